What follows belongs to an exercise in optimizing a design on an open flow for a short achievable clock period and few clock cycles; a production flow would make more cautious choices.
Only simulation tests tie the RTL to the original design; equivalence was not proved.
The runs stand in the order in which they began. Some may have run side by side, so a run need not build on the results above it, and the first need not be the original design.
Some runs may be left out. An edit can pass the tests and still lose a function that they never use.

==> config.mk <==
export PLATFORM = sky130hd
export DESIGN_NAME = legv8Top
export DESIGN_NICKNAME = legv8Top
export VERILOG_FILES = /design/flow/design.v
export SDC_FILE = /design/flow/constraint.sdc
export NUM_CORES = 8
export LEC_CHECK = 0
export CAP_MARGIN = 20
export CORE_MARGIN = 2
export CORE_UTILIZATION = 30
export SLEW_MARGIN = 20
==> design.v <==
`timescale 1ns/1ps
package legv8Pkg;
    typedef enum logic [2:0] {
        aluPassB = 3'b000,
        aluAdd   = 3'b010,
        aluSub   = 3'b011
    } aluOp_t;
    typedef enum logic [1:0] {
        brNone  = 2'b00,
        brPcRel = 2'b01,
        brReg   = 2'b10
    } brSel_t;
    typedef enum logic [1:0] {
        srcReg   = 2'b00,
        srcImm12 = 2'b01,
        srcImm9  = 2'b10
    } aluSrc_t;
    typedef enum logic [1:0] {
        wbAlu  = 2'b00,
        wbMem  = 2'b01,
        wbLink = 2'b10
    } wbSel_t;
    typedef struct packed {
        aluOp_t  aluOp;
        aluSrc_t aluSrc;
        wbSel_t  memToReg;
        brSel_t  brTaken;
        logic    reg2Loc;    
        logic    reg2Write;  
        logic    regWrite;
        logic    memWrite;
        logic    memRead;
        logic    uncondBr;   
        logic    flagWrite;
    } ctrlSig_t;
    typedef struct packed {
        logic negative;
        logic zero;
        logic overflow;
        logic carry;
    } aluFlags_t;
    typedef struct packed {
        logic                   cyc;
        logic                   stb;
        logic                   we;
        logic [64-1:0] adr;
        logic [64-1:0] datW;
    } wbReq_t;
    typedef struct packed {
        logic                   ack;
        logic [64-1:0] datR;
    } wbRsp_t;
endpackage
`timescale 1ns/1ps
module controlSignal
(
    input  logic [31:0] instr,
    input  logic        aluZero,
    input  logic        bltTaken,
    output legv8Pkg::ctrlSig_t    ctrl
);
    always_comb begin
        ctrl = '0;
        casez (instr[31:21])
            11'b000101?????: begin  
                ctrl.brTaken  = legv8Pkg::brPcRel;
                ctrl.uncondBr = 1'b1;
            end
            11'b01010100???: begin  
                ctrl.brTaken = bltTaken ? legv8Pkg::brPcRel : legv8Pkg::brNone;  
            end
            11'b100101?????: begin  
                ctrl.brTaken   = legv8Pkg::brPcRel;
                ctrl.uncondBr  = 1'b1;
                ctrl.regWrite  = 1'b1;
                ctrl.reg2Write = 1'b1;
                ctrl.memToReg  = legv8Pkg::wbLink;
            end
            11'b11010110000: begin  
                ctrl.brTaken = legv8Pkg::brReg;  
            end
            11'b10110100???: begin  
                ctrl.aluOp   = legv8Pkg::aluPassB;
                ctrl.reg2Loc = 1'b0;
                ctrl.brTaken = aluZero ? legv8Pkg::brPcRel : legv8Pkg::brNone;
            end
            11'b10010001000: begin  
                ctrl.aluOp    = legv8Pkg::aluAdd;
                ctrl.aluSrc   = legv8Pkg::srcImm12;
                ctrl.regWrite = 1'b1;
            end
            11'b10101011000: begin  
                ctrl.aluOp     = legv8Pkg::aluAdd;
                ctrl.reg2Loc   = 1'b1;
                ctrl.regWrite  = 1'b1;
                ctrl.flagWrite = 1'b1;
            end
            11'b11101011000: begin  
                ctrl.aluOp     = legv8Pkg::aluSub;
                ctrl.reg2Loc   = 1'b1;
                ctrl.regWrite  = 1'b1;
                ctrl.flagWrite = 1'b1;
            end
            11'b11111000010: begin  
                ctrl.aluOp    = legv8Pkg::aluAdd;
                ctrl.aluSrc   = legv8Pkg::srcImm9;
                ctrl.memRead  = 1'b1;
                ctrl.regWrite = 1'b1;
                ctrl.memToReg = legv8Pkg::wbMem;
            end
            11'b11111000000: begin  
                ctrl.aluOp    = legv8Pkg::aluAdd;
                ctrl.aluSrc   = legv8Pkg::srcImm9;
                ctrl.reg2Loc  = 1'b0;    
                ctrl.memWrite = 1'b1;
            end
            default: begin
                ctrl.brTaken = legv8Pkg::brNone;
            end
        endcase
    end
endmodule
`timescale 1ns/1ps
module regFile (
    input  logic                      clk,
    input  logic                      rstN,
    input  logic [5-1:0] rdIdxA,
    input  logic [5-1:0] rdIdxB,
    input  logic [5-1:0] wrIdx,
    input  logic                      wrEn,
    input  logic [64-1:0]    wrData,
    output logic [64-1:0]    rdDataA,
    output logic [64-1:0]    rdDataB
);
    localparam logic [5-1:0] zeroIdx = 5'(32 - 1);
    logic [64-1:0] regs [32];
    always_ff @(posedge clk or negedge rstN) begin
        if (!rstN) begin
            for (int i = 0; i < 32; i++) begin
                regs[i] <= '0;
            end
        end else if (wrEn && (wrIdx != zeroIdx)) begin
            regs[wrIdx] <= wrData;  
        end
    end
    assign rdDataA = regs[rdIdxA];
    assign rdDataB = regs[rdIdxB];
endmodule
`timescale 1ns/1ps
module aluUnit
(
    input  logic [64-1:0] opA,
    input  logic [64-1:0] opB,
    input  legv8Pkg::aluOp_t                 aluOp,
    output logic [64-1:0] result,
    output legv8Pkg::aluFlags_t              flags
);
    localparam int msb = 64 - 1;
    logic [64-1:0] opBEff;
    logic                   carryIn;
    logic [64:0]   sum;
    assign carryIn = (aluOp == legv8Pkg::aluSub);
    assign opBEff  = carryIn ? ~opB : opB;
    assign sum     = {1'b0, opA} + {1'b0, opBEff} + {{64{1'b0}}, carryIn};
    always_comb begin
        case (aluOp)
            legv8Pkg::aluAdd, legv8Pkg::aluSub: begin
                result         = sum[msb:0];
                flags.carry    = sum[64];  
                flags.overflow = (opA[msb] == opBEff[msb]) && (sum[msb] != opA[msb]);
            end
            default: begin
                result         = opB;
                flags.carry    = 1'b0;
                flags.overflow = 1'b0;
            end
        endcase
        flags.negative = result[msb];
        flags.zero     = (result == '0);
    end
endmodule
`timescale 1ns/1ps
module dataBusMaster
(
    input  logic                   clk,
    input  logic                   rstN,
    input  logic                   start,
    input  logic                   write,
    input  logic [64-1:0] addr,
    input  logic [64-1:0] wrData,
    output legv8Pkg::wbReq_t                 wbReq,
    input  legv8Pkg::wbRsp_t                 wbRsp,
    output logic                   busy,
    output logic                   done,
    output logic [64-1:0] rdData
);
    typedef enum logic [1:0] {
        stIdle,
        stActive
    } busState_t;
    busState_t              state;
    logic                   cyc;
    logic                   stb;
    logic                   we;
    logic [64-1:0] adrQ;
    logic [64-1:0] datWQ;
    always_ff @(posedge clk or negedge rstN) begin
        if (!rstN) begin
            state <= stIdle;
            cyc   <= 1'b0;
            stb   <= 1'b0;
            we    <= 1'b0;
        end else begin
            case (state)
                stIdle: begin
                    if (start) begin
                        state <= stActive;
                        cyc   <= 1'b1;
                        stb   <= 1'b1;
                        we    <= write;
                    end
                end
                stActive: begin
                    if (wbRsp.ack) begin
                        state <= stIdle;
                        cyc   <= 1'b0;
                        stb   <= 1'b0;
                        we    <= 1'b0;
                    end
                end
                default:  state <= stIdle;
            endcase
        end
    end
    always_ff @(posedge clk) begin
        if ((state == stIdle) && start) begin
            adrQ  <= addr;
            datWQ <= wrData;
        end
    end
    assign wbReq = {cyc, stb, we, adrQ, datWQ};
    assign busy   = (state == stActive) ? !wbRsp.ack : start;
    assign done   = (state == stActive) && wbRsp.ack;
    assign rdData = wbRsp.datR;
endmodule
`timescale 1ns/1ps
module legv8Cpu
(
    input  logic                   clk,
    input  logic                   rstN,
    output logic [64-1:0] instrAddr,
    input  logic [31:0]            instr,
    output legv8Pkg::wbReq_t                 wbReq,
    input  legv8Pkg::wbRsp_t                 wbRsp
);
    logic [64-1:0]    pc;
    logic [64-1:0]    pcPlus4;
    logic [64-1:0]    brOffset;
    logic [64-1:0]    nextPc;
    logic [64-1:0]    imm12Ext;
    logic [64-1:0]    imm9Ext;
    legv8Pkg::ctrlSig_t                  ctrl;
    legv8Pkg::aluFlags_t                 aluFlags;
    legv8Pkg::aluFlags_t                 flagReg;
    logic                      bltTaken;
    logic [5-1:0] rdIdxB;
    logic [5-1:0] wrIdx;
    logic                      regWrEn;
    logic [64-1:0]    wrData;
    logic [64-1:0]    rdDataA;
    logic [64-1:0]    rdDataB;
    logic [64-1:0]    aluOpB;
    logic [64-1:0]    aluResult;
    logic                      memStart;
    logic                      busBusy;
    logic                      busDone;
    logic [64-1:0]    busRdData;
    assign instrAddr = pc;
    assign pcPlus4   = pc + 64'(4);
    assign imm12Ext = {{(64-12){1'b0}}, instr[21:10]};
    assign imm9Ext  = {{(64-9){instr[20]}}, instr[20:12]};
    assign brOffset = ctrl.uncondBr ? {{(64-28){instr[25]}}, instr[25:0], 2'b00}
                                    : {{(64-21){instr[23]}}, instr[23:5], 2'b00};
    always_comb begin
        case (ctrl.brTaken)
            legv8Pkg::brPcRel: nextPc = pc + brOffset;
            legv8Pkg::brReg:   nextPc = rdDataA;
            default: nextPc = pcPlus4;
        endcase
    end
    always_ff @(posedge clk or negedge rstN) begin
        if (!rstN) begin
            pc <= '0;
        end else if (!busBusy) begin
            pc <= nextPc;  
        end
    end
    assign bltTaken = flagReg.negative ^ flagReg.overflow;
    always_ff @(posedge clk or negedge rstN) begin
        if (!rstN) begin
            flagReg <= '0;
        end else if (ctrl.flagWrite) begin
            flagReg <= aluFlags;
        end
    end
    controlSignal controlSignal_i (
        .instr    (instr),
        .aluZero  (aluFlags.zero),
        .bltTaken (bltTaken),
        .ctrl     (ctrl)
    );
    assign rdIdxB = ctrl.reg2Loc ? instr[20:16] : instr[4:0];
    assign wrIdx  = ctrl.reg2Write ? 5'(30) : instr[4:0];
    always_comb begin
        case (ctrl.memToReg)
            legv8Pkg::wbMem:   wrData = busRdData;
            legv8Pkg::wbLink:  wrData = pcPlus4;
            default: wrData = aluResult;
        endcase
    end
    assign regWrEn = ctrl.regWrite && (!memStart || busDone);
    regFile regFile_i (
        .clk     (clk),
        .rstN    (rstN),
        .rdIdxA  (instr[9:5]),
        .rdIdxB  (rdIdxB),
        .wrIdx   (wrIdx),
        .wrEn    (regWrEn),
        .wrData  (wrData),
        .rdDataA (rdDataA),
        .rdDataB (rdDataB)
    );
    always_comb begin
        case (ctrl.aluSrc)
            legv8Pkg::srcImm12: aluOpB = imm12Ext;
            legv8Pkg::srcImm9:  aluOpB = imm9Ext;
            default:  aluOpB = rdDataB;
        endcase
    end
    aluUnit aluUnit_i (
        .opA    (rdDataA),
        .opB    (aluOpB),
        .aluOp  (ctrl.aluOp),
        .result (aluResult),
        .flags  (aluFlags)
    );
    assign memStart = ctrl.memRead || ctrl.memWrite;
    dataBusMaster dataBusMaster_i (
        .clk    (clk),
        .rstN   (rstN),
        .start  (memStart),
        .write  (ctrl.memWrite),
        .addr   (aluResult),
        .wrData (rdDataB),
        .wbReq  (wbReq),
        .wbRsp  (wbRsp),
        .busy   (busBusy),
        .done   (busDone),
        .rdData (busRdData)
    );
endmodule
`timescale 1ns/1ps
module legv8Top (
    input  logic                   clk,
    input  logic                   rstN,
    output logic [64-1:0] instrAddr,
    input  logic [31:0]            instr,
    output logic                   wbCyc,
    output logic                   wbStb,
    output logic                   wbWe,
    output logic [64-1:0] wbAdr,
    output logic [64-1:0] wbDatW,
    input  logic                   wbAck,
    input  logic [64-1:0] wbDatR
);
    legv8Pkg::wbReq_t wbReq;
    legv8Pkg::wbRsp_t wbRsp;
    assign wbRsp = {wbAck, wbDatR};
    assign {wbCyc, wbStb, wbWe, wbAdr, wbDatW} = wbReq;
    legv8Cpu legv8Cpu_i (
        .clk       (clk),
        .rstN      (rstN),
        .instrAddr (instrAddr),
        .instr     (instr),
        .wbReq     (wbReq),
        .wbRsp     (wbRsp)
    );
endmodule
==> constraint.sdc <==
create_clock -name core_clock -period 15.0 [get_ports {clk}]
set_input_delay 3.0000 -clock core_clock [delete_from_list [all_inputs] [get_ports {clk}]]
set_output_delay 3.0000 -clock core_clock [all_outputs]
set_load 0.01 [all_outputs]
==> run.sh <==
#!/bin/bash
# synth_recipe.tcl (not shown) runs the flow's synth.tcl, then flattens the netlist and writes it again
# the make line also repeats each setting of config.mk as NAME=value (left out here)
make -C /OpenROAD-flow-scripts/flow DESIGN_CONFIG=/design/flow/config.mk WORK_HOME=/design/flow/orfs CLKGATE_MAP_FILE= SYNTH_SCRIPT=/design/flow/synth_recipe.tcl finish
==> impl_metrics.py, run 1 <==
metrics = {
    "status": {
        "outcome": "finished clean",
    },
    "grt": {
        "globalRoute.totalOverflow": 0,
        "grt_usage_pct": 33.3,
        "pin_count_of_the_biggest_net_entering_global_routing": 169,
        "grt_first_pass_wirelength_microns": 923000,
        "first_global_vias": 110038,
        "antenna_found_initial": 56,
    },
    "setup_path": {
        "cp-startpoint": "instr[25]",
        "slowest_delay_ns": 1.16,
        "timing.critical_path.from_type": "input pin",
        "critical_path_arrival_ns": 14.95,
        "setup.worst_path.class": "in -> reg",
        "reg2reg_slack_ns": 5.21,
        "cpMaxStageDelayCell": "sky130_fd_sc_hd__nor4_1",
        "path_max_fanout": 92,
        "ff2ff_path_depth": 31,
        "end_kind": "flip-flop",
        "worst_setup_path_endpoint": "legv8Cpu_i.pc[9]",
        "cp_num_cells": 35,
        "worstReg2RegStart": "legv8Cpu_i.regFile_i.regs[25][4]",
        "cp.required_ns": 15.81,
        "path_delay_family": "simple AND/OR/NAND/NOR gates",
        "worstReg2RegEnd": "legv8Cpu_i.pc[9]",
        "crit_buf_inv": 4,
        "crit_path_frequent_cell": "sky130_fd_sc_hd__nand4_1",
    },
    "cts": {
        "tritoncts_num_sinks": 2244,
        "cts_htree_levels": 4,
        "clock-root-buffer": "sky130_fd_sc_hd__clkbuf_16",
        "clock_insertion_delay_worst_skew_ns": 0.99,
        "postCtsSetupRepairBufs": 0,
        "cts_hold_buf": 0,
        "tritoncts": "done",
        "cts_inserted_buffers": 238,
        "cts_resized": 0,
        "cts_clk_pin_slew_worst_paths_ns": 0.06,
        "clock_tree.buffer_depth": 4,
    },
    "cells_and_area": {
        "final-instance-count-excl-fill": 17834,
        "post_route_cells_drive_above_1_share_pct": 9.44,
        "num-nets-final": 12645,
        "syn2layout_area_growth_pct": 15.6,
        "register_area_sq_mm": 0.0568,
        "layout.filler_cells": 39339,
        "multi_input_comb_area_sq_mm": 0.0555,
        "finalInstanceArea_sq_mm": 0.135,
    },
    "floorplan": {
        "core.rowCount": 228,
        "pin_count": 294,
        "vertical_extent_of_the_die_microns": 627,
        "initial_standard_cell_utilization_of_the_core_pct": 30.1,
        "die_outline_width_microns": 627,
        "design.core.area_sq_mm": 0.386,
        "die_area_sq_mm": 0.393,
    },
    "min_path": {
        "hold_path_class": "reg -> reg",
    },
    "synthesis": {
        "synth_area_sq_mm": 0.116,
        "yosys.area.top_type_share_pct": 45.5,
        "yosysSeqAreaShare_pct": 48.8,
        "synth_common_cells": "sky130_fd_sc_hd__nand2_1 (2353), sky130_fd_sc_hd__o21ai_0 (2200), sky130_fd_sc_hd__dfrtp_1 (2116)",
        "synth_cell_types": 104,
        "synth.ff_latch_count": 2244,
        "post-synth-top-area-cell": "sky130_fd_sc_hd__dfrtp_1",
        "yosysWarningCount": 6,
        "synth-main-ff-cell": "sky130_fd_sc_hd__dfrtp_1",
        "cell_count_after_synthesis": 12694,
        "post_synth.cell_area_avg_sq_um": 9.17,
        "synth_edf_count": 128,
        "asyncSetResetFlopFracSynth_pct": 94.3,
        "synth.area.top_cells": "sky130_fd_sc_hd__dfrtp_1 (46%), sky130_fd_sc_hd__o21ai_0 (9.5%), sky130_fd_sc_hd__nand2_1 (7.6%)",
        "synthMostInstantiatedCell": "sky130_fd_sc_hd__nand2_1",
    },
    "detailed_routing": {
        "vias_per_cell": 6.66,
        "routed-via-count": 118700,
        "detailedRoute.firstIterationViolations": 20452,
        "drc": 0,
        "wl_per_cell_microns": 38.1,
        "routed_wl_microns": 679000,
        "drt_pass1_iterations": 15,
        "antenna_left": 0,
    },
    "timing": {
        "setup_violations": 0,
        "rsz0062_at_grt": "false",
        "finalSetupTns_ns": 0,
        "slew_violations": 0,
        "period_minus_slack_ns": 14.14,
        "finClkSkew_ns": 0.103,
        "fmaxAchievable_mhz": 70.7,
        "max_slew_margin_vs_limit_pct": 9.32,
        "finalCritPeriodShare_pct": 94.3,
        "number_of_hold_violations_in_the_final_report": 0,
        "worstMarginPinSlew_ns": 1.36,
    },
    "placement": {
        "dpl_cell_area_sq_mm": 0.126,
        "gp_congestion": 1.04,
        "numPlacedInstances": 17346,
        "detailedPlacementHpwl_microns": 428000,
        "io_buffer_count": 293,
    },
    "flow_run": {
        "drv_cap": 0,
    },
}
## placed cells by master, fill, tap and decap left out, types with 48 or more instances in the layout
cell,count
sky130_fd_sc_hd__inv_1,75
sky130_fd_sc_hd__buf_4,447
sky130_fd_sc_hd__a22oi_1,443
sky130_fd_sc_hd__clkbuf_16,245
sky130_fd_sc_hd__a22o_1,638
sky130_fd_sc_hd__clkdlybuf4s50_1,292
sky130_fd_sc_hd__a21o_1,100
sky130_fd_sc_hd__ha_1,125
sky130_fd_sc_hd__a31oi_1,55
sky130_fd_sc_hd__nor2b_1,48
sky130_fd_sc_hd__o21ai_0,2136
sky130_fd_sc_hd__edfxtp_1,128
sky130_fd_sc_hd__nand2_1,2320
sky130_fd_sc_hd__nand3_1,161
sky130_fd_sc_hd__a221oi_1,745
sky130_fd_sc_hd__a21oi_1,316
sky130_fd_sc_hd__a221o_1,71
sky130_fd_sc_hd__nand4_1,298
sky130_fd_sc_hd__nor2_1,264
sky130_fd_sc_hd__o22a_1,89
sky130_fd_sc_hd__nor3_1,100
sky130_fd_sc_hd__dfrtp_1,2116
sky130_fd_sc_hd__xnor2_1,180
sky130_fd_sc_hd__a222oi_1,75
sky130_fd_sc_hd__xor2_1,52
sky130_fd_sc_hd__mux2_2,58
## cell families after synthesis
logic type	share of synthesized area, %
AO/OA/AOI/OAI	29.3
XOR/XNOR	1.75
adder cells (fa/ha/maj)	1.43
buffers and inverters	4.49
flip-flops	48.8
multiplexers	0.934
AND/OR/NAND/NOR	13.3
## through the flow
step,hold WS [ns],utilization (%),worst slack (ns)
final,0.402,34.8,0.856
after global routing,0.415,34.8,0.992
after CTS,0.404,34.8,1.44
after detailed placement,0.390,32.6,0.502
after global placement,0.386,32.6,0.609
after floorplan,0.444,-,3.39
## sequential cells by signal (all words and copies together) (netlist names)
| register | cells |
|---|---|
| legv8Cpu_i.dataBusMaster_i.adrQ | 64 |
| legv8Cpu_i.flagReg | 2 |
| legv8Cpu_i.regFile_i.regs | 2048 |
| legv8Cpu_i.pc | 64 |
| legv8Cpu_i.dataBusMaster_i.cyc | 1 |
| legv8Cpu_i.dataBusMaster_i.we | 1 |
| legv8Cpu_i.dataBusMaster_i.datWQ | 64 |
## layer usage
| metal | wire length, microns | vias up | GRT usage (%) | part of all wire, % |
|---|---|---|---|---|
| li1 | - | 46825 | - | - |
| met1 | 244000 | 57587 | 40.8 | 36 |
| met2 | 270000 | 10801 | 46.8 | 40 |
| met3 | 106000 | 3434 | 14.8 | 16 |
| met4 | 58300 | 53 | 22.4 | 8.6 |
| met5 | 847 | - | 0.963 | 0.12 |
## how the worst min path moves through the flow
stage | from | to | slack [ns] | cells after the start
3_3_place_gp | legv8Cpu_i.regFile_i.regs[31][21] | legv8Cpu_i.regFile_i.regs[31][21] | 0.39 | 0
3_5_place_dp | legv8Cpu_i.regFile_i.regs[31][63] | legv8Cpu_i.regFile_i.regs[31][63] | 0.39 | 0
2_1_floorplan | legv8Cpu_i.regFile_i.regs[31][1] | legv8Cpu_i.regFile_i.regs[31][1] | 0.44 | 1
4_1_cts | legv8Cpu_i.regFile_i.regs[31][63] | legv8Cpu_i.regFile_i.regs[31][63] | 0.40 | 0
5_1_grt | legv8Cpu_i.regFile_i.regs[31][59] | legv8Cpu_i.regFile_i.regs[31][59] | 0.42 | 0
6_report | legv8Cpu_i.regFile_i.regs[31][63] | legv8Cpu_i.regFile_i.regs[31][63] | 0.40 | 0
## final cells by class
class                   count  area share (%)
clock inverters           117            1.09
repair buffers            776            5.21
flip-flops and latches   2244            42.2
well taps                5175            4.81
clock buffers             321            5.12
multi-input cells        9076            41.2
inverters                  78           0.220
diodes                     47          0.0874
## worst register-to-register path, delay by kind of cell (launching register included)
kind | cells | cell delay, ns
AO/OA/AOI/OAI | 15 | 4.94
XOR/XNOR | 2 | 0.25
adder cells (fa/ha/maj) | 2 | 0.72
buffers and inverters | 2 | 0.37
flip-flops | 1 | 0.48
multiplexers | 1 | 0.63
AND/OR/NAND/NOR | 9 | 2.30
Testbench counts, summed over its fixed seeds: cycles 166,146.
Power of run 1 is not shown: the default activity estimate is doubtful for this run.
==> run 2, diff against run 1 <==
==> design.v (replaced) <==
`timescale 1ns/1ps
package legv8Pkg;
    typedef enum logic [2:0] {
        aluPassB = 3'b000,
        aluAdd   = 3'b010,
        aluSub   = 3'b011
    } aluOp_t;
    typedef enum logic [1:0] {
        brNone  = 2'b00,
        brPcRel = 2'b01,
        brReg   = 2'b10
    } brSel_t;
    typedef enum logic [1:0] {
        srcReg   = 2'b00,
        srcImm12 = 2'b01,
        srcImm9  = 2'b10
    } aluSrc_t;
    typedef enum logic [1:0] {
        wbAlu  = 2'b00,
        wbMem  = 2'b01,
        wbLink = 2'b10
    } wbSel_t;
    typedef struct packed {
        aluOp_t  aluOp;
        aluSrc_t aluSrc;
        wbSel_t  memToReg;
        brSel_t  brTaken;
        logic    reg2Loc;    
        logic    reg2Write;  
        logic    regWrite;
        logic    memWrite;
        logic    memRead;
        logic    uncondBr;   
        logic    flagWrite;
    } ctrlSig_t;
    typedef struct packed {
        logic negative;
        logic zero;
        logic overflow;
        logic carry;
    } aluFlags_t;
    typedef struct packed {
        logic                   cyc;
        logic                   stb;
        logic                   we;
        logic [64-1:0] adr;
        logic [64-1:0] datW;
    } wbReq_t;
    typedef struct packed {
        logic                   ack;
        logic [64-1:0] datR;
    } wbRsp_t;
endpackage
`timescale 1ns/1ps
`timescale 1ns/1ps
`timescale 1ns/1ps
`timescale 1ns/1ps
`timescale 1ns/1ps
module legv8Cpu
(
    input  logic        clk,
    input  logic        rstN,
    output logic [63:0] instrAddr,
    input  logic [31:0] instr,
    output logic        wbCyc,
    output logic        wbStb,
    output logic        wbWe,
    output logic [63:0] wbAdr,
    output logic [63:0] wbDatW,
    input  logic        wbAck,
    input  logic [63:0] wbDatR
);
    localparam int QD = 4;   
    localparam int QW = 2;
    logic [63:0] pcF;
    logic [63:0] x [31];
    logic [30:0] z;          
    logic [30:0] pend;       
    logic        flagN, flagV;
    logic        rdV;
    logic        rADDS, rSUBS, rLD, rST, rBL, rBR, rUseImm, rWr;
    logic        rCbzOpen, rBcondOpen, rBrOpen;
    logic [4:0]  rRn, rRm, rRt, rWrIdx;
    logic [30:0] rSelA, rSelM, rSelT;
    logic [63:0] rImm, rLink, rTgt;
    logic        exV, exWr, exFlag, exMem, exSt, exLdw, exSub;
    logic [4:0]  exRd;
    logic [30:0] exWe;
    logic [63:0] exA, exB, exT;
    logic        busV, busWe, busLdw;
    logic [63:0] busAdr, busDat;
    logic [4:0]  busRd;
    logic        qWe  [QD];
    logic        qLdw [QD];
    logic [63:0] qAdr [QD];
    logic [63:0] qDat [QD];
    logic [4:0]  qRd  [QD];
    logic [QW-1:0] qHead, qTail;
    logic [QW:0]   qCnt;
    assign instrAddr = pcF;
    assign wbCyc  = busV;
    assign wbStb  = busV;
    assign wbWe   = busWe;
    assign wbAdr  = busAdr;
    assign wbDatW = busDat;
    logic [63:0] exBx, exSum;
    logic        exZero, exOvf, exN;
    assign exBx  = exB ^ {64{exSub}};
    assign exSum = exA + exBx + {63'd0, exSub};
    assign exN   = exSum[63];
    assign exOvf = (exA[63] == exBx[63]) && (exSum[63] != exA[63]);
    logic [63:0] exP, exO;
    assign exP    = exA ^ exBx;
    assign exO    = exA | exBx;
    assign exZero = (exP[0] == exSub) && (&(exP[63:1] ~^ exO[62:0]));
    logic exWrV;
    assign exWrV = exV & exWr;
    logic        ackLd;
    logic [30:0] ackOH;
    logic        ackZero;
    assign ackLd   = busV & wbAck & ~busWe & busLdw;
    assign ackZero = (wbDatR == 64'd0);
    always_comb begin
        ackOH = '0;
        if (ackLd && busRd != 5'd31) ackOH[busRd] = 1'b1;
    end
    function automatic logic [63:0] aoRead(input logic [30:0] sel);
        aoRead = '0;
        for (int i = 0; i < 31; i++)
            aoRead = aoRead | ({64{sel[i] & ~z[i]}} & x[i]);
    endfunction
    logic fwdExA, fwdExM, fwdExT, fwdBusA, fwdBusM, fwdBusT;
    assign fwdExA  = exWrV & (exRd == rRn);
    assign fwdExM  = exWrV & (exRd == rRm);
    assign fwdExT  = exWrV & (exRd == rRt);
    assign fwdBusA = ackLd & (busRd == rRn);
    assign fwdBusM = ackLd & (busRd == rRm);
    assign fwdBusT = ackLd & (busRd == rRt);
    logic [63:0] aoA, aoM, rdA, rdM, rdT;
    assign aoA = aoRead(rSelA);
    assign aoM = aoRead(rSelM);
    assign rdA = fwdExA ? exSum : fwdBusA ? wbDatR : aoA;
    assign rdM = fwdExM ? exSum : fwdBusM ? wbDatR : aoM;
    assign rdT = fwdExT ? exSum : fwdBusT ? wbDatR : aoRead(rSelT);
    logic [63:0] rzA, rzB, rzP, rzO;
    logic        rdResZero, rdResKnown;
    assign rzA = rBL ? rLink : aoA;
    assign rzB = rBL ? 64'd0 : ((rUseImm ? rImm : aoM) ^ {64{rSUBS}});
    assign rzP = rzA ^ rzB;
    assign rzO = rzA | rzB;
    assign rdResZero  = (rzP[0] == rSUBS) && (&(rzP[63:1] ~^ rzO[62:0]));
    assign rdResKnown = ~rLD & ~(fwdExA | fwdExM | fwdBusA | fwdBusM);
    logic [31:0] pendNow;
    assign pendNow = {1'b0, pend & ~ackOH};
    logic rUseA, rUseM, rMem, qRoom, rdHaz, rdStall, rdGo;
    assign rUseA = rADDS | rSUBS | rLD | rST | rBR | (rUseImm & ~rLD & ~rST);
    assign rUseM = rADDS | rSUBS;
    assign rMem  = rLD | rST;
    assign qRoom = ({1'b0, qCnt} + {3'd0, exV & exMem}) < QD;
    assign rdHaz = (rUseA & pendNow[rRn]) | (rUseM & pendNow[rRm]) | (rST & pendNow[rRt]) |
                   (rCbzOpen & pend[rRt]) | (rWr & pendNow[rWrIdx]) | (rMem & ~qRoom);
    assign rdStall = rdV & rdHaz;
    assign rdGo    = rdV & ~rdHaz;
    logic exFlagV;
    assign exFlagV = exV & exFlag;
    logic rdZeroT, redirectEarly, redirectLate, redirect;
    logic [63:0] rdTarget;
    assign rdZeroT = (rRt == 5'd31) | (fwdExT ? exZero : z[rRt]);
    assign redirectEarly = rdGo & (rBrOpen | (rCbzOpen & rdZeroT) |
                                   (rBcondOpen & ~exFlagV & (flagN ^ flagV)));
    assign redirectLate  = rdGo & rBcondOpen & exFlagV & (exN ^ exOvf);
    assign redirect      = redirectEarly | redirectLate;
    assign rdTarget      = rBR ? rdA : rTgt;
    logic [10:0] op;
    logic [4:0]  fRn, fRm, fRt;
    logic fB, fBL, fBcond, fCBZ, fBR, fADDI, fADDS, fSUBS, fLD, fST;
    assign op  = instr[31:21];
    assign fRn = instr[9:5];
    assign fRm = instr[20:16];
    assign fRt = instr[4:0];
    always_comb begin
        fB     = (op[10:5] == 6'b000101);
        fBL    = (op[10:5] == 6'b100101);
        fBcond = (op[10:3] == 8'b01010100);
        fCBZ   = (op[10:3] == 8'b10110100);
        fBR    = (op == 11'b11010110000);
        fADDI  = (op == 11'b10010001000);
        fADDS  = (op == 11'b10101011000);
        fSUBS  = (op == 11'b11101011000);
        fLD    = (op == 11'b11111000010);
        fST    = (op == 11'b11111000000);
    end
    function automatic logic [30:0] oneHot(input logic [4:0] idx);
        oneHot = '0;
        if (idx != 5'd31) oneHot[idx] = 1'b1;
    endfunction
    logic rdWrites, rdFlags;
    assign rdWrites = rdV & rWr;
    assign rdFlags  = rdV & (rADDS | rSUBS);
    logic fZeroKnown, fZero, fRdHit;
    assign fRdHit     = rdWrites & (rWrIdx == fRt);
    assign fZeroKnown = (fRt == 5'd31) |
                        (fRdHit ? rdResKnown : ~pend[fRt]);
    always_comb begin
        if (fRt == 5'd31)                  fZero = 1'b1;
        else if (fRdHit)                   fZero = rdResZero;
        else if (exWrV && exRd == fRt)     fZero = exZero;
        else                               fZero = z[fRt];
    end
    logic fBr30;
    assign fBr30 = fBR & (fRn == 5'd30) & ~(rdWrites & (rWrIdx == 5'd30)) &
                   ~(exWrV & (exRd == 5'd30)) & ~pend[30];
    logic [63:0] pcPlus4, tgt26, tgt19;
    assign pcPlus4 = pcF + 64'd4;
    assign tgt26   = pcF + {{36{instr[25]}}, instr[25:0], 2'b00};
    assign tgt19   = pcF + {{43{instr[23]}}, instr[23:5], 2'b00};
    logic fCbzOpen, fBcondOpen, take26, take19;
    assign fCbzOpen   = fCBZ & ~fZeroKnown;
    assign fBcondOpen = fBcond & (rdFlags | exFlagV);
    assign take26     = fB | fBL;
    assign take19     = (fBcond & ~rdFlags & ~exFlagV & (flagN ^ flagV)) | (fCBZ & fZeroKnown & fZero);
    logic [63:0] nextPcA, nextPc;
    always_comb begin
        if (rdStall)            nextPcA = pcF;
        else if (redirectEarly) nextPcA = rdTarget;
        else if (take26)        nextPcA = tgt26;
        else if (take19)        nextPcA = tgt19;
        else if (fBr30)         nextPcA = z[30] ? 64'd0 : x[30];
        else                    nextPcA = pcPlus4;
    end
    assign nextPc = redirectLate ? rTgt : nextPcA;
    always_ff @(posedge clk or negedge rstN) begin
        if (!rstN) pcF <= '0;
        else       pcF <= nextPc;
    end
    always_ff @(posedge clk or negedge rstN) begin
        if (!rstN)         rdV <= 1'b0;
        else if (!rdStall) rdV <= ~redirect;
    end
    logic fWr;
    assign fWr = ((fADDI | fADDS | fSUBS | fLD) & (fRt != 5'd31)) | fBL;
    always_ff @(posedge clk) begin
        if (!rdStall) begin
            rADDS      <= fADDS;
            rSUBS      <= fSUBS;
            rLD        <= fLD;
            rST        <= fST;
            rBL        <= fBL;
            rBR        <= fBR;
            rBrOpen    <= fBR & ~fBr30;
            rUseImm    <= fADDI | fLD | fST;
            rWr        <= fWr;
            rCbzOpen   <= fCbzOpen;
            rBcondOpen <= fBcondOpen;
            rRn        <= fRn;
            rRm        <= fRm;
            rRt        <= fRt;
            rWrIdx     <= fBL ? 5'd30 : fRt;
            rSelA      <= oneHot(fRn);
            rSelM      <= oneHot(fRm);
            rSelT      <= oneHot(fRt);
            rImm       <= fADDI ? {52'd0, instr[21:10]} : {{55{instr[20]}}, instr[20:12]};
            rLink      <= pcPlus4;
            rTgt       <= tgt19;
        end
    end
    always_ff @(posedge clk or negedge rstN) begin
        if (!rstN) exV <= 1'b0;
        else       exV <= rdGo & (rWr | rMem | rADDS | rSUBS);
    end
    always_ff @(posedge clk) begin
        exWr   <= rWr & ~rLD;
        exFlag <= rADDS | rSUBS;
        exMem  <= rMem;
        exSt   <= rST;
        exLdw  <= rLD & rWr;
        exSub  <= rSUBS;
        exRd   <= rWrIdx;
        exWe   <= (rdGo & rWr & ~rLD) ? oneHot(rWrIdx) : 31'd0;
        exA    <= rBL ? rLink : rdA;
        exB    <= rBL ? 64'd0 : (rUseImm ? rImm : rdM);
        exT    <= rdT;
    end
    always_ff @(posedge clk) begin
        for (int i = 0; i < 31; i++) begin
            if (exWe[i])
                x[i] <= exSum;
            else if (ackOH[i])
                x[i] <= wbDatR;
        end
    end
    always_ff @(posedge clk or negedge rstN) begin
        if (!rstN) begin
            z <= '1;
        end else begin
            for (int i = 0; i < 31; i++) begin
                if (exWe[i])
                    z[i] <= exZero;
                else if (ackOH[i])
                    z[i] <= ackZero;
            end
        end
    end
    always_ff @(posedge clk or negedge rstN) begin
        if (!rstN) begin
            flagN <= 1'b0;
            flagV <= 1'b0;
        end else if (exFlagV) begin
            flagN <= exN;
            flagV <= exOvf;
        end
    end
    always_ff @(posedge clk or negedge rstN) begin
        if (!rstN) pend <= '0;
        else       pend <= (pend & ~ackOH) | ((rdGo & rLD & rWr) ? oneHot(rRt) : 31'd0);
    end
    logic push, busFree, qEmpty, bypass, pop;
    assign push    = exV & exMem;
    assign busFree = ~busV | wbAck;
    assign qEmpty  = (qCnt == 0);
    assign pop     = busFree & ~qEmpty;
    assign bypass  = busFree & qEmpty & push;
    always_ff @(posedge clk) begin
        if (push) begin
            qWe[qTail]  <= exSt;
            qLdw[qTail] <= exLdw;
            qAdr[qTail] <= exSum;
            qDat[qTail] <= exT;
            qRd[qTail]  <= exRd;
        end
    end
    always_ff @(posedge clk or negedge rstN) begin
        if (!rstN) begin
            qHead <= '0;
            qTail <= '0;
            qCnt  <= '0;
        end else begin
            if (push && !bypass) qTail <= qTail + 1'b1;
            if (pop) qHead <= qHead + 1'b1;
            qCnt <= qCnt + (QW+1)'(push && !bypass) - (QW+1)'(pop);
        end
    end
    always_ff @(posedge clk or negedge rstN) begin
        if (!rstN) begin
            busV <= 1'b0;
        end else if (busFree) begin
            busV <= ~qEmpty | push;
        end
    end
    always_ff @(posedge clk or negedge rstN) begin
        if (!rstN) begin
            busWe  <= 1'b0;
            busAdr <= '0;
            busDat <= '0;
        end else if (busFree) begin
            if (!qEmpty) begin
                busWe  <= qWe[qHead];
                busAdr <= qAdr[qHead];
                busDat <= qDat[qHead];
            end else begin
                busWe  <= exSt;
                busAdr <= exSum;
                busDat <= exT;
            end
        end
    end
    always_ff @(posedge clk) begin
        if (busFree) begin
            if (!qEmpty) begin
                busLdw <= qLdw[qHead];
                busRd  <= qRd[qHead];
            end else begin
                busLdw <= exLdw;
                busRd  <= exRd;
            end
        end
    end
endmodule
`timescale 1ns/1ps
module legv8Top (
    input  logic                   clk,
    input  logic                   rstN,
    output logic [64-1:0] instrAddr,
    input  logic [31:0]            instr,
    output logic                   wbCyc,
    output logic                   wbStb,
    output logic                   wbWe,
    output logic [64-1:0] wbAdr,
    output logic [64-1:0] wbDatW,
    input  logic                   wbAck,
    input  logic [64-1:0] wbDatR
);
    legv8Cpu legv8Cpu_i (
        .clk       (clk),
        .rstN      (rstN),
        .instrAddr (instrAddr),
        .instr     (instr),
        .wbCyc     (wbCyc),
        .wbStb     (wbStb),
        .wbWe      (wbWe),
        .wbAdr     (wbAdr),
        .wbDatW    (wbDatW),
        .wbAck     (wbAck),
        .wbDatR    (wbDatR)
    );
endmodule
==> flow/run.sh (new file) <==
#!/bin/bash
# Layout flow: the standard ORFS flow (standard.sh, with its synthesis
# unchanged) with a few extra settings from flow/extra.mk appended to
# the standard flow's config.mk. Each tool's output is in standard_flow.log and in the
# ORFS logs under orfs/logs/.
set -euo pipefail
cat flow/extra.mk >> config.mk
bash standard.sh finish > standard_flow.log 2>&1
==> flow/extra.mk (new file) <==
# Added to the standard flow's config.mk by flow/run.sh.
# Timing repair aims for this much setup slack at the 15 ns clock, so that it
# works on the paths that set the achieved period (about 15 - 10.5 ns).
export SETUP_SLACK_MARGIN = 10.5
export TNS_END_PERCENT = 30
# Skip the floorplan-stage repair (it runs on wire-load estimates and does
# not converge with the margin above); ABC's buffers are removed instead.
export REMOVE_ABC_BUFFERS = 1
# Port buffers from the plain buffer family, so that repair can size them.
export BUFFER_PORTS_ARGS = -buffer_cell sky130_fd_sc_hd__buf_4
==> standard.sh (new file) <==
#!/bin/bash
# synth_recipe.tcl (not shown) runs the flow's synth.tcl, then flattens the netlist and writes it again
# the make line also repeats each setting of config.mk as NAME=value (left out here)
make -C /OpenROAD-flow-scripts/flow DESIGN_CONFIG=/design/flow/config.mk WORK_HOME=/design/flow/orfs CLKGATE_MAP_FILE= SYNTH_SCRIPT=/design/flow/synth_recipe.tcl "${@:-finish}"
--- a/config.mk
+++ b/config.mk
@@ -7,5 +7,16 @@
 export LEC_CHECK = 0
+export ABC_CLOCK_PERIOD_IN_PS = 4000
 export CAP_MARGIN = 20
 export CORE_MARGIN = 2
-export CORE_UTILIZATION = 30
+export CORE_UTILIZATION = 50
 export SLEW_MARGIN = 20
+# Added to bench's config.mk by flow/run.sh.
+# Timing repair aims for this much setup slack at the 15 ns clock, so that it
+# works on the paths that set the achieved period (about 15 - 10.5 ns).
+export SETUP_SLACK_MARGIN = 10.5
+export TNS_END_PERCENT = 30
+# Skip the floorplan-stage repair (it runs on wire-load estimates and does
+# not converge with the margin above); ABC's buffers are removed instead.
+export REMOVE_ABC_BUFFERS = 1
+# Port buffers from the plain buffer family, so that repair can size them.
+export BUFFER_PORTS_ARGS = -buffer_cell sky130_fd_sc_hd__buf_4
removed: run.sh
==> impl_metrics.py, run 2 <==
metrics = {
    "grt": {
        "pin_count_of_the_biggest_net_entering_global_routing": 75,
        "globalRoute.totalOverflow": 2,
        "grt_usage_pct": 71.4,
    },
    "floorplan": {
        "vertical_extent_of_the_die_microns": 623,
        "pin_count": 294,
        "die_outline_width_microns": 623,
        "core.rowCount": 227,
        "initial_standard_cell_utilization_of_the_core_pct": 50.1,
    },
    "synthesis": {
        "asyncSetResetFlopFracSynth_pct": 8.11,
        "synth_common_cells": "sky130_fd_sc_hd__edfxtp_1 (2792), sky130_fd_sc_hd__mux2_2 (1929), sky130_fd_sc_hd__clkbuf_1 (1438)",
        "post-synth-top-area-cell": "sky130_fd_sc_hd__edfxtp_1",
        "synthMostInstantiatedCell": "sky130_fd_sc_hd__edfxtp_1",
        "synth_cell_types": 104,
        "synth.area.top_cells": "sky130_fd_sc_hd__edfxtp_1 (44%), sky130_fd_sc_hd__mux2_2 (11%), sky130_fd_sc_hd__a22oi_1 (4.8%)",
        "synth.ff_latch_count": 3293,
        "synth_edf_count": 2792,
        "cell_count_after_synthesis": 16387,
        "yosysSeqAreaShare_pct": 49.8,
        "post_synth.cell_area_avg_sq_um": 11.7,
        "synth-main-ff-cell": "sky130_fd_sc_hd__edfxtp_1",
        "yosys.area.top_type_share_pct": 43.8,
        "yosysWarningCount": 2,
        "synth_area_sq_mm": 0.191,
    },
    "cts": {
        "cts_htree_levels": 5,
        "cts_inserted_buffers": 365,
        "cts_hold_buf": 0,
        "tritoncts_num_sinks": 3293,
        "clock_tree.buffer_depth": 4,
        "clock-root-buffer": "sky130_fd_sc_hd__clkbuf_16",
    },
    "placement": {
        "detailedPlacementHpwl_microns": 804000,
        "io_buffer_count": 293,
        "numPlacedInstances": 20583,
        "gp_congestion": 1.10,
    },
    "status": {
        "failing_step": "5_1_grt",
        "outcome": "aborted with a tool error",
        "error_message": "[ERROR GRT-0232] Routing congestion too high. Check the congestion heatmap in the GUI.",
    },
}
## run 2: cell count changes after synthesis, moves of 436 or more
cell / before / now
sky130_fd_sc_hd__nor2_1: 289 / 725
sky130_fd_sc_hd__mux2_2: 61 / 1929
sky130_fd_sc_hd__nand2_1: 2353 / 613
sky130_fd_sc_hd__dfrtp_1: 2116 / 236
sky130_fd_sc_hd__o21ai_0: 2200 / 355
sky130_fd_sc_hd__a22oi_1: 443 / 1220
sky130_fd_sc_hd__edfxtp_1: 128 / 2792
## run 2: cells by family after synthesis
kind of cell	after synthesis	synth area share, %
adders and majority gates	343	2.26
DFF	3293	49.8
muxes	2296	14.4
AOI/OAI and AO/OA	4730	18.7
xor gates and xnor gates	538	2.47
buffers and inverters	2086	4.13
and+or+nand+nor	3101	8.21
## run 2: worst max-delay path by stage
stage          slack (ns)                   to  depth (start not counted)
4_1_cts              8.41   legv8Cpu_i.pcF[49]                         26
3_3_place_gp         5.07  legv8Cpu_i.rSelT[7]                         14
3_5_place_dp         5.15    legv8Cpu_i.rRt[0]                         14
2_1_floorplan        3.68   legv8Cpu_i.pcF[43]                         13
## run 2: timing repair
action | 4_1_cts
endpoints found under the setup margin | 4869
cloned | 152
gates resized for setup | 1546
setup buffers | 484
pin swaps | 214
endpoints found under the hold margin | 0
## run 2: per-stage QoR
step	util, %	instance area [sq um]	hold slack [ns]	setup slack, ns
after CTS	59.8	228000	0.477	8.41
after detailed placement	52.5	200000	0.465	5.15
after global placement	52.4	200000	0.457	5.07
after floorplan	-	184000	0.355	3.68
## run 2: per-layer routing
layer	overflow	global-route usage [%]
met1	0	76.0
met2	2	80.8
met3	0	61.0
met4	0	63.6
met5	0	38.6
Testbench counts for the RTL of run 2, summed over its fixed seeds: cycles 121,717.
==> run 3, diff against run 2 <==
--- a/design.v
+++ b/design.v
@@ -74,3 +74,8 @@
     localparam int QW = 2;
-    logic [63:0] pcF;
+    logic [9:0]  pcLo;       
+    logic [51:0] pcHiQ;      
+    logic [1:0]  pcB;        
+    logic [15:0] dOff;       
+    logic        dC;
+    logic        hiX;        
     logic [63:0] x [31];
@@ -80,7 +85,8 @@
     logic        rdV;
-    logic        rADDS, rSUBS, rLD, rST, rBL, rBR, rUseImm, rWr;
+    logic        rADDI, rADDS, rSUBS, rLD, rST, rBL, rBR, rWr;
     logic        rCbzOpen, rBcondOpen, rBrOpen;
     logic [4:0]  rRn, rRm, rRt, rWrIdx;
-    logic [30:0] rSelA, rSelM, rSelT;
-    logic [63:0] rImm, rLink, rTgt;
+    logic [30:0] rSelA, rSelM, rSelT, rNeed;
+    logic [25:0] rI;         
+    logic [63:0] rPc;
     logic        exV, exWr, exFlag, exMem, exSt, exLdw, exSub;
@@ -99,3 +105,4 @@
     logic [QW:0]   qCnt;
-    assign instrAddr = pcF;
+    logic [51:0] pcHiOut;
+    assign instrAddr = {pcHiOut, pcLo, pcB};
     assign wbCyc  = busV;
@@ -105,5 +112,9 @@
     assign wbDatW = busDat;
+    function automatic logic [30:0] oneHot(input logic [4:0] idx);
+        oneHot = '0;
+        if (idx != 5'd31) oneHot[idx] = 1'b1;
+    endfunction
     logic [63:0] exBx, exSum;
     logic        exZero, exOvf, exN;
-    assign exBx  = exB ^ {64{exSub}};
+    assign exBx  = exB;
     assign exSum = exA + exBx + {63'd0, exSub};
@@ -115,4 +126,5 @@
     assign exZero = (exP[0] == exSub) && (&(exP[63:1] ~^ exO[62:0]));
-    logic exWrV;
-    assign exWrV = exV & exWr;
+    logic exWrV, exFlagV;
+    assign exWrV   = exV & exWr;
+    assign exFlagV = exV & exFlag;
     logic        ackLd;
@@ -131,3 +143,3 @@
     endfunction
-    logic fwdExA, fwdExM, fwdExT, fwdBusA, fwdBusM, fwdBusT;
+    logic fwdExA, fwdExM, fwdExT, fwdBusA, fwdBusM;
     assign fwdExA  = exWrV & (exRd == rRn);
@@ -137,38 +149,32 @@
     assign fwdBusM = ackLd & (busRd == rRm);
-    assign fwdBusT = ackLd & (busRd == rRt);
-    logic [63:0] aoA, aoM, rdA, rdM, rdT;
+    logic [63:0] aoA, rdA, rdM;
     assign aoA = aoRead(rSelA);
-    assign aoM = aoRead(rSelM);
-    assign rdA = fwdExA ? exSum : fwdBusA ? wbDatR : aoA;
-    assign rdM = fwdExM ? exSum : fwdBusM ? wbDatR : aoM;
-    assign rdT = fwdExT ? exSum : fwdBusT ? wbDatR : aoRead(rSelT);
-    logic [63:0] rzA, rzB, rzP, rzO;
-    logic        rdResZero, rdResKnown;
-    assign rzA = rBL ? rLink : aoA;
-    assign rzB = rBL ? 64'd0 : ((rUseImm ? rImm : aoM) ^ {64{rSUBS}});
-    assign rzP = rzA ^ rzB;
-    assign rzO = rzA | rzB;
-    assign rdResZero  = (rzP[0] == rSUBS) && (&(rzP[63:1] ~^ rzO[62:0]));
-    assign rdResKnown = ~rLD & ~(fwdExA | fwdExM | fwdBusA | fwdBusM);
-    logic [31:0] pendNow;
-    assign pendNow = {1'b0, pend & ~ackOH};
-    logic rUseA, rUseM, rMem, qRoom, rdHaz, rdStall, rdGo;
-    assign rUseA = rADDS | rSUBS | rLD | rST | rBR | (rUseImm & ~rLD & ~rST);
-    assign rUseM = rADDS | rSUBS;
-    assign rMem  = rLD | rST;
-    assign qRoom = ({1'b0, qCnt} + {3'd0, exV & exMem}) < QD;
-    assign rdHaz = (rUseA & pendNow[rRn]) | (rUseM & pendNow[rRm]) | (rST & pendNow[rRt]) |
-                   (rCbzOpen & pend[rRt]) | (rWr & pendNow[rWrIdx]) | (rMem & ~qRoom);
+    assign rdA = fwdExA ? exSum : aoA;
+    assign rdM = fwdExM ? exSum : aoRead(rSelM);
+    logic [30:0] busOH, missing;
+    logic        hazFixed, hazBus, rMem, qRoom, rdHaz, rdStall, rdGo;
+    assign busOH    = oneHot(busRd);
+    assign missing  = rNeed & pend;
+    assign rMem     = rLD | rST;
+    assign qRoom    = ({1'b0, qCnt} + {3'd0, exV & exMem}) < QD;
+    logic cbzWait, brWait;
+    assign cbzWait  = rCbzOpen & (|(rSelT & pend));
+    assign brWait   = rBrOpen & (|(rSelA & pend));
+    assign hazFixed = (|(missing & ~busOH)) | cbzWait | brWait | (rMem & ~qRoom);
+    assign hazBus   = |(missing & busOH);
+    assign rdHaz    = hazFixed | (hazBus & ~ackLd);
     assign rdStall = rdV & rdHaz;
     assign rdGo    = rdV & ~rdHaz;
-    logic exFlagV;
-    assign exFlagV = exV & exFlag;
+    logic [63:0] rdTgt19, rdLink, rdTarget;
+    assign rdTgt19 = rPc + {{43{rI[23]}}, rI[23:5], 2'b00};
+    assign rdLink  = rPc + 64'd4;
     logic rdZeroT, redirectEarly, redirectLate, redirect;
-    logic [63:0] rdTarget;
     assign rdZeroT = (rRt == 5'd31) | (fwdExT ? exZero : z[rRt]);
-    assign redirectEarly = rdGo & (rBrOpen | (rCbzOpen & rdZeroT) |
-                                   (rBcondOpen & ~exFlagV & (flagN ^ flagV)));
-    assign redirectLate  = rdGo & rBcondOpen & exFlagV & (exN ^ exOvf);
+    logic [63:0] brT;
+    assign brT = fwdExA ? exSum : aoA;
+    assign redirectEarly = rdV & ((rBrOpen & ~brWait) | (rCbzOpen & ~cbzWait & rdZeroT) |
+                                  (rBcondOpen & ~exFlagV & (flagN ^ flagV)));
+    assign redirectLate  = rdV & rBcondOpen & exFlagV & (exN ^ exOvf);
     assign redirect      = redirectEarly | redirectLate;
-    assign rdTarget      = rBR ? rdA : rTgt;
+    assign rdTarget      = rBrOpen ? brT : rdTgt19;
     logic [10:0] op;
@@ -192,6 +198,2 @@
     end
-    function automatic logic [30:0] oneHot(input logic [4:0] idx);
-        oneHot = '0;
-        if (idx != 5'd31) oneHot[idx] = 1'b1;
-    endfunction
     logic rdWrites, rdFlags;
@@ -199,12 +201,5 @@
     assign rdFlags  = rdV & (rADDS | rSUBS);
-    logic fZeroKnown, fZero, fRdHit;
-    assign fRdHit     = rdWrites & (rWrIdx == fRt);
-    assign fZeroKnown = (fRt == 5'd31) |
-                        (fRdHit ? rdResKnown : ~pend[fRt]);
-    always_comb begin
-        if (fRt == 5'd31)                  fZero = 1'b1;
-        else if (fRdHit)                   fZero = rdResZero;
-        else if (exWrV && exRd == fRt)     fZero = exZero;
-        else                               fZero = z[fRt];
-    end
+    logic fZeroKnown, fZero;
+    assign fZeroKnown = (fRt == 5'd31);
+    assign fZero      = 1'b1;
     logic fBr30;
@@ -212,6 +207,2 @@
                    ~(exWrV & (exRd == 5'd30)) & ~pend[30];
-    logic [63:0] pcPlus4, tgt26, tgt19;
-    assign pcPlus4 = pcF + 64'd4;
-    assign tgt26   = pcF + {{36{instr[25]}}, instr[25:0], 2'b00};
-    assign tgt19   = pcF + {{43{instr[23]}}, instr[23:5], 2'b00};
     logic fCbzOpen, fBcondOpen, take26, take19;
@@ -221,15 +212,79 @@
     assign take19     = (fBcond & ~rdFlags & ~exFlagV & (flagN ^ flagV)) | (fCBZ & fZeroKnown & fZero);
-    logic [63:0] nextPcA, nextPc;
+    logic [63:0] x30;
+    assign x30 = z[30] ? 64'd0 : x[30];
+    logic [51:0] hiTrue;
+    logic [63:0] pcFull;
+    assign hiTrue = hiX ? x30[63:12] : (pcHiQ + {{36{dOff[15]}}, dOff} + {51'd0, dC});
+    assign pcFull = {hiTrue, pcLo, pcB};
+    logic [10:0] loInc, lo26, lo19;
+    assign loInc = {1'b0, pcLo} + 11'd1;
+    assign lo26  = {1'b0, pcLo} + {1'b0, instr[9:0]};
+    assign lo19  = {1'b0, pcLo} + {1'b0, instr[14:5]};
+    logic        setFull;    
+    logic [63:0] fullT;
+    logic [9:0]  nLo;
+    logic [15:0] nOff;
+    logic        nC;
     always_comb begin
-        if (rdStall)            nextPcA = pcF;
-        else if (redirectEarly) nextPcA = rdTarget;
-        else if (take26)        nextPcA = tgt26;
-        else if (take19)        nextPcA = tgt19;
-        else if (fBr30)         nextPcA = z[30] ? 64'd0 : x[30];
-        else                    nextPcA = pcPlus4;
+        setFull = 1'b0;
+        fullT   = rdTarget;
+        nLo     = pcLo;
+        nOff    = '0;
+        nC      = 1'b0;
+        if (rdStall) begin
+            nLo = pcLo;
+        end else if (redirectEarly) begin
+            setFull = 1'b1;
+        end else if (take26) begin
+            nLo  = lo26[9:0];
+            nOff = instr[25:10];
+            nC   = lo26[10];
+        end else if (take19) begin
+            nLo  = lo19[9:0];
+            nOff = {{7{instr[23]}}, instr[23:15]};
+            nC   = lo19[10];
+        end else if (fBr30) begin
+            nLo = x30[11:2];
+        end else begin
+            nLo = loInc[9:0];
+            nC  = loInc[10];
+        end
+    end
+    always_ff @(posedge clk) begin
+        if (redirectLate)  pcHiOut <= rdTgt19[63:12];
+        else if (setFull)  pcHiOut <= fullT[63:12];
+        else               pcHiOut <= hiTrue;
     end
-    assign nextPc = redirectLate ? rTgt : nextPcA;
+    logic brX;
+    assign brX = ~rdStall & ~redirectEarly & ~take26 & ~take19 & fBr30;
     always_ff @(posedge clk or negedge rstN) begin
-        if (!rstN) pcF <= '0;
-        else       pcF <= nextPc;
+        if (!rstN) begin
+            pcLo  <= '0;
+            pcHiQ <= '0;
+            pcB   <= '0;
+            dOff  <= '0;
+            dC    <= 1'b0;
+            hiX   <= 1'b0;
+        end else if (redirectLate) begin
+            pcLo  <= rdTgt19[11:2];
+            pcHiQ <= rdTgt19[63:12];
+            pcB   <= rdTgt19[1:0];
+            dOff  <= '0;
+            dC    <= 1'b0;
+            hiX   <= 1'b0;
+        end else if (setFull) begin
+            pcLo  <= fullT[11:2];
+            pcHiQ <= fullT[63:12];
+            pcB   <= fullT[1:0];
+            dOff  <= '0;
+            dC    <= 1'b0;
+            hiX   <= 1'b0;
+        end else begin
+            pcLo  <= nLo;
+            pcHiQ <= hiTrue;
+            if (brX) pcB <= x30[1:0];
+            dOff  <= nOff;
+            dC    <= nC;
+            hiX   <= brX;
+        end
     end
@@ -239,6 +294,9 @@
     end
-    logic fWr;
-    assign fWr = ((fADDI | fADDS | fSUBS | fLD) & (fRt != 5'd31)) | fBL;
+    logic fWr, fUseA, fUseM;
+    assign fWr   = ((fADDI | fADDS | fSUBS | fLD) & (fRt != 5'd31)) | fBL;
+    assign fUseA = fADDI | fADDS | fSUBS | fLD | fST;
+    assign fUseM = fADDS | fSUBS;
     always_ff @(posedge clk) begin
         if (!rdStall) begin
+            rADDI      <= fADDI;
             rADDS      <= fADDS;
@@ -250,3 +308,2 @@
             rBrOpen    <= fBR & ~fBr30;
-            rUseImm    <= fADDI | fLD | fST;
             rWr        <= fWr;
@@ -255,3 +312,3 @@
             rRn        <= fRn;
-            rRm        <= fRm;
+            rRm        <= fST ? fRt : fRm;
             rRt        <= fRt;
@@ -259,9 +316,14 @@
             rSelA      <= oneHot(fRn);
-            rSelM      <= oneHot(fRm);
+            rSelM      <= oneHot(fST ? fRt : fRm);
             rSelT      <= oneHot(fRt);
-            rImm       <= fADDI ? {52'd0, instr[21:10]} : {{55{instr[20]}}, instr[20:12]};
-            rLink      <= pcPlus4;
-            rTgt       <= tgt19;
+            rNeed      <= (fUseA ? oneHot(fRn) : 31'd0) | (fUseM ? oneHot(fRm) : 31'd0) |
+                          (fST ? oneHot(fRt) : 31'd0) | (fWr ? oneHot(fBL ? 5'd30 : fRt) : 31'd0);
+            rI         <= instr[25:0];
+            rPc        <= pcFull;
         end
     end
+    logic [63:0] rdImm;
+    logic        rUseImm;
+    assign rUseImm = rADDI | rLD | rST;
+    assign rdImm = rADDI ? {52'd0, rI[21:10]} : {{55{rI[20]}}, rI[20:12]};
     always_ff @(posedge clk or negedge rstN) begin
@@ -279,5 +341,6 @@
         exWe   <= (rdGo & rWr & ~rLD) ? oneHot(rWrIdx) : 31'd0;
-        exA    <= rBL ? rLink : rdA;
-        exB    <= rBL ? 64'd0 : (rUseImm ? rImm : rdM);
-        exT    <= rdT;
+        exA    <= (fwdBusA & ~rBL) ? wbDatR : (rBL ? rdLink : rdA);
+        exB    <= (fwdBusM & ~rBL & ~rUseImm) ? (wbDatR ^ {64{rSUBS}}) :
+                  (rBL ? 64'd0 : (rUseImm ? rdImm : (rdM ^ {64{rSUBS}})));
+        exT    <= fwdBusM ? wbDatR : rdM;    
     end
--- a/flow/extra.mk
+++ b/flow/extra.mk
@@ -4,3 +4,3 @@
 export SETUP_SLACK_MARGIN = 10.5
-export TNS_END_PERCENT = 30
+export TNS_END_PERCENT = 100
 # Skip the floorplan-stage repair (it runs on wire-load estimates and does
--- a/config.mk
+++ b/config.mk
@@ -7,6 +7,8 @@
 export LEC_CHECK = 0
-export ABC_CLOCK_PERIOD_IN_PS = 4000
+export ABC_CLOCK_PERIOD_IN_PS = 1000
 export CAP_MARGIN = 20
+export CELL_PAD_IN_SITES_DETAIL_PLACEMENT = 1
+export CELL_PAD_IN_SITES_GLOBAL_PLACEMENT = 1
 export CORE_MARGIN = 2
-export CORE_UTILIZATION = 50
+export CORE_UTILIZATION = 35
 export SLEW_MARGIN = 20
@@ -16,3 +18,3 @@
 export SETUP_SLACK_MARGIN = 10.5
-export TNS_END_PERCENT = 30
+export TNS_END_PERCENT = 100
 # Skip the floorplan-stage repair (it runs on wire-load estimates and does
==> impl_metrics.py, run 3 <==
metrics = {
    "synthesis": {
        "synth_fa_ha_area_share_pct": 2.18,
        "cell_count_after_synthesis": 14601,
        "synth.ff_latch_count": 3333,
        "yosysSeqAreaShare_pct": 54.8,
        "synth.area.top_cells": "sky130_fd_sc_hd__edfxtp_1 (47%), sky130_fd_sc_hd__mux2_2 (11%), sky130_fd_sc_hd__dfrtp_1 (3.6%)",
        "synth-xor-area-share_pct": 1.80,
        "asyncSetResetFlopFracSynth_pct": 8.55,
        "synth_cell_types": 92,
        "post_synth.cell_area_avg_sq_um": 12.0,
        "synth-main-ff-cell": "sky130_fd_sc_hd__edfxtp_1",
        "synth-compound-area-share_pct": 16.0,
        "synth_comb_area_leader": "compound AO/OA/AOI/OAI gates",
        "synth_simple_gate_area_share_pct": 7.87,
        "synthMuxAreaShare_pct": 13.5,
        "post-synth-top-area-cell": "sky130_fd_sc_hd__edfxtp_1",
        "yosys.area.top_type_share_pct": 47.4,
        "synth_edf_count": 2762,
        "yosysWarningCount": 2,
        "synthMostInstantiatedCell": "sky130_fd_sc_hd__edfxtp_1",
        "synth_area_sq_mm": 0.175,
        "synth_common_cells": "sky130_fd_sc_hd__edfxtp_1 (2762), sky130_fd_sc_hd__mux2_2 (1750), sky130_fd_sc_hd__clkbuf_1 (1228)",
    },
    "setup_path": {
        "path_max_fanout": 2,
        "timing.critical_path.from_type": "flip-flop",
        "worstPathCellList": "buf_6",
        "critical_path_arrival_ns": 1.82,
        "crit_buf_inv": 1,
        "path_delay_family": "flip-flops",
        "slowest_delay_ns": 0.57,
        "cp.required_ns": 12.00,
        "setup.worst_path.class": "reg -> out",
        "end_kind": "output pin",
        "reg2reg_slack_ns": 10.20,
        "cpMaxStageDelayCell": "sky130_fd_sc_hd__dfrtp_2",
    },
    "cells_and_area": {
        "layout_common_cells": "sky130_fd_sc_hd__edfxtp_1 (2762), sky130_fd_sc_hd__mux2_2 (1750), sky130_fd_sc_hd__nand2_1 (891)",
        "syn2layout_area_growth_pct": 18.0,
        "reg.largest.list": "legv8Cpu_i.x: 1984 flops, legv8Cpu_i.qAdr: 256 flops, legv8Cpu_i.qDat: 256 flops",
        "most_flop_heavy_register": "legv8Cpu_i.x",
        "largest_register_ff_count": 1984,
        "num-nets-final": 15024,
        "layout_commonest_cell": "sky130_fd_sc_hd__edfxtp_1",
        "post_route_cells_drive_above_1_share_pct": 29.2,
        "finalInstanceArea_sq_mm": 0.206,
    },
    "grt": {
        "busiest_layer": "met2",
        "grt.met1_usage_pct": 49.9,
        "antenna_found_initial": 115,
        "groute.layer.met2.usage_pct": 54.6,
        "globalRoute.totalOverflow": 0,
        "grt_first_pass_wirelength_microns": 1380000,
        "pin_count_of_the_biggest_net_entering_global_routing": 141,
        "grt.met3_usage_pct": 17.4,
        "grt_usage_pct": 40.0,
        "first_global_vias": 148379,
    },
    "min_path": {
        "hold_path_class": "reg -> reg",
    },
    "placement": {
        "io_buffer_count": 293,
        "detailedPlacementHpwl_microns": 650000,
        "dpl_cell_area_sq_mm": 0.186,
        "gp_congestion": 0.998,
    },
    "timing": {
        "finalCritPeriodShare_pct": 32.1,
        "finalSetupTns_ns": 0,
        "worstMarginPinSlew_ns": 1.29,
        "finClkSkew_ns": 0.100,
        "period_minus_slack_ns": 4.82,
        "max_slew_margin_vs_limit_pct": 13.8,
        "number_of_hold_violations_in_the_final_report": 0,
        "setup_violations": 0,
        "rsz0062_at_grt": "true",
        "slew_violations": 0,
        "fmaxAchievable_mhz": 208,
        "hold_ws_ns": 0.479,
    },
    "detailed_routing": {
        "drc": 0,
        "routed_wl_microns": 1060000,
        "detailedRoute.firstIterationViolations": 31968,
        "drt_pass1_iterations": 13,
        "routed-via-count": 159693,
        "vias_per_cell": 7.33,
        "wl_per_cell_microns": 48.8,
        "antenna_left": 0,
    },
    "floorplan": {
        "die_area_sq_mm": 0.506,
        "design.core.area_sq_mm": 0.498,
        "pin_count": 294,
        "initial_standard_cell_utilization_of_the_core_pct": 35.2,
        "core.rowCount": 259,
        "die_outline_width_microns": 711,
        "vertical_extent_of_the_die_microns": 711,
    },
    "cts": {
        "clock-root-buffer": "sky130_fd_sc_hd__clkbuf_16",
        "clock_insertion_delay_worst_skew_ns": 1.12,
        "tritoncts_num_sinks": 3333,
        "cts_clk_pin_slew_worst_paths_ns": 0.06,
        "clock_tree.buffer_depth": 4,
        "cts_inserted_buffers": 390,
        "tritoncts": "done",
        "cts_htree_levels": 5,
        "cts_hold_buf": 0,
    },
    "flow_run": {
        "drv_cap": 0,
    },
    "status": {
        "outcome": "finished clean",
    },
}
## run 3: cell types whose count changed after synthesis, sizes merged, moves of 180 or more
cell    change
a221oi    -243
nand3     -183
nand2     +311
a22o      -239
clkbuf    -208
a22oi     -377
mux2      -180
## run 3: cell type report
type / count / area [sq um]
sequential: 3333 / 96200
multi-input combinational: 9515 / 76200
clock inverter: 225 / 2640
antenna: 152 / 380
timing repair buffer: 1110 / 10900
clock buffer: 507 / 10800
fill: 51635 / 291000
tap: 6655 / 8330
inverter: 272 / 1130
timing repair inverter: 3 / 26.3
## run 3: per-stage QoR
stage          std cells  util (%)  setup WS, ns
5_1_grt            21641      41.4         10.21
6_report           21772      41.5         10.18
3_3_place_gp       20592      37.3          7.07
2_1_floorplan      13105         -          3.84
3_5_place_dp       20593      37.3          7.17
4_1_cts            21495      40.9         10.20
## run 3: worst paths after layout
path                                           start               endpoint  cells past startpoint
worst max-delay path               legv8Cpu_i.pcB[1]           instrAddr[1]                      1
worst min-delay path              legv8Cpu_i.exT[63]  legv8Cpu_i.busDat[63]                      2
worst max register to register  legv8Cpu_i.rSelA[14]     legv8Cpu_i.exA[15]                     11
worst min register to register    legv8Cpu_i.exT[63]  legv8Cpu_i.busDat[63]                      2
max in group asynchronous                       rstN  legv8Cpu_i.busAdr[62]                      3
min in group asynchronous                       rstN    legv8Cpu_i.pcHiQ[8]                      1
## run 3: logic make-up after synthesis
family          Yosys count
compound gates         3885
flops                  3333
simple gates           2986
mux                    1970
buf+inv                1768
xor+xnor                359
fa+ha+maj               300
## run 3: routing by layer
layer | vias to the layer above | part of all wire [%] | wire length [microns]
met2 | 16511 | 39 | 418000
met1 | 80776 | 36 | 378000
met3 | 5136 | 16 | 165000
met4 | 71 | 9.5 | 101000
li1 | 57199 | - | -
met5 | - | 0.12 | 1320
## run 3: repair_timing
action                     4_1_cts  5_1_grt
setup endpoints to repair     2760      860
cloned                          22        9
setup buffers                  148      115
gates resized for setup        735      333
pin swaps                       42       66
Testbench counts for the RTL of run 3, summed over its fixed seeds: cycles 124,635.
Power of run 3 is not shown: the default activity estimate is doubtful for this run.
==> run 4, diff against run 3 <==
--- a/design.v
+++ b/design.v
@@ -144,5 +144,2 @@
     logic fwdExA, fwdExM, fwdExT, fwdBusA, fwdBusM;
-    assign fwdExA  = exWrV & (exRd == rRn);
-    assign fwdExM  = exWrV & (exRd == rRm);
-    assign fwdExT  = exWrV & (exRd == rRt);
     assign fwdBusA = ackLd & (busRd == rRn);
@@ -159,7 +156,9 @@
     assign qRoom    = ({1'b0, qCnt} + {3'd0, exV & exMem}) < QD;
-    logic cbzWait, brWait;
+    logic cbzWait, brPend, brBus, brWait;
     assign cbzWait  = rCbzOpen & (|(rSelT & pend));
-    assign brWait   = rBrOpen & (|(rSelA & pend));
+    assign brPend   = rBrOpen & (|(rSelA & pend));
+    assign brBus    = brPend & busV & ~busWe & busLdw & (busRd == rRn);
+    assign brWait   = brPend & ~brBus;
     assign hazFixed = (|(missing & ~busOH)) | cbzWait | brWait | (rMem & ~qRoom);
-    assign hazBus   = |(missing & busOH);
+    assign hazBus   = (|(missing & busOH)) | brBus;
     assign rdHaz    = hazFixed | (hazBus & ~ackLd);
@@ -170,3 +169,3 @@
     assign rdLink  = rPc + 64'd4;
-    logic rdZeroT, redirectEarly, redirectLate, redirect;
+    logic rdZeroT, redirectEarly, redirectLate, redirectBus, redirect;
     assign rdZeroT = (rRt == 5'd31) | (fwdExT ? exZero : z[rRt]);
@@ -174,6 +173,7 @@
     assign brT = fwdExA ? exSum : aoA;
-    assign redirectEarly = rdV & ((rBrOpen & ~brWait) | (rCbzOpen & ~cbzWait & rdZeroT) |
+    assign redirectEarly = rdV & ((rBrOpen & ~brPend) | (rCbzOpen & ~cbzWait & rdZeroT) |
                                   (rBcondOpen & ~exFlagV & (flagN ^ flagV)));
     assign redirectLate  = rdV & rBcondOpen & exFlagV & (exN ^ exOvf);
-    assign redirect      = redirectEarly | redirectLate;
+    assign redirectBus   = rdV & brBus & ~hazFixed & ackLd;
+    assign redirect      = redirectEarly | redirectLate | redirectBus;
     assign rdTarget      = rBrOpen ? brT : rdTgt19;
@@ -253,3 +253,4 @@
     always_ff @(posedge clk) begin
-        if (redirectLate)  pcHiOut <= rdTgt19[63:12];
+        if (redirectBus)   pcHiOut <= wbDatR[63:12];
+        else if (redirectLate)  pcHiOut <= rdTgt19[63:12];
         else if (setFull)  pcHiOut <= fullT[63:12];
@@ -267,2 +268,9 @@
             hiX   <= 1'b0;
+        end else if (redirectBus) begin
+            pcLo  <= wbDatR[11:2];
+            pcHiQ <= wbDatR[63:12];
+            pcB   <= wbDatR[1:0];
+            dOff  <= '0;
+            dC    <= 1'b0;
+            hiX   <= 1'b0;
         end else if (redirectLate) begin
@@ -294,2 +302,21 @@
     end
+    logic [4:0] fRmx;
+    assign fRmx = instr[24] ? fRm : fRt;
+    logic rdWrEx;    
+    assign rdWrEx = rWr & ~rLD;
+    always_ff @(posedge clk or negedge rstN) begin
+        if (!rstN) begin
+            fwdExA <= 1'b0;
+            fwdExM <= 1'b0;
+            fwdExT <= 1'b0;
+        end else if (rdStall) begin
+            fwdExA <= 1'b0;
+            fwdExM <= 1'b0;
+            fwdExT <= 1'b0;
+        end else begin
+            fwdExA <= rdV & rdWrEx & (fRn  == rWrIdx);
+            fwdExM <= rdV & rdWrEx & (fRmx == rWrIdx);
+            fwdExT <= rdV & rdWrEx & (fRt  == rWrIdx);
+        end
+    end
     logic fWr, fUseA, fUseM;
@@ -312,3 +339,3 @@
             rRn        <= fRn;
-            rRm        <= fST ? fRt : fRm;
+            rRm        <= fRmx;
             rRt        <= fRt;
@@ -316,3 +343,3 @@
             rSelA      <= oneHot(fRn);
-            rSelM      <= oneHot(fST ? fRt : fRm);
+            rSelM      <= oneHot(fRmx);
             rSelT      <= oneHot(fRt);
==> impl_metrics.py, run 4 <==
metrics = {
    "setup_path": {
        "timing.critical_path.from_type": "input pin",
        "path_max_fanout": 37,
        "crit_path_frequent_cell": "sky130_fd_sc_hd__nor4_4",
        "crit_buf_inv": 4,
        "end_kind": "flip-flop",
        "cpMaxStageDelayCell": "sky130_fd_sc_hd__nor4_4",
        "cp_num_cells": 9,
        "slowest_delay_ns": 0.79,
        "setup.worst_path.class": "in -> reg",
        "worstPathCellList": "buf_12 -> nor4_4 -> nand4_1 -> nor4_4 -> buf_4 -> clkbuf_16 -> inv_6 -> o21ai_2 -> mux2_4",
        "cp-startpoint": "wbDatR[39]",
        "critical_path_arrival_ns": 5.80,
        "path_delay_family": "simple AND/OR/NAND/NOR gates",
        "reg2reg_slack_ns": 10.23,
        "worst_setup_path_endpoint": "legv8Cpu_i.z[0]",
        "ff2ff_path_depth": 8,
        "worstReg2RegStart": "legv8Cpu_i.z[13]",
        "worstReg2RegEnd": "legv8Cpu_i.exT[34]",
        "cp.required_ns": 15.96,
    },
    "cts": {
        "cts_htree_levels": 5,
        "cts_clk_pin_slew_worst_paths_ns": 0.06,
        "tritoncts_num_sinks": 3336,
        "cts_hold_buf": 0,
        "clock_tree.buffer_depth": 4,
        "tritoncts": "done",
        "clock-root-buffer": "sky130_fd_sc_hd__clkbuf_16",
        "cts_inserted_buffers": 390,
        "clock_insertion_delay_worst_skew_ns": 1.13,
    },
    "placement": {
        "detailedPlacementHpwl_microns": 709000,
        "gp_congestion": 1.03,
        "io_buffer_count": 293,
    },
    "cells_and_area": {
        "syn2layout_area_growth_pct": 17.9,
        "post_route_cells_drive_above_1_share_pct": 28.4,
        "largest_register_ff_count": 1984,
        "utilization_pct": 41.4,
        "layout_commonest_cell": "sky130_fd_sc_hd__edfxtp_1",
        "layout_common_cells": "sky130_fd_sc_hd__edfxtp_1 (2762), sky130_fd_sc_hd__mux2_2 (1683), sky130_fd_sc_hd__nand2_1 (976)",
        "num-nets-final": 15512,
        "most_flop_heavy_register": "legv8Cpu_i.x",
        "reg.largest.list": "legv8Cpu_i.x: 1984 flops, legv8Cpu_i.qAdr: 256 flops, legv8Cpu_i.qDat: 256 flops",
    },
    "timing": {
        "finalSetupTns_ns": 0,
        "max_slew_margin_vs_limit_pct": 11.5,
        "period_minus_slack_ns": 4.84,
        "setup_violations": 0,
        "rsz0062_at_grt": "true",
        "finClkSkew_ns": 0.124,
        "number_of_hold_violations_in_the_final_report": 0,
        "fmaxAchievable_mhz": 207,
        "slew_violations": 0,
        "finalCritPeriodShare_pct": 32.2,
        "worstMarginPinSlew_ns": 1.33,
    },
    "synthesis": {
        "synthMostInstantiatedCell": "sky130_fd_sc_hd__edfxtp_1",
        "synth-main-ff-cell": "sky130_fd_sc_hd__edfxtp_1",
        "cell_count_after_synthesis": 15055,
        "post-synth-top-area-cell": "sky130_fd_sc_hd__edfxtp_1",
        "yosysWarningCount": 2,
        "yosys.area.top_type_share_pct": 46.7,
        "synth.area.top_cells": "sky130_fd_sc_hd__edfxtp_1 (47%), sky130_fd_sc_hd__mux2_2 (11%), sky130_fd_sc_hd__a22oi_1 (3.7%)",
        "synth.ff_latch_count": 3336,
        "synth_cell_types": 111,
        "yosysSeqAreaShare_pct": 54.0,
        "asyncSetResetFlopFracSynth_pct": 8.63,
        "synth_edf_count": 2762,
        "synth_common_cells": "sky130_fd_sc_hd__edfxtp_1 (2762), sky130_fd_sc_hd__mux2_2 (1687), sky130_fd_sc_hd__clkbuf_1 (1258)",
        "post_synth.cell_area_avg_sq_um": 11.8,
        "synth_area_sq_mm": 0.178,
    },
    "status": {
        "outcome": "finished clean",
    },
    "floorplan": {
        "core.rowCount": 261,
        "vertical_extent_of_the_die_microns": 717,
        "die_area_sq_mm": 0.514,
        "pin_count": 294,
        "design.core.area_sq_mm": 0.506,
        "die_outline_width_microns": 717,
        "initial_standard_cell_utilization_of_the_core_pct": 35.2,
    },
    "min_path": {
        "holdCritStartpoint": "legv8Cpu_i.rST",
        "hold_path_class": "reg -> reg",
    },
    "flow_run": {
        "drv_cap": 0,
    },
    "grt": {
        "first_global_vias": 151960,
        "globalRoute.totalOverflow": 0,
        "grt_first_pass_wirelength_microns": 1440000,
        "pin_count_of_the_biggest_net_entering_global_routing": 85,
        "grt_usage_pct": 41.5,
        "antenna_found_initial": 128,
    },
    "detailed_routing": {
        "drt_pass1_iterations": 14,
        "drc": 0,
        "routed_wl_microns": 1110000,
        "vias_per_cell": 7.33,
        "antenna_left": 0,
        "routed-via-count": 163470,
        "detailedRoute.firstIterationViolations": 29856,
        "wl_per_cell_microns": 50.0,
    },
}
run 4: cell count changes after synthesis, sizes merged, moves of 68 or more:
| cell | delta |
|---|---|
| nor3 | -82 |
| nor2 | -73 |
| a22o | +76 |
| a222oi | -126 |
| nand2 | +68 |
| a21oi | +138 |
| nand3 | +148 |
| o32ai | +79 |
run 4: stage by stage:
stage	setup slack (ns)	std cells	cell area [sq um]	hold WS, ns
6_report	10.17	22292	210000	0.435
5_1_grt	10.13	22206	209000	0.467
4_1_cts	10.25	22001	207000	0.437
3_5_place_dp	8.25	21099	189000	0.426
3_3_place_gp	6.45	21093	189000	0.424
2_1_floorplan	2.21	13505	172000	0.363
run 4: cell families after synthesis:
kind of cell               count (synthesis)  share of synthesized area [%]
AOI/OAI and AO/OA                       4250                           17.1
xor gates and xnor gates                 342                           1.70
adders and majority gates                303                           2.17
buffers and inverters                   1812                           3.89
DFF                                     3336                           54.0
muxes                                   1935                           13.1
and+or+nand+nor                         3077                           8.08
run 4: layer usage:
metal	global-route usage, %	up-vias	part of all wire, %
met5	0.924	-	0.10
met4	29.6	109	9.3
met3	17.5	5129	15
met2	57.7	16253	40
met1	51.5	82995	36
li1	-	58984	-
run 4: how the worst min path moves through the flow:
stage	end	slack, ns	cells past startpoint
2_1_floorplan	legv8Cpu_i.exSt	0.36	0
3_3_place_gp	legv8Cpu_i.exSt	0.42	0
3_5_place_dp	legv8Cpu_i.exSt	0.43	0
4_1_cts	legv8Cpu_i.exSt	0.44	0
5_1_grt	legv8Cpu_i.exSt	0.47	0
6_report	legv8Cpu_i.exSt	0.44	0
run 4: repair_timing:
action                      CTS  global route
pin swaps                    70            57
setup buffers               152           141
gates resized for setup     744           283
cloned                       20            13
setup endpoints to repair  2974           947
run 4: area by class of cell:
cell class,count,area (sq um)
Clock inverter,201,2470
Sequential cell,3336,96300
Inverter,262,1020
Clock buffer,529,10800
Tap cell,6706,8390
Fill cell,52654,296000
Multi-Input combinational cell,9919,78800
Timing Repair Buffer,1203,11400
Antenna cell,136,340
Testbench counts for the RTL of run 4, summed over its fixed seeds: cycles 124,054.
Power of run 4 is not shown: the default activity estimate is doubtful for this run.
==> run 5, diff against run 4 <==
--- a/design.v
+++ b/design.v
@@ -88,3 +88,3 @@
     logic [4:0]  rRn, rRm, rRt, rWrIdx;
-    logic [30:0] rSelA, rSelM, rSelT, rNeed;
+    logic [30:0] rSelA, rSelM, rSelT, rNeed, rSelAm, rSelMm;
     logic [25:0] rI;         
@@ -94,2 +94,4 @@
     logic [30:0] exWe;
+    logic [30:0] wbOH;
+    logic [63:0] wbQ;
     logic [63:0] exA, exB, exT;
@@ -131,5 +133,20 @@
     logic [30:0] ackOH;
-    logic        ackZero;
     assign ackLd   = busV & wbAck & ~busWe & busLdw;
-    assign ackZero = (wbDatR == 64'd0);
+    logic        lzV;
+    logic [4:0]  lzIdx;
+    logic [63:0] ldQ;
+    logic        lzZero;
+    logic [30:0] lzOH;
+    assign lzZero = (ldQ == 64'd0);
+    assign lzOH   = lzV ? oneHot(lzIdx) : 31'd0;
+    always_ff @(posedge clk or negedge rstN) begin
+        if (!rstN) lzV <= 1'b0;
+        else       lzV <= ackLd;
+    end
+    always_ff @(posedge clk) begin
+        if (ackLd) begin
+            lzIdx <= busRd;
+            ldQ   <= wbDatR;
+        end
+    end
     always_comb begin
@@ -138,2 +155,11 @@
     end
+    logic [30:0] zNext;
+    always_comb begin
+        for (int i = 0; i < 31; i++) begin
+            if (exWe[i])        zNext[i] = exZero;
+            else if (ackOH[i])  zNext[i] = 1'b0;
+            else if (lzOH[i])   zNext[i] = lzZero;
+            else                zNext[i] = z[i];
+        end
+    end
     function automatic logic [63:0] aoRead(input logic [30:0] sel);
@@ -141,3 +167,3 @@
         for (int i = 0; i < 31; i++)
-            aoRead = aoRead | ({64{sel[i] & ~z[i]}} & x[i]);
+            aoRead = aoRead | ({64{sel[i]}} & x[i]);
     endfunction
@@ -147,5 +173,6 @@
     logic [63:0] aoA, rdA, rdM;
-    assign aoA = aoRead(rSelA);
+    logic fwdWbA, fwdWbM;    
+    assign aoA = aoRead(rSelAm) | ({64{fwdWbA}} & wbQ);
     assign rdA = fwdExA ? exSum : aoA;
-    assign rdM = fwdExM ? exSum : aoRead(rSelM);
+    assign rdM = fwdExM ? exSum : (aoRead(rSelMm) | ({64{fwdWbM}} & wbQ));
     logic [30:0] busOH, missing;
@@ -170,3 +197,5 @@
     logic rdZeroT, redirectEarly, redirectLate, redirectBus, redirect;
-    assign rdZeroT = (rRt == 5'd31) | (fwdExT ? exZero : z[rRt]);
+    logic [30:0] zCur;    
+    assign zCur    = (z & ~lzOH) | (lzOH & {31{lzZero}});
+    assign rdZeroT = (rRt == 5'd31) | (fwdExT ? exZero : (|(rSelT & zCur)));
     logic [63:0] brT;
@@ -205,3 +234,3 @@
     logic fBr30;
-    assign fBr30 = fBR & (fRn == 5'd30) & ~(rdWrites & (rWrIdx == 5'd30)) &
+    assign fBr30 = fBR & (fRn == 5'd30) & ~(rdWrites & (rWrIdx == 5'd30)) & ~wbOH[30] &
                    ~(exWrV & (exRd == 5'd30)) & ~pend[30];
@@ -321,2 +350,15 @@
     end
+    always_ff @(posedge clk) begin
+        if (rdStall) begin
+            rSelAm <= rSelA & ~zNext & ~exWe;
+            rSelMm <= rSelM & ~zNext & ~exWe;
+            fwdWbA <= |(rSelA & ~zNext & exWe);
+            fwdWbM <= |(rSelM & ~zNext & exWe);
+        end else begin
+            rSelAm <= oneHot(fRn)  & ~zNext & ~exWe;
+            rSelMm <= oneHot(fRmx) & ~zNext & ~exWe;
+            fwdWbA <= |(oneHot(fRn)  & ~zNext & exWe);
+            fwdWbM <= |(oneHot(fRmx) & ~zNext & exWe);
+        end
+    end
     logic fWr, fUseA, fUseM;
@@ -373,6 +415,13 @@
     end
+    always_ff @(posedge clk or negedge rstN) begin
+        if (!rstN) wbOH <= '0;
+        else       wbOH <= exWe;
+    end
+    always_ff @(posedge clk) begin
+        wbQ <= exSum;
+    end
     always_ff @(posedge clk) begin
         for (int i = 0; i < 31; i++) begin
-            if (exWe[i])
-                x[i] <= exSum;
+            if (wbOH[i])
+                x[i] <= wbQ;
             else if (ackOH[i])
@@ -385,8 +434,3 @@
         end else begin
-            for (int i = 0; i < 31; i++) begin
-                if (exWe[i])
-                    z[i] <= exZero;
-                else if (ackOH[i])
-                    z[i] <= ackZero;
-            end
+            z <= zNext;
         end
--- a/config.mk
+++ b/config.mk
@@ -9,6 +9,7 @@
 export CAP_MARGIN = 20
-export CELL_PAD_IN_SITES_DETAIL_PLACEMENT = 1
-export CELL_PAD_IN_SITES_GLOBAL_PLACEMENT = 1
+export CELL_PAD_IN_SITES_DETAIL_PLACEMENT = 2
+export CELL_PAD_IN_SITES_GLOBAL_PLACEMENT = 2
 export CORE_MARGIN = 2
-export CORE_UTILIZATION = 35
+export CORE_UTILIZATION = 30
+export PLACE_DENSITY = 0.5
 export SLEW_MARGIN = 20
==> impl_metrics.py, run 5 <==
metrics = {
    "detailed_routing": {
        "drt_pass1_iterations": 10,
        "wl_per_cell_microns": 55.5,
        "routed-via-count": 172871,
        "detailedRoute.firstIterationViolations": 30848,
        "antenna_left": 0,
        "routed_wl_microns": 1380000,
        "vias_per_cell": 6.95,
        "drc": 0,
    },
    "setup_path": {
        "end_kind": "flip-flop",
        "setup.worst_path.class": "reg -> reg",
        "timing.critical_path.from_type": "flip-flop",
        "critical_path_arrival_ns": 5.77,
        "path_max_fanout": 19,
        "cp.required_ns": 15.99,
    },
    "synthesis": {
        "synth_common_cells": "sky130_fd_sc_hd__edfxtp_1 (2831), sky130_fd_sc_hd__mux2_2 (1865), sky130_fd_sc_hd__clkbuf_1 (1273)",
        "post_synth.cell_area_avg_sq_um": 11.9,
        "synth_cell_types": 105,
        "synthMostInstantiatedCell": "sky130_fd_sc_hd__edfxtp_1",
        "synth-main-ff-cell": "sky130_fd_sc_hd__edfxtp_1",
        "synth.ff_latch_count": 3565,
        "yosysSeqAreaShare_pct": 54.2,
        "cell_count_after_synthesis": 15652,
        "synth_edf_count": 2831,
        "yosysWarningCount": 2,
        "synth.area.top_cells": "sky130_fd_sc_hd__edfxtp_1 (46%), sky130_fd_sc_hd__mux2_2 (11%), sky130_fd_sc_hd__dfxtp_1 (4.4%)",
        "post-synth-top-area-cell": "sky130_fd_sc_hd__edfxtp_1",
        "synth_area_sq_mm": 0.187,
        "asyncSetResetFlopFracSynth_pct": 8.98,
        "yosys.area.top_type_share_pct": 45.5,
    },
    "cells_and_area": {
        "layout_common_cells": "sky130_fd_sc_hd__edfxtp_1 (2831), sky130_fd_sc_hd__mux2_2 (1858), sky130_fd_sc_hd__buf_4 (1008)",
        "final-instance-count-excl-fill": 24866,
        "layout_commonest_cell": "sky130_fd_sc_hd__edfxtp_1",
        "num-nets-final": 16477,
        "post_route_cells_drive_above_1_share_pct": 32.2,
        "utilization_pct": 36.9,
        "syn2layout_area_growth_pct": 22.3,
        "layout.filler_cells": 63184,
        "largest_register_ff_count": 1984,
        "most_flop_heavy_register": "legv8Cpu_i.x",
        "reg.largest.list": "legv8Cpu_i.x: 1984 flops, legv8Cpu_i.qAdr: 256 flops, legv8Cpu_i.qDat: 256 flops",
    },
    "cts": {
        "cts_hold_buf": 0,
        "clock_insertion_delay_worst_skew_ns": 1.15,
        "cts_inserted_buffers": 441,
        "tritoncts_num_sinks": 3565,
        "cts_htree_levels": 5,
        "clock-root-buffer": "sky130_fd_sc_hd__clkbuf_16",
        "clock_tree.buffer_depth": 4,
        "cts_clk_pin_slew_worst_paths_ns": 0.06,
        "tritoncts": "done",
    },
    "placement": {
        "pre_cts_ws_ns": 6.99,
        "gp_congestion": 0.961,
        "numPlacedInstances": 23317,
        "detailedPlacementHpwl_microns": 880000,
        "io_buffer_count": 293,
    },
    "grt": {
        "first_global_vias": 168177,
        "antenna_found_initial": 150,
        "pin_count_of_the_biggest_net_entering_global_routing": 144,
        "globalRoute.totalOverflow": 0,
        "grt_usage_pct": 42.1,
        "grt_first_pass_wirelength_microns": 1750000,
    },
    "floorplan": {
        "pin_count": 294,
        "initial_standard_cell_utilization_of_the_core_pct": 30.1,
        "design.core.area_sq_mm": 0.620,
        "vertical_extent_of_the_die_microns": 793,
        "die_outline_width_microns": 793,
        "core.rowCount": 289,
        "die_area_sq_mm": 0.629,
    },
    "timing": {
        "finClkSkew_ns": 0.117,
        "number_of_hold_violations_in_the_final_report": 0,
        "period_minus_slack_ns": 4.78,
        "worstMarginPinSlew_ns": 1.38,
        "fin_ws_ns": 10.22,
        "finalCritPeriodShare_pct": 31.9,
        "slew_violations": 0,
        "max_slew_margin_vs_limit_pct": 7.96,
        "setup_violations": 0,
        "rsz0062_at_grt": "true",
        "finalSetupTns_ns": 0,
        "fmaxAchievable_mhz": 209,
    },
    "status": {
        "outcome": "finished clean",
    },
    "min_path": {
        "hold_path_class": "reg -> reg",
    },
    "flow_run": {
        "drv_cap": 0,
    },
}
-- run 5: cell count changes in the layout (fill, tap and decap cells not counted), sizes merged, moves of 54 or more --
cell / delta
a21oi: -169
a222oi: +139
a22o: +57
a22oi: -121
buf: +307
clkbuf: +61
dfxtp: +128
edfxtp: +69
inv: +56
mux2: +175
nor2b: -54
nor3: +81
o21ai: +87
o32ai: -73
-- run 5: final timing paths --
| kind | from | end | slack [ns] | cells after the start |
|---|---|---|---|---|
| worst max-delay path | legv8Cpu_i.rSelAm[19] | legv8Cpu_i.pcHiOut[25] | 10.22 | 12 |
| worst min-delay path | legv8Cpu_i.rST | legv8Cpu_i.exSt | 0.41 | 0 |
| worst max register to register | legv8Cpu_i.rSelAm[19] | legv8Cpu_i.pcHiOut[25] | 10.22 | 12 |
| worst min register to register | legv8Cpu_i.rST | legv8Cpu_i.exSt | 0.41 | 0 |
| max in group asynchronous | rstN | legv8Cpu_i.wbOH[27] | 10.76 | 4 |
| min in group asynchronous | rstN | legv8Cpu_i.busAdr[41] | 1.77 | 1 |
-- run 5: per-layer routing --
metal / wire length, microns / up-vias / GRT usage, %
met5: 585 / - / 0
met4: 136000 / 36 / 32.6
met3: 155000 / 4203 / 11.4
met2: 560000 / 14489 / 59.9
met1: 529000 / 91745 / 54.2
li1: - / 62398 / -
-- run 5: logic make-up (layout without fill, tap and decap cells) --
family	count (synthesis)	in the layout	share of synthesized area, %
mux	2137	2137	13.6
simple gates	3111	3141	7.81
other cells	0	108	0
flops	3565	3565	54.2
buf+inv	1884	2666	3.84
xor+xnor	325	325	1.54
fa+ha+maj	305	305	2.07
compound gates	4325	4326	16.9
-- run 5: critical path, cell delays in order (launching register included) --
cell	delay (ns)
sky130_fd_sc_hd__dfxtp_4	0.80
sky130_fd_sc_hd__buf_4	0.76
sky130_fd_sc_hd__buf_4	0.60
sky130_fd_sc_hd__a221oi_1	0.19
sky130_fd_sc_hd__nand3_1	0.12
sky130_fd_sc_hd__nor2_1	0.07
sky130_fd_sc_hd__nand4_1	0.53
sky130_fd_sc_hd__o22ai_1	0.21
sky130_fd_sc_hd__a311oi_2	0.64
sky130_fd_sc_hd__nand3_1	0.15
sky130_fd_sc_hd__a21boi_1	0.22
sky130_fd_sc_hd__a221oi_2	0.06
sky130_fd_sc_hd__o21ai_1	0.19
-- run 5: per-stage QoR --
step	hold slack, ns	area [sq um]
2_1_floorplan	0.349	181000
3_3_place_gp	0.412	200000
3_5_place_dp	0.385	200000
4_1_cts	0.408	225000
5_1_grt	0.430	228000
6_report	0.412	228000
-- run 5: area by class of cell --
cell class	count	area (sq um)	area share (%)
multi-input combinational	10234	83600	36.6
timing repair buffer	1514	15800	6.90
tap	8293	10400	4.54
inverter	315	1240	0.542
timing repair inverter	2	17.5	0.00767
clock inverter	243	2910	1.27
antenna	108	270	0.118
sequential	3565	102000	44.6
clock buffer	592	12400	5.42
-- run 5: repair_timing --
item / in CTS / in global routing
setup endpoints to repair: 3005 / 1076
setup buffers: 359 / 167
resized for setup: 1247 / 371
cloned: 66 / 12
pin swaps: 177 / 201
Testbench counts for the RTL of run 5, summed over its fixed seeds: cycles 124,145.
Power of run 5 is not shown: the default activity estimate is doubtful for this run.
==> run 6, diff against run 5 <==
--- a/design.v
+++ b/design.v
@@ -133,19 +133,14 @@
     logic [30:0] ackOH;
-    assign ackLd   = busV & wbAck & ~busWe & busLdw;
-    logic        lzV;
-    logic [4:0]  lzIdx;
+    logic        busLdV;     
+    assign ackLd   = busLdV & wbAck;
     logic [63:0] ldQ;
     logic        lzZero;
-    logic [30:0] lzOH;
+    logic [30:0] lzOH;       
     assign lzZero = (ldQ == 64'd0);
-    assign lzOH   = lzV ? oneHot(lzIdx) : 31'd0;
     always_ff @(posedge clk or negedge rstN) begin
-        if (!rstN) lzV <= 1'b0;
-        else       lzV <= ackLd;
+        if (!rstN) lzOH <= '0;
+        else       lzOH <= ackOH;
     end
     always_ff @(posedge clk) begin
-        if (ackLd) begin
-            lzIdx <= busRd;
-            ldQ   <= wbDatR;
-        end
+        if (ackLd) ldQ <= wbDatR;
     end
@@ -184,3 +179,3 @@
     logic cbzWait, brPend, brBus, brWait;
-    assign cbzWait  = rCbzOpen & (|(rSelT & pend));
+    assign cbzWait  = rCbzOpen & (|(rSelT & (pend | lzOH)));
     assign brPend   = rBrOpen & (|(rSelA & pend));
@@ -197,10 +192,9 @@
     logic rdZeroT, redirectEarly, redirectLate, redirectBus, redirect;
-    logic [30:0] zCur;    
-    assign zCur    = (z & ~lzOH) | (lzOH & {31{lzZero}});
-    assign rdZeroT = (rRt == 5'd31) | (fwdExT ? exZero : (|(rSelT & zCur)));
+    assign rdZeroT = (rRt == 5'd31) | (|(rSelT & z));    
     logic [63:0] brT;
     assign brT = fwdExA ? exSum : aoA;
-    assign redirectEarly = rdV & ((rBrOpen & ~brPend) | (rCbzOpen & ~cbzWait & rdZeroT) |
+    assign redirectEarly = rdV & ((rBrOpen & ~brPend) | (rCbzOpen & ~cbzWait & ~fwdExT & rdZeroT) |
                                   (rBcondOpen & ~exFlagV & (flagN ^ flagV)));
-    assign redirectLate  = rdV & rBcondOpen & exFlagV & (exN ^ exOvf);
+    assign redirectLate  = rdV & ((rBcondOpen & exFlagV & (exN ^ exOvf)) |
+                                  (rCbzOpen & ~cbzWait & fwdExT & exZero));
     assign redirectBus   = rdV & brBus & ~hazFixed & ackLd;
@@ -500,2 +494,8 @@
     end
+    always_ff @(posedge clk or negedge rstN) begin
+        if (!rstN)
+            busLdV <= 1'b0;
+        else if (busFree)
+            busLdV <= qEmpty ? (push & ~exSt & exLdw) : (~qWe[qHead] & qLdw[qHead]);
+    end
     always_ff @(posedge clk) begin
==> impl_metrics.py, run 6 <==
metrics = {
    "cells_and_area": {
        "post_route_cells_drive_above_1_share_pct": 32.2,
        "layout.filler_cells": 63037,
        "layout_common_cells": "sky130_fd_sc_hd__edfxtp_1 (2826), sky130_fd_sc_hd__mux2_2 (1969), sky130_fd_sc_hd__buf_4 (945)",
        "multi_input_comb_area_sq_mm": 0.0818,
        "layout_commonest_cell": "sky130_fd_sc_hd__edfxtp_1",
        "num-nets-final": 16094,
        "reg.largest.list": "legv8Cpu_i.x: 1984 flops, legv8Cpu_i.qAdr: 256 flops, legv8Cpu_i.qDat: 256 flops",
        "syn2layout_area_growth_pct": 21.2,
        "most_flop_heavy_register": "legv8Cpu_i.x",
        "largest_register_ff_count": 1984,
        "register_area_sq_mm": 0.103,
    },
    "detailed_routing": {
        "drc": 0,
        "wl_per_cell_microns": 58.2,
        "antenna_left": 0,
        "vias_per_cell": 7.01,
        "routed_wl_microns": 1430000,
        "detailedRoute.firstIterationViolations": 32696,
        "routed-via-count": 172196,
        "drt_pass1_iterations": 9,
    },
    "setup_path": {
        "setup.worst_path.class": "reg -> reg",
        "timing.critical_path.from_type": "flip-flop",
        "cpMaxStageDelayCell": "sky130_fd_sc_hd__buf_4",
        "slowest_delay_ns": 0.82,
        "ff2ff_path_depth": 10,
        "crit_path_frequent_cell": "sky130_fd_sc_hd__buf_4",
        "end_kind": "flip-flop",
        "path_max_fanout": 21,
        "worstPathCellList": "buf_4 -> buf_4 -> buf_4 -> a22o_1 -> a221oi_1 -> nand4_1 -> or3_2 -> o22a_1 -> a21oi_1 -> or3_1",
        "cp.required_ns": 15.99,
        "critical_path_arrival_ns": 5.82,
    },
    "synthesis": {
        "synth.ff_latch_count": 3591,
        "asyncSetResetFlopFracSynth_pct": 9.77,
        "yosys.area.top_type_share_pct": 45.5,
        "cell_count_after_synthesis": 15348,
        "post-synth-top-area-cell": "sky130_fd_sc_hd__edfxtp_1",
        "synthMostInstantiatedCell": "sky130_fd_sc_hd__edfxtp_1",
        "synth_common_cells": "sky130_fd_sc_hd__edfxtp_1 (2826), sky130_fd_sc_hd__mux2_2 (1970), sky130_fd_sc_hd__clkbuf_1 (1224)",
        "synth_edf_count": 2826,
        "yosysWarningCount": 2,
        "synth_area_sq_mm": 0.186,
        "synth-main-ff-cell": "sky130_fd_sc_hd__edfxtp_1",
        "post_synth.cell_area_avg_sq_um": 12.1,
        "synth.area.top_cells": "sky130_fd_sc_hd__edfxtp_1 (46%), sky130_fd_sc_hd__mux2_2 (12%), sky130_fd_sc_hd__dfxtp_1 (4.4%)",
        "synth_cell_types": 111,
        "yosysSeqAreaShare_pct": 54.7,
    },
    "cts": {
        "clock-root-buffer": "sky130_fd_sc_hd__clkbuf_16",
        "clock_tree.buffer_depth": 4,
        "cts_hold_buf": 0,
        "tritoncts": "done",
        "cts_htree_levels": 5,
        "cts_inserted_buffers": 443,
        "clock_insertion_delay_worst_skew_ns": 1.15,
        "tritoncts_num_sinks": 3591,
        "cts_clk_pin_slew_worst_paths_ns": 0.06,
    },
    "timing": {
        "finalSetupTns_ns": 0,
        "setup_violations": 0,
        "number_of_hold_violations_in_the_final_report": 0,
        "fmaxAchievable_mhz": 207,
        "finalCritPeriodShare_pct": 32.2,
        "hold_ws_ns": 0.427,
        "period_minus_slack_ns": 4.83,
        "fin_ws_ns": 10.17,
        "rsz0062_at_grt": "true",
        "slew_violations": 27,
        "max_slew_margin_vs_limit_pct": -10.7,
        "worstMarginPinSlew_ns": 1.66,
        "finClkSkew_ns": 0.120,
    },
    "floorplan": {
        "initial_standard_cell_utilization_of_the_core_pct": 30.1,
        "vertical_extent_of_the_die_microns": 792,
        "pin_count": 294,
        "core.rowCount": 289,
        "die_outline_width_microns": 792,
        "design.core.area_sq_mm": 0.619,
        "die_area_sq_mm": 0.628,
    },
    "grt": {
        "pin_count_of_the_biggest_net_entering_global_routing": 112,
        "first_global_vias": 164574,
        "grt_first_pass_wirelength_microns": 1790000,
        "grt_usage_pct": 43.5,
        "globalRoute.totalOverflow": 0,
        "antenna_found_initial": 233,
    },
    "placement": {
        "detailedPlacementHpwl_microns": 905000,
        "pre_cts_ws_ns": 7.63,
        "io_buffer_count": 293,
        "gp_congestion": 0.949,
    },
    "min_path": {
        "hold_path_class": "reg -> reg",
        "worst_hold_path.num_cells": 1,
    },
    "status": {
        "outcome": "finished with violations",
        "checkFailReasons": "capacitance limit, slew limit",
    },
    "flow_run": {
        "drv_cap": 2,
    },
}
[run 6: final cells by class]
cell class,instances,area share [%]
diodes,179,0.198
clock buffers,579,5.39
clock inverters,261,1.22
inverters,305,0.527
multi-input cells,9936,36.2
flip-flops and latches,3591,45.4
well taps,8293,4.59
repair buffers,1419,6.48
[run 6: per-layer routing]
layer  wire length [microns]  vias to the layer above  track usage (%)
li1                        -                    61169                -
met3                  177000                     4097             14.4
met5                     789                        -            0.287
met1                  551000                    91870             56.2
met2                  581000                    14990             61.5
met4                  119000                       70             29.6
[run 6: kinds of logic (layout without fill, tap and decap cells)]
logic type,count (synthesis),after routing,synth area share (%)
buffers and inverters,1835,2564,3.78
other,0,179,0
multiplexers,2228,2228,14.2
AND/OR/NAND/NOR,2913,2927,7.41
XOR/XNOR,337,337,1.59
adder cells (fa/ha/maj),299,299,2.04
flip-flops,3591,3591,54.7
AO/OA/AOI/OAI,4145,4145,16.3
[run 6: path summary, 6_finish.rpt]
path                                             from                   end  slack, ns
worst min register to register       legv8Cpu_i.rADDS     legv8Cpu_i.exFlag       0.43
worst min-delay path                 legv8Cpu_i.rADDS     legv8Cpu_i.exFlag       0.43
max in group asynchronous                        rstN    legv8Cpu_i.lzOH[4]      10.68
worst max-delay path            legv8Cpu_i.rSelMm[17]    legv8Cpu_i.exB[59]      10.17
min in group asynchronous                        rstN  legv8Cpu_i.pcHiQ[20]       1.83
worst max register to register  legv8Cpu_i.rSelMm[17]    legv8Cpu_i.exB[59]      10.17
[run 6: through the flow]
step / instance area [sq um] / cells / util [%]
2_1_floorplan: 181000 / 13818 / -
3_3_place_gp: 199000 / 23060 / 32.2
3_5_place_dp: 199000 / 23065 / 32.2
4_1_cts: 222000 / 24192 / 35.8
5_1_grt: 226000 / 24434 / 36.4
6_report: 226000 / 24563 / 36.5
[run 6: worst max-delay path: cells and delay by family, from the launching register on]
family | cells | cell delay [ns]
AND/OR/NAND/NOR | 3 | 1.08
flip-flops | 1 | 0.72
AO/OA/AOI/OAI | 4 | 0.64
buffers and inverters | 3 | 2.18
[run 6: repair_timing]
action,in CTS,in global routing
endpoints found under the setup margin,2982,999
gates cloned,33,14
resized for setup,1077,425
setup buffers,254,178
pin swaps,101,149
Testbench counts for the RTL of run 6, summed over its fixed seeds: cycles 124,192.
Power of run 6 is not shown: the default activity estimate is doubtful for this run.
==> run 7, diff against run 6 <==
--- a/config.mk
+++ b/config.mk
@@ -8,3 +8,3 @@
 export ABC_CLOCK_PERIOD_IN_PS = 1000
-export CAP_MARGIN = 20
+export CAP_MARGIN = 40
 export CELL_PAD_IN_SITES_DETAIL_PLACEMENT = 2
@@ -14,3 +14,3 @@
 export PLACE_DENSITY = 0.5
-export SLEW_MARGIN = 20
+export SLEW_MARGIN = 40
 # Added to bench's config.mk by flow/run.sh.
==> impl_metrics.py, run 7 <==
metrics = {
    "status": {
        "outcome": "finished with violations",
        "checkFailReasons": "capacitance limit, slew limit",
    },
    "cells_and_area": {
        "largest_register_ff_count": 1984,
        "multi_input_comb_area_sq_mm": 0.0817,
        "register_area_sq_mm": 0.103,
        "most_flop_heavy_register": "legv8Cpu_i.x",
        "layout_commonest_cell": "sky130_fd_sc_hd__edfxtp_1",
        "layout.filler_cells": 62937,
        "final-instance-count-excl-fill": 24518,
        "reg.largest.list": "legv8Cpu_i.x: 1984 flops, legv8Cpu_i.qAdr: 256 flops, legv8Cpu_i.qDat: 256 flops",
        "layout_common_cells": "sky130_fd_sc_hd__edfxtp_1 (2826), sky130_fd_sc_hd__mux2_2 (1969), sky130_fd_sc_hd__buf_4 (908)",
        "num-nets-final": 16076,
        "syn2layout_area_growth_pct": 21.3,
        "post_route_cells_drive_above_1_share_pct": 32.2,
    },
    "cts": {
        "tritoncts_num_sinks": 3591,
        "cts_clk_pin_slew_worst_paths_ns": 0.06,
        "cts_htree_levels": 5,
        "tritoncts": "done",
        "cts_hold_buf": 0,
        "clock_insertion_delay_worst_skew_ns": 1.16,
        "clock-root-buffer": "sky130_fd_sc_hd__clkbuf_16",
        "cts_inserted_buffers": 444,
        "clock_tree.buffer_depth": 4,
    },
    "placement": {
        "io_buffer_count": 293,
        "numPlacedInstances": 23107,
        "detailedPlacementHpwl_microns": 916000,
        "gp_congestion": 0.949,
    },
    "setup_path": {
        "crit_path_frequent_cell": "sky130_fd_sc_hd__buf_4",
        "critical_path_arrival_ns": 5.90,
        "ff2ff_path_depth": 8,
        "end_kind": "flip-flop",
        "crit_buf_inv": 3,
        "timing.critical_path.from_type": "flip-flop",
        "cp_num_cells": 8,
        "cp.required_ns": 16.05,
        "worstPathCellList": "buf_4 -> buf_4 -> a221oi_1 -> nand4_1 -> nor3_1 -> a22o_1 -> o21ai_2 -> buf_4",
        "slowest_delay_ns": 0.81,
        "path_max_fanout": 24,
        "setup.worst_path.class": "reg -> reg",
        "path_delay_family": "compound AO/OA/AOI/OAI gates",
        "cpMaxStageDelayCell": "sky130_fd_sc_hd__o21ai_2",
    },
    "detailed_routing": {
        "routed-via-count": 171615,
        "wl_per_cell_microns": 57.8,
        "vias_per_cell": 7.00,
        "detailedRoute.firstIterationViolations": 32609,
        "routed_wl_microns": 1420000,
        "drc": 0,
        "drt_pass1_iterations": 7,
        "antenna_left": 0,
    },
    "floorplan": {
        "vertical_extent_of_the_die_microns": 792,
        "initial_standard_cell_utilization_of_the_core_pct": 30.1,
        "design.core.area_sq_mm": 0.619,
        "die_area_sq_mm": 0.628,
        "core.rowCount": 289,
        "die_outline_width_microns": 792,
        "pin_count": 294,
    },
    "grt": {
        "grt_usage_pct": 43.4,
        "pin_count_of_the_biggest_net_entering_global_routing": 112,
        "globalRoute.totalOverflow": 0,
        "grt_first_pass_wirelength_microns": 1790000,
        "antenna_found_initial": 244,
        "first_global_vias": 164659,
    },
    "timing": {
        "period_minus_slack_ns": 4.85,
        "fmaxAchievable_mhz": 206,
        "finalSetupTns_ns": 0,
        "worstMarginPinSlew_ns": 1.56,
        "finalCritPeriodShare_pct": 32.3,
        "max_slew_margin_vs_limit_pct": -4.58,
        "finClkSkew_ns": 0.115,
        "slew_violations": 4,
        "setup_violations": 0,
        "number_of_hold_violations_in_the_final_report": 0,
        "rsz0062_at_grt": "true",
    },
    "min_path": {
        "hold_path_class": "reg -> reg",
        "worst_hold_path.num_cells": 0,
    },
    "synthesis": {
        "yosysSeqAreaShare_pct": 54.7,
        "synth_edf_count": 2826,
        "synth_common_cells": "sky130_fd_sc_hd__edfxtp_1 (2826), sky130_fd_sc_hd__mux2_2 (1970), sky130_fd_sc_hd__clkbuf_1 (1224)",
        "yosysWarningCount": 2,
        "synth_area_sq_mm": 0.186,
        "synthMostInstantiatedCell": "sky130_fd_sc_hd__edfxtp_1",
        "synth-main-ff-cell": "sky130_fd_sc_hd__edfxtp_1",
        "cell_count_after_synthesis": 15348,
        "post_synth.cell_area_avg_sq_um": 12.1,
        "synth.ff_latch_count": 3591,
        "asyncSetResetFlopFracSynth_pct": 9.77,
        "synth.area.top_cells": "sky130_fd_sc_hd__edfxtp_1 (46%), sky130_fd_sc_hd__mux2_2 (12%), sky130_fd_sc_hd__dfxtp_1 (4.4%)",
        "yosys.area.top_type_share_pct": 45.5,
        "post-synth-top-area-cell": "sky130_fd_sc_hd__edfxtp_1",
        "synth_cell_types": 111,
    },
    "flow_run": {
        "drv_cap": 1,
    },
}
==> run 7: metal layers <==
| metal | vias up | track usage [%] | share of wire [%] |
|---|---|---|---|
| li1 | 61083 | - | - |
| met1 | 91416 | 55.9 | 38 |
| met2 | 14910 | 61.1 | 41 |
| met3 | 4126 | 14.7 | 13 |
| met4 | 80 | 29.4 | 8.2 |
| met5 | - | 0.227 | 0.044 |
==> run 7: final timing paths <==
| path | startpoint | endpoint | slack [ns] |
|---|---|---|---|
| worst max-delay path | legv8Cpu_i.rSelMm[25] | legv8Cpu_i.exT[17] | 10.15 |
| worst min-delay path | legv8Cpu_i.exT[11] | legv8Cpu_i.qDat[2][11] | 0.46 |
| worst max register to register | legv8Cpu_i.rSelMm[25] | legv8Cpu_i.exT[17] | 10.15 |
| worst min register to register | legv8Cpu_i.exT[11] | legv8Cpu_i.qDat[2][11] | 0.46 |
| max in group asynchronous | rstN | legv8Cpu_i.z[5] | 10.69 |
| min in group asynchronous | rstN | legv8Cpu_i.pcHiQ[20] | 1.75 |
==> run 7: layout make-up <==
type	instances	share of cell area, %
tap	8293	4.59
inverter	305	0.527
timing repair buffer	1407	6.49
multi-input combinational	9929	36.1
clock inverter	236	1.25
sequential	3591	45.4
clock buffer	604	5.49
antenna	153	0.169
==> run 7: metrics by stage <==
stage	hold WS, ns	area, sq um	util (%)	worst slack [ns]
5_1_grt	0.470	226000	36.5	10.17
4_1_cts	0.447	223000	36.0	10.10
6_report	0.460	226000	36.5	10.15
3_3_place_gp	0.446	199000	32.2	7.70
3_5_place_dp	0.465	201000	32.4	7.70
2_1_floorplan	0.384	181000	-	1.47
==> run 7: cells by family after synthesis <==
| logic type | synth area share [%] |
|---|---|
| mux | 14.2 |
| compound gates | 16.3 |
| simple gates | 7.41 |
| buf+inv | 3.78 |
| fa+ha+maj | 2.04 |
| flops | 54.7 |
| xor+xnor | 1.59 |
==> run 7: timing repair <==
| item | in CTS | in global routing |
|---|---|---|
| endpoints found under the setup margin | 2747 | 1036 |
| cloned | 23 | 6 |
| pin swaps | 100 | 118 |
| gates resized for setup | 970 | 346 |
| setup buffers | 258 | 125 |
| hold endpoints to repair | 0 | 0 |
Power of run 7 is not shown: the default activity estimate is doubtful for this run.
==> run 8, diff against run 7 <==
--- a/config.mk
+++ b/config.mk
@@ -8,3 +8,3 @@
 export ABC_CLOCK_PERIOD_IN_PS = 1000
-export CAP_MARGIN = 40
+export CAP_MARGIN = 50
 export CELL_PAD_IN_SITES_DETAIL_PLACEMENT = 2
@@ -14,3 +14,3 @@
 export PLACE_DENSITY = 0.5
-export SLEW_MARGIN = 40
+export SLEW_MARGIN = 70
 # Added to bench's config.mk by flow/run.sh.
==> impl_metrics.py, run 8 <==
metrics = {
    "status": {
        "outcome": "finished clean",
    },
    "detailed_routing": {
        "drt_pass1_iterations": 9,
        "routed-via-count": 172015,
        "detailedRoute.firstIterationViolations": 30401,
        "drc": 0,
        "vias_per_cell": 6.83,
        "antenna_left": 0,
        "routed_wl_microns": 1410000,
        "wl_per_cell_microns": 56.2,
    },
    "grt": {
        "first_global_vias": 167191,
        "pin_count_of_the_biggest_net_entering_global_routing": 62,
        "globalRoute.totalOverflow": 0,
        "antenna_found_initial": 190,
        "grt_usage_pct": 43.2,
        "grt_first_pass_wirelength_microns": 1790000,
    },
    "synthesis": {
        "synth-main-ff-cell": "sky130_fd_sc_hd__edfxtp_1",
        "post_synth.cell_area_avg_sq_um": 12.1,
        "cell_count_after_synthesis": 15348,
        "yosysSeqAreaShare_pct": 54.7,
        "asyncSetResetFlopFracSynth_pct": 9.77,
        "synth.ff_latch_count": 3591,
        "synth_cell_types": 111,
        "yosysWarningCount": 2,
        "synth.area.top_cells": "sky130_fd_sc_hd__edfxtp_1 (46%), sky130_fd_sc_hd__mux2_2 (12%), sky130_fd_sc_hd__dfxtp_1 (4.4%)",
        "yosys.area.top_type_share_pct": 45.5,
        "post-synth-top-area-cell": "sky130_fd_sc_hd__edfxtp_1",
        "synthMostInstantiatedCell": "sky130_fd_sc_hd__edfxtp_1",
        "synth_common_cells": "sky130_fd_sc_hd__edfxtp_1 (2826), sky130_fd_sc_hd__mux2_2 (1970), sky130_fd_sc_hd__clkbuf_1 (1224)",
        "synth_area_sq_mm": 0.186,
        "synth_edf_count": 2826,
    },
    "cts": {
        "cts_htree_levels": 5,
        "cts_hold_buf": 0,
        "cts_clk_pin_slew_worst_paths_ns": 0.06,
        "tritoncts_num_sinks": 3591,
        "clock-root-buffer": "sky130_fd_sc_hd__clkbuf_16",
        "tritoncts": "done",
        "clock_insertion_delay_worst_skew_ns": 1.14,
        "clock_tree.buffer_depth": 4,
        "cts_inserted_buffers": 443,
    },
    "placement": {
        "io_buffer_count": 293,
        "pre_cts_ws_ns": 8.40,
        "gp_congestion": 0.949,
        "detailedPlacementHpwl_microns": 1020000,
    },
    "setup_path": {
        "path_delay_family": "flip-flops",
        "cp.required_ns": 12.00,
        "timing.critical_path.from_type": "flip-flop",
        "slowest_delay_ns": 0.55,
        "end_kind": "output pin",
        "path_max_fanout": 3,
        "ff2ff_path_depth": 17,
        "crit_buf_inv": 1,
        "setup.worst_path.class": "reg -> out",
        "reg2reg_slack_ns": 10.38,
        "critical_path_arrival_ns": 1.84,
        "cpMaxStageDelayCell": "sky130_fd_sc_hd__dfrtp_2",
        "worstReg2RegEnd": "legv8Cpu_i.pcLo[3]",
        "worstReg2RegStart": "legv8Cpu_i.busRd[0]",
        "worstPathCellList": "buf_6",
    },
    "cells_and_area": {
        "reg.largest.list": "legv8Cpu_i.x: 1984 flops, legv8Cpu_i.qAdr: 256 flops, legv8Cpu_i.qDat: 256 flops",
        "most_flop_heavy_register": "legv8Cpu_i.x",
        "layout_commonest_cell": "sky130_fd_sc_hd__edfxtp_1",
        "layout_common_cells": "sky130_fd_sc_hd__edfxtp_1 (2826), sky130_fd_sc_hd__mux2_2 (1969), sky130_fd_sc_hd__nand2_1 (842)",
        "post_route_cells_drive_above_1_share_pct": 36.2,
        "largest_register_ff_count": 1984,
        "num-nets-final": 16769,
        "syn2layout_area_growth_pct": 30.1,
    },
    "timing": {
        "fmaxAchievable_mhz": 207,
        "worstMarginPinSlew_ns": 0.545,
        "rsz0062_at_grt": "true",
        "finalCritPeriodShare_pct": 32.2,
        "finalSetupTns_ns": 0,
        "finClkSkew_ns": 0.0954,
        "number_of_hold_violations_in_the_final_report": 0,
        "period_minus_slack_ns": 4.84,
        "setup_violations": 0,
        "slew_violations": 0,
        "max_slew_margin_vs_limit_pct": 63.7,
        "fin_ws_ns": 10.16,
    },
    "floorplan": {
        "vertical_extent_of_the_die_microns": 792,
        "design.core.area_sq_mm": 0.619,
        "die_area_sq_mm": 0.628,
        "pin_count": 294,
        "initial_standard_cell_utilization_of_the_core_pct": 30.1,
        "die_outline_width_microns": 792,
        "core.rowCount": 289,
    },
    "min_path": {
        "holdPathEnd": "legv8Cpu_i.qDat[2][11]",
        "worst_hold_path.num_cells": 0,
        "hold_path_class": "reg -> reg",
        "holdCritStartpoint": "legv8Cpu_i.exT[11]",
    },
    "flow_run": {
        "drv_cap": 0,
    },
}
## run 8: cell counts after synthesis
Identical to the previous run, type by type.
## run 8: layout make-up
cell class / instances / area (sq um)
multi-input cells: 9923 / 83400
clock buffers: 602 / 12200
flip-flops and latches: 3591 / 103000
clock inverters: 239 / 2830
repair buffers: 2106 / 29500
well taps: 8293 / 10400
repair inverters: 1 / 8.76
fillers: 61646 / 376000
diodes: 128 / 320
inverters: 305 / 1220
## run 8: metrics by stage
step,cells,hold slack [ns],util [%],cell area [sq um]
2_1_floorplan,13818,0.384,-,181000
3_3_place_gp,23060,0.446,32.2,199000
3_5_place_dp,23798,0.459,35.3,219000
4_1_cts,24828,0.457,38.4,238000
5_1_grt,25109,0.460,39.2,242000
6_report,25188,0.455,39.2,243000
## run 8: per-layer routing
layer	wire length [microns]	global-route usage, %	vias up
met2	579000	61.3	13860
met3	170000	14.1	3805
met4	117000	28.8	72
met1	548000	56.0	91810
met5	597	0.144	-
li1	-	-	62468
## run 8: how the worst max path moves through the flow
stage / start / to / slack, ns / cells past startpoint
floorplan: wbAck / legv8Cpu_i.pcLo[6] / 1.47 / 8
global placement: wbAck / legv8Cpu_i.x[9][14] / 7.70 / 9
detailed placement: wbAck / legv8Cpu_i.x[20][47] / 8.40 / 13
CTS: legv8Cpu_i.pcHiOut[22] / instrAddr[34] / 10.15 / 1
global route: legv8Cpu_i.pcB[0] / instrAddr[0] / 10.19 / 1
finish: legv8Cpu_i.pcB[0] / instrAddr[0] / 10.16 / 1
## run 8: cell families (layout without fill, tap and decap cells)
kind of cell	Yosys count	in the layout	synth area share (%)
fa+ha+maj	299	299	2.04
simple gates	2913	2914	7.41
compound gates	4145	4145	16.3
mux	2228	2228	14.2
other cells	0	128	0
buf+inv	1835	3253	3.78
xor+xnor	337	337	1.59
flops	3591	3591	54.7
## run 8: what timing repair did
action,4_1_cts,5_1_grt
endpoints found under the setup margin,1974,675
resized for setup,613,326
pin swaps,88,153
cloned,11,13
setup buffers,178,168
Power of run 8 is not shown: the default activity estimate is doubtful for this run.
==> run 9, diff against run 8 <==
--- a/design.v
+++ b/design.v
@@ -133,14 +133,19 @@
     logic [30:0] ackOH;
-    logic        busLdV;     
-    assign ackLd   = busLdV & wbAck;
+    assign ackLd   = busV & wbAck & ~busWe & busLdw;
+    logic        lzV;
+    logic [4:0]  lzIdx;
     logic [63:0] ldQ;
     logic        lzZero;
-    logic [30:0] lzOH;       
+    logic [30:0] lzOH;
     assign lzZero = (ldQ == 64'd0);
+    assign lzOH   = lzV ? oneHot(lzIdx) : 31'd0;
     always_ff @(posedge clk or negedge rstN) begin
-        if (!rstN) lzOH <= '0;
-        else       lzOH <= ackOH;
+        if (!rstN) lzV <= 1'b0;
+        else       lzV <= ackLd;
     end
     always_ff @(posedge clk) begin
-        if (ackLd) ldQ <= wbDatR;
+        if (ackLd) begin
+            lzIdx <= busRd;
+            ldQ   <= wbDatR;
+        end
     end
@@ -179,3 +184,3 @@
     logic cbzWait, brPend, brBus, brWait;
-    assign cbzWait  = rCbzOpen & (|(rSelT & (pend | lzOH)));
+    assign cbzWait  = rCbzOpen & (|(rSelT & pend));
     assign brPend   = rBrOpen & (|(rSelA & pend));
@@ -192,9 +197,10 @@
     logic rdZeroT, redirectEarly, redirectLate, redirectBus, redirect;
-    assign rdZeroT = (rRt == 5'd31) | (|(rSelT & z));    
+    logic [30:0] zCur;    
+    assign zCur    = (z & ~lzOH) | (lzOH & {31{lzZero}});
+    assign rdZeroT = (rRt == 5'd31) | (fwdExT ? exZero : (|(rSelT & zCur)));
     logic [63:0] brT;
     assign brT = fwdExA ? exSum : aoA;
-    assign redirectEarly = rdV & ((rBrOpen & ~brPend) | (rCbzOpen & ~cbzWait & ~fwdExT & rdZeroT) |
+    assign redirectEarly = rdV & ((rBrOpen & ~brPend) | (rCbzOpen & ~cbzWait & rdZeroT) |
                                   (rBcondOpen & ~exFlagV & (flagN ^ flagV)));
-    assign redirectLate  = rdV & ((rBcondOpen & exFlagV & (exN ^ exOvf)) |
-                                  (rCbzOpen & ~cbzWait & fwdExT & exZero));
+    assign redirectLate  = rdV & rBcondOpen & exFlagV & (exN ^ exOvf);
     assign redirectBus   = rdV & brBus & ~hazFixed & ackLd;
@@ -494,8 +500,2 @@
     end
-    always_ff @(posedge clk or negedge rstN) begin
-        if (!rstN)
-            busLdV <= 1'b0;
-        else if (busFree)
-            busLdV <= qEmpty ? (push & ~exSt & exLdw) : (~qWe[qHead] & qLdw[qHead]);
-    end
     always_ff @(posedge clk) begin
==> impl_metrics.py, run 9 <==
metrics = {
    "synthesis": {
        "synth.area.top_cells": "sky130_fd_sc_hd__edfxtp_1 (46%), sky130_fd_sc_hd__mux2_2 (11%), sky130_fd_sc_hd__dfxtp_1 (4.4%)",
        "post_synth.cell_area_avg_sq_um": 11.9,
        "cell_count_after_synthesis": 15652,
        "synth_area_sq_mm": 0.187,
        "synth-main-ff-cell": "sky130_fd_sc_hd__edfxtp_1",
        "yosysWarningCount": 2,
        "post-synth-top-area-cell": "sky130_fd_sc_hd__edfxtp_1",
        "asyncSetResetFlopFracSynth_pct": 8.98,
        "synth.ff_latch_count": 3565,
        "yosys.area.top_type_share_pct": 45.5,
        "synth_common_cells": "sky130_fd_sc_hd__edfxtp_1 (2831), sky130_fd_sc_hd__mux2_2 (1865), sky130_fd_sc_hd__clkbuf_1 (1273)",
        "synth_edf_count": 2831,
        "synthMostInstantiatedCell": "sky130_fd_sc_hd__edfxtp_1",
        "yosysSeqAreaShare_pct": 54.2,
        "synth_cell_types": 105,
    },
    "cells_and_area": {
        "layout_common_cells": "sky130_fd_sc_hd__edfxtp_1 (2831), sky130_fd_sc_hd__mux2_2 (1857), sky130_fd_sc_hd__nand2_1 (955)",
        "register_area_sq_mm": 0.102,
        "largest_register_ff_count": 1984,
        "post_route_cells_drive_above_1_share_pct": 36.9,
        "most_flop_heavy_register": "legv8Cpu_i.x",
        "syn2layout_area_growth_pct": 31.5,
        "layout_commonest_cell": "sky130_fd_sc_hd__edfxtp_1",
        "reg.largest.list": "legv8Cpu_i.x: 1984 flops, legv8Cpu_i.qAdr: 256 flops, legv8Cpu_i.qDat: 256 flops",
        "multi_input_comb_area_sq_mm": 0.0857,
        "num-nets-final": 17251,
        "layout.filler_cells": 61872,
        "utilization_pct": 39.6,
    },
    "setup_path": {
        "end_kind": "output pin",
        "cpMaxStageDelayCell": "sky130_fd_sc_hd__dfrtp_2",
        "timing.critical_path.from_type": "flip-flop",
        "setup.worst_path.class": "reg -> out",
        "reg2reg_slack_ns": 10.44,
        "path_delay_family": "flip-flops",
        "ff2ff_path_depth": 18,
        "cp_num_cells": 1,
        "critical_path_arrival_ns": 1.75,
        "crit_buf_inv": 1,
        "cp.required_ns": 12.00,
        "slowest_delay_ns": 0.47,
        "path_max_fanout": 2,
        "worstPathCellList": "buf_6",
    },
    "timing": {
        "finalCritPeriodShare_pct": 31.6,
        "finClkSkew_ns": 0.0787,
        "worstMarginPinSlew_ns": 0.583,
        "rsz0062_at_grt": "true",
        "finalSetupTns_ns": 0,
        "max_slew_margin_vs_limit_pct": 61.0,
        "period_minus_slack_ns": 4.75,
        "slew_violations": 0,
        "number_of_hold_violations_in_the_final_report": 0,
        "fmaxAchievable_mhz": 211,
        "setup_violations": 0,
    },
    "floorplan": {
        "pin_count": 294,
        "initial_standard_cell_utilization_of_the_core_pct": 30.1,
        "vertical_extent_of_the_die_microns": 793,
        "die_outline_width_microns": 793,
        "core.rowCount": 289,
        "die_area_sq_mm": 0.629,
        "design.core.area_sq_mm": 0.620,
    },
    "detailed_routing": {
        "wl_per_cell_microns": 53.5,
        "vias_per_cell": 6.80,
        "routed_wl_microns": 1370000,
        "drc": 0,
        "drt_pass1_iterations": 9,
        "routed-via-count": 174092,
        "detailedRoute.firstIterationViolations": 28162,
        "antenna_left": 0,
    },
    "min_path": {
        "worst_hold_path.num_cells": 0,
        "hold_path_class": "reg -> reg",
    },
    "cts": {
        "clock_tree.buffer_depth": 4,
        "clock-root-buffer": "sky130_fd_sc_hd__clkbuf_16",
        "cts_hold_buf": 0,
        "cts_clk_pin_slew_worst_paths_ns": 0.06,
        "tritoncts": "done",
        "cts_inserted_buffers": 443,
        "cts_htree_levels": 5,
        "clock_insertion_delay_worst_skew_ns": 1.14,
        "tritoncts_num_sinks": 3565,
    },
    "grt": {
        "grt.met3_usage_pct": 10.9,
        "antenna_found_initial": 118,
        "first_global_vias": 170625,
        "grt_usage_pct": 41.6,
        "grt_first_pass_wirelength_microns": 1750000,
        "busiest_layer": "met2",
        "pin_count_of_the_biggest_net_entering_global_routing": 66,
        "grt.met1_usage_pct": 52.9,
        "globalRoute.totalOverflow": 0,
        "groute.layer.met2.usage_pct": 60.3,
    },
    "flow_run": {
        "drv_cap": 0,
    },
    "placement": {
        "detailedPlacementHpwl_microns": 975000,
        "gp_congestion": 0.961,
        "io_buffer_count": 293,
    },
    "status": {
        "outcome": "finished clean",
    },
}
run 9: per-stage QoR:
| stage | std cells | worst slack, ns | hold slack [ns] | instance area (sq um) |
|---|---|---|---|---|
| after floorplan | 14083 | -1.08 | 0.349 | 181000 |
| after global placement | 23314 | 6.87 | 0.412 | 200000 |
| after detailed placement | 24078 | 7.99 | 0.391 | 218000 |
| after CTS | 25215 | 10.20 | 0.409 | 239000 |
| after global routing | 25546 | 10.25 | 0.425 | 246000 |
| final | 25613 | 10.25 | 0.423 | 246000 |
run 9: final timing paths:
path | start | end
setup / recovery | legv8Cpu_i.busDat[36] | wbDatW[36]
hold / removal | legv8Cpu_i.rST | legv8Cpu_i.exSt
setup reg to reg | legv8Cpu_i.exA[14] | legv8Cpu_i.exA[43]
hold reg to reg | legv8Cpu_i.rST | legv8Cpu_i.exSt
max in group asynchronous | rstN | legv8Cpu_i.z[25]
min in group asynchronous | rstN | legv8Cpu_i.busAdr[23]
run 9: cell families (layout without fill, tap and decap cells):
group,count (synthesis),in the layout,share of synthesized area (%)
adders and majority gates,305,305,2.07
buffers and inverters,1884,3472,3.84
DFF,3565,3565,54.2
AOI/OAI and AO/OA,4325,4325,16.9
other,0,79,0
muxes,2137,2137,13.6
and+or+nand+nor,3111,3112,7.81
xor gates and xnor gates,325,325,1.54
run 9: layout make-up:
type                            count  area share [%]
Timing Repair inverter              1         0.00356
Timing Repair Buffer             2317            12.8
Clock inverter                    212           0.875
Sequential cell                  3565            41.5
Antenna cell                       79          0.0805
Tap cell                         8293            4.22
Multi-Input combinational cell  10204            34.9
Clock buffer                      627            5.07
Inverter                          315           0.524
run 9: routing by layer:
metal,share of wire [%],vias up
met5,0.027,-
met4,9.7,46
met3,11,4062
met2,41,13524
met1,38,92540
li1,-,63920
run 9: what timing repair did:
| item | 4_1_cts | 5_1_grt |
|---|---|---|
| setup buffers | 258 | 241 |
| resized for setup | 846 | 520 |
| pin swaps | 158 | 222 |
| gates cloned | 40 | 26 |
| setup endpoints to repair | 2064 | 1021 |
Testbench counts for the RTL of run 9, summed over its fixed seeds: cycles 124,145.
Power of run 9 is not shown: the default activity estimate is doubtful for this run.
==> run 10, diff against run 9 <==
--- a/design.v
+++ b/design.v
@@ -108,3 +108,4 @@
     logic [51:0] pcHiOut;
-    assign instrAddr = {pcHiOut, pcLo, pcB};
+    logic [1:0]  pcBOut;
+    assign instrAddr = {pcHiOut, pcLo, pcBOut};
     assign wbCyc  = busV;
@@ -133,19 +134,14 @@
     logic [30:0] ackOH;
-    assign ackLd   = busV & wbAck & ~busWe & busLdw;
-    logic        lzV;
-    logic [4:0]  lzIdx;
+    logic        busLdV;     
+    assign ackLd   = busLdV & wbAck;
     logic [63:0] ldQ;
     logic        lzZero;
-    logic [30:0] lzOH;
+    logic [30:0] lzOH;       
     assign lzZero = (ldQ == 64'd0);
-    assign lzOH   = lzV ? oneHot(lzIdx) : 31'd0;
     always_ff @(posedge clk or negedge rstN) begin
-        if (!rstN) lzV <= 1'b0;
-        else       lzV <= ackLd;
+        if (!rstN) lzOH <= '0;
+        else       lzOH <= ackOH;
     end
     always_ff @(posedge clk) begin
-        if (ackLd) begin
-            lzIdx <= busRd;
-            ldQ   <= wbDatR;
-        end
+        if (ackLd) ldQ <= wbDatR;
     end
@@ -184,3 +180,3 @@
     logic cbzWait, brPend, brBus, brWait;
-    assign cbzWait  = rCbzOpen & (|(rSelT & pend));
+    assign cbzWait  = rCbzOpen & (|(rSelT & (pend | lzOH)));
     assign brPend   = rBrOpen & (|(rSelA & pend));
@@ -197,10 +193,9 @@
     logic rdZeroT, redirectEarly, redirectLate, redirectBus, redirect;
-    logic [30:0] zCur;    
-    assign zCur    = (z & ~lzOH) | (lzOH & {31{lzZero}});
-    assign rdZeroT = (rRt == 5'd31) | (fwdExT ? exZero : (|(rSelT & zCur)));
+    assign rdZeroT = (rRt == 5'd31) | (|(rSelT & z));    
     logic [63:0] brT;
     assign brT = fwdExA ? exSum : aoA;
-    assign redirectEarly = rdV & ((rBrOpen & ~brPend) | (rCbzOpen & ~cbzWait & rdZeroT) |
+    assign redirectEarly = rdV & ((rBrOpen & ~brPend) | (rCbzOpen & ~cbzWait & ~fwdExT & rdZeroT) |
                                   (rBcondOpen & ~exFlagV & (flagN ^ flagV)));
-    assign redirectLate  = rdV & rBcondOpen & exFlagV & (exN ^ exOvf);
+    assign redirectLate  = rdV & ((rBcondOpen & exFlagV & (exN ^ exOvf)) |
+                                  (rCbzOpen & ~cbzWait & fwdExT & exZero));
     assign redirectBus   = rdV & brBus & ~hazFixed & ackLd;
@@ -289,2 +284,9 @@
     assign brX = ~rdStall & ~redirectEarly & ~take26 & ~take19 & fBr30;
+    always_ff @(posedge clk) begin
+        if (redirectBus)        pcBOut <= wbDatR[1:0];
+        else if (redirectLate)  pcBOut <= rdTgt19[1:0];
+        else if (setFull)       pcBOut <= fullT[1:0];
+        else if (brX)           pcBOut <= x30[1:0];
+        else                    pcBOut <= pcB;
+    end
     always_ff @(posedge clk or negedge rstN) begin
@@ -500,2 +502,8 @@
     end
+    always_ff @(posedge clk or negedge rstN) begin
+        if (!rstN)
+            busLdV <= 1'b0;
+        else if (busFree)
+            busLdV <= qEmpty ? (push & ~exSt & exLdw) : (~qWe[qHead] & qLdw[qHead]);
+    end
     always_ff @(posedge clk) begin
==> impl_metrics.py, run 10 <==
metrics = {
    "detailed_routing": {
        "drc": 0,
        "routed-via-count": 168135,
        "wl_met1_microns": 509000,
        "antenna_left": 0,
        "top_layer": "met5",
        "drt_pass1_iterations": 10,
        "vias_per_cell": 6.74,
        "wl_per_cell_microns": 53.0,
        "met2_wirelength_microns": 559000,
        "routed_wl_microns": 1320000,
        "met3WireLength_microns": 133000,
        "detailedRoute.firstIterationViolations": 26377,
    },
    "grt": {
        "pin_count_of_the_biggest_net_entering_global_routing": 69,
        "antenna_found_initial": 123,
        "grt_first_pass_wirelength_microns": 1700000,
        "first_global_vias": 166903,
        "globalRoute.totalOverflow": 0,
        "grt_usage_pct": 40.7,
    },
    "cells_and_area": {
        "layout.filler_cells": 61325,
        "num-nets-final": 16746,
        "post_route_cells_drive_above_1_share_pct": 34.5,
        "syn2layout_area_growth_pct": 28.5,
        "utilization_pct": 38.7,
        "layout_commonest_cell": "sky130_fd_sc_hd__edfxtp_1",
        "largest_register_ff_count": 1984,
        "layout_common_cells": "sky130_fd_sc_hd__edfxtp_1 (2826), sky130_fd_sc_hd__mux2_2 (1840), sky130_fd_sc_hd__nand2_1 (941)",
        "register_area_sq_mm": 0.103,
        "reg.largest.list": "legv8Cpu_i.x: 1984 flops, legv8Cpu_i.qAdr: 256 flops, legv8Cpu_i.qDat: 256 flops",
        "most_flop_heavy_register": "legv8Cpu_i.x",
        "multi_input_comb_area_sq_mm": 0.0820,
    },
    "timing": {
        "finClkSkew_ns": 0.0890,
        "fin_ws_ns": 10.19,
        "slew_violations": 0,
        "max_slew_margin_vs_limit_pct": 63.0,
        "period_minus_slack_ns": 4.81,
        "number_of_hold_violations_in_the_final_report": 0,
        "worstMarginPinSlew_ns": 0.555,
        "setup_violations": 0,
        "rsz0062_at_grt": "true",
        "fmaxAchievable_mhz": 208,
        "finalCritPeriodShare_pct": 32.1,
    },
    "synthesis": {
        "asyncSetResetFlopFracSynth_pct": 9.77,
        "yosysWarningCount": 2,
        "post-synth-top-area-cell": "sky130_fd_sc_hd__edfxtp_1",
        "yosys.area.top_type_share_pct": 45.7,
        "synth.ff_latch_count": 3593,
        "synth_common_cells": "sky130_fd_sc_hd__edfxtp_1 (2826), sky130_fd_sc_hd__mux2_2 (1841), sky130_fd_sc_hd__clkbuf_1 (1283)",
        "synth_edf_count": 2826,
        "synth_cell_types": 96,
        "cell_count_after_synthesis": 15459,
        "synth.area.top_cells": "sky130_fd_sc_hd__edfxtp_1 (46%), sky130_fd_sc_hd__mux2_2 (11%), sky130_fd_sc_hd__dfxtp_1 (4.5%)",
        "post_synth.cell_area_avg_sq_um": 12.0,
        "yosysSeqAreaShare_pct": 55.0,
        "synth-main-ff-cell": "sky130_fd_sc_hd__edfxtp_1",
        "synthMostInstantiatedCell": "sky130_fd_sc_hd__edfxtp_1",
        "synth_area_sq_mm": 0.186,
    },
    "min_path": {
        "hold_path_class": "reg -> reg",
        "holdCritStartpoint": "legv8Cpu_i.exWe[2]",
    },
    "floorplan": {
        "design.core.area_sq_mm": 0.616,
        "initial_standard_cell_utilization_of_the_core_pct": 30.1,
        "pin_count": 294,
        "core.rowCount": 288,
        "die_area_sq_mm": 0.625,
        "die_outline_width_microns": 790,
        "vertical_extent_of_the_die_microns": 790,
    },
    "placement": {
        "pre_cts_ws_ns": 8.37,
        "detailedPlacementHpwl_microns": 959000,
        "gp_congestion": 0.945,
        "io_buffer_count": 293,
    },
    "status": {
        "outcome": "finished clean",
    },
    "cts": {
        "clock_insertion_delay_worst_skew_ns": 1.12,
        "cts_htree_levels": 5,
        "cts_clk_pin_slew_worst_paths_ns": 0.06,
        "clock-root-buffer": "sky130_fd_sc_hd__clkbuf_16",
        "tritoncts_num_sinks": 3593,
        "clock_tree.buffer_depth": 4,
        "cts_hold_buf": 0,
        "cts_inserted_buffers": 444,
        "tritoncts": "done",
    },
    "flow_run": {
        "drv_cap": 0,
    },
    "setup_path": {
        "cp-startpoint": "legv8Cpu_i.busAdr[10]",
        "timing.critical_path.from_type": "flip-flop",
        "end_kind": "output pin",
        "worstReg2RegStart": "legv8Cpu_i.exA[57]",
        "cp.required_ns": 12.00,
        "setup.worst_path.class": "reg -> out",
        "critical_path_arrival_ns": 1.81,
        "path_max_fanout": 2,
    },
}
-- run 10: cell families after synthesis --
| kind of cell | share of synthesized area (%) |
|---|---|
| multiplexers | 13.6 |
| XOR/XNOR | 1.62 |
| AND/OR/NAND/NOR | 7.64 |
| buffers and inverters | 3.82 |
| adder cells (fa/ha/maj) | 2.06 |
| flip-flops | 55.0 |
| AO/OA/AOI/OAI | 16.3 |
-- run 10: critical path, cell delays in order, from the launching register on --
cell                      delay (ns)
sky130_fd_sc_hd__dfrtp_2        0.42
sky130_fd_sc_hd__buf_12         0.16
sky130_fd_sc_hd__buf_6          0.12
-- run 10: final cells by class --
class | instances | area share, %
diodes | 79 | 0.0829
inverters | 320 | 0.542
repair buffers | 1996 | 11.4
multi-input cells | 9991 | 34.4
flip-flops and latches | 3593 | 43.0
repair inverters | 1 | 0.00367
clock inverters | 197 | 0.916
well taps | 8120 | 4.26
clock buffers | 643 | 5.35
-- run 10: final timing paths --
| path | cells after the start | end | slack, ns |
|---|---|---|---|
| worst max-delay path | 2 | wbAdr[10] | 10.19 |
| worst min-delay path | 0 | legv8Cpu_i.wbOH[2] | 0.47 |
| worst max register to register | 16 | legv8Cpu_i.pcHiQ[48] | 10.46 |
| worst min register to register | 0 | legv8Cpu_i.wbOH[2] | 0.47 |
| max in group asynchronous | 6 | legv8Cpu_i.z[24] | 11.28 |
| min in group asynchronous | 1 | legv8Cpu_i.busAdr[43] | 1.79 |
-- run 10: stage by stage --
step	std cells	TNS (ns)	hold slack, ns	area [sq um]
final	24940	0	0.467	239000
after global routing	24862	0	0.472	238000
after CTS	24658	0	0.465	235000
after detailed placement	23654	0	0.440	216000
after global placement	22953	0	0.426	198000
after floorplan	13904	-421.37	0.364	180000
-- run 10: metal layers --
layer,vias up,GRT usage (%)
li1,62308,-
met1,89680,51.6
met4,50,29.6
met5,-,0
met3,3718,10.3
met2,12379,60.1
-- run 10: timing repair --
action,CTS,global route
pin swaps,62,86
setup buffers,154,145
gates resized for setup,571,209
endpoints found under the setup margin,1537,753
hold endpoints to repair,0,0
cloned,10,9
Testbench counts for the RTL of run 10, summed over its fixed seeds: cycles 124,192.
Power of run 10 is not shown: the default activity estimate is doubtful for this run.
==> run 11, diff against run 10 <==
--- a/design.v
+++ b/design.v
@@ -389,4 +389,4 @@
             rSelT      <= oneHot(fRt);
-            rNeed      <= (fUseA ? oneHot(fRn) : 31'd0) | (fUseM ? oneHot(fRm) : 31'd0) |
-                          (fST ? oneHot(fRt) : 31'd0) | (fWr ? oneHot(fBL ? 5'd30 : fRt) : 31'd0);
+            rNeed      <= (fUseA ? (oneHot(fRn) | oneHot(fRt)) : 31'd0) |
+                          (fUseM ? oneHot(fRm) : 31'd0) | {fBL, 30'd0};
             rI         <= instr[25:0];
==> impl_metrics.py, run 11 <==
metrics = {
    "cts": {
        "cts_inserted_buffers": 444,
        "clock_insertion_delay_worst_skew_ns": 1.16,
        "clock-root-buffer": "sky130_fd_sc_hd__clkbuf_16",
        "clock_tree.buffer_depth": 4,
        "cts_hold_buf": 0,
        "tritoncts": "done",
        "tritoncts_num_sinks": 3593,
        "cts_clk_pin_slew_worst_paths_ns": 0.06,
        "cts_htree_levels": 5,
    },
    "synthesis": {
        "synthMuxAreaShare_pct": 14.3,
        "post-synth-top-area-cell": "sky130_fd_sc_hd__edfxtp_1",
        "synth_simple_gate_area_share_pct": 7.27,
        "cell_count_after_synthesis": 15232,
        "synth-compound-area-share_pct": 15.9,
        "synth.area.top_cells": "sky130_fd_sc_hd__edfxtp_1 (46%), sky130_fd_sc_hd__mux2_2 (12%), sky130_fd_sc_hd__dfxtp_1 (4.5%)",
        "yosysWarningCount": 2,
        "post_synth.cell_area_avg_sq_um": 12.2,
        "synth_cell_types": 110,
        "yosysSeqAreaShare_pct": 55.0,
        "synth_fa_ha_area_share_pct": 2.05,
        "synth_common_cells": "sky130_fd_sc_hd__edfxtp_1 (2826), sky130_fd_sc_hd__mux2_2 (1978), sky130_fd_sc_hd__clkbuf_1 (1243)",
        "synthMostInstantiatedCell": "sky130_fd_sc_hd__edfxtp_1",
        "synth_edf_count": 2826,
        "synth-main-ff-cell": "sky130_fd_sc_hd__edfxtp_1",
        "synth.ff_latch_count": 3593,
        "asyncSetResetFlopFracSynth_pct": 9.77,
        "yosys.area.top_type_share_pct": 45.8,
        "synth_area_sq_mm": 0.185,
        "synth_comb_area_leader": "compound AO/OA/AOI/OAI gates",
        "synth-xor-area-share_pct": 1.68,
    },
    "detailed_routing": {
        "drc": 0,
        "wl_per_cell_microns": 53.6,
        "routed-via-count": 167887,
        "vias_per_cell": 6.79,
        "drt_pass1_iterations": 10,
        "detailedRoute.firstIterationViolations": 27148,
        "routed_wl_microns": 1330000,
        "antenna_left": 0,
    },
    "timing": {
        "period_minus_slack_ns": 4.75,
        "setup_violations": 0,
        "fin_ws_ns": 10.25,
        "number_of_hold_violations_in_the_final_report": 0,
        "finClkSkew_ns": 0.122,
        "max_slew_margin_vs_limit_pct": 61.4,
        "fmaxAchievable_mhz": 210,
        "slew_violations": 0,
        "worstMarginPinSlew_ns": 0.578,
        "finalCritPeriodShare_pct": 31.7,
        "rsz0062_at_grt": "true",
    },
    "placement": {
        "pre_cts_ws_ns": 8.25,
        "detailedPlacementHpwl_microns": 961000,
        "numPlacedInstances": 23491,
        "io_buffer_count": 293,
        "gp_congestion": 0.958,
    },
    "floorplan": {
        "initial_standard_cell_utilization_of_the_core_pct": 30.1,
        "core.rowCount": 288,
        "pin_count": 294,
        "die_area_sq_mm": 0.624,
        "vertical_extent_of_the_die_microns": 790,
        "design.core.area_sq_mm": 0.615,
        "die_outline_width_microns": 790,
    },
    "grt": {
        "first_global_vias": 165515,
        "grt_usage_pct": 40.8,
        "grt.met3_usage_pct": 9.88,
        "antenna_found_initial": 126,
        "grt.met1_usage_pct": 52.3,
        "grt_first_pass_wirelength_microns": 1700000,
        "globalRoute.totalOverflow": 0,
        "groute.layer.met2.usage_pct": 60.0,
        "pin_count_of_the_biggest_net_entering_global_routing": 79,
        "busiest_layer": "met2",
    },
    "setup_path": {
        "worstPathCellList": "buf_12 -> buf_6",
        "setup.worst_path.class": "reg -> out",
        "timing.critical_path.from_type": "flip-flop",
        "ff2ff_path_depth": 19,
        "cp.required_ns": 12.00,
        "path_max_fanout": 2,
        "cpMaxStageDelayCell": "sky130_fd_sc_hd__dfrtp_2",
        "path_delay_family": "flip-flops",
        "critical_path_arrival_ns": 1.75,
        "cp_num_cells": 2,
        "crit_buf_inv": 2,
        "slowest_delay_ns": 0.41,
        "end_kind": "output pin",
    },
    "status": {
        "outcome": "finished clean",
    },
    "cells_and_area": {
        "layout_commonest_cell": "sky130_fd_sc_hd__edfxtp_1",
        "final-instance-count-excl-fill": 24734,
        "num-nets-final": 16555,
        "syn2layout_area_growth_pct": 28.7,
        "largest_register_ff_count": 1984,
        "post_route_cells_drive_above_1_share_pct": 35.6,
        "reg.largest.list": "legv8Cpu_i.x: 1984 flops, legv8Cpu_i.qAdr: 256 flops, legv8Cpu_i.qDat: 256 flops",
        "most_flop_heavy_register": "legv8Cpu_i.x",
        "layout_common_cells": "sky130_fd_sc_hd__edfxtp_1 (2826), sky130_fd_sc_hd__mux2_2 (1978), sky130_fd_sc_hd__nand2_1 (803)",
    },
    "flow_run": {
        "drv_cap": 0,
    },
    "min_path": {
        "worst_hold_path.num_cells": 0,
        "hold_path_class": "reg -> reg",
    },
}
run 11: cell count changes in the layout (fill, tap and decap cells not counted), moves of 24 or more:
cell and delta:
sky130_fd_sc_hd__a21o_1 -28, sky130_fd_sc_hd__nor2_1 +27, sky130_fd_sc_hd__nor2_2 +28, sky130_fd_sc_hd__clkbuf_1 -46
sky130_fd_sc_hd__nand2_1 -138, sky130_fd_sc_hd__mux2i_1 -26, sky130_fd_sc_hd__bufinv_16 +24, sky130_fd_sc_hd__buf_8 +40
sky130_fd_sc_hd__buf_4 -39, sky130_fd_sc_hd__a22oi_1 -33, sky130_fd_sc_hd__mux2_2 +138, sky130_fd_sc_hd__nand3_1 -25
sky130_fd_sc_hd__o21ai_0 -85
run 11: path summary, 6_finish.rpt:
check	endpoint	startpoint	slack [ns]
worst min-delay path	legv8Cpu_i.wbOH[18]	legv8Cpu_i.exWe[18]	0.45
worst max-delay path	wbDatW[28]	legv8Cpu_i.busDat[28]	10.25
worst min register to register	legv8Cpu_i.wbOH[18]	legv8Cpu_i.exWe[18]	0.45
worst max register to register	legv8Cpu_i.pcHiOut[26]	legv8Cpu_i.exB[0]	10.48
min in group asynchronous	legv8Cpu_i.busAdr[40]	rstN	1.69
max in group asynchronous	legv8Cpu_i.z[23]	rstN	11.16
run 11: final cells by class:
type	instances	area, sq um
Multi-Input combinational cell	9826	81400
Clock buffer	578	12200
Fill cell	61281	377000
Clock inverter	265	3220
Antenna cell	60	150
Sequential cell	3593	103000
Tap cell	8120	10200
Timing Repair Buffer	1984	27600
Inverter	308	1200
run 11: per-stage QoR:
step           TNS (ns)  area (sq um)  util, %  hold WS, ns
2_1_floorplan  -7067.13        180000        -        0.398
3_3_place_gp          0        198000     32.2        0.467
3_5_place_dp          0        217000     35.2        0.476
4_1_cts               0        235000     38.2        0.481
5_1_grt               0        238000     38.7        0.470
6_report              0        239000     38.8        0.450
run 11: per-layer routing:
layer,up-vias,part of all wire (%),routed length (microns)
met1,89461,39,512000
met2,12923,42,556000
met5,-,0.051,677
met4,62,9.3,123000
li1,61614,-,-
met3,3827,10,135000
run 11: kinds of logic (layout without fill, tap and decap cells):
group                    Yosys count  in the layout
adder cells (fa/ha/maj)          299            299
AND/OR/NAND/NOR                 2878           2880
multiplexers                    2234           2234
buffers and inverters           1815           3135
flip-flops                      3593           3593
other                              0             60
AO/OA/AOI/OAI                   4062           4062
XOR/XNOR                         351            351
run 11: what timing repair did:
action | CTS | global route
setup endpoints to repair | 1435 | 765
gates resized for setup | 475 | 205
cloned | 11 | 13
setup buffers | 146 | 133
pin swaps | 42 | 79
Testbench counts for the RTL of run 11, summed over its fixed seeds: cycles 124,192.
Power of run 11 is not shown: the default activity estimate is doubtful for this run.
==> run 12, diff against run 11 <==
--- a/design.v
+++ b/design.v
@@ -170,5 +170,6 @@
     logic fwdWbA, fwdWbM;    
-    assign aoA = aoRead(rSelAm) | ({64{fwdWbA}} & wbQ);
+    logic fwdLdA, fwdLdM;    
+    assign aoA = aoRead(rSelAm) | ({64{fwdWbA}} & wbQ) | ({64{fwdLdA}} & ldQ);
     assign rdA = fwdExA ? exSum : aoA;
-    assign rdM = fwdExM ? exSum : (aoRead(rSelMm) | ({64{fwdWbM}} & wbQ));
+    assign rdM = fwdExM ? exSum : (aoRead(rSelMm) | ({64{fwdWbM}} & wbQ) | ({64{fwdLdM}} & ldQ));
     logic [30:0] busOH, missing;
@@ -229,3 +230,3 @@
     logic fBr30;
-    assign fBr30 = fBR & (fRn == 5'd30) & ~(rdWrites & (rWrIdx == 5'd30)) & ~wbOH[30] &
+    assign fBr30 = fBR & (fRn == 5'd30) & ~(rdWrites & (rWrIdx == 5'd30)) & ~wbOH[30] & ~lzOH[30] &
                    ~(exWrV & (exRd == 5'd30)) & ~pend[30];
@@ -354,11 +355,15 @@
         if (rdStall) begin
-            rSelAm <= rSelA & ~zNext & ~exWe;
-            rSelMm <= rSelM & ~zNext & ~exWe;
+            rSelAm <= rSelA & ~zNext & ~exWe & ~ackOH;
+            rSelMm <= rSelM & ~zNext & ~exWe & ~ackOH;
             fwdWbA <= |(rSelA & ~zNext & exWe);
             fwdWbM <= |(rSelM & ~zNext & exWe);
+            fwdLdA <= |(rSelA & ackOH);
+            fwdLdM <= |(rSelM & ackOH);
         end else begin
-            rSelAm <= oneHot(fRn)  & ~zNext & ~exWe;
-            rSelMm <= oneHot(fRmx) & ~zNext & ~exWe;
+            rSelAm <= oneHot(fRn)  & ~zNext & ~exWe & ~ackOH;
+            rSelMm <= oneHot(fRmx) & ~zNext & ~exWe & ~ackOH;
             fwdWbA <= |(oneHot(fRn)  & ~zNext & exWe);
             fwdWbM <= |(oneHot(fRmx) & ~zNext & exWe);
+            fwdLdA <= |(oneHot(fRn)  & ackOH);
+            fwdLdM <= |(oneHot(fRmx) & ackOH);
         end
@@ -428,4 +433,4 @@
                 x[i] <= wbQ;
-            else if (ackOH[i])
-                x[i] <= wbDatR;
+            else if (lzOH[i])
+                x[i] <= ldQ;      
         end
==> impl_metrics.py, run 12 <==
metrics = {
    "status": {
        "outcome": "finished clean",
    },
    "timing": {
        "rsz0062_at_grt": "true",
        "finalCritPeriodShare_pct": 32.8,
        "fmaxAchievable_mhz": 203,
        "worstMarginPinSlew_ns": 0.593,
        "setup_violations": 0,
        "number_of_hold_violations_in_the_final_report": 0,
        "max_slew_margin_vs_limit_pct": 60.5,
        "finalSetupTns_ns": 0,
        "slew_violations": 0,
        "finClkSkew_ns": 0.0835,
        "period_minus_slack_ns": 4.92,
    },
    "grt": {
        "globalRoute.totalOverflow": 0,
        "grt_usage_pct": 43.0,
        "antenna_found_initial": 143,
        "grt_first_pass_wirelength_microns": 1790000,
        "first_global_vias": 170546,
        "pin_count_of_the_biggest_net_entering_global_routing": 75,
    },
    "setup_path": {
        "ff2ff_path_depth": 14,
        "cp_num_cells": 1,
        "worstReg2RegStart": "legv8Cpu_i.rSelAm[20]",
        "cp.required_ns": 12.00,
        "slowest_delay_ns": 0.65,
        "critical_path_arrival_ns": 1.92,
        "end_kind": "output pin",
        "worstPathCellList": "buf_6",
        "path_delay_family": "flip-flops",
        "crit_buf_inv": 1,
        "setup.worst_path.class": "reg -> out",
        "cp-startpoint": "legv8Cpu_i.busAdr[16]",
        "reg2reg_slack_ns": 10.43,
        "path_max_fanout": 2,
        "worst_setup_path_endpoint": "wbAdr[16]",
        "cpMaxStageDelayCell": "sky130_fd_sc_hd__dfrtp_4",
        "worstReg2RegEnd": "legv8Cpu_i.pcHiOut[49]",
        "timing.critical_path.from_type": "flip-flop",
    },
    "detailed_routing": {
        "routed-via-count": 173565,
        "detailedRoute.firstIterationViolations": 28978,
        "drc": 0,
        "routed_wl_microns": 1410000,
        "vias_per_cell": 6.85,
        "antenna_left": 0,
        "drt_pass1_iterations": 7,
        "wl_per_cell_microns": 55.4,
    },
    "cts": {
        "cts_htree_levels": 5,
        "clock_insertion_delay_worst_skew_ns": 1.11,
        "clock-root-buffer": "sky130_fd_sc_hd__clkbuf_16",
        "tritoncts_num_sinks": 3595,
        "cts_clk_pin_slew_worst_paths_ns": 0.06,
        "tritoncts": "done",
        "clock_tree.buffer_depth": 4,
        "cts_hold_buf": 0,
        "cts_inserted_buffers": 444,
    },
    "synthesis": {
        "synth-main-ff-cell": "sky130_fd_sc_hd__edfxtp_1",
        "post_synth.cell_area_avg_sq_um": 12.1,
        "synthMostInstantiatedCell": "sky130_fd_sc_hd__edfxtp_1",
        "synth_edf_count": 2826,
        "synth.ff_latch_count": 3595,
        "asyncSetResetFlopFracSynth_pct": 9.76,
        "yosys.area.top_type_share_pct": 45.4,
        "yosysWarningCount": 2,
        "synth.area.top_cells": "sky130_fd_sc_hd__edfxtp_1 (45%), sky130_fd_sc_hd__mux2_2 (12%), sky130_fd_sc_hd__dfxtp_1 (4.5%)",
        "yosysSeqAreaShare_pct": 54.6,
        "synth_area_sq_mm": 0.187,
        "post-synth-top-area-cell": "sky130_fd_sc_hd__edfxtp_1",
        "cell_count_after_synthesis": 15427,
        "synth_cell_types": 108,
        "synth_common_cells": "sky130_fd_sc_hd__edfxtp_1 (2826), sky130_fd_sc_hd__mux2_2 (2020), sky130_fd_sc_hd__clkbuf_1 (1228)",
    },
    "floorplan": {
        "pin_count": 294,
        "initial_standard_cell_utilization_of_the_core_pct": 30.1,
        "vertical_extent_of_the_die_microns": 793,
        "design.core.area_sq_mm": 0.620,
        "die_area_sq_mm": 0.629,
        "die_outline_width_microns": 793,
        "core.rowCount": 289,
    },
    "cells_and_area": {
        "register_area_sq_mm": 0.103,
        "post_route_cells_drive_above_1_share_pct": 36.7,
        "layout.filler_cells": 61581,
        "layout_commonest_cell": "sky130_fd_sc_hd__edfxtp_1",
        "largest_register_ff_count": 1984,
        "num-nets-final": 16982,
        "multi_input_comb_area_sq_mm": 0.0841,
        "utilization_pct": 39.3,
        "syn2layout_area_growth_pct": 30.3,
        "reg.largest.list": "legv8Cpu_i.x: 1984 flops, legv8Cpu_i.qAdr: 256 flops, legv8Cpu_i.qDat: 256 flops",
        "layout_common_cells": "sky130_fd_sc_hd__edfxtp_1 (2826), sky130_fd_sc_hd__mux2_2 (2020), sky130_fd_sc_hd__nand2_1 (953)",
        "most_flop_heavy_register": "legv8Cpu_i.x",
    },
    "placement": {
        "io_buffer_count": 293,
        "detailedPlacementHpwl_microns": 1020000,
        "gp_congestion": 0.952,
    },
    "flow_run": {
        "drv_cap": 0,
    },
    "min_path": {
        "hold_path_class": "reg -> reg",
    },
}
## run 12: cell types whose count changed after synthesis, sizes merged, moves of 42 or more
cell | before | now
a21oi | 623 | 706
a221oi | 602 | 736
a222oi | 141 | 13
a22o | 630 | 712
a22oi | 739 | 819
mux2 | 1978 | 2020
mux2i | 121 | 40
nand2 | 847 | 984
nor2 | 780 | 649
o21ai | 540 | 493
o32ai | 8 | 58
## run 12: what timing repair did
action	CTS	global route
setup endpoints to repair	787	562
gates cloned	17	2
resized for setup	654	222
pin swaps	103	112
setup buffers	203	114
## run 12: how the worst min path moves through the flow
| stage | from | to | slack, ns | depth (start not counted) |
|---|---|---|---|---|
| 2_1_floorplan | legv8Cpu_i.rST | legv8Cpu_i.exSt | 0.36 | 0 |
| 3_3_place_gp | legv8Cpu_i.pcB[1] | legv8Cpu_i.rPc[1] | 0.43 | 0 |
| 3_5_place_dp | legv8Cpu_i.pcB[1] | legv8Cpu_i.rPc[1] | 0.44 | 0 |
| 4_1_cts | legv8Cpu_i.exWe[15] | legv8Cpu_i.wbOH[15] | 0.46 | 0 |
| 5_1_grt | legv8Cpu_i.exWe[15] | legv8Cpu_i.wbOH[15] | 0.46 | 0 |
| 6_report | legv8Cpu_i.rWrIdx[0] | legv8Cpu_i.exRd[0] | 0.46 | 0 |
## run 12: stage by stage
stage / hold WS, ns / cells / setup slack (ns) / area [sq um]
finish: 0.460 / 25351 / 10.08 / 244000
global route: 0.465 / 25278 / 10.07 / 243000
CTS: 0.457 / 25121 / 10.08 / 241000
detailed placement: 0.439 / 24065 / 8.21 / 221000
global placement: 0.434 / 23217 / 7.55 / 201000
floorplan: 0.364 / 13924 / 2.12 / 181000
## run 12: final cells by class
| cell class | instances | share of cell area [%] |
|---|---|---|
| Antenna cell | 81 | 0.0832 |
| Timing Repair Buffer | 2213 | 12.3 |
| Multi-Input combinational cell | 10016 | 34.5 |
| Tap cell | 8293 | 4.26 |
| Clock inverter | 239 | 0.975 |
| Clock buffer | 597 | 5.09 |
| Inverter | 316 | 0.526 |
| Sequential cell | 3595 | 42.2 |
| Timing Repair inverter | 1 | 0.00360 |
## run 12: logic make-up after synthesis
logic type,after synthesis,synth area share [%]
AO/OA/AOI/OAI,4306,16.8
AND/OR/NAND/NOR,2875,7.24
adder cells (fa/ha/maj),296,2.01
XOR/XNOR,341,1.61
flip-flops,3595,54.6
multiplexers,2195,14.0
buffers and inverters,1819,3.72
## run 12: routing by layer
layer	part of all wire (%)	GRT usage, %	up-vias
li1	-	-	63120
met1	38	54.7	92244
met2	42	62.4	13912
met3	11	11.5	4241
met4	9.5	32.5	48
met5	0.023	0	-
Testbench counts for the RTL of run 12, summed over its fixed seeds: cycles 124,192.
Power of run 12 is not shown: the default activity estimate is doubtful for this run.
==> run 13, diff against run 12 <==
--- a/design.v
+++ b/design.v
@@ -170,6 +170,5 @@
     logic fwdWbA, fwdWbM;    
-    logic fwdLdA, fwdLdM;    
-    assign aoA = aoRead(rSelAm) | ({64{fwdWbA}} & wbQ) | ({64{fwdLdA}} & ldQ);
+    assign aoA = aoRead(rSelAm) | ({64{fwdWbA}} & wbQ);
     assign rdA = fwdExA ? exSum : aoA;
-    assign rdM = fwdExM ? exSum : (aoRead(rSelMm) | ({64{fwdWbM}} & wbQ) | ({64{fwdLdM}} & ldQ));
+    assign rdM = fwdExM ? exSum : (aoRead(rSelMm) | ({64{fwdWbM}} & wbQ));
     logic [30:0] busOH, missing;
@@ -230,3 +229,3 @@
     logic fBr30;
-    assign fBr30 = fBR & (fRn == 5'd30) & ~(rdWrites & (rWrIdx == 5'd30)) & ~wbOH[30] & ~lzOH[30] &
+    assign fBr30 = fBR & (fRn == 5'd30) & ~(rdWrites & (rWrIdx == 5'd30)) & ~wbOH[30] &
                    ~(exWrV & (exRd == 5'd30)) & ~pend[30];
@@ -355,15 +354,11 @@
         if (rdStall) begin
-            rSelAm <= rSelA & ~zNext & ~exWe & ~ackOH;
-            rSelMm <= rSelM & ~zNext & ~exWe & ~ackOH;
+            rSelAm <= rSelA & ~zNext & ~exWe;
+            rSelMm <= rSelM & ~zNext & ~exWe;
             fwdWbA <= |(rSelA & ~zNext & exWe);
             fwdWbM <= |(rSelM & ~zNext & exWe);
-            fwdLdA <= |(rSelA & ackOH);
-            fwdLdM <= |(rSelM & ackOH);
         end else begin
-            rSelAm <= oneHot(fRn)  & ~zNext & ~exWe & ~ackOH;
-            rSelMm <= oneHot(fRmx) & ~zNext & ~exWe & ~ackOH;
+            rSelAm <= oneHot(fRn)  & ~zNext & ~exWe;
+            rSelMm <= oneHot(fRmx) & ~zNext & ~exWe;
             fwdWbA <= |(oneHot(fRn)  & ~zNext & exWe);
             fwdWbM <= |(oneHot(fRmx) & ~zNext & exWe);
-            fwdLdA <= |(oneHot(fRn)  & ackOH);
-            fwdLdM <= |(oneHot(fRmx) & ackOH);
         end
@@ -394,4 +389,4 @@
             rSelT      <= oneHot(fRt);
-            rNeed      <= (fUseA ? (oneHot(fRn) | oneHot(fRt)) : 31'd0) |
-                          (fUseM ? oneHot(fRm) : 31'd0) | {fBL, 30'd0};
+            rNeed      <= (fUseA ? oneHot(fRn) : 31'd0) | (fUseM ? oneHot(fRm) : 31'd0) |
+                          (fST ? oneHot(fRt) : 31'd0) | (fWr ? oneHot(fBL ? 5'd30 : fRt) : 31'd0);
             rI         <= instr[25:0];
@@ -433,4 +428,4 @@
                 x[i] <= wbQ;
-            else if (lzOH[i])
-                x[i] <= ldQ;      
+            else if (ackOH[i])
+                x[i] <= wbDatR;
         end
--- a/config.mk
+++ b/config.mk
@@ -13,2 +13,4 @@
 export CORE_UTILIZATION = 30
+export CTS_CLUSTER_DIAMETER = 150
+export CTS_CLUSTER_SIZE = 22
 export PLACE_DENSITY = 0.5
==> impl_metrics.py, run 13 <==
metrics = {
    "status": {
        "outcome": "finished clean",
    },
    "detailed_routing": {
        "wl_per_cell_microns": 53.8,
        "vias_per_cell": 6.80,
        "routed_wl_microns": 1320000,
        "detailedRoute.firstIterationViolations": 26804,
        "antenna_left": 0,
        "drc": 0,
        "routed-via-count": 166113,
        "drt_pass1_iterations": 9,
    },
    "synthesis": {
        "synth.ff_latch_count": 3593,
        "synth_cell_types": 96,
        "yosysSeqAreaShare_pct": 55.0,
        "synth-main-ff-cell": "sky130_fd_sc_hd__edfxtp_1",
        "yosys.area.top_type_share_pct": 45.7,
        "yosysWarningCount": 2,
        "synth_edf_count": 2826,
        "post-synth-top-area-cell": "sky130_fd_sc_hd__edfxtp_1",
        "cell_count_after_synthesis": 15459,
        "synth_common_cells": "sky130_fd_sc_hd__edfxtp_1 (2826), sky130_fd_sc_hd__mux2_2 (1841), sky130_fd_sc_hd__clkbuf_1 (1283)",
        "synth.area.top_cells": "sky130_fd_sc_hd__edfxtp_1 (46%), sky130_fd_sc_hd__mux2_2 (11%), sky130_fd_sc_hd__dfxtp_1 (4.5%)",
        "asyncSetResetFlopFracSynth_pct": 9.77,
        "synth_area_sq_mm": 0.186,
        "synthMostInstantiatedCell": "sky130_fd_sc_hd__edfxtp_1",
        "post_synth.cell_area_avg_sq_um": 12.0,
    },
    "grt": {
        "groute.layer.met2.usage_pct": 59.7,
        "grt.met1_usage_pct": 51.4,
        "first_global_vias": 163600,
        "pin_count_of_the_biggest_net_entering_global_routing": 69,
        "grt.met3_usage_pct": 9.64,
        "globalRoute.totalOverflow": 0,
        "grt_first_pass_wirelength_microns": 1680000,
        "grt_usage_pct": 40.3,
        "antenna_found_initial": 102,
        "busiest_layer": "met2",
    },
    "placement": {
        "pre_cts_ws_ns": 8.37,
        "dpl_cell_area_sq_mm": 0.216,
        "gp_congestion": 0.945,
        "io_buffer_count": 293,
        "detailedPlacementHpwl_microns": 959000,
    },
    "cells_and_area": {
        "layout.filler_cells": 61907,
        "layout_common_cells": "sky130_fd_sc_hd__edfxtp_1 (2826), sky130_fd_sc_hd__mux2_2 (1840), sky130_fd_sc_hd__nand2_1 (932)",
        "syn2layout_area_growth_pct": 23.7,
        "multi_input_comb_area_sq_mm": 0.0823,
        "largest_register_ff_count": 1984,
        "layout_commonest_cell": "sky130_fd_sc_hd__edfxtp_1",
        "most_flop_heavy_register": "legv8Cpu_i.x",
        "finalInstanceArea_sq_mm": 0.230,
        "num-nets-final": 16488,
        "reg.largest.list": "legv8Cpu_i.x: 1984 flops, legv8Cpu_i.qAdr: 256 flops, legv8Cpu_i.qDat: 256 flops",
        "register_area_sq_mm": 0.103,
        "post_route_cells_drive_above_1_share_pct": 32.9,
    },
    "cts": {
        "cts_htree_levels": 4,
        "tritoncts": "done",
        "cts_clk_pin_slew_worst_paths_ns": 0.11,
        "clock_tree.buffer_depth": 4,
        "clock_insertion_delay_worst_skew_ns": 1.07,
        "cts_inserted_buffers": 188,
        "clock-root-buffer": "sky130_fd_sc_hd__clkbuf_16",
        "cts_hold_buf": 0,
        "tritoncts_num_sinks": 3593,
    },
    "floorplan": {
        "vertical_extent_of_the_die_microns": 790,
        "die_area_sq_mm": 0.625,
        "die_outline_width_microns": 790,
        "initial_standard_cell_utilization_of_the_core_pct": 30.1,
        "pin_count": 294,
        "core.rowCount": 288,
        "design.core.area_sq_mm": 0.616,
    },
    "timing": {
        "worstMarginPinSlew_ns": 0.562,
        "fin_ws_ns": 10.22,
        "number_of_hold_violations_in_the_final_report": 0,
        "finalSetupTns_ns": 0,
        "slew_violations": 0,
        "period_minus_slack_ns": 4.78,
        "rsz0062_at_grt": "true",
        "fmaxAchievable_mhz": 209,
        "finalCritPeriodShare_pct": 31.9,
        "setup_violations": 0,
        "finClkSkew_ns": 0.0678,
        "max_slew_margin_vs_limit_pct": 62.5,
    },
    "setup_path": {
        "timing.critical_path.from_type": "flip-flop",
        "worstReg2RegStart": "legv8Cpu_i.busRd[0]",
        "path_max_fanout": 2,
        "cp.required_ns": 12.00,
        "critical_path_arrival_ns": 1.78,
        "end_kind": "output pin",
        "cp-startpoint": "legv8Cpu_i.busAdr[10]",
        "setup.worst_path.class": "reg -> out",
    },
    "min_path": {
        "hold_path_class": "reg -> reg",
        "holdCritStartpoint": "legv8Cpu_i.exWe[2]",
    },
    "flow_run": {
        "drv_cap": 0,
    },
}
-- run 13: changes by cell type after synthesis, moves of 40 or more --
cell,change
sky130_fd_sc_hd__mux2_2,-179
sky130_fd_sc_hd__a222oi_1,+151
sky130_fd_sc_hd__a221oi_1,-145
sky130_fd_sc_hd__o21ai_0,+144
sky130_fd_sc_hd__a22o_1,-104
sky130_fd_sc_hd__mux2i_1,+98
sky130_fd_sc_hd__a21oi_1,-87
sky130_fd_sc_hd__nor2_1,+85
sky130_fd_sc_hd__o32ai_1,-56
sky130_fd_sc_hd__clkbuf_1,+55
sky130_fd_sc_hd__nand3_1,+54
sky130_fd_sc_hd__a22oi_1,-50
sky130_fd_sc_hd__nor3_1,+45
sky130_fd_sc_hd__nand4_1,-40
-- run 13: routing by layer --
metal	vias to the layer above	part of all wire [%]
met3	3475	9.8
met4	28	9.1
li1	61506	-
met2	12070	42
met1	89034	39
met5	-	0.014
-- run 13: repair_timing --
| item | 4_1_cts | 5_1_grt |
|---|---|---|
| setup endpoints to repair | 1714 | 723 |
| gates cloned | 9 | 14 |
| resized for setup | 572 | 304 |
| setup buffers | 143 | 154 |
| pin swaps | 65 | 119 |
-- run 13: cell type report --
class | instances | area share (%)
Timing Repair inverter | 1 | 0.00382
Sequential cell | 3593 | 44.7
Multi-Input combinational cell | 9993 | 35.9
Tap cell | 8120 | 4.43
Inverter | 320 | 0.557
Clock inverter | 17 | 0.0938
Clock buffer | 323 | 2.30
Antenna cell | 87 | 0.0949
Timing Repair Buffer | 1992 | 12.0
-- run 13: cell families after synthesis --
| kind of cell | count (synthesis) | synth area share [%] |
|---|---|---|
| buffers and inverters | 1875 | 3.82 |
| XOR/XNOR | 343 | 1.62 |
| flip-flops | 3593 | 55.0 |
| AND/OR/NAND/NOR | 3037 | 7.64 |
| AO/OA/AOI/OAI | 4198 | 16.3 |
| multiplexers | 2113 | 13.6 |
| adder cells (fa/ha/maj) | 300 | 2.06 |
-- run 13: path summary, 6_finish.rpt --
kind                                    endpoint  slack [ns]  depth (start not counted)
setup / recovery                       wbAdr[10]       10.22                          2
hold / removal                legv8Cpu_i.wbOH[2]        0.46                          0
setup reg to reg            legv8Cpu_i.pcHiQ[48]       10.45                         20
hold reg to reg               legv8Cpu_i.wbOH[2]        0.46                          0
max in group asynchronous       legv8Cpu_i.z[27]       11.23                          6
min in group asynchronous  legv8Cpu_i.busAdr[43]        1.85                          1
-- run 13: critical path, stage by stage, from the launching register on --
cell and delay [ns]:
sky130_fd_sc_hd__dfrtp_2 0.44, sky130_fd_sc_hd__buf_12 0.15, sky130_fd_sc_hd__buf_6 0.12
-- run 13: through the flow --
step                      cells  util (%)  hold WS, ns
after floorplan           13904         -        0.364
after global placement    22953      32.2        0.426
after detailed placement  23654      35.1        0.440
after CTS                 24146      36.5        0.463
after global routing      24369      37.2        0.475
final                     24446      37.3        0.465
Testbench counts for the RTL of run 13, summed over its fixed seeds: cycles 124,192.
Power of run 13 is not shown: the default activity estimate is doubtful for this run.
==> run 14, diff against run 13 <==
--- a/config.mk
+++ b/config.mk
@@ -13,4 +13,4 @@
 export CORE_UTILIZATION = 30
-export CTS_CLUSTER_DIAMETER = 150
-export CTS_CLUSTER_SIZE = 22
+export CTS_CLUSTER_DIAMETER = 100
+export CTS_CLUSTER_SIZE = 20
 export PLACE_DENSITY = 0.5
==> impl_metrics.py, run 14 <==
metrics = {
    "status": {
        "outcome": "finished clean",
    },
    "synthesis": {
        "synthMostInstantiatedCell": "sky130_fd_sc_hd__edfxtp_1",
        "synthMuxAreaShare_pct": 13.6,
        "post-synth-top-area-cell": "sky130_fd_sc_hd__edfxtp_1",
        "synth_fa_ha_area_share_pct": 2.06,
        "synth_simple_gate_area_share_pct": 7.64,
        "synth_cell_types": 96,
        "synth_comb_area_leader": "compound AO/OA/AOI/OAI gates",
        "yosysSeqAreaShare_pct": 55.0,
        "synth_edf_count": 2826,
        "cell_count_after_synthesis": 15459,
        "synth.ff_latch_count": 3593,
        "post_synth.cell_area_avg_sq_um": 12.0,
        "synth-compound-area-share_pct": 16.3,
        "synth_area_sq_mm": 0.186,
        "synth-xor-area-share_pct": 1.62,
        "yosys.area.top_type_share_pct": 45.7,
        "yosysWarningCount": 2,
        "synth.area.top_cells": "sky130_fd_sc_hd__edfxtp_1 (46%), sky130_fd_sc_hd__mux2_2 (11%), sky130_fd_sc_hd__dfxtp_1 (4.5%)",
        "asyncSetResetFlopFracSynth_pct": 9.77,
        "synth_common_cells": "sky130_fd_sc_hd__edfxtp_1 (2826), sky130_fd_sc_hd__mux2_2 (1841), sky130_fd_sc_hd__clkbuf_1 (1283)",
        "synth-main-ff-cell": "sky130_fd_sc_hd__edfxtp_1",
    },
    "min_path": {
        "worst_hold_path.num_cells": 0,
        "holdPathEnd": "legv8Cpu_i.wbOH[0]",
        "holdCritStartpoint": "legv8Cpu_i.exWe[0]",
        "hold_path_class": "reg -> reg",
    },
    "detailed_routing": {
        "routed-via-count": 166083,
        "vias_per_cell": 6.78,
        "detailedRoute.firstIterationViolations": 26477,
        "drt_pass1_iterations": 8,
        "wl_per_cell_microns": 53.7,
        "antenna_left": 0,
        "routed_wl_microns": 1310000,
        "drc": 0,
    },
    "setup_path": {
        "path_max_fanout": 2,
        "setup.worst_path.class": "reg -> out",
        "worstReg2RegEnd": "legv8Cpu_i.pcHiQ[20]",
        "critical_path_arrival_ns": 1.82,
        "timing.critical_path.from_type": "flip-flop",
        "ff2ff_path_depth": 25,
        "reg2reg_slack_ns": 10.42,
        "worstReg2RegStart": "legv8Cpu_i.busRd[0]",
        "cp.required_ns": 12.00,
        "end_kind": "output pin",
    },
    "cells_and_area": {
        "layout.filler_cells": 61871,
        "utilization_pct": 37.5,
        "layout_common_cells": "sky130_fd_sc_hd__edfxtp_1 (2826), sky130_fd_sc_hd__mux2_2 (1840), sky130_fd_sc_hd__nand2_1 (932)",
        "syn2layout_area_growth_pct": 24.4,
        "num-nets-final": 16514,
        "most_flop_heavy_register": "legv8Cpu_i.x",
        "reg.largest.list": "legv8Cpu_i.x: 1984 flops, legv8Cpu_i.qAdr: 256 flops, legv8Cpu_i.qDat: 256 flops",
        "post_route_cells_drive_above_1_share_pct": 33.2,
        "largest_register_ff_count": 1984,
        "layout_commonest_cell": "sky130_fd_sc_hd__edfxtp_1",
        "final-instance-count-excl-fill": 24497,
    },
    "cts": {
        "cts_hold_buf": 0,
        "clock_tree.buffer_depth": 4,
        "cts_inserted_buffers": 222,
        "clock-root-buffer": "sky130_fd_sc_hd__clkbuf_16",
        "clock_insertion_delay_worst_skew_ns": 1.10,
        "tritoncts_num_sinks": 3593,
        "cts_htree_levels": 4,
        "tritoncts": "done",
        "cts_clk_pin_slew_worst_paths_ns": 0.10,
    },
    "timing": {
        "period_minus_slack_ns": 4.82,
        "rsz0062_at_grt": "true",
        "max_slew_margin_vs_limit_pct": 63.0,
        "slew_violations": 0,
        "finalCritPeriodShare_pct": 32.2,
        "worstMarginPinSlew_ns": 0.554,
        "fmaxAchievable_mhz": 207,
        "finClkSkew_ns": 0.0664,
        "number_of_hold_violations_in_the_final_report": 0,
        "fin_ws_ns": 10.18,
        "hold_ws_ns": 0.475,
        "setup_violations": 0,
    },
    "grt": {
        "grt_usage_pct": 40.4,
        "grt_first_pass_wirelength_microns": 1680000,
        "pin_count_of_the_biggest_net_entering_global_routing": 69,
        "globalRoute.totalOverflow": 0,
        "antenna_found_initial": 98,
        "first_global_vias": 164180,
    },
    "flow_run": {
        "drv_cap": 0,
    },
    "placement": {
        "io_buffer_count": 293,
        "gp_congestion": 0.945,
        "detailedPlacementHpwl_microns": 959000,
        "pre_cts_ws_ns": 8.37,
        "numPlacedInstances": 23654,
    },
    "floorplan": {
        "die_outline_width_microns": 790,
        "vertical_extent_of_the_die_microns": 790,
        "design.core.area_sq_mm": 0.616,
        "core.rowCount": 288,
        "die_area_sq_mm": 0.625,
        "pin_count": 294,
        "initial_standard_cell_utilization_of_the_core_pct": 30.1,
    },
}
run 14: cell counts after synthesis:
Identical to the previous run, type by type.
run 14: layout make-up:
| type | instances | area, sq um | share of cell area (%) |
|---|---|---|---|
| Multi-Input combinational cell | 9992 | 82200 | 35.6 |
| Timing Repair Buffer | 1985 | 27300 | 11.8 |
| Inverter | 320 | 1300 | 0.564 |
| Timing Repair inverter | 1 | 8.76 | 0.00380 |
| Clock inverter | 63 | 719 | 0.312 |
| Sequential cell | 3593 | 103000 | 44.5 |
| Clock buffer | 349 | 6230 | 2.70 |
| Tap cell | 8120 | 10200 | 4.40 |
| Antenna cell | 74 | 185 | 0.0802 |
run 14: repair_timing:
| action | in CTS | in global routing |
|---|---|---|
| setup buffers | 142 | 145 |
| setup endpoints to repair | 1623 | 585 |
| cloned | 8 | 14 |
| pin swaps | 66 | 111 |
| gates resized for setup | 581 | 259 |
run 14: worst max-delay path, cell delays in order, from the launching register on:
cell                      delay [ns]
sky130_fd_sc_hd__dfrtp_2        0.44
sky130_fd_sc_hd__buf_12         0.15
sky130_fd_sc_hd__buf_6          0.12
run 14: routing by layer:
layer,share of wire (%),wire length [microns],vias to the layer above,GRT usage [%]
met3,9.9,130000,3468,9.43
met1,39,509000,88933,51.6
met4,9.1,120000,40,29.6
met5,0.020,265,-,0
met2,42,555000,12079,59.7
li1,-,-,61563,-
run 14: worst max-delay path by stage:
stage                          startpoint              endpoint  slack, ns
floorplan                           wbAck      legv8Cpu_i.rADDI      -1.79
global placement                    wbAck    legv8Cpu_i.exB[58]       7.06
detailed placement                  wbAck  legv8Cpu_i.pcHiQ[34]       8.37
CTS                 legv8Cpu_i.busAdr[10]             wbAdr[10]      10.18
global route        legv8Cpu_i.busAdr[10]             wbAdr[10]      10.18
finish              legv8Cpu_i.busAdr[10]             wbAdr[10]      10.18
run 14: metrics by stage:
stage,instance area [sq um],TNS [ns]
6_report,231000,0
5_1_grt,231000,0
4_1_cts,227000,0
3_5_place_dp,216000,0
3_3_place_gp,198000,0
2_1_floorplan,180000,-421.37
run 14: cells by family (layout without fill, tap and decap cells):
family / Yosys count / in the layout
adders and majority gates: 300 / 300
and+or+nand+nor: 3037 / 3037
muxes: 2113 / 2113
other: 0 / 74
DFF: 3593 / 3593
buffers and inverters: 1875 / 2718
xor gates and xnor gates: 343 / 343
AOI/OAI and AO/OA: 4198 / 4199
Power of run 14 is not shown: the default activity estimate is doubtful for this run.

==> port drivers added, routing unchanged <==
The results above use ideal ports. As a check the final layouts listed here were re-extracted and re-timed, cells and wires unchanged. Step 1 assumes that a clkbuf_16 drives the clock port and a buf_2 every other input. Step 2, shift: input delay + t, output delay - t, t = (earliest + latest rising clock arrival at the registers) / 2. This alone moves slack from input paths to output paths. Three values: ideal ports, drivers, drivers and shift; two values: the first two.
| run | t (ns) | setup slack, ns | hold slack, ns |
|---|---|---|---|
| run 1 | 1.049 | 0.856 / 0.929 / -0.120 | 0.402 / 0.402 / 0.402 |
| run 3 | 1.196 | 10.182 / 10.056 / 9.057 | 0.479 / 0.479 / 0.479 |
| run 4 | 1.192 | 10.165 / 10.121 / 8.979 | 0.435 / 0.435 / 0.435 |
| run 5 | 1.247 | 10.216 / 10.140 / 9.018 | 0.412 / 0.412 / 0.412 |
| run 6 | 1.223 | 10.169 / 10.041 / 9.199 | 0.427 / 0.427 / 0.427 |
| run 7 | 1.247 | 10.149 / 10.009 / 9.120 | 0.460 / 0.460 / 0.460 |
| run 8 | 1.236 | 10.163 / 10.019 / 9.129 | 0.455 / 0.455 / 0.455 |
| run 9 | 1.236 | 10.255 / 10.114 / 8.991 | 0.423 / 0.423 / 0.423 |
| run 10 | 1.212 | 10.187 / 10.048 / 9.177 | 0.467 / 0.467 / 0.467 |
| run 11 | 1.242 | 10.246 / 10.106 / 9.141 | 0.450 / 0.450 / 0.450 |
| run 12 | 1.216 | 10.076 / 9.933 / 9.147 | 0.460 / 0.460 / 0.460 |
| run 13 | 1.184 | 10.220 / 10.070 / 9.301 | 0.465 / 0.465 / 0.465 |
| run 14 | 1.216 | 10.176 / 10.031 / 9.214 | 0.475 / 0.475 / 0.475 |
Met with ideal ports but missed after step 2: setup timing in run 1. The setup slack of run 9, which loses most, moves by -0.141 ns with the drivers and by -1.264 ns with both steps.
